Background: an optimization exercise with open tools, aiming at small area, a short achievable clock period and few clock cycles per item. Do not read the settings as production practice.
Function was checked by simulation only, so behaviour that the tests miss may differ from the original.
Runs are listed by start time; runs that overlapped did not see each other's results, and the first one shown may already differ from the original design.
Not every run is shown, and edits may drop behaviour that the tests do not exercise.
No activity file was given, so power comes from the tool's default toggle rates.

<file path="config.mk">
export PLATFORM = sky130hd
export DESIGN_NAME = rv_core
export DESIGN_NICKNAME = rv_core
export VERILOG_FILES = /design/flow/design.v
export SDC_FILE = /design/flow/constraint.sdc
export NUM_CORES = 4
export LEC_CHECK = 0
export CAP_MARGIN = 20
export CORE_MARGIN = 2
export CORE_UTILIZATION = 35
export PLACE_DENSITY = 0.5
export SETUP_SLACK_MARGIN = 4.2
export SLEW_MARGIN = 20
</file>
<file path="constraint.sdc">
create_clock -name core_clock -period 9.0 [get_ports {clk_i}]
set_input_delay 1.8000 -clock core_clock [delete_from_list [all_inputs] [get_ports {clk_i}]]
set_output_delay 1.8000 -clock core_clock [all_outputs]
set_load 0.01 [all_outputs]
</file>
<file path="design.v">
package rv_core_pkg;
    localparam int xlen       = 32;                    
    localparam int reg_addr_w = 5;                     
    localparam int dmem_words = 16;                    
    localparam int dmem_idx_w = $clog2(dmem_words);    
    localparam logic [xlen-1:0] start_addr = 32'h8000_0000;   
    localparam logic [xlen-1:0] nop_instr  = 32'h0000_0013;   
    typedef enum logic [6:0] {
        op_lui    = 7'b0110111,
        op_imm    = 7'b0010011,
        op_reg    = 7'b0110011,
        op_load   = 7'b0000011,
        op_store  = 7'b0100011,
        op_branch = 7'b1100011,
        op_jal    = 7'b1101111
    } opcode_e;
    typedef enum logic [3:0] {
        alu_add,
        alu_sub,
        alu_and,
        alu_or,
        alu_xor,
        alu_slt,
        alu_sltu,
        alu_sll,
        alu_srl,
        alu_sra,
        alu_pass_b                                     
    } alu_op_e;
    typedef enum logic [2:0] {
        st_fetch,
        st_decode,
        st_exec,
        st_mem,
        st_wb
    } state_e;
endpackage
`timescale 1ns/10ps
module rv_core (
    input  logic                                 clk_i,
    input  logic                                 rstn_i,
    input  logic [rv_core_pkg::xlen-1:0]         imem_data_i,   
    input  logic [rv_core_pkg::xlen-1:0]         addr_i,        
    output logic [rv_core_pkg::xlen-1:0]         imem_addr_o,
    output logic [rv_core_pkg::xlen-1:0]         data_o,        
    output logic                                 update_o,      
    output logic [rv_core_pkg::xlen-1:0]         pc_o,
    output logic [rv_core_pkg::xlen-1:0]         instr_o,
    output logic [rv_core_pkg::reg_addr_w-1:0]   reg_addr_o,
    output logic [rv_core_pkg::xlen-1:0]         reg_data_o,
    output logic [rv_core_pkg::xlen-1:0]         mem_addr_o,
    output logic [rv_core_pkg::xlen-1:0]         mem_data_o,
    output logic                                 mem_wrt_o
);
    localparam int XL  = rv_core_pkg::xlen;
    localparam int NW  = rv_core_pkg::dmem_words;
    localparam int IW  = rv_core_pkg::dmem_idx_w;
    localparam int NR  = 31;                     
    localparam int NRT = 11;                     
    localparam int NWT = 8;                      
    logic [2:0]            ph;                   
    logic [2:0]            clr;                  
    logic                  upd;                  
    logic [4:0]            t;                    
    logic [XL-1:0]         pc;                   
    logic [XL-1:0]         pcr, ir;              
    logic [XL-1:0]         opa, opb;             
    logic [4:0]            pa, pb;               
    logic [XL-1:0]         res;                  
    logic [4:0]            rdw;                  
    logic [NR-1:0][XL-1:0] ring;
    logic [NW-1:0][XL-1:0] mem;
    logic [6:0]  op;
    logic [2:0]  f3;
    logic [4:0]  rd;
    logic        is_lui, is_imm, is_reg, is_load, is_store, is_branch, is_jal, is_mem, last;
    assign op  = ir[6:0];
    assign f3  = ir[14:12];
    assign rd  = ir[11:7];
    assign is_lui    = (op == rv_core_pkg::op_lui);
    assign is_imm    = (op == rv_core_pkg::op_imm);
    assign is_reg    = (op == rv_core_pkg::op_reg);
    assign is_load   = (op == rv_core_pkg::op_load);
    assign is_store  = (op == rv_core_pkg::op_store);
    assign is_branch = (op == rv_core_pkg::op_branch);
    assign is_jal    = (op == rv_core_pkg::op_jal);
    assign is_mem    = is_load | is_store;
    assign last      = is_mem ? (ph == 3'd4) : (ph == 3'd3);
    logic [XL-1:0] imm_i, imm_s, imm_b, imm_j, imm_u;
    assign imm_i = {{20{ir[31]}}, ir[31:20]};
    assign imm_s = {{20{ir[31]}}, ir[31:25], ir[11:7]};
    assign imm_b = {{19{ir[31]}}, ir[31], ir[7], ir[30:25], ir[11:8], 1'b0};
    assign imm_j = {{11{ir[31]}}, ir[31], ir[19:12], ir[20], ir[30:21], 1'b0};
    assign imm_u = {ir[31:12], 12'b0};
    logic [4:0] rs1, rs2, p1, p2, s1, s2;
    logic [5:0] sum1, sum2;
    assign rs1  = (ph == 3'd0) ? imem_data_i[19:15] : ir[19:15];
    assign rs2  = (ph == 3'd0) ? imem_data_i[24:20] : ir[24:20];
    assign sum1 = {1'b0, imem_data_i[19:15]} + {1'b0, t};
    assign sum2 = {1'b0, imem_data_i[24:20]} + {1'b0, t};
    assign s1   = (sum1 >= 6'd31) ? 5'(sum1 - 6'd31) : sum1[4:0];
    assign s2   = (sum2 >= 6'd31) ? 5'(sum2 - 6'd31) : sum2[4:0];
    assign p1   = (ph == 3'd0) ? s1 : pa;
    assign p2   = (ph == 3'd0) ? s2 : pb;
    logic           clearing, z1, z2, f1, f2, v1, v2, ok1, ok2;
    logic [NRT-1:0] h1, h2, g1, g2;
    logic [XL-1:0]  val1, val2;
    assign z1 = (rs1 == 5'd0);
    assign z2 = (rs2 == 5'd0);
    assign f1 = !z1 && (rs1 == rdw);
    assign f2 = !z2 && (rs2 == rdw);
    assign clearing = !clr[2];
    assign v1 = !z1 && !f1 && !clearing;
    assign v2 = !z2 && !f2 && !clearing;
    always_comb begin
        for (int j = 0; j < NRT; j++) begin
            h1[j] = (p1 == 5'(3 * j));
            h2[j] = (p2 == 5'(3 * j));
            g1[j] = h1[j] & v1;
            g2[j] = h2[j] & v2;
        end
    end
    always_comb begin
        val1 = res & {XL{f1}};
        val2 = res & {XL{f2}};
        for (int j = 0; j < NRT; j++) begin
            val1 = val1 | (ring[3 * j] & {XL{g1[j]}});
            val2 = val2 | (ring[3 * j] & {XL{g2[j]}});
        end
    end
    assign ok1 = (|h1) | !v1;
    assign ok2 = (|h2) | !v2;
    logic [XL-1:0] bb, bx, sum, axb, rot, smask, sh, alu;
    logic [4:0]    shamt, ramt;
    logic          sub_c, cout, lt, ltu, eq, cond, left, fill;
    assign bb    = (is_reg | is_branch) ? opb : (is_store ? imm_s : imm_i);
    assign sub_c = !is_mem & (is_branch | (f3[2:1] == 2'b01) | (is_reg & ir[30] & (f3 == 3'b000)));
    assign bx    = bb ^ {XL{sub_c}};
    assign {cout, sum} = {1'b0, opa} + {1'b0, bx} + {{XL{1'b0}}, sub_c};
    assign ltu   = !cout;
    assign lt    = (opa[XL-1] ^ bb[XL-1]) ? opa[XL-1] : sum[XL-1];
    assign axb   = opa ^ bb;
    assign eq    = (axb == '0);
    assign cond  = (f3[2] ? (f3[1] ? ltu : lt) : eq) ^ f3[0];
    assign left  = !f3[2];                       
    assign shamt = bb[4:0];
    assign ramt  = left ? 5'(-shamt) : shamt;
    assign fill  = ir[30] & !left & opa[XL-1];
    assign rot   = XL'({opa, opa} >> ramt);
    always_comb begin
        for (int i = 0; i < XL; i++) begin
            smask[i] = left ? (5'(i) >= shamt) : (5'(XL - 1 - i) >= shamt);
        end
    end
    assign sh = (rot & smask) | ({XL{fill}} & ~smask);
    always_comb begin
        case (f3)
            3'b000:  alu = sum;
            3'b010:  alu = {31'b0, lt};
            3'b011:  alu = {31'b0, ltu};
            3'b100:  alu = axb;
            3'b110:  alu = opa | bb;
            3'b111:  alu = opa & bb;
            default: alu = sh;
        endcase
    end
    logic [XL-1:0] pc4, result;
    assign pc4 = {pcr[XL-1:2] + 30'd1, pcr[1:0]};
    always_comb begin
        if (is_jal)       result = pc4;
        else if (is_lui)  result = imm_u;
        else if (is_mem)  result = sum;
        else              result = alu;
    end
    logic [XL-1:0] load_data;
    always_comb begin
        load_data = '0;
        data_o    = '0;
        for (int w = 0; w < NW; w++) begin
            load_data = load_data | (mem[w] & {XL{res[IW+1:2] == IW'(w)}});
            data_o    = data_o | (mem[w] & {XL{addr_i[IW+1:2] == IW'(w)}});
        end
    end
    always_ff @(posedge clk_i) begin
        if (ph == 3'd4 && is_store) mem[res[IW+1:2]] <= opb;
    end
    logic [5:0]     sumw;
    logic [4:0]     pw;
    logic [NWT-1:0] wh;
    assign sumw = {1'b0, rdw} + {1'b0, t};
    assign pw   = (sumw >= 6'd31) ? 5'(sumw - 6'd31) : sumw[4:0];
    always_comb begin
        for (int j = 0; j < NWT; j++) begin
            wh[j] = (rdw != 5'd0) && (pw == 5'(4 * j));
        end
    end
    always_ff @(posedge clk_i) begin
        for (int p = 0; p < NR; p++) begin
            if (p % 4 == 0 && (wh[p / 4] || clearing)) ring[(p + 1) % NR] <= res;
            else                         ring[(p + 1) % NR] <= ring[p];
        end
    end
    always_ff @(posedge clk_i or negedge rstn_i) begin
        if (!rstn_i) begin
            ph     <= 3'd0;
            clr    <= 3'd0;
            upd    <= 1'b0;
            t      <= 5'd0;
            pc     <= rv_core_pkg::start_addr;
            rdw    <= 5'd0;
            res    <= '0;
        end else begin
            ph  <= last ? 3'd0 : ph + 3'd1;
            if (clearing) clr <= clr + 3'd1;
            upd <= last;
            t   <= (t == 5'd30) ? 5'd0 : t + 5'd1;
            if (ph == 3'd3) begin
                res <= result;
                rdw <= (is_lui | is_imm | is_reg | is_jal) ? rd : 5'd0;
                pc  <= (is_jal | (is_branch & cond)) ? pcr + (is_jal ? imm_j : imm_b) : pc4;
            end else if (ph == 3'd4 && is_load) begin
                res <= load_data;
                rdw <= rd;
            end
        end
    end
    always_ff @(posedge clk_i) begin
        pa <= (p1 == 5'd30) ? 5'd0 : p1 + 5'd1;
        pb <= (p2 == 5'd30) ? 5'd0 : p2 + 5'd1;
        if (ph == 3'd0) begin
            ir  <= imem_data_i;
            pcr <= pc;
        end
        if (ph <= 3'd2 && ok1) opa <= val1;
        if (ph <= 3'd2 && ok2) opb <= val2;
    end
    assign imem_addr_o = pc;
    assign update_o    = upd;
    assign pc_o        = pcr;
    assign instr_o     = ir;
    assign reg_addr_o  = rdw;
    assign reg_data_o  = (rdw != 5'd0) ? res : '0;
    assign mem_wrt_o   = upd & is_store;
    assign mem_addr_o  = mem_wrt_o ? res : '0;
    assign mem_data_o  = mem_wrt_o ? opb : '0;
endmodule
</file>
<file path="run.sh">
#!/bin/bash
# synth_recipe.tcl (not shown) runs the flow's synth.tcl, then flattens the netlist and writes it again
# the make line also repeats each setting of config.mk as NAME=value (left out here)
make -C /OpenROAD-flow-scripts/flow DESIGN_CONFIG=/design/flow/config.mk WORK_HOME=/design/flow/orfs CLKGATE_MAP_FILE= SYNTH_SCRIPT=/design/flow/synth_recipe.tcl finish
</file>
==> notes.md, run 1 <==
Leak Pwr=36.0 nW; Fmax=186 MHz; Starting Density=35.2%; met1 WL=134 mm; DR DRC count=0; clock buffers created by TritonCTS=182; outcome=complete, no violations; Reg clk slew, reported paths=60 ps; Setup Crit Path Kind=primary input to output port; Clock Tree Root=clkbuf_16; Vias=61634; # H-tree levels=4; Final Cycle Share=59.9%; critical path required time=7200 ps; Port Buffers=268; Starting DRT DRC Count=9118; final instance area=94900 sq um; Avg WL per Cell=34.3 microns; syn nets=6514; Placed Cells=9095; Setup crit start=addr_i[5]; predominant post-synthesis flop cell=dfxtp_1; Syn Inst Count=6281; DP Area=81900 sq um; Pint=13.6 mW; fin cells=9805; cell row count=169; CP max stage delay=390 ps; Post-Syn Area=74600 sq um; worst path arrival time=3590 ps; Reg area=41300 sq um; Worst Hold Slack=303 ps; setup repair after global routing missed its margin=yes; initial antenna violation count=23; CP most frequent cell=buf_12; max_cap viols=0; nets@finish=7047; multi-input gate area in the final layout=34400 sq um; NetSw=5.42 mW; P per Cell Area=201 nW/um^2; Worst setup SP type=primary input; Post-synth EDFFs=640; TritonCTS clock tree=built; gr usage total=29.6%; final hold vios=0; total of warnings raised by yosys=1; Synth Register Bits=1723; max layer used=met5; # setup viols final=0; register area share after synthesis=55.4%; commonest non-fill, non-tap cell in the layout=dfxtp_1; cell family with most CP delay=buffers and inverters; largest net degree at the start of global routing=143; number of global-route vias before repair=58777; fillcell total=19571; GP Congestion=0.971; Slew Viols, Final=0; ys async rst share=4.70%; Post-Route WL=336 mm; Logic pwr share=15.4%; Clock Sinks=1723; vias per inst=6.29; First-pass DRT Iterations=8; Buf/Inv on CP=5; sequential power share=43.7%; R2R Path Start=ir[3]; sw frac=28.5%; worst-path maximum fanout=6; Worst path slowest cell=nand4_1; post-detail-place hpwl=196 mm; Clock Skew=60.7 ps; Layout Utilization=44.8%; hold_sp=ring[470]; CP endpoint kind=output port; Clock Path Buffers=3; distinct cell type count after synthesis=89; worst-path cell chain=buf_12 -> nand2b_4 -> buf_12 -> nor2_4 -> buf_12 -> buf_8 -> a22o_1 -> a221oi_2 -> nand4_1 -> buf_2; Area growth syn-to-layout=27.2%; min Tclk post-route=5390 ps; Die Y=466 microns; worst skew pair latency=870 ps; core footprint=212000 sq um; Slew @ Worst Pin=1190 ps; first-pass GRT wire length=460 mm; Slew Limit Headroom=20.6%; I/O pin cnt=297; ratio of cells with drive above 1 in the final layout=29.1%; Post-Syn Area per Cell=11.9 sq um; Final Total Pwr=19.1 mW; met3 wire length=35.7 mm; most frequent cells in the layout=dfxtp_1, edfxtp_1, mux2_2; ANT nets after route=0; type of the most critical hold path=flip-flop to flip-flop; WL met2=145 mm; VDD IR max=0.220 mV; Clock power frac=40.8%; total gr overflow=0; die area=217000 sq um; Horiz. Die Dim=466 microns
==> stage by stage <==
step | TNS (ps) | setup slack, ps
after floorplan | -20940 | -40.9
after global placement | 0 | 1940
after detailed placement | 0 | 1850
after CTS | 0 | 3700
after global routing | 0 | 3580
final | 0 | 3610
==> registers in the layout, indices dropped and copies added, names as in the netlist, 5 cells and up <==
name	count
ir	32
mem	512
opa	32
opb	32
pa	5
pb	5
pc	32
pcr	32
rdw	5
res	32
ring	992
t	5
==> cell families (layout without fill, tap and decap cells) <==
group | Yosys count | count (layout) | share of synthesized area, %
XOR/XNOR | 154 | 154 | 1.83
flip-flops | 1723 | 1723 | 55.4
AO/OA/AOI/OAI | 1750 | 1754 | 18.0
buffers and inverters | 625 | 1307 | 3.19
AND/OR/NAND/NOR | 1128 | 1132 | 7.54
other | 0 | 13 | 0
multiplexers | 734 | 734 | 11.2
adder cells (fa/ha/maj) | 167 | 167 | 2.85
==> power groups by stage <==
| stage | Sequential (mW) | Combinational, mW | Clock, mW |
|---|---|---|---|
| final | 8.33 | 2.94 | 7.78 |
| after global routing | 8.33 | 3.01 | 8.21 |
| after CTS | 8.33 | 2.66 | 7.88 |
| after detailed placement | 8.49 | 2.45 | 0 |
| after global placement | 8.49 | 2.44 | 0 |
| after floorplan | 8.42 | 1.38 | 0 |
==> timing repair <==
action / in CTS / in global routing
setup buffers: 165 / 147
gates cloned: 28 / 16
gates resized for setup: 619 / 303
hold buffers: 0 / 0
endpoints found under the setup margin: 325 / 293
pin swaps: 116 / 165
==> synth_stat cells (108+ instances only) <==
cell      number  share of area [%]
clkbuf_1     440                2.2
mux2_2       576                8.7
inv_1        108               0.54
a22oi_1      224                2.3
nand2_1      338                1.7
nor2_1       191               0.96
dfxtp_1     1002                 27
nand3_1      132               0.89
o21ai_0      133               0.89
a21oi_1      257                1.7
a221oi_1     262                3.1
mux2i_1      134                1.8
a22o_1       429                5.0
edfxtp_1     640                 26
ha_1         162                2.7
==> routing by layer <==
metal  global-route usage (%)  vias up
li1                         -    25446
met1                     38.8    31006
met2                     44.6     4174
met3                     7.42     1002
met4                     16.0        6
met5                   0.0220        -
==> cell type report <==
cell class	instances	area share [%]
well taps	2821	3.72
clock buffers	259	5.46
flip-flops and latches	1723	43.5
inverters	113	0.455
repair buffers	853	9.52
clock inverters	82	1.03
diodes	13	0.0343
multi-input cells	3941	36.2
==> path summary, 6_finish.rpt <==
kind,to,slack [ps],cells after the start
setup / recovery,data_o[7],3610,10
hold / removal,ring[502],300,0
setup reg to reg,pc[19],3720,20
hold reg to reg,ring[502],300,0
max in group asynchronous,res[4],6800,2
min in group asynchronous,t[2],980,1
Testbench counts, summed over its fixed seeds: cycles 472,582, instrs 110,324.
==> run 2, diff against run 1 <==
--- a/design.v
+++ b/design.v
@@ -60,7 +60,7 @@
     localparam int NWT = 8;                      
     logic [2:0]            ph;                   
     logic [2:0]            clr;                  
-    logic                  upd;                  
+    logic                  upd, mw, wv;          
     logic [4:0]            t;                    
     logic [XL-1:0]         pc;                   
     logic [XL-1:0]         pcr, ir;              
@@ -73,49 +73,64 @@
     logic [6:0]  op;
     logic [2:0]  f3;
     logic [4:0]  rd;
-    logic        is_lui, is_imm, is_reg, is_load, is_store, is_branch, is_jal, is_mem, last;
+    logic        d_lui, d_wr, d_load, d_store, d_mem, d_branch, d_jal, d_bsel, d_sub;
+    logic        last;
     assign op  = ir[6:0];
     assign f3  = ir[14:12];
     assign rd  = ir[11:7];
-    assign is_lui    = (op == rv_core_pkg::op_lui);
-    assign is_imm    = (op == rv_core_pkg::op_imm);
-    assign is_reg    = (op == rv_core_pkg::op_reg);
-    assign is_load   = (op == rv_core_pkg::op_load);
-    assign is_store  = (op == rv_core_pkg::op_store);
-    assign is_branch = (op == rv_core_pkg::op_branch);
-    assign is_jal    = (op == rv_core_pkg::op_jal);
-    assign is_mem    = is_load | is_store;
-    assign last      = is_mem ? (ph == 3'd4) : (ph == 3'd3);
+    always_ff @(posedge clk_i) begin
+        d_lui    <= (op == rv_core_pkg::op_lui);
+        d_wr     <= (op == rv_core_pkg::op_lui) | (op == rv_core_pkg::op_imm) |
+                    (op == rv_core_pkg::op_reg) | (op == rv_core_pkg::op_jal);
+        d_load   <= (op == rv_core_pkg::op_load);
+        d_store  <= (op == rv_core_pkg::op_store);
+        d_mem    <= (op == rv_core_pkg::op_load) | (op == rv_core_pkg::op_store);
+        d_branch <= (op == rv_core_pkg::op_branch);
+        d_jal    <= (op == rv_core_pkg::op_jal);
+        d_bsel   <= (op == rv_core_pkg::op_reg) | (op == rv_core_pkg::op_branch);
+        d_sub    <= (op == rv_core_pkg::op_branch) |
+                    (((op == rv_core_pkg::op_reg) | (op == rv_core_pkg::op_imm)) &
+                     (f3[2:1] == 2'b01)) |
+                    ((op == rv_core_pkg::op_reg) & ir[30] & (f3 == 3'b000));
+    end
+    assign last = d_mem ? (ph == 3'd4) : (ph == 3'd3);
     logic [XL-1:0] imm_i, imm_s, imm_b, imm_j, imm_u;
     assign imm_i = {{20{ir[31]}}, ir[31:20]};
     assign imm_s = {{20{ir[31]}}, ir[31:25], ir[11:7]};
     assign imm_b = {{19{ir[31]}}, ir[31], ir[7], ir[30:25], ir[11:8], 1'b0};
     assign imm_j = {{11{ir[31]}}, ir[31], ir[19:12], ir[20], ir[30:21], 1'b0};
     assign imm_u = {ir[31:12], 12'b0};
-    logic [4:0] rs1, rs2, p1, p2, s1, s2;
-    logic [5:0] sum1, sum2;
-    assign rs1  = (ph == 3'd0) ? imem_data_i[19:15] : ir[19:15];
-    assign rs2  = (ph == 3'd0) ? imem_data_i[24:20] : ir[24:20];
-    assign sum1 = {1'b0, imem_data_i[19:15]} + {1'b0, t};
-    assign sum2 = {1'b0, imem_data_i[24:20]} + {1'b0, t};
-    assign s1   = (sum1 >= 6'd31) ? 5'(sum1 - 6'd31) : sum1[4:0];
-    assign s2   = (sum2 >= 6'd31) ? 5'(sum2 - 6'd31) : sum2[4:0];
-    assign p1   = (ph == 3'd0) ? s1 : pa;
-    assign p2   = (ph == 3'd0) ? s2 : pb;
-    logic           clearing, z1, z2, f1, f2, v1, v2, ok1, ok2;
+    logic [4:0]     rs1, rs2, p1, p2;
+    logic [5:0]     s1, s2;
     logic [NRT-1:0] h1, h2, g1, g2;
-    logic [XL-1:0]  val1, val2;
+    assign rs1 = (ph == 3'd0) ? imem_data_i[19:15] : ir[19:15];
+    assign rs2 = (ph == 3'd0) ? imem_data_i[24:20] : ir[24:20];
+    assign s1  = {1'b0, imem_data_i[19:15]} + {1'b0, t};
+    assign s2  = {1'b0, imem_data_i[24:20]} + {1'b0, t};
+    always_comb begin
+        for (int j = 0; j < NRT; j++) begin
+            if (ph == 3'd0) begin
+                h1[j] = (s1 == 6'(3 * j)) | (s1 == 6'(3 * j + NR));
+                h2[j] = (s2 == 6'(3 * j)) | (s2 == 6'(3 * j + NR));
+            end else begin
+                h1[j] = (pa == 5'(3 * j));
+                h2[j] = (pb == 5'(3 * j));
+            end
+        end
+    end
+    assign p1 = (ph == 3'd0) ? ((s1 >= 6'(NR)) ? 5'(s1 - 6'(NR)) : s1[4:0]) : pa;
+    assign p2 = (ph == 3'd0) ? ((s2 >= 6'(NR)) ? 5'(s2 - 6'(NR)) : s2[4:0]) : pb;
+    logic          clearing, z1, z2, f1, f2, v1, v2, ok1, ok2;
+    logic [XL-1:0] val1, val2;
+    assign clearing = !clr[2];
     assign z1 = (rs1 == 5'd0);
     assign z2 = (rs2 == 5'd0);
     assign f1 = !z1 && (rs1 == rdw);
     assign f2 = !z2 && (rs2 == rdw);
-    assign clearing = !clr[2];
     assign v1 = !z1 && !f1 && !clearing;
     assign v2 = !z2 && !f2 && !clearing;
     always_comb begin
         for (int j = 0; j < NRT; j++) begin
-            h1[j] = (p1 == 5'(3 * j));
-            h2[j] = (p2 == 5'(3 * j));
             g1[j] = h1[j] & v1;
             g2[j] = h2[j] & v2;
         end
@@ -132,11 +147,10 @@
     assign ok2 = (|h2) | !v2;
     logic [XL-1:0] bb, bx, sum, axb, rot, smask, sh, alu;
     logic [4:0]    shamt, ramt;
-    logic          sub_c, cout, lt, ltu, eq, cond, left, fill;
-    assign bb    = (is_reg | is_branch) ? opb : (is_store ? imm_s : imm_i);
-    assign sub_c = !is_mem & (is_branch | (f3[2:1] == 2'b01) | (is_reg & ir[30] & (f3 == 3'b000)));
-    assign bx    = bb ^ {XL{sub_c}};
-    assign {cout, sum} = {1'b0, opa} + {1'b0, bx} + {{XL{1'b0}}, sub_c};
+    logic          cout, lt, ltu, eq, cond, left, fill;
+    assign bb    = d_bsel ? opb : (d_store ? imm_s : imm_i);
+    assign bx    = bb ^ {XL{d_sub}};
+    assign {cout, sum} = {1'b0, opa} + {1'b0, bx} + {{XL{1'b0}}, d_sub};
     assign ltu   = !cout;
     assign lt    = (opa[XL-1] ^ bb[XL-1]) ? opa[XL-1] : sum[XL-1];
     assign axb   = opa ^ bb;
@@ -167,10 +181,10 @@
     logic [XL-1:0] pc4, result;
     assign pc4 = {pcr[XL-1:2] + 30'd1, pcr[1:0]};
     always_comb begin
-        if (is_jal)       result = pc4;
-        else if (is_lui)  result = imm_u;
-        else if (is_mem)  result = sum;
-        else              result = alu;
+        if (d_jal)       result = pc4;
+        else if (d_lui)  result = imm_u;
+        else if (d_mem)  result = sum;
+        else             result = alu;
     end
     logic [XL-1:0] load_data;
     always_comb begin
@@ -182,45 +196,60 @@
         end
     end
     always_ff @(posedge clk_i) begin
-        if (ph == 3'd4 && is_store) mem[res[IW+1:2]] <= opb;
-    end
-    logic [5:0]     sumw;
-    logic [4:0]     pw;
+        if (ph == 3'd4 && d_store) mem[res[IW+1:2]] <= opb;
+    end
+    logic [5:0]     sw;
     logic [NWT-1:0] wh;
-    assign sumw = {1'b0, rdw} + {1'b0, t};
-    assign pw   = (sumw >= 6'd31) ? 5'(sumw - 6'd31) : sumw[4:0];
+    assign sw = {1'b0, rdw} + {1'b0, t};
     always_comb begin
         for (int j = 0; j < NWT; j++) begin
-            wh[j] = (rdw != 5'd0) && (pw == 5'(4 * j));
+            wh[j] = clearing | ((rdw != 5'd0) && ((sw == 6'(4 * j)) || (sw == 6'(4 * j + NR))));
         end
     end
     always_ff @(posedge clk_i) begin
         for (int p = 0; p < NR; p++) begin
-            if (p % 4 == 0 && (wh[p / 4] || clearing)) ring[(p + 1) % NR] <= res;
+            if (p % 4 == 0 && wh[p / 4]) ring[(p + 1) % NR] <= res;
             else                         ring[(p + 1) % NR] <= ring[p];
+        end
+    end
+    logic [4:0] rdw_next;
+    logic       rdw_load;
+    always_comb begin
+        rdw_load = 1'b0;
+        rdw_next = rd;
+        if (ph == 3'd3) begin
+            rdw_load = 1'b1;
+            rdw_next = d_wr ? rd : 5'd0;
+        end else if (ph == 3'd4 && d_load) begin
+            rdw_load = 1'b1;
         end
     end
     always_ff @(posedge clk_i or negedge rstn_i) begin
         if (!rstn_i) begin
-            ph     <= 3'd0;
-            clr    <= 3'd0;
-            upd    <= 1'b0;
-            t      <= 5'd0;
-            pc     <= rv_core_pkg::start_addr;
-            rdw    <= 5'd0;
-            res    <= '0;
+            ph  <= 3'd0;
+            clr <= 3'd0;
+            upd <= 1'b0;
+            mw  <= 1'b0;
+            wv  <= 1'b0;
+            t   <= 5'd0;
+            pc  <= rv_core_pkg::start_addr;
+            rdw <= 5'd0;
+            res <= '0;
         end else begin
             ph  <= last ? 3'd0 : ph + 3'd1;
             if (clearing) clr <= clr + 3'd1;
             upd <= last;
+            mw  <= last & d_store;
             t   <= (t == 5'd30) ? 5'd0 : t + 5'd1;
+            if (rdw_load) begin
+                rdw <= rdw_next;
+                wv  <= (rdw_next != 5'd0);
+            end
             if (ph == 3'd3) begin
                 res <= result;
-                rdw <= (is_lui | is_imm | is_reg | is_jal) ? rd : 5'd0;
-                pc  <= (is_jal | (is_branch & cond)) ? pcr + (is_jal ? imm_j : imm_b) : pc4;
-            end else if (ph == 3'd4 && is_load) begin
+                pc  <= (d_jal | (d_branch & cond)) ? pcr + (d_jal ? imm_j : imm_b) : pc4;
+            end else if (ph == 3'd4 && d_load) begin
                 res <= load_data;
-                rdw <= rd;
             end
         end
     end
@@ -239,8 +268,8 @@
     assign pc_o        = pcr;
     assign instr_o     = ir;
     assign reg_addr_o  = rdw;
-    assign reg_data_o  = (rdw != 5'd0) ? res : '0;
-    assign mem_wrt_o   = upd & is_store;
-    assign mem_addr_o  = mem_wrt_o ? res : '0;
-    assign mem_data_o  = mem_wrt_o ? opb : '0;
+    assign reg_data_o  = res & {XL{wv}};
+    assign mem_wrt_o   = mw;
+    assign mem_addr_o  = res & {XL{mw}};
+    assign mem_data_o  = opb & {XL{mw}};
 endmodule
--- a/config.mk
+++ b/config.mk
@@ -8,6 +8,8 @@
 export CAP_MARGIN = 20
 export CORE_MARGIN = 2
 export CORE_UTILIZATION = 35
+export CTS_CLUSTER_DIAMETER = 50
+export CTS_CLUSTER_SIZE = 25
 export PLACE_DENSITY = 0.5
-export SETUP_SLACK_MARGIN = 4.2
+export SETUP_SLACK_MARGIN = 3.5
 export SLEW_MARGIN = 20
==> notes.md, run 2 <==
outcome=complete, no violations (unchanged); ANT nets after route=0 (unchanged); clock buffers created by TritonCTS=168 (was 182); mux contribution to synthesized area=12.4% (was 11.2%); Reg area=41600 sq um (was 41300 sq um); syn nets=6662 (was 6514); predominant post-synthesis flop cell=dfxtp_1 (unchanged); worst-path maximum fanout=20 (was 6); Clock Tree Root=clkbuf_16 (unchanged); post-synthesis simple-gate area fraction=7.74% (was 7.54%); Horiz. Die Dim=469 microns (was 466 microns); First-pass DRT Iterations=10 (was 8); commonest non-fill, non-tap cell in the layout=dfxtp_1 (unchanged); ratio of cells with drive above 1 in the final layout=21.1% (was 29.1%); Post-Syn Area=75700 sq um (was 74600 sq um); total of warnings raised by yosys=1 (unchanged); largest net degree at the start of global routing=170 (was 143); Synth area leader=dfxtp_1 (unchanged); Buf/Inv on CP=3 (was 5); ys async rst share=4.79% (was 4.70%); fillcell total=20148 (was 19571); Adder-Cell Fraction of Synth Area=2.96% (was 2.85%); Die Y=469 microns (was 466 microns); worst skew pair latency=860 ps (was 870 ps); vias per inst=6.27 (was 6.29); type of the most critical hold path=flip-flop to flip-flop (unchanged); Slew Viols, Final=0 (unchanged); nets@finish=6857 (was 7047); Slew @ Worst Pin=1270 ps (was 1190 ps); Post-Route WL=324 mm (was 336 mm); Worst path slowest cell=nand4_1 (unchanged); gr usage total=28.4% (was 29.6%); Leak Pwr=33.1 nW (was 36.0 nW); core footprint=215000 sq um (was 212000 sq um); Compound-Gate Fraction of Synth Area=17.0% (was 18.0%); Setup Crit Path Kind=primary input to output port (unchanged); total gr overflow=0 (unchanged); VDD IR max=0.209 mV (was 0.220 mV); largest family of logic cells by synthesized area=compound AO/OA/AOI/OAI gates (unchanged); final hold vios=0 (unchanged); Post-Syn Area per Cell=11.8 sq um (was 11.9 sq um); met3 Use GR=6.94% (was 7.42%); xor/xnor share of the synthesized area=1.76% (was 1.83%); Total Neg Setup Slack=0 ps (unchanged); CP endpoint kind=output port (unchanged); min Tclk post-route=5610 ps (was 5390 ps); critical path required time=7200 ps (about the same); P per Cell Area=208 nW/um^2 (was 201 nW/um^2); TritonCTS clock tree=built (unchanged); top cells by count, synth=dfxtp_1, mux2_2, edfxtp_1 (was dfxtp_1, edfxtp_1, mux2_2); GP Congestion=0.978 (was 0.971); worst-path cell chain=buf_6 -> nand2b_4 -> nor2_4 -> buf_6 -> a22o_1 -> a221oi_4 -> nand4_1 -> buf_2 (was buf_12 -> nand2b_4 -> buf_12 -> nor2_4 -> buf_12 -> buf_8 -> a22o_1 -> a221oi_2 -> nand4_1 -> buf_2); number of global-route vias before repair=56868 (was 58777); Clock Skew=51.2 ps (was 60.7 ps); CP max stage delay=510 ps (was 390 ps); GR Util met2=41.5% (was 44.6%); post-detail-place hpwl=203 mm (was 196 mm); Reg clk slew, reported paths=80 ps (was 60 ps); Starting Density=35.2% (about the same); cell row count=170 (was 169); Syn Inst Count=6420 (was 6281); initial antenna violation count=41 (was 23); dominant cell by count in the synthesized netlist=dfxtp_1 (unchanged); Slew Limit Headroom=14.3% (was 20.6%); Clock Sinks=1734 (was 1723); Avg WL per Cell=33.6 microns (was 34.3 microns); Vias=60258 (was 61634); worst setup margin=3390 ps (was 3610 ps); max_cap viols=0 (unchanged); worst path arrival time=3810 ps (was 3590 ps); I/O pin cnt=297 (unchanged); distinct cell type count after synthesis=90 (was 89); # H-tree levels=4 (unchanged); most frequent cells in the layout=dfxtp_1, mux2_2, edfxtp_1 (was dfxtp_1, edfxtp_1, mux2_2); # setup viols final=0 (unchanged); GR Util met1=38.4% (was 38.8%); Post-synth EDFFs=640 (unchanged); Synth Register Bits=1734 (was 1723); Port Buffers=268 (unchanged); die area=220000 sq um (was 217000 sq um); Starting DRT DRC Count=9760 (was 9118); register area share after synthesis=54.9% (was 55.4%); setup repair after global routing missed its margin=yes (unchanged); Final Cycle Share=62.3% (was 59.9%); CP most frequent cell=buf_6 (was buf_12); Largest register FFs=992 (unchanged); synth top area cells=dfxtp_1, edfxtp_1, mux2_2, a22o_1, ha_1 (was dfxtp_1, edfxtp_1, mux2_2, a22o_1, a221oi_1); Clock Path Buffers=3 (unchanged); DP Worst Slack=1960 ps (was 1850 ps); Worst setup SP type=primary input (unchanged); post-synth top area share=26.7% (was 26.9%); gr busiest metal=met2 (unchanged); DR DRC count=0 (unchanged); cell family with most CP delay=simple AND/OR/NAND/NOR gates (was buffers and inverters); Fmax=178 MHz (was 186 MHz); multi-input gate area in the final layout=32400 sq um (was 34400 sq um); first-pass GRT wire length=444 mm (was 460 mm); Area growth syn-to-layout=17.8% (was 27.2%); register with the most flip-flops=ring (unchanged)
==> run 2: cell count changes after synthesis, moves of 46 or more <==
cell      previous run  this run
nand2_1            338       292
mux2_2             576       684
a222oi_1            73       178
o21ai_0            133       183
a22o_1             429       298
clkbuf_1           440       393
a221oi_1           262       194
nor2_1             191       242
==> run 2: final timing paths <==
path,startpoint,end,slack [ps],cells after the start
max,addr_i[4],data_o[5],3390,8
min,ring[709],ring[741],290,0
max reg2reg,d_bsel,pc[20],3620,14
min reg2reg,ring[709],ring[741],290,0
max in group asynchronous,rstn_i,res[4],6810,2
min in group asynchronous,rstn_i,t[3],960,1
==> run 2: what timing repair did <==
item,4_1_cts,5_1_grt
gates resized for setup,128,40
cloned,2,3
setup buffers,20,29
hold buffers,0,0
setup endpoints to repair,77,119
pin swaps,27,18
==> run 2: metrics by stage <==
step                      power, mW  area, sq um  hold WS (ps)  utilization, %  instances
after floorplan                9.77        75700           310               -       6420
after global placement         10.9        82200           310            38.2       9227
after detailed placement       10.9        82200           312            38.2       9227
after CTS                      18.5        88600           275            41.3       9565
after global routing           19.0        89100           286            41.5       9601
final                          18.5        89200           286            41.5       9617
==> run 2: area by class of cell <==
class                   instances  share of cell area [%]
multi-input cells            4048                    36.4
well taps                    2838                    3.98
clock inverters               130                    1.84
repair buffers                538                    5.67
inverters                     125                   0.529
clock buffers                 186                    4.94
flip-flops and latches       1734                    46.6
diodes                         18                  0.0505
==> run 2: cell families after synthesis <==
family | Yosys count
buffers and inverters | 640
AOI/OAI and AO/OA | 1699
DFF | 1734
muxes | 847
adders and majority gates | 176
xor gates and xnor gates | 149
and+or+nand+nor | 1175
==> run 2: worst reg2reg max path, stage by stage, from the launching register on <==
cell,delay (ps)
dfxtp_4,530
buf_8,310
nor2b_2,80
buf_4,250
a21oi_1,540
xnor2_1,140
ha_1,440
nand4_1,240
or4_1,550
a211oi_2,410
nor3_1,140
o31ai_2,340
mux2_4,550
or2_2,430
a221o_1,300
==> run 2: per-layer routing <==
metal	up-vias	share of wire, %
met5	-	0.025
met4	10	6.4
met3	1011	11
met2	4219	42
met1	29880	41
li1	25138	-
==> run 2: power breakdown <==
| part | internal, mW | switching [mW] | leakage, nW |
|---|---|---|---|
| clock | 4.02 | 3.62 | 2.90 |
| combinational | 0.775 | 1.75 | 15.1 |
| sequential | 8.23 | 0.153 | 15.0 |
| total | 13.0 | 5.52 | 33.1 |
Testbench counts for the RTL of run 2, summed over its fixed seeds: cycles 472,582, instrs 110,324.
==> run 3, diff against run 2 <==
--- a/config.mk
+++ b/config.mk
@@ -8,8 +8,6 @@
 export CAP_MARGIN = 20
 export CORE_MARGIN = 2
 export CORE_UTILIZATION = 35
-export CTS_CLUSTER_DIAMETER = 50
-export CTS_CLUSTER_SIZE = 25
 export PLACE_DENSITY = 0.5
 export SETUP_SLACK_MARGIN = 3.5
 export SLEW_MARGIN = 20
==> notes.md, run 3 <==
critical path required time=7200 ps (about the same); DP Area=82200 sq um (unchanged); Reg clk slew, reported paths=70 ps (was 80 ps); distinct cell type count after synthesis=90 (unchanged); type of the most critical hold path=flip-flop to flip-flop (unchanged); number of global-route vias before repair=56845 (was 56868); P per Cell Area=209 nW/um^2 (was 208 nW/um^2); First-pass DRT Iterations=10 (unchanged); fillcell total=20101 (was 20148); final hold vios=0 (unchanged); synth top area cells=dfxtp_1, edfxtp_1, mux2_2, a22o_1, ha_1 (unchanged); worst skew pair latency=890 ps (was 860 ps); Slew @ Worst Pin=1330 ps (was 1270 ps); Setup Crit Path Kind=primary input to output port (unchanged); multi-input gate area in the final layout=32500 sq um (was 32400 sq um); most frequent cells in the layout=dfxtp_1, mux2_2, edfxtp_1 (unchanged); Port Buffers=268 (unchanged); ratio of cells with drive above 1 in the final layout=20.7% (was 21.1%); Vias=60325 (was 60258); min Tclk post-route=5530 ps (was 5610 ps); Leak Pwr=33.2 nW (was 33.1 nW); syn nets=6662 (unchanged); ys async rst share=4.79% (unchanged); Final Total Pwr=18.7 mW (was 18.5 mW); Horiz. Die Dim=469 microns (unchanged); Clock Sinks=1734 (unchanged); worst setup margin=3470 ps (was 3390 ps); Largest register FFs=992 (unchanged); Total Neg Setup Slack=0 ps (unchanged); Post-Syn Area per Cell=11.8 sq um (unchanged); total of warnings raised by yosys=1 (unchanged); gr usage total=28.4% (about the same); predominant post-synthesis flop cell=dfxtp_1 (unchanged); GP Congestion=0.978 (unchanged); Synth area leader=dfxtp_1 (unchanged); Clock Path Buffers=3 (unchanged); register area share after synthesis=54.9% (unchanged); Worst setup SP type=primary input (unchanged); initial antenna violation count=39 (was 41); Slew Viols, Final=0 (unchanged); max_cap viols=0 (unchanged); ANT nets after route=0 (unchanged); TritonCTS clock tree=built (unchanged); fin cells=9627 (was 9617); worst path arrival time=3730 ps (was 3810 ps); DR DRC count=0 (unchanged); Fmax=181 MHz (was 178 MHz); Starting DRT DRC Count=9743 (was 9760); Clock Tree Root=clkbuf_16 (unchanged); Worst Hold Slack=216 ps (was 286 ps); Avg WL per Cell=33.8 microns (was 33.6 microns); largest net degree at the start of global routing=170 (unchanged); Syn Inst Count=6420 (unchanged); Post-Syn Area=75700 sq um (unchanged); total gr overflow=0 (unchanged); Post-synth EDFFs=640 (unchanged); setup repair after global routing missed its margin=yes (unchanged); first-pass GRT wire length=445 mm (was 444 mm); Reg area=41600 sq um (unchanged); Synth Register Bits=1734 (unchanged); nets@finish=6871 (was 6857); CP endpoint kind=output port (unchanged); Die Y=469 microns (unchanged); Placed Cells=9227 (unchanged); Area growth syn-to-layout=18.1% (was 17.8%); cell row count=170 (unchanged); Post-Route WL=325 mm (was 324 mm); # setup viols final=0 (unchanged); post-synth top area share=26.7% (unchanged); Clock Skew=118 ps (was 51.2 ps); post-detail-place hpwl=203 mm (unchanged); clock buffers created by TritonCTS=180 (was 168); worst-path maximum fanout=9 (was 20); hold buffer count at cts=0 (unchanged); Starting Density=35.2% (unchanged); commonest non-fill, non-tap cell in the layout=dfxtp_1 (unchanged); vias per inst=6.27 (about the same); # H-tree levels=4 (unchanged); Slew Limit Headroom=10.3% (was 14.3%); I/O pin cnt=297 (unchanged); top cells by count, synth=dfxtp_1, mux2_2, edfxtp_1 (unchanged); die area=220000 sq um (unchanged); outcome=complete, no violations (unchanged); Final Cycle Share=61.4% (was 62.3%); Layout Utilization=41.6% (was 41.5%); dominant cell by count in the synthesized netlist=dfxtp_1 (unchanged); final instance area=89400 sq um (was 89200 sq um); core footprint=215000 sq um (unchanged); register with the most flip-flops=ring (unchanged); VDD IR max=0.202 mV (was 0.209 mV); DP Worst Slack=1960 ps (unchanged)
run 3: cell counts after synthesis:
Identical to the previous run, type by type.
run 3: layout make-up:
cell class                 instances  area share, %
antenna                           12         0.0336
clock buffer                     253           5.71
clock inverter                    77           1.29
inverter                         125          0.528
multi-input combinational       4048           36.3
sequential                      1734           46.5
tap                             2838           3.97
timing repair buffer             540           5.69
run 3: logic make-up after synthesis:
logic type | synth area share [%]
AOI/OAI and AO/OA | 17.0
xor gates and xnor gates | 1.76
adders and majority gates | 2.96
buffers and inverters | 3.31
DFF | 54.9
muxes | 12.4
and+or+nand+nor | 7.74
run 3: critical path, cell delays in order:
cell and delay (ps):
buf_6 150, nand2b_4 220, nor2_4 60, buf_12 150, buf_4 220, a22o_1 250, a221oi_1 240, nand4_1 360
buf_2 270
run 3: final timing paths:
kind	end	cells after the start	slack (ps)	start
min in group asynchronous	t[3]	1	960	rstn_i
min reg2reg	ring[68]	0	220	ring[36]
max in group asynchronous	pc[30]	2	6800	rstn_i
max reg2reg	pc[20]	14	3500	d_bsel
max	data_o[29]	9	3470	addr_i[4]
min	ring[68]	0	220	ring[36]
run 3: repair_timing:
action / 4_1_cts / 5_1_grt
gates cloned: 1 / 6
endpoints found under the setup margin: 82 / 102
pin swaps: 28 / 21
resized for setup: 126 / 41
setup buffers: 21 / 28
run 3: routing by layer:
metal	GRT usage [%]	vias up	share of wire (%)
met1	38.9	30100	41
met3	6.30	918	11
met2	41.6	4156	42
li1	-	25141	-
met4	15.1	10	6.3
met5	0	-	0.023
run 3: report_power, final:
part | switching (mW) | internal [mW] | total [mW]
clock | 3.37 | 4.45 | 7.82
combinational | 1.75 | 0.773 | 2.52
sequential | 0.153 | 8.23 | 8.39
total | 5.27 | 13.5 | 18.7
==> run 4, diff against run 3 <==
--- a/config.mk
+++ b/config.mk
@@ -7,7 +7,7 @@
 export LEC_CHECK = 0
 export CAP_MARGIN = 20
 export CORE_MARGIN = 2
-export CORE_UTILIZATION = 35
-export PLACE_DENSITY = 0.5
+export CORE_UTILIZATION = 55
+export PLACE_DENSITY = 0.7
 export SETUP_SLACK_MARGIN = 3.5
 export SLEW_MARGIN = 20
==> notes.md, run 4 <==
Total Neg Setup Slack=0 ps (unchanged); synth top area cells=dfxtp_1, edfxtp_1, mux2_2, a22o_1, ha_1 (unchanged); Slew Limit Headroom=13.6% (was 10.3%); most frequent cells in the layout=dfxtp_1, mux2_2, edfxtp_1 (unchanged); cell family with most CP delay=buffers and inverters (unchanged); mux contribution to synthesized area=12.4% (unchanged); setup repair after global routing missed its margin=no (was yes); multi-input gate area in the final layout=32400 sq um (was 32500 sq um); max_cap viols=0 (unchanged); gr usage total=40.4% (was 28.4%); top cells by count, synth=dfxtp_1, mux2_2, edfxtp_1 (unchanged); Clock Skew=75.1 ps (was 118 ps); reg2reg end=res[21] (was pc[20]); Post-synth EDFFs=640 (unchanged); total of warnings raised by yosys=1 (unchanged); Largest register FFs=992 (unchanged); number of global-route vias before repair=57789 (was 56845); Adder-Cell Fraction of Synth Area=2.96% (unchanged); Area growth syn-to-layout=15.4% (was 18.1%); xor/xnor share of the synthesized area=1.76% (unchanged); Leak Pwr=32.8 nW (was 33.2 nW); Synth area leader=dfxtp_1 (unchanged); Post-Syn Area=75700 sq um (unchanged); dominant cell by count in the synthesized netlist=dfxtp_1 (unchanged); commonest non-fill, non-tap cell in the layout=dfxtp_1 (unchanged); Hold Path Depth=0 (unchanged); final hold vios=0 (unchanged); hold_sp=ring[636] (was ring[36]); Avg WL per Cell=34.1 microns (was 33.8 microns); Clock Path Buffers=3 (unchanged); Post-Syn Area per Cell=11.8 sq um (unchanged); outcome=complete, no violations (unchanged); worst-path maximum fanout=7 (was 9); hold buffer count at cts=0 (unchanged); Reg area=41500 sq um (was 41600 sq um); worst path arrival time=3800 ps (was 3730 ps); die area=141000 sq um (was 220000 sq um); Synth Register Bits=1734 (unchanged); Horiz. Die Dim=375 microns (was 469 microns); critical path required time=7200 ps (about the same); CP most frequent cell=buf_4; syn nets=6662 (unchanged); clock buffers created by TritonCTS=168 (was 180); Syn Inst Count=6420 (unchanged); Starting DRT DRC Count=11674 (was 9743); Buf/Inv on CP=4 (unchanged); I/O pin cnt=297 (unchanged); Worst setup SP type=primary input (unchanged); initial antenna violation count=17 (was 39); CP max stage delay=440 ps (was 360 ps); ANT nets after route=0 (unchanged); R2R Path Start=ir[20] (was d_bsel); vias per inst=7.15 (was 6.27); Post-Route WL=292 mm (was 325 mm); Fmax=178 MHz (was 181 MHz); max layer used=met5 (unchanged); post-synth top area share=26.7% (unchanged); min Tclk post-route=5600 ps (was 5530 ps); # H-tree levels=4 (unchanged); register area share after synthesis=54.9% (unchanged); Compound-Gate Fraction of Synth Area=17.0% (unchanged); worst skew pair latency=850 ps (was 890 ps); Setup Crit Path Kind=primary input to output port (unchanged); Starting Density=55.3% (was 35.2%); reg2reg path depth=15 (was 14); post-detail-place hpwl=181 mm (was 203 mm); Pint=13.1 mW (was 13.5 mW); TritonCTS clock tree=built (unchanged); Slew Viols, Final=0 (unchanged); register with the most flip-flops=ring (unchanged); first-pass GRT wire length=414 mm (was 445 mm); worst-path cell chain=buf_4 -> nand2b_4 -> buf_4 -> nor2_4 -> buf_4 -> a22o_1 -> a221oi_1 -> nand4_1 -> buf_2 (was buf_6 -> nand2b_4 -> nor2_4 -> buf_12 -> buf_4 -> a22o_1 -> a221oi_1 -> nand4_1 -> buf_2); sequential power share=46.6% (was 44.8%); met3 wire length=39.3 mm (was 34.3 mm); NetSw=4.99 mW (was 5.27 mW); Reg clk slew, reported paths=60 ps (was 70 ps); Vias=61113 (was 60325); largest net degree at the start of global routing=174 (was 170); worst reg2reg setup slack=3590 ps (was 3500 ps); cell row count=136 (was 170); VDD IR max=0.170 mV (was 0.202 mV); predominant post-synthesis flop cell=dfxtp_1 (unchanged); distinct cell type count after synthesis=90 (unchanged); met1 WL=108 mm (was 134 mm); DR DRC count=0 (unchanged); Clock power frac=40.3% (was 41.7%); Worst Hold Path EP=ring[668] (was ring[68]); Layout Utilization=63.8% (was 41.6%); total gr overflow=0 (unchanged); type of the most critical hold path=flip-flop to flip-flop (unchanged); Slew @ Worst Pin=1290 ps (was 1330 ps); P per Cell Area=207 nW/um^2 (was 209 nW/um^2); GP Congestion=1.03 (was 0.978); sw frac=27.6% (was 28.1%); largest family of logic cells by synthesized area=compound AO/OA/AOI/OAI gates (unchanged); Clock Sinks=1734 (unchanged); Logic pwr share=13.0% (was 13.5%); post-synthesis simple-gate area fraction=7.74% (unchanged); fillcell total=10555 (was 20101); WL met2=122 mm (was 136 mm); core footprint=137000 sq um (was 215000 sq um); nets@finish=6852 (was 6871); First-pass DRT Iterations=10 (unchanged); ys async rst share=4.79% (unchanged); Worst path slowest cell=nand4_1 (unchanged); Die Y=375 microns (was 469 microns); ratio of cells with drive above 1 in the final layout=20.3% (was 20.7%); Final Cycle Share=62.3% (was 61.4%); CP endpoint kind=output port (unchanged); Clock Tree Root=clkbuf_16 (unchanged); # setup viols final=0 (unchanged); Port Buffers=268 (unchanged)
==> run 4: cell families after synthesis <==
kind of cell,after synthesis
flip-flops,1734
AO/OA/AOI/OAI,1699
AND/OR/NAND/NOR,1175
multiplexers,847
buffers and inverters,640
adder cells (fa/ha/maj),176
XOR/XNOR,149
==> run 4: power by group through the flow <==
stage / clock [mW] / sequential [mW] / combinational (mW)
floorplan: 0 / 8.47 / 1.30
global placement: 0 / 8.58 / 2.16
detailed placement: 0 / 8.58 / 2.18
CTS: 7.31 / 8.41 / 2.21
global route: 7.62 / 8.41 / 2.41
finish: 7.28 / 8.42 / 2.36
==> run 4: how the worst max path moves through the flow <==
stage                          startpoint         end  slack [ps]  cells past startpoint
after CTS                       addr_i[2]  data_o[19]        3340                      9
after floorplan           imem_data_i[20]      opb[0]        3830                     12
final                           addr_i[3]   data_o[0]        3400                      9
after global placement          addr_i[2]  data_o[19]        2150                      8
after detailed placement        addr_i[2]  data_o[19]        2100                      8
after global routing            addr_i[3]   data_o[0]        3490                      9
==> run 4: final cells by class <==
class / instances / area share [%]
Antenna cell: 7 / 0.0201
Tap cell: 1794 / 2.57
Multi-Input combinational cell: 4055 / 37.1
Timing Repair Buffer: 526 / 5.55
Clock inverter: 76 / 1.08
Inverter: 125 / 0.539
Clock buffer: 236 / 5.54
Sequential cell: 1734 / 47.6
==> run 4: repair_timing <==
| action | CTS | global route |
|---|---|---|
| pin swaps | 30 | 12 |
| setup buffers | 44 | 11 |
| endpoints found under the setup margin | 54 | 88 |
| gates cloned | 6 | 4 |
| resized for setup | 101 | 37 |
==> run 4: routing by layer <==
layer  up-vias  GRT usage, %
met5         -             0
met4         6          24.8
met3      1300          10.8
met2      4987          58.6
met1     29716          53.8
li1      25104             -
==> run 4: stage by stage <==
stage / std cells / hold slack (ps) / cell area, sq um / power (mW) / setup slack [ps]
after CTS: 8529 / 316 / 87000 / 17.9 / 3340
after floorplan: 6420 / 310 / 75700 / 9.77 / 3830
final: 8553 / 306 / 87400 / 18.1 / 3400
after global placement: 8166 / 310 / 80600 / 10.7 / 2150
after detailed placement: 8167 / 312 / 80700 / 10.8 / 2100
after global routing: 8546 / 323 / 87300 / 18.4 / 3490
==> run 5, diff against run 4 <==
==> design.v: back to that of run 1 <==
--- a/config.mk
+++ b/config.mk
@@ -7,7 +7,7 @@
 export LEC_CHECK = 0
 export CAP_MARGIN = 20
 export CORE_MARGIN = 2
-export CORE_UTILIZATION = 55
-export PLACE_DENSITY = 0.7
+export CORE_UTILIZATION = 35
+export PLACE_DENSITY = 0.5
 export SETUP_SLACK_MARGIN = 3.5
 export SLEW_MARGIN = 20
==> notes.md, run 5 <==
ys async rst share=4.70% (was 4.79%); Slew Viols, Final=0 (unchanged); Starting DRT DRC Count=8978 (was 11674); Post-Syn Area=74600 sq um (was 75700 sq um); Avg WL per Cell=33.9 microns (was 34.1 microns); worst-path maximum fanout=32 (was 7); Clock Path Buffers=3 (unchanged); largest net degree at the start of global routing=152 (was 174); nets@finish=6773 (was 6852); total of warnings raised by yosys=1 (unchanged); type of the most critical hold path=flip-flop to flip-flop (unchanged); TritonCTS clock tree=built (unchanged); vias per inst=6.28 (was 7.15); P per Cell Area=207 nW/um^2 (about the same); core footprint=212000 sq um (was 137000 sq um); # setup viols final=0 (unchanged); worst skew pair latency=850 ps (about the same); Syn Inst Count=6281 (was 6420); Clock Tree Root=clkbuf_16 (unchanged); CP max stage delay=430 ps (was 440 ps); Final Cycle Share=61.9% (was 62.3%); Post-Syn Area per Cell=11.9 sq um (was 11.8 sq um); die area=217000 sq um (was 141000 sq um); Fmax=180 MHz (was 178 MHz); fin cells=9520 (was 8553); total gr overflow=0 (unchanged); synth top area cells=dfxtp_1, edfxtp_1, mux2_2, a22o_1, a221oi_1 (was dfxtp_1, edfxtp_1, mux2_2, a22o_1, ha_1); Pint=13.2 mW (was 13.1 mW); Synth Register Bits=1723 (was 1734); clock buffers created by TritonCTS=180 (was 168); Placed Cells=9087 (was 8167); outcome=complete, no violations (unchanged); number of global-route vias before repair=57180 (was 57789); critical path required time=7200 ps (about the same); commonest non-fill, non-tap cell in the layout=dfxtp_1 (unchanged); initial antenna violation count=23 (was 17); Worst setup SP type=primary input (unchanged); # H-tree levels=4 (unchanged); post-synth top area share=26.9% (was 26.7%); First-pass DRT Iterations=9 (was 10); Worst path slowest cell=nand4_1 (unchanged); register area share after synthesis=55.4% (was 54.9%); worst path arrival time=3770 ps (was 3800 ps); Leak Pwr=33.2 nW (was 32.8 nW); VDD IR max=0.220 mV (was 0.170 mV); top cells by count, synth=dfxtp_1, edfxtp_1, mux2_2 (was dfxtp_1, mux2_2, edfxtp_1); syn nets=6514 (was 6662); most frequent cells in the layout=dfxtp_1, edfxtp_1, mux2_2 (was dfxtp_1, mux2_2, edfxtp_1); final hold vios=0 (unchanged); distinct cell type count after synthesis=89 (was 90); Post-Route WL=323 mm (was 292 mm); Port Buffers=268 (unchanged); Post-synth EDFFs=640 (unchanged); dominant cell by count in the synthesized netlist=dfxtp_1 (unchanged); setup repair after global routing missed its margin=yes (was no); Largest register FFs=992 (unchanged); Die Y=466 microns (was 375 microns); Synth area leader=dfxtp_1 (unchanged); sequential power share=45.2% (was 46.6%); DR DRC count=0 (unchanged); Total Neg Setup Slack=0 ps (unchanged); I/O pin cnt=297 (unchanged); final instance area=89000 sq um (was 87400 sq um); Layout Utilization=42.0% (was 63.8%); sw frac=28.5% (was 27.6%); max_cap viols=0 (unchanged); DP Worst Slack=1630 ps (was 2100 ps); Slew Limit Headroom=23.6% (was 13.6%); register with the most flip-flops=ring (unchanged); ANT nets after route=0 (unchanged); Horiz. Die Dim=466 microns (was 375 microns); Logic pwr share=14.4% (was 13.0%); Clock Sinks=1723 (was 1734); GP Congestion=0.958 (was 1.03); min Tclk post-route=5570 ps (was 5600 ps); DP Area=81200 sq um (was 80700 sq um); worst setup margin=3430 ps (was 3400 ps); Setup Crit Path Kind=primary input to output port (unchanged); Reg clk slew, reported paths=60 ps (about the same); first-pass GRT wire length=447 mm (was 414 mm); Area growth syn-to-layout=19.4% (was 15.4%); Clock power frac=40.4% (was 40.3%); post-detail-place hpwl=194 mm (was 181 mm); fillcell total=19869 (was 10555); NetSw=5.25 mW (was 4.99 mW); hold buffer count at cts=0 (unchanged); CP endpoint kind=output port (unchanged); worst-path cell chain=buf_4 -> nand2b_4 -> nor3_2 -> buf_12 -> a22o_1 -> a221oi_2 -> nand4_1 -> buf_2 (was buf_4 -> nand2b_4 -> buf_4 -> nor2_4 -> buf_4 -> a22o_1 -> a221oi_1 -> nand4_1 -> buf_2); ratio of cells with drive above 1 in the final layout=21.4% (was 20.3%); Vias=59808 (was 61113); Clock Skew=52.0 ps (was 75.1 ps); gr usage total=28.8% (was 40.4%); Starting Density=35.2% (was 55.3%); Slew @ Worst Pin=1150 ps (was 1290 ps); predominant post-synthesis flop cell=dfxtp_1 (unchanged); cell row count=169 (was 136)
run 5: cell count changes after synthesis, sizes merged, moves of 51 or more:
cell / delta
and2: -53
a22o: +131
a222oi: -105
nor2: -51
a221oi: +68
mux2: -110
run 5: area by class of cell:
| type | instances | area [sq um] | share of cell area, % |
|---|---|---|---|
| repair buffers | 586 | 5720 | 6.42 |
| well taps | 2821 | 3530 | 3.96 |
| flip-flops and latches | 1723 | 41300 | 46.4 |
| diodes | 7 | 17.5 | 0.0197 |
| multi-input cells | 3936 | 32100 | 36.1 |
| clock inverters | 83 | 757 | 0.850 |
| inverters | 113 | 432 | 0.485 |
| clock buffers | 251 | 5140 | 5.77 |
run 5: cell families (layout without fill, tap and decap cells):
family / Yosys count / in the layout / synth area share (%)
AOI/OAI and AO/OA: 1750 / 1750 / 18.0
other: 0 / 7 / 0
and+or+nand+nor: 1128 / 1131 / 7.54
DFF: 1723 / 1723 / 55.4
adders and majority gates: 167 / 167 / 2.85
buffers and inverters: 625 / 1033 / 3.19
muxes: 734 / 734 / 11.2
xor gates and xnor gates: 154 / 154 / 1.83
run 5: worst paths after layout:
kind | startpoint | endpoint | slack (ps) | depth (start not counted)
max | addr_i[5] | data_o[17] | 3430 | 8
max reg2reg | ir[3] | res[30] | 3570 | 16
max in group asynchronous | rstn_i | res[4] | 6740 | 2
min in group asynchronous | rstn_i | t[4] | 850 | 1
min | ring[439] | ring[471] | 310 | 0
min reg2reg | ring[439] | ring[471] | 310 | 0
run 5: per-stage QoR:
stage | total power, mW | hold WS (ps)
CTS | 18.4 | 316
floorplan | 9.74 | 310
detailed placement | 10.9 | 312
finish | 18.4 | 310
global placement | 10.9 | 309
global route | 18.9 | 311
run 5: power by group through the flow:
| stage | logic, mW | clock network, mW | registers (mW) |
|---|---|---|---|
| 2_1_floorplan | 1.32 | 0 | 8.42 |
| 3_3_place_gp | 2.44 | 0 | 8.48 |
| 3_5_place_dp | 2.45 | 0 | 8.49 |
| 4_1_cts | 2.51 | 7.55 | 8.32 |
| 5_1_grt | 2.72 | 7.85 | 8.33 |
| 6_report | 2.64 | 7.44 | 8.33 |
run 5: critical path: cells and delay by family:
family | cells | cell delay [ps]
buffers and inverters | 3 | 680
AO/OA/AOI/OAI | 2 | 510
AND/OR/NAND/NOR | 3 | 720
run 5: repair_timing:
item	CTS	global route
endpoints found under the setup margin	259	182
gates cloned	8	4
pin swaps	40	41
setup buffers	55	25
resized for setup	205	99
run 5: metal layers:
metal	up-vias	part of all wire (%)	track usage, %
met2	3949	43	42.8
met1	30102	40	38.4
met3	939	10	6.64
li1	24806	-	-
met4	12	6.6	16.2
met5	-	0.025	0
Testbench counts for the RTL of run 5, summed over its fixed seeds: cycles 472,582, instrs 110,324.
==> run 6, diff against run 5 <==
==> design.v: back to that of run 2 <==
==> flow/run.sh (new file) <==
#!/bin/bash
# Standard layout, with the port buffers made from plain buffers instead of the delay cells
# that buffer_ports picks by default. Each tool's output goes to a log file here.
set -euo pipefail
export BUFFER_PORTS_ARGS="-buffer_cell sky130_fd_sc_hd__buf_4"
bash standard.sh finish > standard_make.log 2>&1
==> standard.sh (new file) <==
#!/bin/bash
# synth_recipe.tcl (not shown) runs the flow's synth.tcl, then flattens the netlist and writes it again
# the make line also repeats each setting of config.mk as NAME=value (left out here)
make -C /OpenROAD-flow-scripts/flow DESIGN_CONFIG=/design/flow/config.mk WORK_HOME=/design/flow/orfs CLKGATE_MAP_FILE= SYNTH_SCRIPT=/design/flow/synth_recipe.tcl "${@:-finish}"
removed: run.sh
==> notes.md, run 6 <==
Synth area leader=dfxtp_1 (unchanged); # H-tree levels=4 (unchanged); post-synth top area share=26.7% (was 26.9%); setup repair after global routing missed its margin=yes (unchanged); Reg clk slew, reported paths=60 ps (about the same); cell row count=170 (was 169); initial antenna violation count=25 (was 23); post-detail-place hpwl=199 mm (was 194 mm); syn nets=6662 (was 6514); Final Total Pwr=18.7 mW (was 18.4 mW); Avg WL per Cell=33.5 microns (was 33.9 microns); Area growth syn-to-layout=16.7% (was 19.4%); top cells by count, synth=dfxtp_1, mux2_2, edfxtp_1 (was dfxtp_1, edfxtp_1, mux2_2); predominant post-synthesis flop cell=dfxtp_1 (unchanged); NetSw=5.27 mW (was 5.25 mW); Port Buffers=268 (unchanged); Setup Crit Path Kind=primary input to output port (unchanged); Pint=13.5 mW (was 13.2 mW); Post-Syn Area per Cell=11.8 sq um (was 11.9 sq um); first-pass GRT wire length=443 mm (was 447 mm); core footprint=215000 sq um (was 212000 sq um); P per Cell Area=212 nW/um^2 (was 207 nW/um^2); Slew Limit Headroom=12.3% (was 23.6%); GP Congestion=0.973 (was 0.958); distinct cell type count after synthesis=90 (was 89); worst skew pair latency=850 ps (about the same); DR DRC count=0 (unchanged); ys async rst share=4.79% (was 4.70%); Starting DRT DRC Count=9275 (was 8978); Fmax=179 MHz (was 180 MHz); nets@finish=6839 (was 6773); Final Cycle Share=62.1% (was 61.9%); Horiz. Die Dim=469 microns (was 466 microns); die area=220000 sq um (was 217000 sq um); worst path arrival time=3790 ps (was 3770 ps); TritonCTS clock tree=built (unchanged); Slew @ Worst Pin=1310 ps (was 1150 ps); register area share after synthesis=54.9% (was 55.4%); gr usage total=28.3% (was 28.8%); outcome=complete, no violations (unchanged); max_cap viols=0 (unchanged); sequential power share=44.8% (was 45.2%); most frequent cells in the layout=dfxtp_1, mux2_2, edfxtp_1 (was dfxtp_1, edfxtp_1, mux2_2); ANT nets after route=0 (unchanged); Logic pwr share=13.4% (was 14.4%); Clock Sinks=1734 (was 1723); hold buffer count at cts=0 (unchanged); Starting Density=35.2% (about the same); Slew Viols, Final=0 (unchanged); total of warnings raised by yosys=1 (unchanged); final hold vios=0 (unchanged); sw frac=28.1% (was 28.5%); Syn Inst Count=6420 (was 6281); type of the most critical hold path=flip-flop to flip-flop (unchanged); dominant cell by count in the synthesized netlist=dfxtp_1 (unchanged); Post-synth EDFFs=640 (unchanged); register with the most flip-flops=ring (unchanged); CP endpoint kind=output port (unchanged); synth top area cells=dfxtp_1, edfxtp_1, mux2_2, a22o_1, ha_1 (was dfxtp_1, edfxtp_1, mux2_2, a22o_1, a221oi_1); critical path required time=7200 ps (about the same); Clock Path Buffers=3 (unchanged); total gr overflow=0 (unchanged); worst-path maximum fanout=32 (unchanged); # setup viols final=0 (unchanged); VDD IR max=0.176 mV (was 0.220 mV); First-pass DRT Iterations=11 (was 9); Clock power frac=41.9% (was 40.4%); Worst setup SP type=primary input (unchanged); Synth Register Bits=1734 (was 1723); Leak Pwr=33.3 nW (was 33.2 nW); Clock Skew=46.8 ps (was 52.0 ps); I/O pin cnt=297 (unchanged); ratio of cells with drive above 1 in the final layout=24.0% (was 21.4%); Vias=59628 (was 59808); Die Y=469 microns (was 466 microns); Post-Route WL=322 mm (was 323 mm); vias per inst=6.21 (was 6.28); Clock Tree Root=clkbuf_16 (unchanged); Largest register FFs=992 (unchanged); min Tclk post-route=5590 ps (was 5570 ps); Total Neg Setup Slack=0 ps (unchanged); commonest non-fill, non-tap cell in the layout=dfxtp_1 (unchanged); number of global-route vias before repair=56877 (was 57180); Post-Syn Area=75700 sq um (was 74600 sq um); clock buffers created by TritonCTS=184 (was 180); largest net degree at the start of global routing=151 (was 152)
## run 6: worst max-delay path, stage by stage
cell and delay, ps:
buf_6 130, nand2b_4 200, nor2_4 60, buf_8 260, a22o_1 260, a221oi_2 190
nand4_1 510, buf_4 350
## run 6: per-layer routing
layer	routed length, microns	global-route usage [%]
met4	19100	14.9
met3	35500	6.70
met2	136000	41.7
met1	132000	38.3
met5	63	0
## run 6: cell type report
cell class	count	area, sq um
Fill cell	20334	126000
Sequential cell	1734	41600
Multi-Input combinational cell	4047	32400
Clock buffer	260	5230
Timing Repair Buffer	505	4110
Tap cell	2838	3550
Clock inverter	79	983
Inverter	125	472
Antenna cell	19	47.5
## run 6: worst paths after layout
check / start / endpoint / slack, ps / cells after the start
min in group asynchronous: rstn_i / t[2] / 960 / 1
setup / recovery: addr_i[5] / data_o[5] / 3410 / 8
max in group asynchronous: rstn_i / mw / 6710 / 2
setup reg to reg: ir[8] / pc[20] / 3630 / 16
hold reg to reg: ring[183] / ring[215] / 310 / 0
hold / removal: ring[183] / ring[215] / 310 / 0
## run 6: per-stage QoR
step	hold WS, ps	instances	setup slack (ps)	area [sq um]	util (%)
6_report	306	9607	3410	88300	41.1
5_1_grt	320	9592	3440	88300	41.1
4_1_cts	309	9582	3480	88100	41.0
3_5_place_dp	312	9222	2900	81400	37.9
3_3_place_gp	310	9221	2910	81400	37.9
2_1_floorplan	310	6420	3830	75700	-
## run 6: power groups by stage
stage	sequential, mW	combinational, mW	clock, mW
6_report	8.39	2.50	7.84
4_1_cts	8.38	2.41	7.94
2_1_floorplan	8.47	1.30	0
5_1_grt	8.39	2.58	8.24
3_5_place_dp	8.56	2.38	0
3_3_place_gp	8.56	2.36	0
## run 6: cell families (layout without fill, tap and decap cells)
family,Yosys count,in the layout,synth area share [%]
AOI/OAI and AO/OA,1699,1699,17.0
xor gates and xnor gates,149,149,1.76
adders and majority gates,176,176,2.96
buffers and inverters,640,969,3.31
DFF,1734,1734,54.9
muxes,847,848,12.4
other,0,19,0
and+or+nand+nor,1175,1175,7.74
## run 6: timing repair
item | CTS | global route
gates resized for setup | 49 | 26
endpoints found under the setup margin | 64 | 44
cloned | 2 | 1
setup buffers | 19 | 4
pin swaps | 10 | 6
Testbench counts for the RTL of run 6, summed over its fixed seeds: cycles 472,582, instrs 110,324.
==> run 7, diff against run 6 <==
--- a/design.v
+++ b/design.v
@@ -189,11 +189,26 @@
     logic [XL-1:0] load_data;
     always_comb begin
         load_data = '0;
-        data_o    = '0;
         for (int w = 0; w < NW; w++) begin
             load_data = load_data | (mem[w] & {XL{res[IW+1:2] == IW'(w)}});
-            data_o    = data_o | (mem[w] & {XL{addr_i[IW+1:2] == IW'(w)}});
-        end
+        end
+    end
+    logic [3:0][XL-1:0] dq;
+    always_comb begin
+        for (int g = 0; g < 4; g++) begin
+            case (addr_i[3:2])
+                2'd0:    dq[g] = mem[4 * g];
+                2'd1:    dq[g] = mem[4 * g + 1];
+                2'd2:    dq[g] = mem[4 * g + 2];
+                default: dq[g] = mem[4 * g + 3];
+            endcase
+        end
+        case (addr_i[5:4])
+            2'd0:    data_o = dq[0];
+            2'd1:    data_o = dq[1];
+            2'd2:    data_o = dq[2];
+            default: data_o = dq[3];
+        endcase
     end
     always_ff @(posedge clk_i) begin
         if (ph == 3'd4 && d_store) mem[res[IW+1:2]] <= opb;
==> notes.md, run 7 <==
outcome=complete, no violations (unchanged); synth top area cells=dfxtp_1, edfxtp_1, mux2_2, mux4_2, ha_1 (was dfxtp_1, edfxtp_1, mux2_2, a22o_1, ha_1); nets@finish=6721 (was 6839); largest net degree at the start of global routing=164 (was 151); vias per inst=6.18 (was 6.21); GP Congestion=0.958 (was 0.973); syn nets=6585 (was 6662); Post-Syn Area=76500 sq um (was 75700 sq um); CP endpoint kind=output port (unchanged); Clock Sinks=1734 (unchanged); critical path required time=7200 ps (about the same); # H-tree levels=4 (unchanged); number of global-route vias before repair=56679 (was 56877); First-pass DRT Iterations=10 (was 11); Clock Tree Root=clkbuf_16 (unchanged); type of the most critical hold path=flip-flop to flip-flop (unchanged); Setup Crit Path Kind=primary input to output port (unchanged); Clock Skew=87.2 ps (was 46.8 ps); Slew Viols, Final=0 (unchanged); ys async rst share=4.79% (unchanged); ANT nets after route=0 (unchanged); Clock Path Buffers=3 (unchanged); first-pass GRT wire length=434 mm (was 443 mm); setup repair after global routing missed its margin=yes (unchanged); final hold vios=0 (unchanged); Die Y=471 microns (was 469 microns); final instance area=88800 sq um (was 88300 sq um); total gr overflow=0 (unchanged); core footprint=217000 sq um (was 215000 sq um); register with the most flip-flops=ring (unchanged); Starting DRT DRC Count=8738 (was 9275); Fmax=182 MHz (was 179 MHz); reg2reg end=pc[16] (was pc[20]); Post-synth EDFFs=640 (unchanged); Clock power frac=41.3% (was 41.9%); Worst setup SP type=primary input (unchanged); I/O pin cnt=297 (unchanged); hold buffer count at cts=0 (unchanged); DP Area=82000 sq um (was 81400 sq um); commonest non-fill, non-tap cell in the layout=dfxtp_1 (unchanged); max_cap viols=0 (unchanged); Logic pwr share=14.4% (was 13.4%); worst path arrival time=3690 ps (was 3790 ps); post-detail-place hpwl=192 mm (was 199 mm); Pint=13.5 mW (about the same); worst-path maximum fanout=34 (was 32); R2R Path Start=d_bsel (was ir[8]); min Tclk post-route=5490 ps (was 5590 ps); worst setup margin=3510 ps (was 3410 ps); ratio of cells with drive above 1 in the final layout=23.9% (was 24.0%); DR DRC count=0 (unchanged); Vias=58657 (was 59628); worst skew pair latency=900 ps (was 850 ps); P per Cell Area=214 nW/um^2 (was 212 nW/um^2); Reg clk slew, reported paths=60 ps (about the same); register area share after synthesis=54.3% (was 54.9%); top cells by count, synth=dfxtp_1, edfxtp_1, mux2_2 (was dfxtp_1, mux2_2, edfxtp_1); Avg WL per Cell=32.8 microns (was 33.5 microns); initial antenna violation count=25 (unchanged); Synth Register Bits=1734 (unchanged); Final Cycle Share=61.0% (was 62.1%); Slew @ Worst Pin=1240 ps (was 1310 ps); sw frac=28.9% (was 28.1%); predominant post-synthesis flop cell=dfxtp_1 (unchanged); Largest register FFs=992 (unchanged); dominant cell by count in the synthesized netlist=dfxtp_1 (unchanged); Syn Inst Count=6343 (was 6420); DP Worst Slack=2760 ps (was 2900 ps); Area growth syn-to-layout=16.1% (was 16.7%); hold_sp=ring[616] (was ring[183]); total of warnings raised by yosys=1 (unchanged); Synth area leader=dfxtp_1 (unchanged); Setup crit start=addr_i[4] (was addr_i[5]); VDD IR max=0.186 mV (was 0.176 mV); post-synth top area share=26.5% (was 26.7%); NetSw=5.48 mW (was 5.27 mW); Horiz. Die Dim=471 microns (was 469 microns); sequential power share=44.3% (was 44.8%); Leak Pwr=33.2 nW (was 33.3 nW); Slew Limit Headroom=16.5% (was 12.3%); most frequent cells in the layout=dfxtp_1, edfxtp_1, mux2_2 (was dfxtp_1, mux2_2, edfxtp_1); die area=222000 sq um (was 220000 sq um); worst reg2reg setup slack=3660 ps (was 3630 ps); Setup crit end=data_o[17] (was data_o[5]); distinct cell type count after synthesis=100 (was 90); Starting Density=35.2% (about the same); gr usage total=27.0% (was 28.3%); fillcell total=20446 (was 20334); Post-Syn Area per Cell=12.1 sq um (was 11.8 sq um); TritonCTS clock tree=built (unchanged); reg2reg path depth=17 (was 16); Total Neg Setup Slack=0 ps (unchanged); # setup viols final=0 (unchanged); cell row count=171 (was 170); clock buffers created by TritonCTS=181 (was 184); Post-Route WL=311 mm (was 322 mm); Port Buffers=268 (unchanged)
==> run 7: changes by cell type in the layout (fill, tap and decap cells not counted), sizes merged, moves of 62 or more <==
cell and delta:
a22o -153, a221oi -67, a22oi -62, mux2 -146, nand2 +113, mux4 +142
a32o +156
==> run 7: through the flow <==
stage / utilization [%] / hold WS [ps] / cells / total power, mW
detailed placement: 37.8 / 312 / 9121 / 11.2
global placement: 37.8 / 310 / 9121 / 11.2
finish: 40.9 / 269 / 9495 / 19.0
CTS: 40.8 / 241 / 9471 / 19.0
global route: 40.9 / 268 / 9492 / 19.5
floorplan: - / 310 / 6343 / 9.96
==> run 7: area by class of cell <==
type | instances | area [sq um] | share of cell area (%)
Clock buffer | 250 | 5190 | 5.84
Timing Repair Buffer | 483 | 3900 | 4.39
Antenna cell | 4 | 10.0 | 0.0113
Clock inverter | 91 | 1100 | 1.24
Multi-Input combinational cell | 3959 | 33000 | 37.2
Tap cell | 2854 | 3570 | 4.02
Sequential cell | 1734 | 41500 | 46.8
Inverter | 120 | 453 | 0.510
==> run 7: worst max-delay path, cell delays in order <==
cell     delay, ps
buf_4          290
buf_6          530
mux4_2         570
nand3_1         90
nand2_1        140
buf_4          190
==> run 7: worst min path at each step <==
stage / end / slack (ps) / depth (start not counted)
after floorplan: ring[100] / 310 / 0
after global placement: ring[881] / 310 / 0
after detailed placement: ring[105] / 310 / 0
after CTS: ring[648] / 240 / 0
after global routing: ring[648] / 270 / 0
final: ring[648] / 270 / 0
==> run 7: what timing repair did <==
| item | 4_1_cts | 5_1_grt |
|---|---|---|
| pin swaps | 3 | 2 |
| setup endpoints to repair | 66 | 47 |
| gates resized for setup | 26 | 9 |
| setup buffers | 5 | 15 |
| cloned | 4 | 4 |
==> run 7: per-layer routing <==
layer,GRT usage [%],wire length (microns),up-vias,part of all wire [%]
met2,42.8,141000,3592,45
met5,0,29,-,0.0093
met3,5.23,29400,839,9.4
li1,-,-,24763,-
met4,13.3,17200,4,5.5
met1,35.1,124000,29459,40
==> run 7: kinds of logic after synthesis <==
group,share of synthesized area [%]
AND/OR/NAND/NOR,7.50
flip-flops,54.3
multiplexers,14.6
buffers and inverters,3.32
XOR/XNOR,1.81
adder cells (fa/ha/maj),2.93
AO/OA/AOI/OAI,15.6
==> run 7: power by group through the flow <==
stage          combinational, mW  sequential, mW  clock, mW
6_report                    2.74            8.41       7.84
2_1_floorplan               1.48            8.48          0
3_5_place_dp                2.62            8.59          0
4_1_cts                     2.65            8.41       7.96
5_1_grt                     2.83            8.41       8.27
3_3_place_gp                2.60            8.59          0
Testbench counts for the RTL of run 7, summed over its fixed seeds: cycles 472,582, instrs 110,324.
==> run 8, diff against run 7 <==
==> flow/run.sh (replaced) <==
#!/bin/bash
# Standard layout, with the port buffers made from plain buffers instead of the delay cells
# that buffer_ports picks by default. Each tool's output goes to a log file here.
set -euo pipefail
export BUFFER_PORTS_ARGS="-buffer_cell sky130_fd_sc_hd__buf_2"
bash standard.sh finish > standard_make.log 2>&1
==> notes.md, run 8 <==
largest net degree at the start of global routing=167 (was 164); worst reg2reg setup slack=3620 ps (was 3660 ps); Slew Viols, Final=0 (unchanged); Horiz. Die Dim=471 microns (unchanged); gr usage total=26.6% (was 27.0%); Starting DRT DRC Count=8423 (was 8738); clock buffers created by TritonCTS=178 (was 181); Post-Syn Area=76500 sq um (unchanged); R2R Path Start=d_store (was d_bsel); Worst setup SP type=primary input (unchanged); Logic pwr share=14.2% (was 14.4%); Slew Limit Headroom=19.5% (was 16.5%); Post-Route WL=308 mm (was 311 mm); ANT nets after route=0 (unchanged); ys async rst share=4.79% (unchanged); hold_sp=ring[73] (was ring[616]); outcome=complete, no violations (unchanged); Die Y=471 microns (unchanged); Avg WL per Cell=32.4 microns (was 32.8 microns); syn nets=6585 (unchanged); Worst Hold Slack=266 ps (was 269 ps); GP Congestion=0.976 (was 0.958); # H-tree levels=4 (unchanged); First-pass DRT Iterations=10 (unchanged); fillcell total=20511 (was 20446); # setup viols final=0 (unchanged); VDD IR max=0.159 mV (was 0.186 mV); Syn Inst Count=6343 (unchanged); post-synth top area share=26.5% (unchanged); Port Buffers=268 (unchanged); CP endpoint kind=output port (unchanged); Clock power frac=41.5% (was 41.3%); total gr overflow=0 (unchanged); sw frac=28.7% (was 28.9%); Final Cycle Share=61.1% (was 61.0%); Vias=58757 (was 58657); Total Neg Setup Slack=0 ps (unchanged); I/O pin cnt=297 (unchanged); Leak Pwr=33.0 nW (was 33.2 nW); Clock Skew=83.0 ps (was 87.2 ps); Slew @ Worst Pin=1210 ps (was 1240 ps); worst-path maximum fanout=24 (was 34); die area=222000 sq um (unchanged); setup repair after global routing missed its margin=yes (unchanged); Reg clk slew, reported paths=60 ps (about the same); vias per inst=6.20 (was 6.18); most frequent cells in the layout=dfxtp_1, edfxtp_1, mux2_2 (unchanged); reg2reg end=pc[16] (unchanged); Clock Tree Root=clkbuf_16 (unchanged); Fmax=182 MHz (about the same); distinct cell type count after synthesis=100 (unchanged); min Tclk post-route=5500 ps (was 5490 ps); fin cells=9484 (was 9495); predominant post-synthesis flop cell=dfxtp_1 (unchanged); worst path arrival time=3700 ps (was 3690 ps); Clock Path Buffers=3 (unchanged); synth top area cells=dfxtp_1, edfxtp_1, mux2_2, mux4_2, ha_1 (unchanged); Clock Sinks=1734 (unchanged); Pint=13.5 mW (about the same); critical path required time=7200 ps (about the same); core footprint=217000 sq um (unchanged); post-detail-place hpwl=190 mm (was 192 mm); ratio of cells with drive above 1 in the final layout=23.9% (about the same); Post-Syn Area per Cell=12.1 sq um (unchanged); worst skew pair latency=890 ps (was 900 ps); first-pass GRT wire length=429 mm (was 434 mm); sequential power share=44.3% (about the same); Worst Hold Path EP=ring[105] (was ring[648]); total of warnings raised by yosys=1 (unchanged); register with the most flip-flops=ring (unchanged); register area share after synthesis=54.3% (unchanged); TritonCTS clock tree=built (unchanged); commonest non-fill, non-tap cell in the layout=dfxtp_1 (unchanged); Starting Density=35.2% (unchanged); max_cap viols=0 (unchanged); NetSw=5.46 mW (was 5.48 mW); Placed Cells=9127 (was 9121); Layout Utilization=40.6% (was 40.9%); Final Total Pwr=19.0 mW (about the same); cell row count=171 (unchanged); top cells by count, synth=dfxtp_1, edfxtp_1, mux2_2 (unchanged); DR DRC count=0 (unchanged); Post-synth EDFFs=640 (unchanged); type of the most critical hold path=flip-flop to flip-flop (unchanged); Synth Register Bits=1734 (unchanged); number of global-route vias before repair=56319 (was 56679); dominant cell by count in the synthesized netlist=dfxtp_1 (unchanged); initial antenna violation count=24 (was 25); hold buffer count at cts=0 (unchanged); final hold vios=0 (unchanged); P per Cell Area=216 nW/um^2 (was 214 nW/um^2); nets@finish=6714 (was 6721); Area growth syn-to-layout=15.2% (was 16.1%); reg2reg path depth=16 (was 17); Setup Crit Path Kind=primary input to output port (unchanged); Hold Path Depth=0 (unchanged); Largest register FFs=992 (unchanged); Synth area leader=dfxtp_1 (unchanged)
-- run 8: cell families (layout without fill, tap and decap cells) --
| family | count (synthesis) | in the layout | synth area share, % |
|---|---|---|---|
| XOR/XNOR | 154 | 155 | 1.81 |
| AND/OR/NAND/NOR | 1196 | 1196 | 7.50 |
| flip-flops | 1734 | 1734 | 54.3 |
| buffers and inverters | 652 | 930 | 3.32 |
| other | 0 | 8 | 0 |
| AO/OA/AOI/OAI | 1568 | 1568 | 15.6 |
| adder cells (fa/ha/maj) | 176 | 176 | 2.93 |
| multiplexers | 863 | 863 | 14.6 |
-- run 8: routing by layer --
| layer | part of all wire (%) | vias to the layer above | wire length [microns] | global-route usage [%] |
|---|---|---|---|---|
| li1 | - | 24746 | - | - |
| met1 | 40 | 29693 | 124000 | 34.7 |
| met2 | 45 | 3542 | 140000 | 42.3 |
| met3 | 9.2 | 772 | 28400 | 5.52 |
| met4 | 5.0 | 4 | 15400 | 12.4 |
| met5 | 0.010 | - | 32 | 0 |
-- run 8: metrics by stage --
stage               setup slack [ps]  cell area (sq um)
floorplan                       3460              76500
global placement                2700              81400
detailed placement              2590              81400
CTS                             3510              88000
global route                    3460              88100
finish                          3500              88100
-- run 8: cell type report --
cell class / count / area (sq um) / share of cell area, %
Antenna cell: 8 / 20.0 / 0.0227
Clock buffer: 235 / 5050 / 5.73
Clock inverter: 95 / 1260 / 1.43
Inverter: 120 / 457 / 0.518
Multi-Input combinational cell: 3958 / 33000 / 37.5
Sequential cell: 1734 / 41500 / 47.1
Tap cell: 2854 / 3570 / 4.05
Timing Repair Buffer: 480 / 3210 / 3.64
-- run 8: worst max-delay path by stage --
stage	from	end	slack, ps	depth (start not counted)
after floorplan	addr_i[2]	data_o[12]	3460	10
after global placement	d_bsel	pc[4]	2700	17
after detailed placement	d_bsel	pc[24]	2590	17
after CTS	addr_i[3]	data_o[17]	3510	8
after global routing	d_store	res[29]	3460	15
final	addr_i[2]	data_o[1]	3500	5
-- run 8: power groups by stage --
stage | combinational [mW] | sequential [mW] | clock, mW
global route | 2.80 | 8.42 | 8.32
CTS | 2.62 | 8.41 | 8.00
detailed placement | 2.59 | 8.59 | 0
floorplan | 1.48 | 8.48 | 0
finish | 2.70 | 8.41 | 7.89
global placement | 2.57 | 8.59 | 0
-- run 8: critical path, stage by stage --
cell       delay [ps]
clkbuf_16         230
buf_12            270
mux4_2            520
mux4_2            610
buf_2             200
-- run 8: what timing repair did --
action	CTS	global route
gates resized for setup	30	9
pin swaps	2	2
endpoints found under the hold margin	0	0
setup endpoints to repair	74	47
cloned	4	2
setup buffers	5	8
==> run 9, diff against run 8 <==
==> flow/run.sh (replaced) <==
#!/bin/bash
# Standard layout, with the port buffers made from plain buffers instead of the delay cells
# that buffer_ports picks by default. Each tool's output goes to a log file here.
set -euo pipefail
export BUFFER_PORTS_ARGS="-buffer_cell sky130_fd_sc_hd__buf_4"
bash standard.sh finish > standard_make.log 2>&1
--- a/config.mk
+++ b/config.mk
@@ -8,6 +8,8 @@
 export CAP_MARGIN = 20
 export CORE_MARGIN = 2
 export CORE_UTILIZATION = 35
+export CTS_CLUSTER_DIAMETER = 60
+export CTS_CLUSTER_SIZE = 30
 export PLACE_DENSITY = 0.5
 export SETUP_SLACK_MARGIN = 3.5
 export SLEW_MARGIN = 20
==> notes.md, run 9 <==
outcome=complete, no violations (unchanged); Clock Skew=62.5 ps (was 83.0 ps); number of global-route vias before repair=56105 (was 56319); total gr overflow=0 (unchanged); DP Worst Slack=2760 ps (was 2590 ps); Leak Pwr=32.4 nW (was 33.0 nW); Fmax=182 MHz (about the same); Slew Viols, Final=0 (unchanged); Slew Limit Headroom=15.4% (was 19.5%); sequential power share=47.6% (was 44.3%); worst skew pair latency=850 ps (was 890 ps); xor/xnor share of the synthesized area=1.81% (unchanged); Logic pwr share=15.5% (was 14.2%); Reg area=41500 sq um (about the same); P per Cell Area=202 nW/um^2 (was 216 nW/um^2); Largest register FFs=992 (unchanged); Worst setup SP type=primary input (unchanged); sw frac=30.7% (was 28.7%); Synth Register Bits=1734 (unchanged); Compound-Gate Fraction of Synth Area=15.6% (unchanged); critical path required time=7200 ps (about the same); CP endpoint kind=output port (unchanged); predominant post-synthesis flop cell=dfxtp_1 (unchanged); final hold vios=0 (unchanged); worst-path cell chain=buf_4 -> buf_6 -> mux4_2 -> nand3_1 -> nand2_1 -> buf_4 (was clkbuf_16 -> buf_12 -> mux4_2 -> mux4_2 -> buf_2); Clock power frac=37.0% (was 41.5%); Adder-Cell Fraction of Synth Area=2.93% (unchanged); worst-path maximum fanout=34 (was 24); post-detail-place hpwl=192 mm (was 190 mm); Port Buffers=268 (unchanged); clock buffers created by TritonCTS=135 (was 178); Setup Crit Path Kind=primary input to output port (unchanged); Area growth syn-to-layout=14.1% (was 15.2%); ratio of cells with drive above 1 in the final layout=23.4% (was 23.9%); Post-Syn Area per Cell=12.1 sq um (unchanged); gr usage total=26.9% (was 26.6%); Starting DRT DRC Count=8335 (was 8423); worst path arrival time=3680 ps (was 3700 ps); First-pass DRT Iterations=12 (was 10); Layout Utilization=40.2% (was 40.6%); nets@finish=6673 (was 6714); top cells by count, synth=dfxtp_1, edfxtp_1, mux2_2 (unchanged); commonest non-fill, non-tap cell in the layout=dfxtp_1 (unchanged); Clock Tree Root=clkbuf_16 (unchanged); fillcell total=20559 (was 20511); Pint=12.2 mW (was 13.5 mW); # setup viols final=0 (unchanged); Vias=58232 (was 58757); Total Neg Setup Slack=0 ps (unchanged); syn nets=6585 (unchanged); Starting Density=35.2% (unchanged); # H-tree levels=4 (unchanged); Horiz. Die Dim=471 microns (unchanged); GP Congestion=0.958 (was 0.976); Post-Syn Area=76500 sq um (unchanged); total of warnings raised by yosys=1 (unchanged); Post-Route WL=310 mm (was 308 mm); first-pass GRT wire length=431 mm (was 429 mm); CP most frequent cell=buf_4 (was mux4_2); initial antenna violation count=27 (was 24); Slew @ Worst Pin=1270 ps (was 1210 ps); DR DRC count=0 (unchanged); post-synthesis simple-gate area fraction=7.50% (unchanged); Reg clk slew, reported paths=100 ps (was 60 ps); worst setup margin=3520 ps (was 3500 ps); Synth area leader=dfxtp_1 (unchanged); Clock Path Buffers=3 (unchanged); post-synth top area share=26.5% (unchanged); ys async rst share=4.79% (unchanged); register with the most flip-flops=ring (unchanged); largest family of logic cells by synthesized area=compound AO/OA/AOI/OAI gates (unchanged); VDD IR max=0.178 mV (was 0.159 mV); dominant cell by count in the synthesized netlist=dfxtp_1 (unchanged); type of the most critical hold path=flip-flop to flip-flop (unchanged); cell row count=171 (unchanged); Avg WL per Cell=33.0 microns (was 32.4 microns); register area share after synthesis=54.3% (unchanged); distinct cell type count after synthesis=100 (unchanged); vias per inst=6.19 (was 6.20); Die Y=471 microns (unchanged); NetSw=5.43 mW (was 5.46 mW); Clock Sinks=1734 (unchanged); Post-synth EDFFs=640 (unchanged); die area=222000 sq um (unchanged); TritonCTS clock tree=built (unchanged); max_cap viols=0 (unchanged); most frequent cells in the layout=dfxtp_1, edfxtp_1, mux2_2 (unchanged); Syn Inst Count=6343 (unchanged); core footprint=217000 sq um (unchanged); synth top area cells=dfxtp_1, edfxtp_1, mux2_2, mux4_2, ha_1 (unchanged); Worst path slowest cell=mux4_2 (unchanged); hold buffer count at cts=0 (unchanged); CP max stage delay=570 ps (was 610 ps); setup repair after global routing missed its margin=no (was yes); ANT nets after route=0 (unchanged); largest net degree at the start of global routing=164 (was 167); multi-input gate area in the final layout=33000 sq um (about the same); I/O pin cnt=297 (unchanged); min Tclk post-route=5480 ps (was 5500 ps); mux contribution to synthesized area=14.6% (unchanged); Final Cycle Share=60.9% (was 61.1%)
## run 9: worst paths after layout
kind / from / slack, ps / endpoint / cells past startpoint
max: addr_i[4] / 3520 / data_o[17] / 6
min: ring[337] / 310 / ring[369] / 0
max reg2reg: ir[21] / 3650 / pc[16] / 16
min reg2reg: ring[337] / 310 / ring[369] / 0
max in group asynchronous: rstn_i / 6750 / res[25] / 2
min in group asynchronous: rstn_i / 900 / pc[0] / 1
## run 9: power groups by stage
stage | Combinational, mW | Clock [mW] | Sequential (mW)
6_report | 2.73 | 6.53 | 8.40
2_1_floorplan | 1.48 | 0 | 8.48
4_1_cts | 2.65 | 6.64 | 8.40
5_1_grt | 2.83 | 6.91 | 8.41
3_3_place_gp | 2.60 | 0 | 8.59
3_5_place_dp | 2.62 | 0 | 8.59
## run 9: area by class of cell
class	count	share of cell area (%)
well taps	2854	4.09
inverters	120	0.519
clock buffers	149	4.05
repair buffers	481	4.46
diodes	3	0.00860
flip-flops and latches	1734	47.6
clock inverters	100	1.43
multi-input cells	3959	37.9
## run 9: routing by layer
layer	track usage (%)	share of wire (%)	wire (microns)
met1	35.0	40	124000
met2	42.7	46	141000
met3	5.34	9.0	28000
met4	12.7	5.4	16600
met5	0	0.022	69
## run 9: critical path, delay by kind of cell
family	cells	cell delay, ps
AND/OR/NAND/NOR	2	230
buffers and inverters	3	1000
multiplexers	1	570
## run 9: cells by family (layout without fill, tap and decap cells)
kind of cell / after synthesis / in the layout
flops: 1734 / 1734
buf+inv: 652 / 850
xor+xnor: 154 / 155
compound gates: 1568 / 1569
mux: 863 / 863
simple gates: 1196 / 1196
other cells: 0 / 3
fa+ha+maj: 176 / 176
## run 9: repair_timing
item                                    CTS  global route
gates resized for setup                  24            13
endpoints found under the setup margin   66            38
setup buffers                             2            16
pin swaps                                 3             2
gates cloned                              7             1
## run 9: through the flow
stage                     cells  hold WS, ps  cell area (sq um)  total power [mW]
after floorplan            6343          310              76500              9.96
final                      9400          305              87300              17.7
after global placement     9121          310              82000              11.2
after CTS                  9379          307              87100              17.7
after detailed placement   9121          312              82000              11.2
after global routing       9399          303              87300              18.2
==> run 10, diff against run 9 <==
==> flow/run.sh (replaced) <==
#!/bin/bash
# Standard layout, with the port buffers made from plain buffers instead of the delay cells
# that buffer_ports picks by default. Each tool's output goes to a log file here.
set -euo pipefail
export BUFFER_PORTS_ARGS="-buffer_cell sky130_fd_sc_hd__buf_2"
bash standard.sh finish > standard_make.log 2>&1
--- a/config.mk
+++ b/config.mk
@@ -8,8 +8,8 @@
 export CAP_MARGIN = 20
 export CORE_MARGIN = 2
 export CORE_UTILIZATION = 35
-export CTS_CLUSTER_DIAMETER = 60
-export CTS_CLUSTER_SIZE = 30
+export CTS_CLUSTER_DIAMETER = 55
+export CTS_CLUSTER_SIZE = 36
 export PLACE_DENSITY = 0.5
 export SETUP_SLACK_MARGIN = 3.5
 export SLEW_MARGIN = 20
==> notes.md, run 10 <==
outcome=complete, no violations (unchanged); Clock Skew=60.9 ps (was 62.5 ps); R2R Path Start=ir[20] (was ir[21]); # setup viols final=0 (unchanged); Worst path slowest cell=mux4_2 (unchanged); ys async rst share=4.79% (unchanged); final hold vios=0 (unchanged); Worst Hold Slack=306 ps (was 305 ps); most frequent cells in the layout=dfxtp_1, edfxtp_1, mux2_2 (unchanged); Total Neg Setup Slack=0 ps (unchanged); first-pass GRT wire length=427 mm (was 431 mm); core footprint=217000 sq um (unchanged); CP max stage delay=620 ps (was 570 ps); Worst setup SP type=primary input (unchanged); CP most frequent cell=mux4_2 (was buf_4); cell family with most CP delay=multiplexers (was buffers and inverters); Fmax=182 MHz (about the same); initial antenna violation count=23 (was 27); Leak Pwr=32.4 nW (about the same); Largest register FFs=992 (unchanged); dominant cell by count in the synthesized netlist=dfxtp_1 (unchanged); setup repair after global routing missed its margin=yes (was no); Worst Hold Path EP=ring[739] (was ring[369]); reg2reg end=res[27] (was pc[16]); type of the most critical hold path=flip-flop to flip-flop (unchanged); register with the most flip-flops=ring (unchanged); top cells by count, synth=dfxtp_1, edfxtp_1, mux2_2 (unchanged); Crit. path cell count=5 (was 6); clock buffers created by TritonCTS=145 (was 135); worst reg2reg setup slack=3570 ps (was 3650 ps); total gr overflow=0 (unchanged); post-detail-place hpwl=190 mm (was 192 mm); worst-path cell chain=clkbuf_16 -> buf_16 -> mux4_2 -> mux4_2 -> buf_2 (was buf_4 -> buf_6 -> mux4_2 -> nand3_1 -> nand2_1 -> buf_4); Slew Viols, Final=0 (unchanged); min Tclk post-route=5500 ps (was 5480 ps); Starting DRT DRC Count=8252 (was 8335); Post-Syn Area per Cell=12.1 sq um (unchanged); met1 WL=123 mm (was 124 mm); Port Buffers=268 (unchanged); ratio of cells with drive above 1 in the final layout=23.6% (was 23.4%); GP Congestion=0.976 (was 0.958); reg2reg path depth=14 (was 16); Synth Register Bits=1734 (unchanged); die area=222000 sq um (unchanged); worst-path maximum fanout=24 (was 34); total of warnings raised by yosys=1 (unchanged); Vias=58594 (was 58232); register area share after synthesis=54.3% (unchanged); Buf/Inv on CP=3 (unchanged); syn nets=6585 (unchanged); commonest non-fill, non-tap cell in the layout=dfxtp_1 (unchanged); Clock Path Buffers=3 (unchanged); VDD IR max=0.164 mV (was 0.178 mV); distinct cell type count after synthesis=100 (unchanged); met3 wire length=28.7 mm (was 28.0 mm); Post-synth EDFFs=640 (unchanged); Area growth syn-to-layout=13.6% (was 14.1%); nets@finish=6676 (was 6673); Clock Sinks=1734 (unchanged); post-synth top area share=26.5% (unchanged); Final Total Pwr=17.9 mW (was 17.7 mW); CP endpoint kind=output port (unchanged); Avg WL per Cell=32.5 microns (was 33.0 microns); number of global-route vias before repair=56006 (was 56105); Slew Limit Headroom=21.4% (was 15.4%); # H-tree levels=4 (unchanged); Reg clk slew, reported paths=100 ps (about the same); Hold Path Depth=0 (unchanged); largest net degree at the start of global routing=167 (was 164); Synth area leader=dfxtp_1 (unchanged); Layout Utilization=40.0% (was 40.2%); cell row count=171 (unchanged); Starting Density=35.2% (unchanged); Syn Inst Count=6343 (unchanged); Clock Tree Root=clkbuf_16 (unchanged); worst path arrival time=3700 ps (was 3680 ps); Die Y=471 microns (unchanged); Post-Syn Area=76500 sq um (unchanged); I/O pin cnt=297 (unchanged); DR DRC count=0 (unchanged); Horiz. Die Dim=471 microns (unchanged); gr usage total=26.5% (was 26.9%); hold_sp=ring[707] (was ring[337]); Final Cycle Share=61.1% (was 60.9%); Post-Route WL=306 mm (was 310 mm); predominant post-synthesis flop cell=dfxtp_1 (unchanged); WL met2=139 mm (was 141 mm); vias per inst=6.22 (was 6.19); First-pass DRT Iterations=9 (was 12); max_cap viols=0 (unchanged); Slew @ Worst Pin=1170 ps (was 1270 ps); Setup Crit Path Kind=primary input to output port (unchanged); worst skew pair latency=860 ps (was 850 ps); max layer used=met5 (unchanged); critical path required time=7200 ps (about the same); P per Cell Area=206 nW/um^2 (was 202 nW/um^2); synth top area cells=dfxtp_1, edfxtp_1, mux2_2, mux4_2, ha_1 (unchanged); ANT nets after route=0 (unchanged); TritonCTS clock tree=built (unchanged)
## run 10: kinds of logic after synthesis
family,synth area share (%)
mux,14.6
flops,54.3
compound gates,15.6
simple gates,7.50
buf+inv,3.32
fa+ha+maj,2.93
xor+xnor,1.81
## run 10: where the power goes
| group | leakage, nW | internal, mW | switching, mW |
|---|---|---|---|
| Sequential | 15.0 | 8.23 | 0.165 |
| Clock | 2.47 | 3.36 | 3.46 |
| Combinational | 14.9 | 0.798 | 1.90 |
## run 10: how the worst max path moves through the flow
stage | slack [ps] | endpoint | from
floorplan | 3460 | data_o[12] | addr_i[2]
global placement | 2700 | pc[4] | d_bsel
detailed placement | 2590 | pc[24] | d_bsel
CTS | 3470 | data_o[30] | addr_i[2]
global route | 3480 | data_o[1] | addr_i[2]
finish | 3500 | data_o[1] | addr_i[2]
## run 10: timing repair
item,CTS,global route
cloned,4,2
setup buffers,4,4
pin swaps,2,0
hold endpoints to repair,0,0
setup endpoints to repair,75,49
gates resized for setup,28,12
hold buffers,0,0
## run 10: layout make-up
class	count	area [sq um]
Antenna cell	9	22.5
Clock buffer	153	3680
Clock inverter	115	1440
Fill cell	20566	130000
Inverter	120	457
Multi-Input combinational cell	3958	33000
Sequential cell	1734	41500
Tap cell	2854	3570
Timing Repair Buffer	475	3180
## run 10: stage by stage
| stage | setup slack, ps | std cells | instance area [sq um] |
|---|---|---|---|
| after floorplan | 3460 | 6343 | 76500 |
| after global placement | 2700 | 9126 | 81400 |
| after detailed placement | 2590 | 9127 | 81400 |
| after CTS | 3470 | 9403 | 86800 |
| after global routing | 3480 | 9410 | 86900 |
| final | 3500 | 9418 | 86900 |
## run 10: per-layer routing
layer  GRT usage (%)  up-vias
met3            5.30      786
met5               0        -
met4            12.7        8
met1            34.6    29571
li1                -    24670
met2            42.0     3559
==> run 11, diff against run 10 <==
--- a/config.mk
+++ b/config.mk
@@ -8,8 +8,8 @@
 export CAP_MARGIN = 20
 export CORE_MARGIN = 2
 export CORE_UTILIZATION = 35
-export CTS_CLUSTER_DIAMETER = 55
-export CTS_CLUSTER_SIZE = 36
+export CTS_CLUSTER_DIAMETER = 60
+export CTS_CLUSTER_SIZE = 30
 export PLACE_DENSITY = 0.5
 export SETUP_SLACK_MARGIN = 3.5
 export SLEW_MARGIN = 20
==> notes.md, run 11 <==
Total Neg Setup Slack=0 ps (unchanged); # H-tree levels=4 (unchanged); syn nets=6585 (unchanged); Clock Path Buffers=3 (unchanged); register with the most flip-flops=ring (unchanged); Slew Limit Headroom=19.3% (was 21.4%); core footprint=217000 sq um (unchanged); synth top area cells=dfxtp_1, edfxtp_1, mux2_2, mux4_2, ha_1 (unchanged); Port Buffers=268 (unchanged); dominant cell by count in the synthesized netlist=dfxtp_1 (unchanged); I/O pin cnt=297 (unchanged); worst reg2reg setup slack=3670 ps (was 3570 ps); Post-synth EDFFs=640 (unchanged); number of global-route vias before repair=55936 (was 56006); sequential power share=47.9% (was 46.9%); total gr overflow=0 (unchanged); # setup viols final=0 (unchanged); P per Cell Area=203 nW/um^2 (was 206 nW/um^2); Leak Pwr=32.2 nW (was 32.4 nW); ys async rst share=4.79% (unchanged); Placed Cells=9127 (unchanged); worst-path cell chain=clkbuf_16 -> buf_16 -> mux4_2 -> mux4_2 -> buf_2 (unchanged); Starting Density=35.2% (unchanged); type of the most critical hold path=flip-flop to flip-flop (unchanged); register area share after synthesis=54.3% (unchanged); Slew Viols, Final=0 (unchanged); max_cap viols=0 (unchanged); Vias=58439 (was 58594); R2R Path Start=opb[21] (was ir[20]); most frequent cells in the layout=dfxtp_1, edfxtp_1, mux2_2 (unchanged); worst-path maximum fanout=24 (unchanged); CP max stage delay=620 ps (about the same); setup repair after global routing missed its margin=yes (unchanged); CP most frequent cell=mux4_2 (unchanged); CP endpoint kind=output port (unchanged); ratio of cells with drive above 1 in the final layout=23.3% (was 23.6%); Setup crit start=addr_i[2] (unchanged); die area=222000 sq um (unchanged); hold buffer count at cts=0 (unchanged); Post-Route WL=306 mm (about the same); Clock Skew=54.1 ps (was 60.9 ps); Reg clk slew, reported paths=90 ps (was 100 ps); Setup Crit Path Kind=primary input to output port (unchanged); DR DRC count=0 (unchanged); Crit. path cell count=5 (unchanged); Buf/Inv on CP=3 (unchanged); fin cells=9388 (was 9418); worst skew pair latency=850 ps (was 860 ps); total of warnings raised by yosys=1 (unchanged); Post-Syn Area=76500 sq um (unchanged); met3 wire length=28.5 mm (was 28.7 mm); First-pass DRT Iterations=10 (was 9); Clock power frac=36.8% (was 38.1%); largest net degree at the start of global routing=167 (unchanged); reg2reg end=pc[16] (was res[27]); final hold vios=0 (unchanged); Avg WL per Cell=32.6 microns (was 32.5 microns); cell row count=171 (unchanged); Starting DRT DRC Count=8246 (was 8252); distinct cell type count after synthesis=100 (unchanged); Slew @ Worst Pin=1210 ps (was 1170 ps); Post-Syn Area per Cell=12.1 sq um (unchanged); met1 WL=123 mm (about the same); Area growth syn-to-layout=13.1% (was 13.6%); Final Cycle Share=60.8% (was 61.1%); commonest non-fill, non-tap cell in the layout=dfxtp_1 (unchanged); Synth area leader=dfxtp_1 (unchanged); reg2reg path depth=14 (unchanged); min Tclk post-route=5480 ps (was 5500 ps); Die Y=471 microns (unchanged); post-detail-place hpwl=190 mm (unchanged); Synth Register Bits=1734 (unchanged); clock buffers created by TritonCTS=133 (was 145); Clock Sinks=1734 (unchanged); predominant post-synthesis flop cell=dfxtp_1 (unchanged); initial antenna violation count=27 (was 23); Worst setup SP type=primary input (unchanged); Syn Inst Count=6343 (unchanged); WL met2=139 mm (about the same); nets@finish=6663 (was 6676); critical path required time=7200 ps (about the same); fillcell total=20619 (was 20566); Largest register FFs=992 (unchanged); ANT nets after route=0 (unchanged); Fmax=183 MHz (was 182 MHz); gr usage total=26.5% (about the same); vias per inst=6.22 (about the same); cell family with most CP delay=multiplexers (unchanged); first-pass GRT wire length=427 mm (about the same); Logic pwr share=15.4% (was 15.1%); GP Congestion=0.976 (unchanged); Worst path slowest cell=mux4_2 (unchanged); post-synth top area share=26.5% (unchanged); NetSw=5.42 mW (was 5.53 mW); outcome=complete, no violations (unchanged); max layer used=met5 (unchanged); TritonCTS clock tree=built (unchanged); worst path arrival time=3680 ps (was 3700 ps); top cells by count, synth=dfxtp_1, edfxtp_1, mux2_2 (unchanged); Horiz. Die Dim=471 microns (unchanged); sw frac=30.9% (about the same); Pint=12.1 mW (was 12.4 mW); Setup crit end=data_o[1] (unchanged); VDD IR max=0.148 mV (was 0.164 mV); Clock Tree Root=clkbuf_16 (unchanged)
==> run 11: changes by cell type in the layout (fill, tap and decap cells not counted), sizes merged <==
cell,before,now
buf,469,468
bufbuf,1,2
clkbuf,158,149
clkinv,50,49
clkinvlp,8,4
diode,9,4
inv,172,161
==> run 11: worst min-delay path by stage <==
stage,startpoint,to,slack [ps],cells after the start
6_report,ring[383],ring[415],310,0
5_1_grt,ring[383],ring[415],310,0
4_1_cts,ring[383],ring[415],310,0
3_3_place_gp,ring[544],ring[576],310,0
2_1_floorplan,ring[68],ring[100],310,0
3_5_place_dp,ring[553],ring[585],310,0
==> run 11: metrics by stage <==
| step | hold WS, ps | util (%) | setup WS, ps | power [mW] | instance area [sq um] |
|---|---|---|---|---|---|
| floorplan | 310 | - | 3460 | 9.96 | 76500 |
| global placement | 310 | 37.5 | 2700 | 11.2 | 81400 |
| detailed placement | 312 | 37.5 | 2590 | 11.2 | 81400 |
| CTS | 314 | 39.8 | 3500 | 17.6 | 86400 |
| global route | 308 | 39.8 | 3490 | 18.1 | 86500 |
| finish | 312 | 39.8 | 3520 | 17.6 | 86500 |
==> run 11: layout make-up <==
cell class | instances | area (sq um) | share of cell area (%)
Clock inverter | 99 | 1300 | 1.50
Sequential cell | 1734 | 41500 | 48.0
Multi-Input combinational cell | 3958 | 33000 | 38.2
Timing Repair Buffer | 474 | 3180 | 3.68
Inverter | 120 | 457 | 0.528
Tap cell | 2854 | 3570 | 4.13
Antenna cell | 4 | 10.0 | 0.0116
Clock buffer | 145 | 3400 | 3.94
==> run 11: power by group through the flow <==
stage	clock, mW	sequential (mW)	combinational (mW)
2_1_floorplan	0	8.48	1.48
3_3_place_gp	0	8.59	2.57
3_5_place_dp	0	8.59	2.59
4_1_cts	6.55	8.40	2.63
5_1_grt	6.85	8.41	2.80
6_report	6.45	8.40	2.70
==> run 11: kinds of logic (layout without fill, tap and decap cells) <==
kind of cell | Yosys count | count (layout) | share of synthesized area [%]
other cells | 0 | 4 | 0
flops | 1734 | 1734 | 54.3
fa+ha+maj | 176 | 176 | 2.93
buf+inv | 652 | 838 | 3.32
compound gates | 1568 | 1568 | 15.6
simple gates | 1196 | 1196 | 7.50
xor+xnor | 154 | 155 | 1.81
mux | 863 | 863 | 14.6
==> run 11: timing repair <==
item | in CTS | in global routing
gates resized for setup | 30 | 11
setup endpoints to repair | 75 | 33
gates cloned | 5 | 1
pin swaps | 2 | 1
setup buffers | 6 | 1
==> run 11: per-layer routing <==
layer	global-route usage [%]	up-vias
met5	0	-
met4	12.1	8
met3	4.98	745
met2	42.3	3575
met1	34.8	29460
li1	-	24651
==> run 12, diff against run 11 <==
==> flow/run.sh (replaced) <==
#!/bin/bash
# Standard layout, with the port buffers made from plain buffers instead of the delay cells
# that buffer_ports picks by default, and clock tree synthesis without dummy loads.
# Each tool's output goes to a log file here.
set -euo pipefail
export BUFFER_PORTS_ARGS="-buffer_cell sky130_fd_sc_hd__buf_2"
export CTS_ARGS="-sink_clustering_enable -repair_clock_nets -sink_clustering_size 30 -sink_clustering_max_diameter 60 -dont_use_dummy_load"
bash standard.sh finish > standard_make.log 2>&1
==> notes.md, run 12 <==
outcome=complete, no violations (unchanged); nets@finish=6662 (was 6663); total of warnings raised by yosys=1 (unchanged); register area share after synthesis=54.3% (unchanged); Post-synth EDFFs=640 (unchanged); vias per inst=6.27 (was 6.22); type of the most critical hold path=flip-flop to flip-flop (unchanged); met1 WL=123 mm (about the same); Clock Tree Root=clkbuf_16 (unchanged); reg2reg path depth=14 (unchanged); Setup Crit Path Kind=primary input to output port (unchanged); worst setup margin=3520 ps (about the same); min Tclk post-route=5480 ps (about the same); Final Cycle Share=60.9% (was 60.8%); Horiz. Die Dim=471 microns (unchanged); # H-tree levels=4 (unchanged); First-pass DRT Iterations=9 (was 10); post-synthesis simple-gate area fraction=7.50% (unchanged); Port Buffers=268 (unchanged); Post-Syn Area=76500 sq um (unchanged); max layer used=met5 (unchanged); Reg clk slew, reported paths=80 ps (was 90 ps); cell row count=171 (unchanged); post-synth top area share=26.5% (unchanged); Area growth syn-to-layout=11.3% (was 13.1%); largest family of logic cells by synthesized area=compound AO/OA/AOI/OAI gates (unchanged); CP endpoint kind=output port (unchanged); Clock Sinks=1734 (unchanged); Leak Pwr=31.6 nW (was 32.2 nW); Hold Path Depth=0 (unchanged); distinct cell type count after synthesis=100 (unchanged); core footprint=217000 sq um (unchanged); ys async rst share=4.79% (unchanged); ratio of cells with drive above 1 in the final layout=22.2% (was 23.3%); total gr overflow=0 (unchanged); Die Y=471 microns (unchanged); largest net degree at the start of global routing=167 (unchanged); Synth Register Bits=1734 (unchanged); GP Congestion=0.976 (unchanged); Compound-Gate Fraction of Synth Area=15.6% (unchanged); register with the most flip-flops=ring (unchanged); critical path required time=7200 ps (about the same); Slew Viols, Final=0 (unchanged); Synth area leader=dfxtp_1 (unchanged); top cells by count, synth=dfxtp_1, edfxtp_1, mux2_2 (unchanged); Clock Path Buffers=3 (unchanged); Worst setup SP type=primary input (unchanged); commonest non-fill, non-tap cell in the layout=dfxtp_1 (unchanged); DP Worst Slack=2590 ps (unchanged); Syn Inst Count=6343 (unchanged); xor/xnor share of the synthesized area=1.81% (unchanged); dominant cell by count in the synthesized netlist=dfxtp_1 (unchanged); worst skew pair latency=860 ps (was 850 ps); Worst Hold Slack=255 ps (was 312 ps); DR DRC count=0 (unchanged); Clock Skew=127 ps (was 54.1 ps); Adder-Cell Fraction of Synth Area=2.93% (unchanged); VDD IR max=0.150 mV (was 0.148 mV); post-detail-place hpwl=190 mm (unchanged); worst path arrival time=3680 ps (about the same); met3 wire length=28.0 mm (was 28.5 mm); worst-path maximum fanout=24 (unchanged); WL met2=139 mm (about the same); die area=222000 sq um (unchanged); predominant post-synthesis flop cell=dfxtp_1 (unchanged); Total Neg Setup Slack=0 ps (unchanged); Fmax=182 MHz (was 183 MHz); Post-Syn Area per Cell=12.1 sq um (unchanged); clock buffers created by TritonCTS=133 (unchanged); setup repair after global routing missed its margin=yes (unchanged); synth top area cells=dfxtp_1, edfxtp_1, mux2_2, mux4_2, ha_1 (unchanged); number of global-route vias before repair=55630 (was 55936); most frequent cells in the layout=dfxtp_1, edfxtp_1, mux2_2 (unchanged); ANT nets after route=0 (unchanged); Starting DRT DRC Count=8361 (was 8246); max_cap viols=0 (unchanged); Post-Route WL=306 mm (about the same); P per Cell Area=193 nW/um^2 (was 203 nW/um^2); gr usage total=26.4% (was 26.5%); initial antenna violation count=24 (was 27); Largest register FFs=992 (unchanged); mux contribution to synthesized area=14.6% (unchanged); TritonCTS clock tree=built (unchanged); Avg WL per Cell=33.0 microns (was 32.6 microns); I/O pin cnt=297 (unchanged); Vias=58181 (was 58439); syn nets=6585 (unchanged); Slew Limit Headroom=17.8% (was 19.3%); Slew @ Worst Pin=1230 ps (was 1210 ps); Starting Density=35.2% (unchanged); final hold vios=0 (unchanged); first-pass GRT wire length=425 mm (was 427 mm); # setup viols final=0 (unchanged)
## run 12: cell count changes in the layout (fill, tap and decap cells not counted), sizes merged
cell	change
inv	-47
clkinv	-44
clkbuf	-11
bufinv	-5
diode	+4
clkinvlp	-3
buf	-1
bufbuf	-1
## run 12: power breakdown
part	internal [mW]	leakage [nW]	total, mW	switching [mW]
Combinational	0.798	14.9	2.70	1.90
Sequential	8.24	15.0	8.41	0.172
Clock	2.60	1.64	5.30	2.69
Total	11.6	31.6	16.4	4.77
## run 12: cells by family (layout without fill, tap and decap cells)
| logic type | count (synthesis) | count (layout) |
|---|---|---|
| flops | 1734 | 1734 |
| simple gates | 1196 | 1196 |
| fa+ha+maj | 176 | 176 |
| other cells | 0 | 8 |
| compound gates | 1568 | 1568 |
| xor+xnor | 154 | 155 |
| buf+inv | 652 | 726 |
| mux | 863 | 863 |
## run 12: per-stage QoR
| step | std cells | area (sq um) | power [mW] | util (%) |
|---|---|---|---|---|
| 2_1_floorplan | 6343 | 76500 | 9.96 | - |
| 3_3_place_gp | 9126 | 81400 | 11.2 | 37.5 |
| 3_5_place_dp | 9127 | 81400 | 11.2 | 37.5 |
| 4_1_cts | 9269 | 85000 | 16.4 | 39.1 |
| 5_1_grt | 9273 | 85100 | 16.9 | 39.2 |
| 6_report | 9280 | 85100 | 16.4 | 39.2 |
## run 12: metal layers
| layer | vias to the layer above | global-route usage (%) |
|---|---|---|
| met1 | 29447 | 34.6 |
| li1 | 24496 | - |
| met5 | - | 0 |
| met2 | 3456 | 42.1 |
| met4 | 6 | 12.4 |
| met3 | 776 | 5.08 |
## run 12: cell type report
type                       count  area [sq um]
timing repair buffer         473          3160
fill                       20728        132000
tap                         2854          3570
multi-input combinational   3958         33000
antenna                        8          20.0
inverter                     120           457
clock buffer                 133          3330
sequential                  1734         41500
## run 12: worst paths after layout
path / from / end / slack, ps
max: addr_i[2] / data_o[1] / 3520
max reg2reg: ir[20] / res[27] / 3640
min reg2reg: ring[383] / ring[415] / 250
min in group asynchronous: rstn_i / wv / 960
max in group asynchronous: rstn_i / pc[21] / 6850
min: ring[383] / ring[415] / 250
## run 12: critical path, cell delays in order
cell       delay (ps)
clkbuf_16         250
buf_16            260
mux4_2            520
mux4_2            610
buf_2             190
## run 12: repair_timing
item | CTS | global route
setup endpoints to repair | 76 | 48
gates cloned | 4 | 2
setup buffers | 5 | 1
pin swaps | 2 | 0
gates resized for setup | 28 | 14
hold buffers | 0 | 0
==> run 13, diff against run 12 <==
--- a/config.mk
+++ b/config.mk
@@ -8,8 +8,7 @@
 export CAP_MARGIN = 20
 export CORE_MARGIN = 2
 export CORE_UTILIZATION = 35
-export CTS_CLUSTER_DIAMETER = 60
-export CTS_CLUSTER_SIZE = 30
 export PLACE_DENSITY = 0.5
 export SETUP_SLACK_MARGIN = 3.5
 export SLEW_MARGIN = 20
+export TNS_END_PERCENT = 5
==> notes.md, run 13 <==
met1 WL=123 mm (about the same); hold buffer count at cts=0 (unchanged); dominant cell by count in the synthesized netlist=dfxtp_1 (unchanged); Slew Limit Headroom=18.5% (was 17.8%); synth top area cells=dfxtp_1, edfxtp_1, mux2_2, mux4_2, ha_1 (unchanged); cell row count=171 (unchanged); worst-path maximum fanout=36 (was 24); ys async rst share=4.79% (unchanged); met3 wire length=27.7 mm (was 28.0 mm); Worst setup SP type=primary input (unchanged); ANT nets after route=0 (unchanged); nets@finish=6653 (was 6662); clock buffers created by TritonCTS=133 (unchanged); Worst Hold Slack=287 ps (was 255 ps); top cells by count, synth=dfxtp_1, edfxtp_1, mux2_2 (unchanged); xor/xnor share of the synthesized area=1.81% (unchanged); Starting Density=35.2% (unchanged); fin cells=9268 (was 9280); post-synth top area share=26.5% (unchanged); Final Cycle Share=62.1% (was 60.9%); first-pass GRT wire length=428 mm (was 425 mm); final hold vios=0 (unchanged); initial antenna violation count=28 (was 24); number of global-route vias before repair=56022 (was 55630); distinct cell type count after synthesis=100 (unchanged); Avg WL per Cell=33.1 microns (was 33.0 microns); Slew @ Worst Pin=1210 ps (was 1230 ps); Synth area leader=dfxtp_1 (unchanged); Starting DRT DRC Count=7821 (was 8361); most frequent cells in the layout=dfxtp_1, edfxtp_1, mux2_2 (unchanged); CP most frequent cell=buf_2 (was mux4_2); worst path arrival time=3790 ps (was 3680 ps); Reg clk slew, reported paths=110 ps (was 80 ps); register area share after synthesis=54.3% (unchanged); Worst path slowest cell=buf_6 (was mux4_2); Clock Path Buffers=3 (unchanged); total gr overflow=0 (unchanged); max layer used=met5 (unchanged); Post-Syn Area=76500 sq um (unchanged); WL met2=138 mm (was 139 mm); worst-path cell chain=buf_2 -> buf_6 -> mux4_2 -> nand3_1 -> nand2_1 -> buf_2 (was clkbuf_16 -> buf_16 -> mux4_2 -> mux4_2 -> buf_2); vias per inst=6.26 (was 6.27); setup repair after global routing missed its margin=yes (unchanged); # H-tree levels=4 (unchanged); Vias=57997 (was 58181); Adder-Cell Fraction of Synth Area=2.93% (unchanged); I/O pin cnt=297 (unchanged); Clock Skew=108 ps (was 127 ps); # setup viols final=0 (unchanged); Fmax=179 MHz (was 182 MHz); Total Neg Setup Slack=0 ps (unchanged); First-pass DRT Iterations=8 (was 9); Die Y=471 microns (unchanged); Placed Cells=9122 (was 9127); total of warnings raised by yosys=1 (unchanged); P per Cell Area=193 nW/um^2 (about the same); syn nets=6585 (unchanged); Horiz. Die Dim=471 microns (unchanged); DP Area=81400 sq um (about the same); final instance area=84900 sq um (was 85100 sq um); die area=222000 sq um (unchanged); TritonCTS clock tree=built (unchanged); Compound-Gate Fraction of Synth Area=15.6% (unchanged); ratio of cells with drive above 1 in the final layout=22.0% (was 22.2%); predominant post-synthesis flop cell=dfxtp_1 (unchanged); Slew Viols, Final=0 (unchanged); Clock Sinks=1734 (unchanged); commonest non-fill, non-tap cell in the layout=dfxtp_1 (unchanged); Leak Pwr=31.5 nW (was 31.6 nW); CP endpoint kind=output port (unchanged); core footprint=217000 sq um (unchanged); worst skew pair latency=840 ps (was 860 ps); VDD IR max=0.174 mV (was 0.150 mV); register with the most flip-flops=ring (unchanged); post-detail-place hpwl=190 mm (about the same); Largest register FFs=992 (unchanged); critical path required time=7200 ps (about the same); Synth Register Bits=1734 (unchanged); Post-Route WL=307 mm (was 306 mm); largest family of logic cells by synthesized area=compound AO/OA/AOI/OAI gates (unchanged); post-synthesis simple-gate area fraction=7.50% (unchanged); Clock Tree Root=clkbuf_16 (unchanged); Buf/Inv on CP=3 (unchanged); Area growth syn-to-layout=11.1% (was 11.3%); Port Buffers=268 (unchanged); Post-Syn Area per Cell=12.1 sq um (unchanged); Syn Inst Count=6343 (unchanged); type of the most critical hold path=flip-flop to flip-flop (unchanged); DR DRC count=0 (unchanged); Setup Crit Path Kind=primary input to output port (unchanged); outcome=complete, no violations (unchanged); max_cap viols=0 (unchanged); mux contribution to synthesized area=14.6% (unchanged); CP max stage delay=580 ps (was 610 ps); GP Congestion=0.976 (about the same); Post-synth EDFFs=640 (unchanged); min Tclk post-route=5590 ps (was 5480 ps); largest net degree at the start of global routing=164 (was 167); cell family with most CP delay=buffers and inverters (was multiplexers); gr usage total=26.6% (was 26.4%)
## run 13: cell counts after synthesis
No cell type changed its count.
## run 13: kinds of logic (layout without fill, tap and decap cells)
family	count (synthesis)	count (layout)
other	0	5
multiplexers	863	863
AND/OR/NAND/NOR	1196	1196
adder cells (fa/ha/maj)	176	176
buffers and inverters	652	718
AO/OA/AOI/OAI	1568	1568
flip-flops	1734	1734
XOR/XNOR	154	154
## run 13: final timing paths
path	cells after the start	slack, ps	start	endpoint
hold / removal	0	290	ring[38]	ring[70]
setup reg to reg	15	3460	ir[21]	res[18]
hold reg to reg	0	290	ring[38]	ring[70]
setup / recovery	6	3410	addr_i[4]	data_o[6]
min in group asynchronous	1	910	rstn_i	pc[0]
max in group asynchronous	2	6750	rstn_i	res[23]
## run 13: metrics by stage
stage          setup slack [ps]  power (mW)  utilization, %
2_1_floorplan              3040        9.96               -
3_3_place_gp               2690        11.2            37.5
3_5_place_dp               2670        11.2            37.5
4_1_cts                    3460        16.4            39.1
5_1_grt                    3340        16.9            39.1
6_report                   3410        16.4            39.1
## run 13: layout make-up
type | instances | area, sq um
Sequential cell | 1734 | 41500
Timing Repair Buffer | 465 | 3030
Clock buffer | 133 | 3330
Fill cell | 20646 | 132000
Tap cell | 2854 | 3570
Inverter | 120 | 453
Multi-Input combinational cell | 3957 | 33000
Antenna cell | 5 | 12.5
## run 13: worst reg2reg max path: stages, from the launching register on
cell and delay (ps):
edfxtp_1 540, mux2_4 380, mux2i_4 140, buf_4 310, xnor2_1 170, fa_1 470
a211o_1 320, a211oi_2 360, o31ai_1 220, a221oi_1 570, o21bai_1 210, a21oi_1 330
xnor2_1 270, a2111oi_0 820, nor2_1 120, a21o_1 180
## run 13: timing repair
item | CTS | global route
gates cloned | 4 | 0
endpoints found under the setup margin | 65 | 63
resized for setup | 20 | 5
pin swaps | 0 | 1
setup buffers | 2 | 1
## run 13: metal layers
| metal | up-vias | track usage, % |
|---|---|---|
| met5 | - | 0.130 |
| met2 | 3345 | 42.0 |
| met3 | 840 | 5.51 |
| met1 | 29328 | 34.5 |
| li1 | 24476 | - |
| met4 | 8 | 13.3 |
## run 13: report_power, final
part           internal, mW  switching (mW)  total, mW
combinational         0.791            1.90       2.69
clock                  2.60            2.69       5.30
sequential             8.24           0.170       8.41
==> run 14, diff against run 13 <==
--- a/config.mk
+++ b/config.mk
@@ -8,7 +8,7 @@
 export CAP_MARGIN = 20
 export CORE_MARGIN = 2
 export CORE_UTILIZATION = 35
+export GPL_TIMING_DRIVEN = 0
 export PLACE_DENSITY = 0.5
 export SETUP_SLACK_MARGIN = 3.5
 export SLEW_MARGIN = 20
-export TNS_END_PERCENT = 5
==> notes.md, run 14 <==
CP endpoint kind=flip-flop (was output port); final hold vios=0 (unchanged); syn nets=6585 (unchanged); distinct cell type count after synthesis=100 (unchanged); CP max stage delay=700 ps (was 580 ps); post-synthesis simple-gate area fraction=7.50% (unchanged); initial antenna violation count=36 (was 28); type of the most critical hold path=flip-flop to flip-flop (unchanged); CP most frequent cell=buf_2 (unchanged); setup repair after global routing missed its margin=yes (unchanged); I/O pin cnt=297 (unchanged); ratio of cells with drive above 1 in the final layout=22.2% (was 22.0%); Port Buffers=265 (was 268); Area growth syn-to-layout=14.8% (was 11.1%); VDD IR max=0.193 mV (was 0.174 mV); nets@finish=7087 (was 6653); worst-path maximum fanout=10 (was 36); Total Neg Setup Slack=0 ps (unchanged); core footprint=217000 sq um (unchanged); post-detail-place hpwl=276 mm (was 190 mm); Starting Density=35.2% (unchanged); Compound-Gate Fraction of Synth Area=15.6% (unchanged); clock buffers created by TritonCTS=142 (was 133); Synth area leader=dfxtp_1 (unchanged); register area share after synthesis=54.3% (unchanged); Fmax=172 MHz (was 179 MHz); Placed Cells=9515 (was 9122); Reg clk slew, reported paths=100 ps (was 110 ps); fin cells=9725 (was 9268); total of warnings raised by yosys=1 (unchanged); hold buffer count at cts=0 (unchanged); GP Congestion=0.999 (was 0.976); P per Cell Area=196 nW/um^2 (was 193 nW/um^2); total gr overflow=0 (unchanged); most frequent cells in the layout=dfxtp_1, edfxtp_1, mux2_2 (unchanged); ANT nets after route=0 (unchanged); Post-synth EDFFs=640 (unchanged); post-synth top area share=26.5% (unchanged); Syn Inst Count=6343 (unchanged); Die Y=471 microns (unchanged); Avg WL per Cell=39.0 microns (was 33.1 microns); predominant post-synthesis flop cell=dfxtp_1 (unchanged); Slew Limit Headroom=7.02% (was 18.5%); Slew @ Worst Pin=1390 ps (was 1210 ps); R2R Path Start=res[3] (was ir[21]); largest net degree at the start of global routing=62 (was 164); DP Worst Slack=1720 ps (was 2670 ps); Post-Route WL=380 mm (was 307 mm); vias per inst=6.44 (was 6.26); worst setup margin=3190 ps (was 3410 ps); final instance area=87800 sq um (was 84900 sq um); first-pass GRT wire length=508 mm (was 428 mm); outcome=complete, no violations (unchanged); TritonCTS clock tree=built (unchanged); # H-tree levels=4 (unchanged); Vias=62622 (was 57997); Final Cycle Share=64.6% (was 62.1%); Clock Sinks=1734 (unchanged); Adder-Cell Fraction of Synth Area=2.93% (unchanged); dominant cell by count in the synthesized netlist=dfxtp_1 (unchanged); Leak Pwr=32.7 nW (was 31.5 nW); register with the most flip-flops=ring (unchanged); DP Area=82700 sq um (was 81400 sq um); number of global-route vias before repair=58941 (was 56022); worst path arrival time=6430 ps (was 3790 ps); Slew Viols, Final=0 (unchanged); Starting DRT DRC Count=9820 (was 7821); max_cap viols=0 (unchanged); Setup crit start=res[3] (was addr_i[4]); Clock Skew=113 ps (was 108 ps); Worst path slowest cell=dfrtp_1 (was buf_6); Horiz. Die Dim=471 microns (unchanged); # setup viols final=0 (unchanged); Clock Tree Root=clkbuf_16 (unchanged); synth top area cells=dfxtp_1, edfxtp_1, mux2_2, mux4_2, ha_1 (unchanged); mux contribution to synthesized area=14.6% (unchanged); First-pass DRT Iterations=9 (was 8); Synth Register Bits=1734 (unchanged); commonest non-fill, non-tap cell in the layout=dfxtp_1 (unchanged); Post-Syn Area=76500 sq um (unchanged); xor/xnor share of the synthesized area=1.81% (unchanged); die area=222000 sq um (unchanged); Post-Syn Area per Cell=12.1 sq um (unchanged); worst skew pair latency=870 ps (was 840 ps); worst-path cell chain=buf_2 -> inv_1 -> ha_1 -> and2_1 -> buf_2 -> clkbuf_4 -> buf_4 -> a221oi_1 -> nand4_1 -> o21ai_0 -> a211oi_1 (was buf_2 -> buf_6 -> mux4_2 -> nand3_1 -> nand2_1 -> buf_2); critical path required time=9620 ps (was 7200 ps); min Tclk post-route=5810 ps (was 5590 ps); DR DRC count=0 (unchanged); hold_sp=ring[321] (was ring[38]); largest family of logic cells by synthesized area=compound AO/OA/AOI/OAI gates (unchanged); Worst setup SP type=flip-flop (was primary input); Clock Path Buffers=3 (unchanged); Largest register FFs=992 (unchanged); cell row count=171 (unchanged); Setup Crit Path Kind=flip-flop to flip-flop (was primary input to output port); gr usage total=33.0% (was 26.6%); top cells by count, synth=dfxtp_1, edfxtp_1, mux2_2 (unchanged); ys async rst share=4.79% (unchanged)
-- run 14: cell count changes in the layout (fill, tap and decap cells not counted), moves of 22 or more --
cell and change:
clkbuf_1 +291, buf_1 +32, clkbuf_2 +122, buf_16 +25, diode_2 +23, buf_4 -140
buf_2 +29, nor2_4 -22
-- run 14: kinds of logic (layout without fill, tap and decap cells) --
logic type,Yosys count,in the layout
buf+inv,652,1152
other cells,0,28
compound gates,1568,1568
mux,863,863
xor+xnor,154,154
fa+ha+maj,176,176
flops,1734,1734
simple gates,1196,1196
-- run 14: cell type report --
cell class                 count  area (sq um)
antenna                       28          70.1
clock buffer                 142          3550
timing repair buffer         358          2870
fill                       20721        129000
inverter                     120           454
tap                         2854          3570
multi-input combinational   3957         33000
buffer                       532          2730
sequential                  1734         41500
-- run 14: critical path, delay by kind of cell, from the launching register on --
family,cells,cell delay (ps)
AO/OA/AOI/OAI,3,1160
AND/OR/NAND/NOR,2,800
flip-flops,1,700
adder cells (fa/ha/maj),1,570
buffers and inverters,5,2330
-- run 14: final timing paths --
kind | endpoint | slack (ps) | depth (start not counted)
setup / recovery | res[22] | 3190 | 11
min in group asynchronous | rdw[2] | 840 | 1
setup reg to reg | res[22] | 3190 | 11
max in group asynchronous | res[28] | 7380 | 2
hold / removal | ring[353] | 250 | 0
hold reg to reg | ring[353] | 250 | 0
-- run 14: layer usage --
metal	vias up	wire, microns	GRT usage, %
li1	25441	-	-
met1	31427	143000	40.3
met2	4433	167000	51.2
met3	1305	39000	9.14
met4	16	29900	20.9
met5	-	226	0.411
-- run 14: through the flow --
step / util [%] / hold slack (ps) / total power [mW]
2_1_floorplan: - / 310 / 9.96
3_3_place_gp: 37.5 / 310 / 11.5
3_5_place_dp: 38.1 / 312 / 11.5
4_1_cts: 40.2 / 237 / 17.0
5_1_grt: 40.4 / 228 / 17.5
6_report: 40.4 / 247 / 17.2
-- run 14: report_power, final --
| part | internal, mW | total, mW | switching [mW] |
|---|---|---|---|
| Clock | 2.77 | 5.55 | 2.78 |
| Combinational | 0.887 | 3.18 | 2.29 |
| Sequential | 8.24 | 8.45 | 0.212 |
-- run 14: timing repair --
action | CTS | global route
gates cloned | 3 | 4
endpoints found under the setup margin | 549 | 154
setup buffers | 16 | 15
gates resized for setup | 186 | 121
pin swaps | 3 | 6
==> run 15, diff against run 14 <==
--- a/config.mk
+++ b/config.mk
@@ -8,7 +8,6 @@
 export CAP_MARGIN = 20
 export CORE_MARGIN = 2
 export CORE_UTILIZATION = 35
-export GPL_TIMING_DRIVEN = 0
 export PLACE_DENSITY = 0.5
-export SETUP_SLACK_MARGIN = 3.5
+export SETUP_SLACK_MARGIN = 3.7
 export SLEW_MARGIN = 20
==> notes.md, run 15 <==
setup repair after global routing missed its margin=yes (unchanged); Final Cycle Share=59.1% (was 64.6%); largest net degree at the start of global routing=181 (was 62); distinct cell type count after synthesis=100 (unchanged); Avg WL per Cell=33.2 microns (was 39.0 microns); core footprint=217000 sq um (unchanged); number of global-route vias before repair=56511 (was 58941); Die Y=471 microns (unchanged); nets@finish=6670 (was 7087); multi-input gate area in the final layout=33100 sq um (was 33000 sq um); Clock Skew=94.0 ps (was 113 ps); Area growth syn-to-layout=11.7% (was 14.8%); Worst setup SP type=primary input (was flip-flop); Synth Register Bits=1734 (unchanged); GP Congestion=0.999 (about the same); type of the most critical hold path=flip-flop to flip-flop (unchanged); top cells by count, synth=dfxtp_1, edfxtp_1, mux2_2 (unchanged); # setup viols final=0 (unchanged); critical path required time=7200 ps (was 9620 ps); total of warnings raised by yosys=1 (unchanged); First-pass DRT Iterations=10 (was 9); ANT nets after route=0 (unchanged); Vias=58382 (was 62622); max_cap viols=0 (unchanged); gr usage total=26.8% (was 33.0%); Reg area=41500 sq um (about the same); Synth area leader=dfxtp_1 (unchanged); Fmax=188 MHz (was 172 MHz); worst path arrival time=3520 ps (was 6430 ps); Post-Syn Area=76500 sq um (unchanged); Clock Sinks=1734 (unchanged); Syn Inst Count=6343 (unchanged); Clock Path Buffers=3 (unchanged); dominant cell by count in the synthesized netlist=dfxtp_1 (unchanged); vias per inst=6.29 (was 6.44); Setup Crit Path Kind=primary input to output port (was flip-flop to flip-flop); CP endpoint kind=output port (was flip-flop); Layout Utilization=39.4% (was 40.4%); Post-Route WL=309 mm (was 380 mm); Starting Density=35.2% (unchanged); worst-path maximum fanout=5 (was 10); I/O pin cnt=297 (unchanged); post-detail-place hpwl=190 mm (was 276 mm); ratio of cells with drive above 1 in the final layout=22.4% (was 22.2%); cell row count=171 (unchanged); register area share after synthesis=54.3% (unchanged); VDD IR max=0.190 mV (was 0.193 mV); register with the most flip-flops=ring (unchanged); ys async rst share=4.79% (unchanged); DP Area=81300 sq um (was 82700 sq um); syn nets=6585 (unchanged); initial antenna violation count=25 (was 36); Final Total Pwr=16.4 mW (was 17.2 mW); min Tclk post-route=5320 ps (was 5810 ps); clock buffers created by TritonCTS=134 (was 142); DR DRC count=0 (unchanged); Slew @ Worst Pin=1260 ps (was 1390 ps); die area=222000 sq um (unchanged); P per Cell Area=192 nW/um^2 (was 196 nW/um^2); DP Worst Slack=2720 ps (was 1720 ps); commonest non-fill, non-tap cell in the layout=dfxtp_1 (unchanged); Worst Hold Slack=267 ps (was 247 ps); worst setup margin=3680 ps (was 3190 ps); Total Neg Setup Slack=0 ps (unchanged); first-pass GRT wire length=431 mm (was 508 mm); outcome=complete, no violations (unchanged); # H-tree levels=4 (unchanged); Reg clk slew, reported paths=90 ps (was 100 ps); Post-synth EDFFs=640 (unchanged); Port Buffers=268 (was 265); Starting DRT DRC Count=8122 (was 9820); fin cells=9286 (was 9725); Placed Cells=9116 (was 9515); final instance area=85500 sq um (was 87800 sq um); Largest register FFs=992 (unchanged); post-synth top area share=26.5% (unchanged); Horiz. Die Dim=471 microns (unchanged); worst skew pair latency=840 ps (was 870 ps); Post-Syn Area per Cell=12.1 sq um (unchanged); synth top area cells=dfxtp_1, edfxtp_1, mux2_2, mux4_2, ha_1 (unchanged); final hold vios=0 (unchanged); fillcell total=20752 (was 20721); predominant post-synthesis flop cell=dfxtp_1 (unchanged); Slew Limit Headroom=16.1% (was 7.02%); Leak Pwr=31.7 nW (was 32.7 nW); Slew Viols, Final=0 (unchanged); TritonCTS clock tree=built (unchanged); most frequent cells in the layout=dfxtp_1, edfxtp_1, mux2_2 (unchanged); total gr overflow=0 (unchanged); Clock Tree Root=clkbuf_16 (unchanged)
==> run 15: cell count changes in the layout (fill, tap and decap cells not counted), sizes merged <==
cell,before,now
clkinvlp,1,2
clkdlybuf4s15,3,0
buf,447,470
nor2,240,241
xnor2,102,103
clkbuf,581,141
diode,28,6
clkinv,4,5
inv,115,114
==> run 15: logic make-up (layout without fill, tap and decap cells) <==
group | Yosys count | in the layout | synth area share (%)
xor gates and xnor gates | 154 | 155 | 1.81
muxes | 863 | 863 | 14.6
other | 0 | 6 | 0
buffers and inverters | 652 | 733 | 3.32
and+or+nand+nor | 1196 | 1197 | 7.50
AOI/OAI and AO/OA | 1568 | 1568 | 15.6
DFF | 1734 | 1734 | 54.3
adders and majority gates | 176 | 176 | 2.93
==> run 15: per-layer routing <==
metal	vias to the layer above	wire (microns)	part of all wire, %	track usage (%)
met1	29630	125000	40	35.5
li1	24512	-	-	-
met5	-	59	0.019	0
met3	776	28300	9.2	4.90
met4	8	15700	5.1	11.9
met2	3456	140000	45	42.6
==> run 15: path summary, 6_finish.rpt <==
kind,startpoint,end,slack [ps],cells past startpoint
setup / recovery,addr_i[2],data_o[30],3680,5
hold / removal,ring[383],ring[415],270,0
setup reg to reg,ir[20],res[20],3790,14
hold reg to reg,ring[383],ring[415],270,0
max in group asynchronous,rstn_i,res[17],6800,2
min in group asynchronous,rstn_i,pc[0],900,1
==> run 15: worst max-delay path, stage by stage <==
cell and delay (ps):
buf_6 200, buf_12 180, mux4_2 510, mux4_2 610, buf_2 200
==> run 15: layout make-up <==
cell class              count  share of cell area, %
inverters                 120                  0.534
clock buffers             134                   3.92
multi-input cells        3959                   38.8
repair inverters            1                0.00879
diodes                      6                 0.0176
well taps                2854                   4.18
flip-flops and latches   1734                   48.6
repair buffers            478                   3.96
==> run 15: repair_timing <==
item,in CTS,in global routing
gates resized for setup,59,17
gates cloned,8,5
setup buffers,7,8
endpoints found under the setup margin,84,89
pin swaps,3,2
hold buffers,0,0
==> run 15: report_power, final <==
| group | leakage (nW) | switching (mW) | internal (mW) | total, mW |
|---|---|---|---|---|
| Combinational | 15.0 | 1.90 | 0.808 | 2.71 |
| Sequential | 15.0 | 0.181 | 8.24 | 8.42 |
| Clock | 1.65 | 2.69 | 2.62 | 5.31 |
| Total | 31.7 | 4.77 | 11.7 | 16.4 |
==> run 16, diff against run 15 <==
--- a/config.mk
+++ b/config.mk
@@ -9,5 +9,5 @@
 export CORE_MARGIN = 2
 export CORE_UTILIZATION = 35
 export PLACE_DENSITY = 0.5
-export SETUP_SLACK_MARGIN = 3.7
+export SETUP_SLACK_MARGIN = 4.1
 export SLEW_MARGIN = 20
==> notes.md, run 16 <==
total of warnings raised by yosys=1 (unchanged); Adder-Cell Fraction of Synth Area=2.93% (unchanged); Setup Crit Path Kind=primary input to output port (unchanged); Compound-Gate Fraction of Synth Area=15.6% (unchanged); total gr overflow=0 (unchanged); xor/xnor share of the synthesized area=1.81% (unchanged); type of the most critical hold path=flip-flop to flip-flop (unchanged); Worst setup SP type=primary input (unchanged); CP endpoint kind=output port (unchanged); syn nets=6585 (unchanged); Clock Path Buffers=3 (unchanged); Clock Tree Root=clkbuf_16 (unchanged); CP most frequent cell=mux4_2 (unchanged); Avg WL per Cell=33.2 microns (about the same); Slew Viols, Final=0 (unchanged); Post-Syn Area=76500 sq um (unchanged); Slew @ Worst Pin=1360 ps (was 1260 ps); worst-path maximum fanout=8 (was 5); Syn Inst Count=6343 (unchanged); outcome=complete, no violations (unchanged); Final Cycle Share=59.1% (about the same); Leak Pwr=32.2 nW (was 31.7 nW); VDD IR max=0.191 mV (was 0.190 mV); top cells by count, synth=dfxtp_1, edfxtp_1, mux2_2 (unchanged); Starting DRT DRC Count=8595 (was 8122); GP Congestion=0.962 (was 0.999); dominant cell by count in the synthesized netlist=dfxtp_1 (unchanged); register area share after synthesis=54.3% (unchanged); post-detail-place hpwl=192 mm (was 190 mm); distinct cell type count after synthesis=100 (unchanged); NetSw=4.81 mW (was 4.77 mW); P per Cell Area=191 nW/um^2 (was 192 nW/um^2); nets@finish=6729 (was 6670); Slew Limit Headroom=9.42% (was 16.1%); sequential power share=50.8% (was 51.2%); max_cap viols=0 (unchanged); Post-Syn Area per Cell=12.1 sq um (unchanged); max layer used=met5 (unchanged); Largest register FFs=992 (unchanged); worst skew pair latency=850 ps (was 840 ps); Vias=58387 (was 58382); vias per inst=6.25 (was 6.29); Post-synth EDFFs=640 (unchanged); initial antenna violation count=23 (was 25); synth top area cells=dfxtp_1, edfxtp_1, mux2_2, mux4_2, ha_1 (unchanged); ys async rst share=4.79% (unchanged); Fmax=188 MHz (about the same); most frequent cells in the layout=dfxtp_1, edfxtp_1, mux2_2 (unchanged); DP Worst Slack=2460 ps (was 2720 ps); Synth area leader=dfxtp_1 (unchanged); post-synth top area share=26.5% (unchanged); number of global-route vias before repair=55667 (was 56511); setup repair after global routing missed its margin=yes (unchanged); Port Buffers=268 (unchanged); WL met2=142 mm (was 140 mm); gr usage total=26.8% (about the same); mux contribution to synthesized area=14.6% (unchanged); ratio of cells with drive above 1 in the final layout=23.7% (was 22.4%); final hold vios=0 (unchanged); Clock Skew=106 ps (was 94.0 ps); register with the most flip-flops=ring (unchanged); worst-path cell chain=clkbuf_16 -> buf_4 -> buf_16 -> mux4_2 -> mux4_2 -> buf_2 (was buf_6 -> buf_12 -> mux4_2 -> mux4_2 -> buf_2); TritonCTS clock tree=built (unchanged); Die Y=471 microns (unchanged); # H-tree levels=4 (unchanged); critical path required time=7200 ps (about the same); min Tclk post-route=5320 ps (about the same); post-synthesis simple-gate area fraction=7.50% (unchanged); hold buffer count at cts=0 (unchanged); Post-Route WL=310 mm (was 309 mm); core footprint=217000 sq um (unchanged); Logic pwr share=17.0% (was 16.5%); Starting Density=35.2% (unchanged); Synth Register Bits=1734 (unchanged); First-pass DRT Iterations=10 (unchanged); largest family of logic cells by synthesized area=compound AO/OA/AOI/OAI gates (unchanged); I/O pin cnt=297 (unchanged); ANT nets after route=0 (unchanged); CP max stage delay=510 ps (was 610 ps); worst reg2reg setup slack=4210 ps (was 3790 ps); Total Neg Setup Slack=0 ps (unchanged); Pint=11.7 mW (about the same); # setup viols final=0 (unchanged); die area=222000 sq um (unchanged); sw frac=29.1% (was 29.0%); DR DRC count=0 (unchanged); predominant post-synthesis flop cell=dfxtp_1 (unchanged); worst path arrival time=3520 ps (about the same); met1 WL=125 mm (about the same); Area growth syn-to-layout=13.3% (was 11.7%); Clock Sinks=1734 (unchanged); Horiz. Die Dim=471 microns (unchanged); Reg clk slew, reported paths=100 ps (was 90 ps); largest net degree at the start of global routing=168 (was 181); first-pass GRT wire length=430 mm (was 431 mm); worst setup margin=3680 ps (about the same); cell row count=171 (unchanged); commonest non-fill, non-tap cell in the layout=dfxtp_1 (unchanged); met3 wire length=27.9 mm (was 28.3 mm); Worst path slowest cell=mux4_2 (unchanged); clock buffers created by TritonCTS=134 (unchanged); Clock power frac=32.2% (was 32.3%)
==> run 16: changes by cell type in the layout (fill, tap and decap cells not counted), sizes merged <==
cell | before | now
clkbuf | 141 | 140
buf | 470 | 529
nor2b | 20 | 21
xnor2 | 103 | 102
bufbuf | 1 | 2
diode | 6 | 5
==> run 16: area by class of cell <==
type	instances	area [sq um]
timing repair buffer	537	4310
multi-input combinational	3959	33400
fill	20629	131000
timing repair inverter	1	7.51
sequential	1734	41500
inverter	120	457
clock buffer	134	3350
antenna	5	12.5
tap	2854	3570
==> run 16: logic make-up (layout without fill, tap and decap cells) <==
family | count (synthesis) | count (layout)
XOR/XNOR | 154 | 154
multiplexers | 863 | 863
other | 0 | 5
flip-flops | 1734 | 1734
AO/OA/AOI/OAI | 1568 | 1568
adder cells (fa/ha/maj) | 176 | 176
buffers and inverters | 652 | 792
AND/OR/NAND/NOR | 1196 | 1198
==> run 16: stage by stage <==
step / std cells / total power, mW / hold WS, ps / utilization (%) / area (sq um)
detailed placement: 9125 / 11.2 / 312 / 37.5 / 81400
CTS: 9314 / 16.5 / 273 / 39.6 / 86100
global placement: 9124 / 11.2 / 310 / 37.5 / 81300
global route: 9342 / 17.0 / 276 / 39.9 / 86600
finish: 9344 / 16.5 / 276 / 39.9 / 86600
floorplan: 6343 / 9.97 / 310 / - / 76700
==> run 16: timing repair <==
action / in CTS / in global routing
setup buffers: 38 / 20
gates resized for setup: 137 / 65
endpoints found under the setup margin: 211 / 198
pin swaps: 12 / 21
gates cloned: 17 / 4
endpoints found under the hold margin: 0 / 0
==> run 16: final timing paths <==
| path | startpoint | to | depth (start not counted) |
|---|---|---|---|
| worst max-delay path | addr_i[2] | data_o[7] | 6 |
| worst min-delay path | ring[826] | ring[858] | 0 |
| worst max register to register | ph[0] | opa[1] | 15 |
| worst min register to register | ring[826] | ring[858] | 0 |
| max in group asynchronous | rstn_i | res[4] | 2 |
| min in group asynchronous | rstn_i | pc[0] | 1 |
==> run 16: power by group through the flow <==
stage	sequential, mW	combinational, mW	clock, mW
3_5_place_dp	8.59	2.59	0
5_1_grt	8.40	2.91	5.68
4_1_cts	8.39	2.71	5.41
6_report	8.40	2.81	5.32
2_1_floorplan	8.48	1.49	0
3_3_place_gp	8.59	2.58	0
==> run 16: worst max-delay path, delay by kind of cell <==
| kind | cells | cell delay [ps] |
|---|---|---|
| buf+inv | 4 | 680 |
| mux | 2 | 1020 |
==> run 16: routing by layer <==
| layer | GRT usage (%) | up-vias |
|---|---|---|
| met5 | 0 | - |
| met4 | 11.8 | 2 |
| met3 | 5.23 | 687 |
| met2 | 43.1 | 3403 |
| met1 | 35.1 | 29649 |
| li1 | - | 24646 |
==> run 17, diff against run 16 <==
--- a/config.mk
+++ b/config.mk
@@ -9,5 +9,5 @@
 export CORE_MARGIN = 2
 export CORE_UTILIZATION = 35
 export PLACE_DENSITY = 0.5
-export SETUP_SLACK_MARGIN = 4.1
+export SETUP_SLACK_MARGIN = 3.9
 export SLEW_MARGIN = 20
==> notes.md, run 17 <==
Horiz. Die Dim=471 microns (unchanged); die area=222000 sq um (unchanged); Clock Path Buffers=3 (unchanged); dominant cell by count in the synthesized netlist=dfxtp_1 (unchanged); ANT nets after route=0 (unchanged); gr usage total=26.6% (was 26.8%); Syn Inst Count=6343 (unchanged); Worst path slowest cell=mux4_2 (unchanged); Starting Density=35.2% (unchanged); initial antenna violation count=18 (was 23); Avg WL per Cell=33.1 microns (was 33.2 microns); Pint=11.6 mW (was 11.7 mW); Area growth syn-to-layout=11.9% (was 13.3%); Largest register FFs=992 (unchanged); post-synth top area share=26.5% (unchanged); commonest non-fill, non-tap cell in the layout=dfxtp_1 (unchanged); Setup Crit Path Kind=primary input to output port (unchanged); worst-path cell chain=clkbuf_16 -> buf_12 -> mux4_2 -> mux4_2 -> buf_6 (was clkbuf_16 -> buf_4 -> buf_16 -> mux4_2 -> mux4_2 -> buf_2); setup repair after global routing missed its margin=yes (unchanged); NetSw=4.73 mW (was 4.81 mW); total of warnings raised by yosys=1 (unchanged); Final Total Pwr=16.4 mW (was 16.5 mW); worst path arrival time=3500 ps (was 3520 ps); Logic pwr share=16.7% (was 17.0%); # setup viols final=0 (unchanged); Starting DRT DRC Count=8037 (was 8595); type of the most critical hold path=flip-flop to flip-flop (unchanged); fin cells=9294 (was 9344); fillcell total=20646 (was 20629); I/O pin cnt=297 (unchanged); Post-Syn Area per Cell=12.1 sq um (unchanged); post-detail-place hpwl=190 mm (was 192 mm); register area share after synthesis=54.3% (unchanged); P per Cell Area=191 nW/um^2 (about the same); ys async rst share=4.79% (unchanged); min Tclk post-route=5300 ps (was 5320 ps); Leak Pwr=31.8 nW (was 32.2 nW); GP Congestion=0.959 (was 0.962); Clock Sinks=1734 (unchanged); Vias=58233 (was 58387); cell row count=171 (unchanged); worst skew pair latency=850 ps (about the same); CP endpoint kind=output port (unchanged); Post-Route WL=307 mm (was 310 mm); Synth area leader=dfxtp_1 (unchanged); Slew @ Worst Pin=1230 ps (was 1360 ps); sequential power share=51.3% (was 50.8%); synth top area cells=dfxtp_1, edfxtp_1, mux2_2, mux4_2, ha_1 (unchanged); Synth Register Bits=1734 (unchanged); critical path required time=7200 ps (about the same); predominant post-synthesis flop cell=dfxtp_1 (unchanged); final hold vios=0 (unchanged); Fmax=189 MHz (was 188 MHz); Post-synth EDFFs=640 (unchanged); sw frac=28.9% (was 29.1%); Placed Cells=9121 (was 9125); hold buffer count at cts=0 (unchanged); Total Neg Setup Slack=0 ps (unchanged); Final Cycle Share=58.9% (was 59.1%); most frequent cells in the layout=dfxtp_1, edfxtp_1, mux2_2 (unchanged); Reg area=41500 sq um (unchanged); VDD IR max=0.169 mV (was 0.191 mV); distinct cell type count after synthesis=100 (unchanged); Port Buffers=268 (unchanged); max_cap viols=0 (unchanged); Clock Skew=125 ps (was 106 ps); Worst setup SP type=primary input (unchanged); ratio of cells with drive above 1 in the final layout=22.6% (was 23.7%); first-pass GRT wire length=427 mm (was 430 mm); top cells by count, synth=dfxtp_1, edfxtp_1, mux2_2 (unchanged); CP max stage delay=580 ps (was 510 ps); multi-input gate area in the final layout=33100 sq um (was 33400 sq um); syn nets=6585 (unchanged); DR DRC count=0 (unchanged); number of global-route vias before repair=55867 (was 55667); nets@finish=6680 (was 6729); TritonCTS clock tree=built (unchanged); vias per inst=6.27 (was 6.25); core footprint=217000 sq um (unchanged); First-pass DRT Iterations=9 (was 10); Reg clk slew, reported paths=70 ps (was 100 ps); outcome=complete, no violations (unchanged); # H-tree levels=4 (unchanged); Slew Viols, Final=0 (unchanged); worst-path maximum fanout=8 (unchanged); largest net degree at the start of global routing=163 (was 168); total gr overflow=0 (unchanged); Slew Limit Headroom=17.8% (was 9.42%); Die Y=471 microns (unchanged); Post-Syn Area=76500 sq um (unchanged); CP most frequent cell=mux4_2 (unchanged); clock buffers created by TritonCTS=131 (was 134); Clock power frac=32.0% (was 32.2%); Clock Tree Root=clkbuf_16 (unchanged); register with the most flip-flops=ring (unchanged)
-- run 17: cell counts after synthesis --
Identical to the previous run, type by type.
-- run 17: per-layer routing --
layer	track usage [%]	vias to the layer above	share of wire, %
met4	11.9	4	4.9
li1	-	24564	-
met2	42.3	3474	46
met5	0	-	0.011
met3	5.69	724	9.2
met1	34.7	29467	40
-- run 17: power groups by stage --
stage	Sequential (mW)	Combinational, mW	Clock (mW)
2_1_floorplan	8.48	1.49	0
3_3_place_gp	8.58	2.59	0
3_5_place_dp	8.58	2.59	0
4_1_cts	8.40	2.65	5.34
5_1_grt	8.40	2.84	5.61
6_report	8.39	2.74	5.23
-- run 17: final timing paths --
path | from | end | slack [ps] | depth (start not counted)
setup / recovery | addr_i[2] | data_o[1] | 3700 | 5
min in group asynchronous | rstn_i | pc[1] | 1040 | 1
setup reg to reg | ir[7] | pc[16] | 4020 | 16
hold reg to reg | ring[372] | ring[404] | 270 | 0
max in group asynchronous | rstn_i | res[22] | 6820 | 2
hold / removal | ring[372] | ring[404] | 270 | 0
-- run 17: kinds of logic (layout without fill, tap and decap cells) --
kind of cell	count (synthesis)	in the layout	share of synthesized area (%)
AOI/OAI and AO/OA	1568	1568	15.6
other	0	4	0
and+or+nand+nor	1196	1196	7.50
buffers and inverters	652	745	3.32
xor gates and xnor gates	154	154	1.81
DFF	1734	1734	54.3
adders and majority gates	176	176	2.93
muxes	863	863	14.6
-- run 17: worst max-delay path, delay by kind of cell --
kind,cells,cell delay [ps]
buffers and inverters,3,570
multiplexers,2,1100
-- run 17: area by class of cell --
| class | count | area share, % |
|---|---|---|
| inverters | 120 | 0.534 |
| multi-input cells | 3957 | 38.7 |
| repair inverters | 1 | 0.00585 |
| flip-flops and latches | 1734 | 48.5 |
| repair buffers | 493 | 4.20 |
| diodes | 4 | 0.0117 |
| clock buffers | 131 | 3.83 |
| well taps | 2854 | 4.17 |
-- run 17: timing repair --
| action | 4_1_cts | 5_1_grt |
|---|---|---|
| gates resized for setup | 69 | 35 |
| pin swaps | 4 | 2 |
| setup endpoints to repair | 104 | 126 |
| gates cloned | 9 | 4 |
| setup buffers | 17 | 8 |
-- run 17: per-stage QoR --
step | worst slack [ps] | cell area [sq um] | hold WS [ps] | util [%]
after detailed placement | 2540 | 81300 | 312 | 37.5
after CTS | 3720 | 85300 | 281 | 39.3
after global routing | 3690 | 85600 | 284 | 39.4
final | 3700 | 85600 | 274 | 39.4
after global placement | 2550 | 81300 | 310 | 37.5
after floorplan | 3900 | 76600 | 310 | -

## afterwards: timing with drivers on the ports
The flow's constraints put no driver on any port. The routed layouts listed below were extracted and timed again, unchanged, in two steps. Step 1: set_driving_cell puts a clkbuf_16 on clk_i and a buf_2 on each other input, an assumption about the parent block. Step 2 times the ports against the registers' clock, not the clock port: input delays grow and output delays shrink by t, the midpoint of the rising clock arrivals with the driver on. Three values: ideal, step 1, step 2; two values: the first two.
| run | t (ns) | slack for setup (ns) | hold WS [ns] |
|---|---|---|---|
| run 1 | 0.931 | 3.610 / 3.547 / 3.277 | 0.303 / 0.303 / 0.303 |
| run 2 | 0.930 | 3.392 / 3.340 / 2.694 | 0.286 / 0.286 / 0.286 |
| run 3 | 0.920 | 3.471 / 3.419 / 2.722 | 0.216 / 0.216 / 0.216 |
| run 4 | 0.893 | 3.397 / 3.372 / 2.733 | 0.306 / 0.306 / 0.306 |
| run 5 | 0.914 | 3.433 / 3.399 / 2.832 | 0.310 / 0.310 / 0.310 |
| run 6 | 0.920 | 3.411 / 3.366 / 2.942 | 0.306 / 0.306 / 0.306 |
| run 7 | 0.947 | 3.512 / 3.267 / 2.929 | 0.269 / 0.269 / 0.269 |
| run 8 | 0.943 | 3.499 / 3.212 / 2.972 | 0.266 / 0.266 / 0.266 |
| run 9 | 0.913 | 3.517 / 3.280 / 2.907 | 0.305 / 0.305 / 0.305 |
| run 10 | 0.919 | 3.499 / 3.207 / 2.935 | 0.306 / 0.306 / 0.306 |
| run 11 | 0.914 | 3.524 / 3.233 / 2.938 | 0.312 / 0.312 / 0.312 |
| run 12 | 0.885 | 3.519 / 3.237 / 2.938 | 0.255 / 0.255 / 0.255 |
| run 13 | 0.888 | 3.411 / 3.201 / 2.736 | 0.287 / 0.287 / 0.287 |
| run 14 | 0.902 | 3.188 / 3.188 / 2.641 | 0.247 / 0.247 / 0.247 |
| run 15 | 0.883 | 3.678 / 3.382 / 3.088 | 0.267 / 0.267 / 0.267 |
| run 16 | 0.886 | 3.682 / 3.523 / 3.317 | 0.276 / 0.276 / 0.276 |
| run 17 | 0.883 | 3.701 / 3.354 / 3.166 | 0.274 / 0.274 / 0.274 |
After both steps setup and hold are still met in every run listed. The setup slack of run 3, which loses most, moves by -0.052 ns with the drivers and by -0.749 ns with both steps.
